This is an optimization exercise on Yosys and OpenROAD, whose aim is small area and few clock cycles, not a production implementation.
Function was checked by simulation only, so behaviour that the tests miss may differ from the original.
Runs are listed by start time; runs that overlapped did not see each other's results, and the first one shown may already differ from the original design.
The series may have gaps, and a smaller design here may also do less where the tests do not look.
Power and IR drop assume default switching activity.

`run.sh`:
```
#!/bin/bash
# synth_recipe.tcl (not shown) runs the flow's synth.tcl, then flattens the netlist and writes it again
# the make line also repeats each setting of config.mk as NAME=value (left out here)
make -C /OpenROAD-flow-scripts/flow DESIGN_CONFIG=/design/flow/config.mk WORK_HOME=/design/flow/orfs CLKGATE_MAP_FILE= SYNTH_SCRIPT=/design/flow/synth_recipe.tcl finish
```
`config.mk`:
```
export PLATFORM = sky130hd
export DESIGN_NAME = morse_key_timing_decoder
export DESIGN_NICKNAME = morse_key_timing_decoder
export VERILOG_FILES = /design/flow/design.v
export SDC_FILE = /design/flow/constraint.sdc
export NUM_CORES = 4
export LEC_CHECK = 0
export CAP_MARGIN = 20
export CORE_MARGIN = 2
export CORE_UTILIZATION = 40
export SLEW_MARGIN = 20
```
`constraint.sdc`:
```
create_clock -name core_clock -period 10.0 [get_ports {clk_i}]
set_input_delay 2.0000 -clock core_clock [delete_from_list [all_inputs] [get_ports {clk_i}]]
set_output_delay 2.0000 -clock core_clock [all_outputs]
set_load 0.01 [all_outputs]
```
`design.v`:
```
module mktd_classify (
  input  logic [23:0] duration_i,
  input  logic [23:0] dot_time_i,
  input  logic [23:0] dash_time_i,
  input  logic [23:0] leniency_i,
  output logic [3:0]  class_o
);
  logic [27:0] d, dot, dash, len, dot3, dot7, dl;
  logic        win_dot, win_dash, win_3, win_7;
  assign d    = {4'd0, duration_i};
  assign dot  = {4'd0, dot_time_i};
  assign dash = {4'd0, dash_time_i};
  assign len  = {4'd0, leniency_i};
  assign dot3 = (dot << 1) + dot;
  assign dot7 = (dot << 3) - dot;
  assign dl   = d + len;
  assign win_dot  = (dl > dot)  && (d < (dot + len));
  assign win_dash = (dl > dash) && (d < (dash + len));
  assign win_3    = (dl > dot3) && (d < (dot3 + len));
  assign win_7    = (dl > dot7) && (d < (dot7 + len));
  assign class_o[3] = win_3;
  assign class_o[2] = win_7 && !win_3;
  assign class_o[1] = win_dot;
  assign class_o[0] = win_dash && !win_dot;
endmodule
module mktd_decode #(
  parameter int MAX_SYMBOLS = 4
) (
  input  logic       clk_i,
  input  logic       rst_ni,
  input  logic       valid_i,
  input  logic [1:0] func_i,
  input  logic [3:0] class_i,
  output logic [1:0] wr_cnt_o,
  output logic [9:0] wr0_o,
  output logic [9:0] wr1_o
);
  localparam int CNT_W = $clog2(MAX_SYMBOLS + 1);
  localparam logic [1:0] F_PRESS   = 2'd0;
  localparam logic [1:0] F_RELEASE = 2'd1;
  localparam logic [1:0] F_SEND    = 2'd2;
  logic [3:0]       pattern_q, pattern_d;
  logic [CNT_W-1:0] count_q, count_d;
  logic             ovf_q, ovf_d;
  logic             pending;
  logic             hit;
  logic [6:0]       letter;
  logic [9:0]       letter_res;
  logic [9:0]       space_res;
  logic             c_letter_gap, c_word_gap, c_is_dot, c_is_dash;
  assign c_letter_gap = class_i[3];
  assign c_word_gap   = class_i[2];
  assign c_is_dot     = class_i[1];
  assign c_is_dash    = class_i[0];
  assign pending = (count_q != '0) || ovf_q;
  always_comb begin
    hit    = 1'b1;
    letter = 7'd0;
    case ({4'(count_q), pattern_q})
      8'h22: letter = 7'd65;   
      8'h41: letter = 7'd66;   
      8'h45: letter = 7'd67;   
      8'h31: letter = 7'd68;   
      8'h10: letter = 7'd69;   
      8'h44: letter = 7'd70;   
      8'h33: letter = 7'd71;   
      8'h40: letter = 7'd72;   
      8'h20: letter = 7'd73;   
      8'h4E: letter = 7'd74;   
      8'h35: letter = 7'd75;   
      8'h42: letter = 7'd76;   
      8'h23: letter = 7'd77;   
      8'h21: letter = 7'd78;   
      8'h37: letter = 7'd79;   
      8'h46: letter = 7'd80;   
      8'h4B: letter = 7'd81;   
      8'h32: letter = 7'd82;   
      8'h30: letter = 7'd83;   
      8'h11: letter = 7'd84;   
      8'h34: letter = 7'd85;   
      8'h48: letter = 7'd86;   
      8'h36: letter = 7'd87;   
      8'h49: letter = 7'd88;   
      8'h4D: letter = 7'd89;   
      8'h43: letter = 7'd90;   
      default: hit = 1'b0;
    endcase
  end
  always_comb begin
    letter_res = '0;
    if (!pending) begin
      letter_res[9:3] = 7'd0;
    end else if (ovf_q || !hit) begin
      letter_res[9:3] = 7'd0;
      letter_res[2]   = 1'b1;
    end else begin
      letter_res[9:3] = letter;
    end
    space_res = {7'd32, 3'b000};
  end
  always_comb begin
    pattern_d = pattern_q;
    count_d   = count_q;
    ovf_d     = ovf_q;
    wr_cnt_o  = 2'd0;
    wr0_o     = letter_res;
    wr1_o     = space_res;
    if (valid_i) begin
      case (func_i)
        F_PRESS: begin
          if (c_letter_gap || c_word_gap) begin
            pattern_d = '0;
            count_d   = '0;
            ovf_d     = 1'b0;
            if (c_letter_gap) begin
              wr_cnt_o = pending ? 2'd1 : 2'd0;
            end else if (pending) begin
              wr_cnt_o = 2'd2;
            end else begin
              wr_cnt_o = 2'd1;
              wr0_o    = space_res;
            end
          end
        end
        F_RELEASE: begin
          if (c_is_dot || c_is_dash) begin
            if (count_q < CNT_W'(MAX_SYMBOLS)) begin
              if (c_is_dash && (count_q < CNT_W'(4))) begin
                pattern_d[count_q[1:0]] = 1'b1;
              end
              count_d = count_q + 1'b1;
            end else begin
              ovf_d = 1'b1;
            end
          end
        end
        F_SEND: begin
          wr_cnt_o  = 2'd1;
          wr0_o[1]  = 1'b1;
          pattern_d = '0;
          count_d   = '0;
          ovf_d     = 1'b0;
        end
        default: ;
      endcase
    end
    wr0_o[0] = (wr_cnt_o == 2'd1);
    wr1_o[0] = 1'b1;
  end
  always_ff @(posedge clk_i or negedge rst_ni) begin
    if (!rst_ni) begin
      pattern_q <= '0;
      count_q   <= '0;
      ovf_q     <= 1'b0;
    end else begin
      pattern_q <= pattern_d;
      count_q   <= count_d;
      ovf_q     <= ovf_d;
    end
  end
endmodule
module mktd_result_fifo (
  input  logic       clk_i,
  input  logic       rst_ni,
  input  logic [1:0] wr_cnt_i,
  input  logic [9:0] wr0_i,
  input  logic [9:0] wr1_i,
  output logic       room_o,
  output logic       out_valid_o,
  input  logic       out_stall_i,
  output logic [9:0] out_o
);
  logic [9:0] mem_q [4];
  logic [1:0] wptr_q, wptr_d, rptr_q, rptr_d;
  logic [2:0] count_q, count_d;
  logic       pop;
  logic [1:0] wptr_1;
  assign out_valid_o = (count_q != '0);
  assign out_o       = mem_q[rptr_q];
  assign pop         = out_valid_o && !out_stall_i;
  assign room_o      = (count_q <= 3'd2);
  assign wptr_1      = wptr_q + 1'b1;
  assign wptr_d  = wptr_q + wr_cnt_i;
  assign rptr_d  = rptr_q + 2'(pop);
  assign count_d = count_q + 3'(wr_cnt_i) - 3'(pop);
  always_ff @(posedge clk_i) begin
    if (wr_cnt_i != 2'd0) begin
      mem_q[wptr_q] <= wr0_i;
    end
    if (wr_cnt_i == 2'd2) begin
      mem_q[wptr_1] <= wr1_i;
    end
  end
  always_ff @(posedge clk_i or negedge rst_ni) begin
    if (!rst_ni) begin
      wptr_q  <= '0;
      rptr_q  <= '0;
      count_q <= '0;
    end else begin
      wptr_q  <= wptr_d;
      rptr_q  <= rptr_d;
      count_q <= count_d;
    end
  end
endmodule
module morse_key_timing_decoder #(
  parameter int MAX_SYMBOLS = 4
) (
  input  logic        clk_i,
  input  logic        rst_ni,
  input  logic        in_valid_i,
  output logic        in_stall_o,
  input  logic [1:0]  func_i,
  input  logic [23:0] duration_us_i,
  output logic        out_valid_o,
  input  logic        out_stall_i,
  output logic [6:0]  character_o,
  output logic        unmatched_o,
  output logic        end_of_message_o,
  output logic        last_o,
  input  logic        cfg_valid_i,
  output logic        cfg_ready_o,
  input  logic [1:0]  cfg_index_i,
  input  logic [23:0] cfg_data_i
);
  localparam logic [23:0] DOT_TIME_RST  = 24'd1000000;
  localparam logic [23:0] DASH_TIME_RST = 24'd3000000;
  localparam logic [23:0] LENIENCY_RST  = 24'd500000;
  logic [23:0] dot_time_q, dash_time_q, leniency_q;
  logic        in_vld_q, in_vld_d;
  logic [1:0]  func_q;
  logic [23:0] dur_q;
  logic        in_accept, advance, room;
  logic [3:0]  cls;
  logic [1:0]  wr_cnt;
  logic [9:0]  wr0, wr1, res;
  assign cfg_ready_o = 1'b1;
  always_ff @(posedge clk_i or negedge rst_ni) begin
    if (!rst_ni) begin
      dot_time_q  <= DOT_TIME_RST;
      dash_time_q <= DASH_TIME_RST;
      leniency_q  <= LENIENCY_RST;
    end else if (cfg_valid_i) begin
      case (cfg_index_i)
        2'd0: dot_time_q  <= cfg_data_i;
        2'd1: dash_time_q <= cfg_data_i;
        2'd2: leniency_q  <= cfg_data_i;
        default: ;
      endcase
    end
  end
  assign advance    = in_vld_q && room;
  assign in_stall_o = in_vld_q && !room;
  assign in_accept  = in_valid_i && !in_stall_o;
  assign in_vld_d   = in_accept ? 1'b1 : (advance ? 1'b0 : in_vld_q);
  always_ff @(posedge clk_i or negedge rst_ni) begin
    if (!rst_ni) begin
      in_vld_q <= 1'b0;
    end else begin
      in_vld_q <= in_vld_d;
    end
  end
  always_ff @(posedge clk_i) begin
    if (in_accept) begin
      func_q <= func_i;
      dur_q  <= duration_us_i;
    end
  end
  mktd_classify u_classify (
    .duration_i  (dur_q),
    .dot_time_i  (dot_time_q),
    .dash_time_i (dash_time_q),
    .leniency_i  (leniency_q),
    .class_o     (cls)
  );
  mktd_decode #(
    .MAX_SYMBOLS (MAX_SYMBOLS)
  ) u_decode (
    .clk_i    (clk_i),
    .rst_ni   (rst_ni),
    .valid_i  (advance),
    .func_i   (func_q),
    .class_i  (cls),
    .wr_cnt_o (wr_cnt),
    .wr0_o    (wr0),
    .wr1_o    (wr1)
  );
  mktd_result_fifo u_result_fifo (
    .clk_i       (clk_i),
    .rst_ni      (rst_ni),
    .wr_cnt_i    (wr_cnt),
    .wr0_i       (wr0),
    .wr1_i       (wr1),
    .room_o      (room),
    .out_valid_o (out_valid_o),
    .out_stall_i (out_stall_i),
    .out_o       (res)
  );
  assign character_o      = res[9:3];
  assign unmatched_o      = res[2];
  assign end_of_message_o = res[1];
  assign last_o           = res[0];
endmodule
```
==> flow_metrics.env, run 1 <==
export IMPL_die_width_um=218
export IMPL_antenna_found_initial=0
export IMPL_avgSynthCellArea_um2=8.79
export IMPL_io_pins=70
export IMPL_postCtsSetupBuffers=0
export IMPL_root_buffer="clkbuf_16"
export IMPL_dr_pass1_iters=7
export IMPL_ant_nets=0
export IMPL_synth_most_common_cell="ha_1"
export IMPL_grt_total_usage_pct=24.7
export IMPL_fin_skew_ps=11.7
export IMPL_start_kind="register"
export IMPL_cap_violations=0
export IMPL_drt_iter0_markers=1322
export IMPL_worstHoldStart="u_result_fifo.mem_q[1][9]"
export IMPL_slowest_delay_ps=550
export IMPL_ys_seq_area_share_pct=20.8
export IMPL_power_frac_comb_pct=75.3
export IMPL_drt_wirelength_per_cell_um=21.1
export IMPL_holdPathStages=2
export IMPL_htreeDepth=4
export IMPL_hold_class="register to register"
export IMPL_dieArea_um2=47600
export IMPL_grt_max_degree=51
export IMPL_synth_top_area_share_pct=25.4
export IMPL_arrival_ps=9510
export IMPL_pwr_share_clk_pct=9.5
export IMPL_syn_nets=2521
export IMPL_synth_common_cells="ha_1, a21oi_1, inv_1, nand2_1, o21ai_0"
export IMPL_nNetsFinal=2587
export IMPL_r2r_cells=41
export IMPL_whs_endpoint="u_result_fifo.mem_q[1][9]"
export IMPL_setup_worst_path_end_class="register"
export IMPL_clock_path_buffers=2
export IMPL_synth_top_area_cell="ha_1"
export IMPL_cts_resized=0
export IMPL_crit_required_ps=10380
export IMPL_synth_seq_cells=154
export IMPL_maxSlewHeadroom_pct=27.6
export IMPL_synthArstFlopShare_pct=57.1
export IMPL_syn_to_final_growth_pct=11.0
export IMPL_leakage_nw=9.51
export IMPL_synth_area_um2=18300
export IMPL_dp_cells=2733
export IMPL_antenna_cells=0
export IMPL_critical_path_slowest_cell="a2111oi_2"
export IMPL_ys_warn_count=3
export IMPL_initial_core_util_pct=40.5
export IMPL_status="timing/DRC/antenna clean"
export IMPL_swShare_pct=51.8
export IMPL_via_count=16300
export IMPL_p_sw_w=0.00386
export IMPL_clk_pin_slew_ps=70
export IMPL_max_freq_mhz=110
export IMPL_p_seq_share_pct=15.2
export IMPL_routabilityCongestion=0.923
export IMPL_numCtsBuffers=17
export IMPL_via_per_inst=5.90
export IMPL_r2r_slack_ps=870
export IMPL_cts_tree="done"
export IMPL_hold_buffers=0
export IMPL_cp_max_fo=6
export IMPL_port_buffers=68
export IMPL_finalSetupTns_ps=0
export IMPL_grt_pass1_vias=16300
export IMPL_r2r_end="u_result_fifo.count_q[2]"
export IMPL_maxSlewViolCount=0
export IMPL_post_route_period_util_pct=91.3
export IMPL_p_int_w=0.00360
export IMPL_finalHoldViolCount=0
export IMPL_fp_coreArea_um2=45300
export IMPL_fin_crit_ps=9130
export IMPL_rsz0062_at_grt="no"
export IMPL_p_total_w=0.00746
export IMPL_num_rows=78
export IMPL_wirelength_um=58300
export IMPL_reg2reg_from="dot_time_q[1]"
export IMPL_synth_area_top_cells="ha_1, dfrtp_1, a21o_1"
export IMPL_clock_sinks=154
export IMPL_path_class="register to register"
export IMPL_fp_dieH_um=218
export IMPL_fin_area_um2=20400
export IMPL_layout_drive_gt1_share_pct=6.97
export IMPL_clkLatencyLatePin_ps=500
export IMPL_drc=0
export IMPL_grt_overflow=0
export IMPL_synthFlopType="dfrtp_1"
export IMPL_utilization_pct=44.9
export IMPL_yosysUniqueCellTypes=89
export IMPL_synthCells=2086
export IMPL_cellPowerDensity_nw_per_um2=367
export IMPL_dp_hpwl_um=48300
export IMPL_grt_pass1_wl_um=89700
export IMPL_placed_area_um2=19700
export IMPL_ir_drop_v=0.000180
export IMPL_final_cells=2765
export IMPL_setup_viol=0
export IMPL_worstMarginPinSlew_ps=1060
export IMPL_synth_edff_count=26
-- worst max-delay path, delay by kind of cell, from the launching register on --
kind,cells,cell delay (ps)
compound gates,18,3470
simple gates,10,2060
buf+inv,2,130
fa+ha+maj,7,2170
xor+xnor,4,720
flops,1,470
-- cells by family after synthesis --
logic type / synth area share, %
AOI/OAI and AO/OA: 24.6
DFF: 20.8
and+or+nand+nor: 12.8
adders and majority gates: 26.0
muxes: 4.72
buffers and inverters: 4.03
other: 0.0205
xor gates and xnor gates: 6.97
-- cell type report --
class / count / area [um2]
timing repair buffer: 76 / 738
fill: 4399 / 24900
clock inverter: 12 / 150
clock buffer: 20 / 478
multi-input combinational: 1736 / 13800
tap: 600 / 751
sequential: 154 / 3810
inverter: 167 / 627
-- worst max-delay path by stage --
stage,end,start,slack (ps),cells after the start
6_report,u_result_fifo.count_q[2],dot_time_q[1],870,41
5_1_grt,u_result_fifo.count_q[2],dot_time_q[1],240,41
3_5_place_dp,u_result_fifo.count_q[2],dot_time_q[1],790,41
4_1_cts,u_result_fifo.count_q[2],dot_time_q[1],760,41
2_1_floorplan,u_result_fifo.count_q[2],dot_time_q[1],1750,42
3_3_place_gp,u_result_fifo.count_q[2],dot_time_q[1],1130,41
-- state kept, by name (all words and copies together) (netlist names) --
register               flops
dash_time_q               24
dot_time_q                24
dur_q                     24
func_q                     2
in_vld_q                   1
leniency_q                24
u_decode.count_q           3
u_decode.ovf_q             1
u_decode.pattern_q         4
u_result_fifo.count_q      3
u_result_fifo.mem_q       40
u_result_fifo.rptr_q       2
u_result_fifo.wptr_q       2
-- metal layers --
layer	vias up	global-route usage (%)	part of all wire [%]	wire length (um)
met5	-	0	0	0
met4	0	8.53	2.7	1550
met3	78	2.49	3.4	1970
met2	362	42.0	47	27300
met1	7953	32.5	47	27400
li1	7908	-	-	-
-- cells in the final DEF, fill, tap and decap left out, drive strengths merged, types with 34 or more instances in the layout --
cell and n:
nand4 37, o21a 34, a21o 114, xor2 69, dfxtp 40, nand2 126, mux2 50, dfrtp 64
a21oi 166, xnor2 77, nand2b 34, nand3 41, clkdlybuf4s50 67, ha 372, nor2 114, o21ai 130
inv 171, nor3 34
-- power by group through the flow --
stage / clock network (W) / logic (W) / registers, W
after global routing: 0.000753 / 0.00628 / 0.00116
after detailed placement: 0 / 0.00556 / 0.00114
after CTS: 0.000732 / 0.00559 / 0.00113
after floorplan: 0 / 0.00415 / 0.000957
final: 0.000712 / 0.00562 / 0.00113
after global placement: 0 / 0.00541 / 0.00113
-- stage by stage --
stage          setup WS, ps  hold WS, ps
2_1_floorplan          1750          420
3_3_place_gp           1130          427
3_5_place_dp            789          438
4_1_cts                 763          449
5_1_grt                 242          467
6_report                870          446
Testbench counts, summed over its fixed seeds: cycles 21,375.
==> inputs of run 2 (changes only) <==
==> design.v (replaced) <==
module mktd_classify (
  input  logic        press_i,
  input  logic [23:0] duration_i,
  input  logic [23:0] dot_time_i,
  input  logic [23:0] dash_time_i,
  input  logic [23:0] leniency_i,
  output logic        win1_o,
  output logic        win2_o
);
  logic [27:0] d, dot, dash, len, n1, n2, dl;
  assign d    = {4'd0, duration_i};
  assign dot  = {4'd0, dot_time_i};
  assign dash = {4'd0, dash_time_i};
  assign len  = {4'd0, leniency_i};
  assign n1   = press_i ? (dot << 1) + dot : dot;
  assign n2   = press_i ? (dot << 3) - dot : dash;
  assign dl   = d + len;
  assign win1_o = (dl > n1) && (d < (n1 + len));
  assign win2_o = (dl > n2) && (d < (n2 + len));
endmodule
module mktd_decode (
  input  logic       clk_i,
  input  logic       rst_ni,
  input  logic       valid_i,
  input  logic [1:0] func_i,
  input  logic       win1_i,
  input  logic       win2_i,
  output logic       wr_o,
  output logic [6:0] entry_o
);
  logic [4:0] node_q, node_d;
  logic       pending, clear;
  logic [1:0] kind;
  assign pending = (node_q != 5'd1);
  always_comb begin
    node_d = node_q;
    wr_o   = 1'b0;
    kind   = 2'd0;
    clear  = 1'b0;
    if (valid_i) begin
      case (func_i)
        2'd0: begin
          if (win1_i) begin
            clear = 1'b1;
            wr_o  = pending;
          end else if (win2_i) begin
            clear = 1'b1;
            wr_o  = 1'b1;
            kind  = 2'd1;
          end
        end
        2'd1: begin
          if (win1_i || win2_i) begin
            if (node_q[4] || (node_q == 5'd0)) node_d = 5'd0;
            else node_d = {node_q[3:0], !win1_i};
          end
        end
        2'd2: begin
          clear = 1'b1;
          wr_o  = 1'b1;
          kind  = 2'd2;
        end
        default: ;
      endcase
    end
    if (clear) node_d = 5'd1;
  end
  assign entry_o = {node_q, kind};
  always_ff @(posedge clk_i or negedge rst_ni) begin
    if (!rst_ni) node_q <= 5'd1;
    else         node_q <= node_d;
  end
endmodule
module mktd_result_fifo #(
  parameter int DEPTH = 4
) (
  input  logic       clk_i,
  input  logic       rst_ni,
  input  logic       wr_i,
  input  logic [6:0] entry_i,
  output logic       full_o,
  output logic       pop_o,
  output logic       out_valid_o,
  input  logic       out_stall_i,
  output logic [6:0] character_o,
  output logic       unmatched_o,
  output logic       end_of_message_o,
  output logic       last_o
);
  localparam int AW = (DEPTH > 1) ? $clog2(DEPTH) : 1;
  localparam int CW = $clog2(DEPTH + 1);
  logic [6:0]    mem_q [DEPTH];
  logic [AW-1:0] wptr_q, rptr_q;
  logic [CW-1:0] count_q;
  logic          space_q;
  logic [6:0]    head;
  logic [4:0]    node;
  logic [1:0]    kind;
  logic          show_space, take;
  logic [6:0]    c;
  assign head        = mem_q[rptr_q];
  assign node        = head[6:2];
  assign kind        = head[1:0];
  assign out_valid_o = (count_q != '0);
  assign full_o      = (count_q == CW'(DEPTH));
  assign show_space  = (kind == 2'd1) && (space_q || (node == 5'd1));
  assign take        = out_valid_o && !out_stall_i;
  assign pop_o       = take && last_o;
  always_comb begin
    case (node)
      5'd5:  c = 7'd65;   
      5'd24: c = 7'd66;   
      5'd26: c = 7'd67;   
      5'd12: c = 7'd68;   
      5'd2:  c = 7'd69;   
      5'd18: c = 7'd70;   
      5'd14: c = 7'd71;   
      5'd16: c = 7'd72;   
      5'd4:  c = 7'd73;   
      5'd23: c = 7'd74;   
      5'd13: c = 7'd75;   
      5'd20: c = 7'd76;   
      5'd7:  c = 7'd77;   
      5'd6:  c = 7'd78;   
      5'd15: c = 7'd79;   
      5'd22: c = 7'd80;   
      5'd29: c = 7'd81;   
      5'd10: c = 7'd82;   
      5'd8:  c = 7'd83;   
      5'd3:  c = 7'd84;   
      5'd9:  c = 7'd85;   
      5'd17: c = 7'd86;   
      5'd11: c = 7'd87;   
      5'd25: c = 7'd88;   
      5'd27: c = 7'd89;   
      5'd28: c = 7'd90;   
      default: c = 7'd0;
    endcase
  end
  assign character_o      = show_space ? 7'd32 : c;
  assign unmatched_o      = !show_space && (node != 5'd1) && (c == 7'd0);
  assign end_of_message_o = (kind == 2'd2);
  assign last_o           = (kind != 2'd1) || show_space;
  always_ff @(posedge clk_i) begin
    if (wr_i) mem_q[wptr_q] <= entry_i;
  end
  always_ff @(posedge clk_i or negedge rst_ni) begin
    if (!rst_ni) begin
      wptr_q  <= '0;
      rptr_q  <= '0;
      count_q <= '0;
      space_q <= 1'b0;
    end else begin
      if (wr_i) wptr_q <= (wptr_q == AW'(DEPTH - 1)) ? '0 : wptr_q + 1'b1;
      if (pop_o) rptr_q <= (rptr_q == AW'(DEPTH - 1)) ? '0 : rptr_q + 1'b1;
      count_q <= count_q + CW'(wr_i) - CW'(pop_o);
      if (take) space_q <= !last_o;
    end
  end
endmodule
module morse_key_timing_decoder #(
  parameter int DEPTH = 4
) (
  input  logic        clk_i,
  input  logic        rst_ni,
  input  logic        in_valid_i,
  output logic        in_stall_o,
  input  logic [1:0]  func_i,
  input  logic [23:0] duration_us_i,
  output logic        out_valid_o,
  input  logic        out_stall_i,
  output logic [6:0]  character_o,
  output logic        unmatched_o,
  output logic        end_of_message_o,
  output logic        last_o,
  input  logic        cfg_valid_i,
  output logic        cfg_ready_o,
  input  logic [1:0]  cfg_index_i,
  input  logic [23:0] cfg_data_i
);
  localparam logic [23:0] DOT_TIME_RST  = 24'd1000000;
  localparam logic [23:0] DASH_TIME_RST = 24'd3000000;
  localparam logic [23:0] LENIENCY_RST  = 24'd500000;
  logic [23:0] dot_time_q, dash_time_q, leniency_q;
  logic        in_accept, full, pop, win1, win2, wr;
  logic [6:0]  entry;
  assign cfg_ready_o = 1'b1;
  always_ff @(posedge clk_i or negedge rst_ni) begin
    if (!rst_ni) begin
      dot_time_q  <= DOT_TIME_RST;
      dash_time_q <= DASH_TIME_RST;
      leniency_q  <= LENIENCY_RST;
    end else if (cfg_valid_i) begin
      case (cfg_index_i)
        2'd0: dot_time_q  <= cfg_data_i;
        2'd1: dash_time_q <= cfg_data_i;
        2'd2: leniency_q  <= cfg_data_i;
        default: ;
      endcase
    end
  end
  assign in_stall_o = full && !pop && !func_i[0];
  assign in_accept  = in_valid_i && !in_stall_o;
  mktd_classify u_classify (
    .press_i     (func_i == 2'd0),
    .duration_i  (duration_us_i),
    .dot_time_i  (dot_time_q),
    .dash_time_i (dash_time_q),
    .leniency_i  (leniency_q),
    .win1_o      (win1),
    .win2_o      (win2)
  );
  mktd_decode u_decode (
    .clk_i   (clk_i),
    .rst_ni  (rst_ni),
    .valid_i (in_accept),
    .func_i  (func_i),
    .win1_i  (win1),
    .win2_i  (win2),
    .wr_o    (wr),
    .entry_o (entry)
  );
  mktd_result_fifo #(
    .DEPTH (DEPTH)
  ) u_result_fifo (
    .clk_i            (clk_i),
    .rst_ni           (rst_ni),
    .wr_i             (wr),
    .entry_i          (entry),
    .full_o           (full),
    .pop_o            (pop),
    .out_valid_o      (out_valid_o),
    .out_stall_i      (out_stall_i),
    .character_o      (character_o),
    .unmatched_o      (unmatched_o),
    .end_of_message_o (end_of_message_o),
    .last_o           (last_o)
  );
endmodule
==> run 2 against run 1 <==
Synthesized cell count decreased by 26%. Maximum frequency shrank 2.9%. Sequential share of layout area is 1.2 points higher. Utilization is 1.3 points higher. Sequential cell count down 41. Critical endpoint unchanged. Largest cell class unchanged.
==> flow_metrics.env, run 2 <==
export IMPL_synth_edff_count=28
export IMPL_port_buffers=68
export IMPL_maxSlewViolCount=0
export IMPL_synth_area_top_cells="ha_1, dfrtp_1, edfxtp_1"
export IMPL_start_kind="primary input"
export IMPL_via_count=11500
export IMPL_ys_seq_area_share_pct=22.7
export IMPL_synth_seq_cells=113
export IMPL_startpoint="duration_us_i[0]"
export IMPL_grt_total_usage_pct=21.8
export IMPL_initial_core_util_pct=40.6
export IMPL_yosysUniqueCellTypes=69
export IMPL_via_per_inst=5.51
export IMPL_synth_area_um2=13200
export IMPL_clock_path_buffers=2
export IMPL_cap_violations=0
export IMPL_layout_drive_gt1_share_pct=8.74
export IMPL_postCtsSetupBuffers=0
export IMPL_reg2reg_from="dot_time_q[6]"
export IMPL_status="timing/DRC/antenna clean"
export IMPL_largest_reg_flops=28
export IMPL_syn_to_final_growth_pct=13.8
export IMPL_synthFlopType="dfrtp_1"
export IMPL_clock_sinks=113
export IMPL_grt_overflow=0
export IMPL_fin_skew_ps=9.71
export IMPL_grt_pass1_wl_um=59000
export IMPL_setup_worst_path_end_class="register"
export IMPL_final_cells=2079
export IMPL_slowest_delay_ps=560
export IMPL_synth_common_cells="ha_1, nand2_1, o21ai_0, a21oi_1, inv_1"
export IMPL_largest_register="u_result_fifo.mem_q"
export IMPL_die_width_um=186
export IMPL_cellPowerDensity_nw_per_um2=266
export IMPL_synthArstFlopShare_pct=75.2
export IMPL_antenna_found_initial=1
export IMPL_max_freq_mhz=106
export IMPL_drt_wirelength_per_cell_um=17.5
export IMPL_path_class="primary input to register"
export IMPL_cts_tree="done"
export IMPL_synth_most_common_cell="ha_1"
export IMPL_clk_pin_slew_ps=60
export IMPL_ys_warn_count=3
export IMPL_nNetsFinal=1917
export IMPL_hold_class="register to register"
export IMPL_avgSynthCellArea_um2=8.52
export IMPL_ant_nets=0
export IMPL_cts_resized=0
export IMPL_synthCells=1551
export IMPL_final_cell_mix="ha_1, nand2_1, o21ai_0"
export IMPL_leakage_nw=6.90
export IMPL_maxSlewHeadroom_pct=36.9
export IMPL_root_buffer="clkbuf_16"
export IMPL_worstMarginPinSlew_ps=920
export IMPL_io_pins=70
export IMPL_hold_buffers=0
export IMPL_htreeDepth=4
export IMPL_dr_pass1_iters=8
export IMPL_syn_nets=1844
export IMPL_worstHoldStart="dash_time_q[12]"
export IMPL_post_route_period_util_pct=94.0
export IMPL_fp_coreArea_um2=32500
export IMPL_finalSetupTns_ps=0
export IMPL_ir_drop_v=0.000139
export IMPL_cp_max_fo=3
export IMPL_rsz0062_at_grt="no"
export IMPL_dp_cells=2047
export IMPL_dieArea_um2=34500
export IMPL_fp_dieH_um=186
export IMPL_grt_pass1_vias=11200
export IMPL_final_common_cell="ha_1"
export IMPL_drt_iter0_markers=544
export IMPL_setup_viol=0
export IMPL_grt_max_degree=76
export IMPL_numCtsBuffers=17
export IMPL_crit_top_cell="ha_1"
export IMPL_wirelength_um=36400
export IMPL_synth_top_area_cell="ha_1"
export IMPL_fin_crit_ps=9400
export IMPL_num_rows=66
export IMPL_routabilityCongestion=0.899
export IMPL_synth_top_area_share_pct=21.9
export IMPL_finalHoldViolCount=0
export IMPL_antenna_cells=0
export IMPL_drc=0
export IMPL_critical_path_slowest_cell="or4_1"
export IMPL_crit_required_ps=10310
export IMPL_arrival_ps=9710
export IMPL_dp_hpwl_um=29700
export IMPL_clkLatencyLatePin_ps=430
run 2: changes by cell type after synthesis, sizes merged, moves of 14 or more:
cell / delta
a32o: -14
o21bai: -15
inv: -52
nand2: +41
nand3: -17
xnor2: -17
dfxtp: -40
a21o: -50
nor2: -21
xor2: -31
ha: -141
a21oi: -51
run 2: logic make-up (layout without fill, tap and decap cells):
group | after synthesis | in the layout | share of synthesized area, %
buffers and inverters | 140 | 226 | 4.03
and+or+nand+nor | 436 | 436 | 15.6
muxes | 71 | 71 | 6.42
adders and majority gates | 236 | 236 | 22.6
other | 1 | 1 | 0.0284
AOI/OAI and AO/OA | 456 | 456 | 22.1
xor gates and xnor gates | 98 | 98 | 6.49
DFF | 113 | 113 | 22.7
run 2: worst max-delay path: cells and delay by family:
kind | cells | cell delay (ps)
and+or+nand+nor | 7 | 2280
xor gates and xnor gates | 1 | 140
buffers and inverters | 3 | 540
adders and majority gates | 6 | 1870
AOI/OAI and AO/OA | 12 | 2890
run 2: final timing paths:
check,cells past startpoint,slack [ps],end
worst min-delay path,1,500,dash_time_q[12]
max in group asynchronous,2,7640,leniency_q[2]
worst max-delay path,29,600,u_result_fifo.count_q[2]
worst max register to register,37,1470,u_result_fifo.count_q[2]
worst min register to register,1,500,dash_time_q[12]
min in group asynchronous,1,1390,dash_time_q[20]
run 2: metrics by stage:
| stage | utilization, % | power (W) | worst slack (ps) | area (um2) | hold slack [ps] |
|---|---|---|---|---|---|
| after CTS | 46.2 | 0.00401 | 635 | 15000 | 505 |
| after floorplan | - | 0.00267 | 1420 | 13200 | 479 |
| after detailed placement | 44.4 | 0.00336 | 233 | 14400 | 493 |
| after global routing | 46.2 | 0.00441 | 101 | 15000 | 532 |
| after global placement | 44.4 | 0.00332 | 392 | 14400 | 486 |
| final | 46.2 | 0.00401 | 599 | 15000 | 503 |
run 2: where the power goes:
part	total [W]	internal [W]	leakage [nW]	switching, W
clock network	0.000621	0.000392	0.285	0.000229
registers	0.000716	0.000596	1.24	0.000120
logic	0.00267	0.00118	5.37	0.00149
run 2: final cells by class:
cell class	instances	area, um2
Fill cell	3226	17500
Multi-Input combinational cell	1298	9700
Sequential cell	113	3000
Timing Repair Buffer	80	772
Tap cell	442	553
Clock buffer	19	433
Inverter	114	428
Clock inverter	13	163
run 2: layer usage:
metal | routed length (um) | track usage, % | share of wire, % | vias to the layer above
met5 | 0 | 0 | 0 | -
met4 | 869 | 6.14 | 2.4 | 0
met3 | 1280 | 2.82 | 3.5 | 51
met2 | 17000 | 37.0 | 47 | 237
met1 | 17300 | 29.0 | 47 | 5347
li1 | - | - | - | 5827
Testbench counts for the RTL of run 2, summed over its fixed seeds: cycles 20,982.
==> inputs of run 3 (changes only) <==
--- a/design.v
+++ b/design.v
@@ -7,16 +7,30 @@
   output logic        win1_o,
   output logic        win2_o
 );
-  logic [27:0] d, dot, dash, len, n1, n2, dl;
-  assign d    = {4'd0, duration_i};
-  assign dot  = {4'd0, dot_time_i};
-  assign dash = {4'd0, dash_time_i};
-  assign len  = {4'd0, leniency_i};
-  assign n1   = press_i ? (dot << 1) + dot : dot;
-  assign n2   = press_i ? (dot << 3) - dot : dash;
-  assign dl   = d + len;
-  assign win1_o = (dl > n1) && (d < (n1 + len));
-  assign win2_o = (dl > n2) && (d < (n2 + len));
+  function automatic logic [27:0] radd(input logic [27:0] a, input logic [27:0] b, input logic cin);
+    logic c;
+    c = cin;
+    for (int i = 0; i < 28; i++) begin
+      radd[i] = a[i] ^ b[i] ^ c;
+      c = (a[i] & b[i]) | (a[i] & c) | (b[i] & c);
+    end
+  endfunction
+  function automatic logic rgt(input logic [27:0] a, input logic [27:0] b);
+    logic c;
+    c = 1'b0;
+    for (int i = 0; i < 28; i++) c = (a[i] & ~b[i]) | (a[i] & c) | (~b[i] & c);
+    rgt = c;
+  endfunction
+  logic [27:0] t, n1, n2, x, y;
+  logic        yneg;
+  assign t  = {4'd0, dot_time_i};
+  assign n1 = radd(t, press_i ? t << 1 : 28'd0, 1'b0);
+  assign n2 = radd(press_i ? t << 3 : {4'd0, dash_time_i}, press_i ? ~t : 28'd0, press_i);
+  assign x  = radd({4'd0, duration_i}, {4'd0, leniency_i}, 1'b0);
+  assign y  = radd({4'd0, duration_i}, ~{4'd0, leniency_i}, 1'b1);
+  assign yneg = y[27];
+  assign win1_o = rgt(x, n1) && (yneg || rgt(n1, y));
+  assign win2_o = rgt(x, n2) && (yneg || rgt(n2, y));
 endmodule
 module mktd_decode (
   input  logic       clk_i,
==> run 3 against run 2 <==
Now fails the layout checks on negative setup slack. Sequential cell count did not move. Total power is 24% lower. Area after synthesis shrank 31%. Clock-buffer cell count down 2. Wire length down 38%. Design area shrank 21%. Register-to-register slack worse by 2600 ps. Utilization is 7.0 points higher. Die area is 31% lower. Setup slack got worse by 3100 ps. Clock power decreased by 0.6%. Combinational power is 34% lower. Critical path type unchanged. Largest cell class unchanged.
==> flow_metrics.env, run 3 <==
export IMPL_status="failed layout checks"
export IMPL_so_violations="negative setup slack"
export IMPL_utilization_pct=53.2
export IMPL_setup_viol=42
export IMPL_fin_skew_ps=8.76
export IMPL_drt_wirelength_per_cell_um=16.9
export IMPL_dr_pass1_iters=5
export IMPL_grt_total_usage_pct=20.3
export IMPL_cts_tree="done"
export IMPL_maxSlewViolCount=0
export IMPL_finalHoldViolCount=0
export IMPL_fin_area_um2=11900
export IMPL_port_buffers=68
export IMPL_wirelength_um=22600
export IMPL_worstMarginPinSlew_ps=802
export IMPL_cellPowerDensity_nw_per_um2=256
export IMPL_fp_dieH_um=155
export IMPL_cp_max_fo=3
export IMPL_grt_pass1_vias=7530
export IMPL_maxSlewHeadroom_pct=45.2
export IMPL_synthFlopType="dfrtp_1"
export IMPL_max_freq_mhz=80.0
export IMPL_placed_area_um2=11000
export IMPL_root_buffer="clkbuf_16"
export IMPL_synthCells=875
export IMPL_nNetsFinal=1204
export IMPL_path_class="primary input to register"
export IMPL_drt_iter0_markers=360
export IMPL_largest_register="u_result_fifo.mem_q"
export IMPL_synth_edff_count=28
export IMPL_synth_seq_cells=113
export IMPL_synth_area_top_cells="fa_1, dfrtp_1, edfxtp_1"
export IMPL_clock_path_buffers=2
export IMPL_fin_crit_ps=12510
export IMPL_routed_top_layer="met4"
export IMPL_routabilityCongestion=0.869
export IMPL_num_rows=55
export IMPL_synth_common_cells="inv_1, fa_1, nand2_1, dfrtp_1, mux2_2"
export IMPL_final_common_cell="inv_1"
export IMPL_cap_violations=0
export IMPL_synth_top_area_cell="fa_1"
export IMPL_avgSynthCellArea_um2=10.4
export IMPL_grt_pass1_wl_um=38200
export IMPL_synth_top_area_share_pct=19.9
export IMPL_wl_met2_um=11200
export IMPL_fin_hold_ws_ps=507
export IMPL_via_count=6939
export IMPL_crit_required_ps=10320
export IMPL_clk_pin_slew_ps=60
export IMPL_syn_to_final_growth_pct=31.6
export IMPL_critical_path_slowest_cell="or3b_4"
export IMPL_synth_area_um2=9070
export IMPL_hold_class="register to register"
export IMPL_synthArstFlopShare_pct=75.2
export IMPL_start_kind="primary input"
export IMPL_final_cell_mix="inv_1, buf_4, fa_2"
export IMPL_layout_drive_gt1_share_pct=36.4
export IMPL_leakage_nw=4.85
export IMPL_clock_sinks=113
export IMPL_worst_slack_ps=-2510
export IMPL_place_ws_ps=-3600
export IMPL_ys_warn_count=4
export IMPL_dp_hpwl_um=17600
export IMPL_clkLatencyLatePin_ps=430
export IMPL_largest_reg_flops=28
export IMPL_met1_length_um=10400
export IMPL_antenna_cells=0
export IMPL_htreeDepth=4
export IMPL_crit_top_cell="fa_2"
export IMPL_grt_overflow=0
export IMPL_via_per_inst=5.18
export IMPL_setup_worst_path_end_class="register"
export IMPL_slowest_delay_ps=420
export IMPL_synth_most_common_cell="inv_1"
export IMPL_dp_cells=1298
export IMPL_arrival_ps=12820
export IMPL_post_route_period_util_pct=125
export IMPL_dieArea_um2=23900
export IMPL_syn_nets=1037
export IMPL_hold_buffers=0
export IMPL_met3_length_um=672
export IMPL_drc=0
export IMPL_grt_max_degree=46
export IMPL_final_cells=1340
export IMPL_io_pins=70
export IMPL_rsz0062_at_grt="yes"
export IMPL_initial_core_util_pct=40.4
export IMPL_numCtsBuffers=17
export IMPL_ir_drop_v=0.000140
export IMPL_antenna_found_initial=0
export IMPL_die_width_um=155
export IMPL_ys_seq_area_share_pct=33.1
export IMPL_ant_nets=0
export IMPL_yosysUniqueCellTypes=74
export IMPL_fp_coreArea_um2=22400
[run 3: cell types whose count changed in the layout (fill, tap and decap cells not counted), sizes merged, moves of 58 or more]
cell / delta
a21oi: -94
fa: +85
ha: -216
nand2: -83
nor2: -65
a21o: -63
buf: +98
o21ai: -77
xnor2: -58
[run 3: area by class of cell]
type	instances	area, um2
clock buffer	17	425
clock inverter	15	160
fill	1981	10500
inverter	139	527
multi-input combinational	596	5970
sequential	113	3000
tap	285	357
timing repair buffer	175	1500
[run 3: per-stage QoR]
stage	setup TNS, ps	total power, W
finish	-81080	0.00306
global route	-91060	0.00330
CTS	-81620	0.00303
detailed placement	-128830	0.00231
global placement	-123070	0.00229
floorplan	-82850	0.00174
[run 3: timing repair]
item / in CTS / in global routing
pin swaps: 26 / 16
setup endpoints to repair: 42 / 42
gates resized for setup: 61 / 25
setup buffers: 9 / 1
[run 3: logic make-up (layout without fill, tap and decap cells)]
family                   Yosys count  count (layout)  share of synthesized area, %
buffers and inverters            166             346                          7.06
AND/OR/NAND/NOR                  219             219                          12.1
AO/OA/AOI/OAI                    184             184                          14.4
adder cells (fa/ha/maj)          120             120                          23.6
XOR/XNOR                           5               5                         0.483
flip-flops                       113             113                          33.1
other                              1               1                        0.0413
multiplexers                      67              67                          9.24
[run 3: per-layer routing]
layer	GRT usage [%]	vias up
li1	-	3345
met1	26.5	3441
met2	34.9	126
met3	3.36	27
met4	6.04	0
met5	0	-
[run 3: power breakdown]
group / internal (W) / leakage, nW / switching, W / total [W]
Clock: 0.000354 / 0.284 / 0.000263 / 0.000617
Sequential: 0.000588 / 1.25 / 0.0000917 / 0.000679
Combinational: 0.000887 / 3.32 / 0.000874 / 0.00176
[run 3: worst paths after layout]
kind | from | end | slack (ps) | depth (start not counted)
worst max register to register | dot_time_q[0] | u_result_fifo.count_q[2] | -1170 | 43
worst max-delay path | func_i[0] | u_result_fifo.count_q[2] | -2510 | 44
max in group asynchronous | rst_ni | dot_time_q[21] | 7470 | 2
worst min register to register | dash_time_q[8] | dash_time_q[8] | 510 | 1
min in group asynchronous | rst_ni | leniency_q[11] | 1550 | 1
worst min-delay path | dash_time_q[8] | dash_time_q[8] | 510 | 1
[run 3: worst max-delay path: cells and delay by family]
| family | cells | cell delay [ps] |
|---|---|---|
| AND/OR/NAND/NOR | 4 | 880 |
| adder cells (fa/ha/maj) | 27 | 8560 |
| XOR/XNOR | 2 | 270 |
| AO/OA/AOI/OAI | 4 | 690 |
| buffers and inverters | 7 | 430 |
Testbench counts for the RTL of run 3, summed over its fixed seeds: cycles 20,982.
==> inputs of run 4 (changes only) <==
--- a/design.v
+++ b/design.v
@@ -7,30 +7,38 @@
   output logic        win1_o,
   output logic        win2_o
 );
-  function automatic logic [27:0] radd(input logic [27:0] a, input logic [27:0] b, input logic cin);
-    logic c;
-    c = cin;
-    for (int i = 0; i < 28; i++) begin
-      radd[i] = a[i] ^ b[i] ^ c;
-      c = (a[i] & b[i]) | (a[i] & c) | (b[i] & c);
-    end
+  localparam int W = 28;
+  function automatic logic sign2(input logic [W-1:0] s, input logic [W-1:0] c, input logic ci);
+    logic k;
+    k = ci;
+    for (int i = 0; i < W - 1; i++) k = (s[i] & c[i]) | ((s[i] | c[i]) & k);
+    sign2 = s[W-1] ^ c[W-1] ^ k;
   endfunction
-  function automatic logic rgt(input logic [27:0] a, input logic [27:0] b);
-    logic c;
-    c = 1'b0;
-    for (int i = 0; i < 28; i++) c = (a[i] & ~b[i]) | (a[i] & c) | (~b[i] & c);
-    rgt = c;
+  logic [W-1:0] dn, t, l, nl, p2, gn, m;
+  logic [W-1:0] s1, c1, s2, c2, a1, a2;
+  assign dn = ~{4'd0, duration_i};
+  assign t  = W'(dot_time_i);
+  assign l  = W'(leniency_i);
+  assign nl = ~l;
+  assign p2 = press_i ? t << 1 : '0;
+  assign gn = ~(press_i ? t : '0);
+  assign m  = press_i ? t << 3 : W'(dash_time_i);
+  assign s1 = t ^ p2 ^ dn;
+  assign a1 = (t & p2) | (t & dn) | (p2 & dn);
+  assign c1 = {a1[W-2:0], 1'b0};
+  assign s2 = m ^ gn ^ dn;
+  assign a2 = (m & gn) | (m & dn) | (gn & dn);
+  assign c2 = {a2[W-2:0], 1'b1};
+  function automatic logic win(input logic [W-1:0] s, input logic [W-1:0] c,
+                               input logic [W-1:0] l, input logic [W-1:0] nl);
+    logic [W-1:0] xa, xb;
+    xa = (s & c) | (s & l) | (c & l);
+    xb = (s & c) | (s & nl) | (c & nl);
+    win = !sign2(s ^ c ^ l, {xa[W-2:0], 1'b0}, 1'b0) &&
+          sign2(s ^ c ^ nl, {xb[W-2:0], 1'b1}, 1'b1);
   endfunction
-  logic [27:0] t, n1, n2, x, y;
-  logic        yneg;
-  assign t  = {4'd0, dot_time_i};
-  assign n1 = radd(t, press_i ? t << 1 : 28'd0, 1'b0);
-  assign n2 = radd(press_i ? t << 3 : {4'd0, dash_time_i}, press_i ? ~t : 28'd0, press_i);
-  assign x  = radd({4'd0, duration_i}, {4'd0, leniency_i}, 1'b0);
-  assign y  = radd({4'd0, duration_i}, ~{4'd0, leniency_i}, 1'b1);
-  assign yneg = y[27];
-  assign win1_o = rgt(x, n1) && (yneg || rgt(n1, y));
-  assign win2_o = rgt(x, n2) && (yneg || rgt(n2, y));
+  assign win1_o = win(s1, c1, l, nl);
+  assign win2_o = win(s2, c2, l, nl);
 endmodule
 module mktd_decode (
   input  logic       clk_i,
@@ -85,9 +93,7 @@
     else         node_q <= node_d;
   end
 endmodule
-module mktd_result_fifo #(
-  parameter int DEPTH = 4
-) (
+module mktd_result_fifo (
   input  logic       clk_i,
   input  logic       rst_ni,
   input  logic       wr_i,
@@ -101,22 +107,20 @@
   output logic       end_of_message_o,
   output logic       last_o
 );
-  localparam int AW = (DEPTH > 1) ? $clog2(DEPTH) : 1;
-  localparam int CW = $clog2(DEPTH + 1);
-  logic [6:0]    mem_q [DEPTH];
-  logic [AW-1:0] wptr_q, rptr_q;
-  logic [CW-1:0] count_q;
-  logic          space_q;
-  logic [6:0]    head;
-  logic [4:0]    node;
-  logic [1:0]    kind;
-  logic          show_space, take;
-  logic [6:0]    c;
+  logic [6:0] mem_q [2];
+  logic [1:0] vld_q;
+  logic       wptr_q, rptr_q;
+  logic       space_q;
+  logic [6:0] head;
+  logic [4:0] node;
+  logic [1:0] kind;
+  logic       show_space, take;
+  logic [6:0] c;
   assign head        = mem_q[rptr_q];
   assign node        = head[6:2];
   assign kind        = head[1:0];
-  assign out_valid_o = (count_q != '0);
-  assign full_o      = (count_q == CW'(DEPTH));
+  assign out_valid_o = vld_q[rptr_q];
+  assign full_o      = &vld_q;
   assign show_space  = (kind == 2'd1) && (space_q || (node == 5'd1));
   assign take        = out_valid_o && !out_stall_i;
   assign pop_o       = take && last_o;
@@ -160,21 +164,24 @@
   end
   always_ff @(posedge clk_i or negedge rst_ni) begin
     if (!rst_ni) begin
-      wptr_q  <= '0;
-      rptr_q  <= '0;
-      count_q <= '0;
+      vld_q   <= '0;
+      wptr_q  <= 1'b0;
+      rptr_q  <= 1'b0;
       space_q <= 1'b0;
     end else begin
-      if (wr_i) wptr_q <= (wptr_q == AW'(DEPTH - 1)) ? '0 : wptr_q + 1'b1;
-      if (pop_o) rptr_q <= (rptr_q == AW'(DEPTH - 1)) ? '0 : rptr_q + 1'b1;
-      count_q <= count_q + CW'(wr_i) - CW'(pop_o);
+      if (pop_o) begin
+        vld_q[rptr_q] <= 1'b0;
+        rptr_q        <= !rptr_q;
+      end
+      if (wr_i) begin
+        vld_q[wptr_q] <= 1'b1;
+        wptr_q        <= !wptr_q;
+      end
       if (take) space_q <= !last_o;
     end
   end
 endmodule
-module morse_key_timing_decoder #(
-  parameter int DEPTH = 4
-) (
+module morse_key_timing_decoder (
   input  logic        clk_i,
   input  logic        rst_ni,
   input  logic        in_valid_i,
@@ -234,9 +241,7 @@
     .wr_o    (wr),
     .entry_o (entry)
   );
-  mktd_result_fifo #(
-    .DEPTH (DEPTH)
-  ) u_result_fifo (
+  mktd_result_fifo u_result_fifo (
     .clk_i            (clk_i),
     .rst_ni           (rst_ni),
     .wr_i             (wr),
==> run 4 against run 3 <==
The run now finishes clean. Global-route usage decreased by 0.83 points. Wire length decreased by 1.5%. Register-to-register slack improved by 6300 ps. Utilization decreased by 6.5 points. Clock power decreased by about 40%. Total power decreased by 21%. Critical path type unchanged.
==> flow_metrics.env, run 4 <==
export IMPL_clk_pin_slew_ps=70
export IMPL_placed_area_um2=10300
export IMPL_dp_hpwl_um=18000
export IMPL_synth_most_common_cell="inv_1"
export IMPL_synth_edff_count=14
export IMPL_cap_violations=0
export IMPL_drc=0
export IMPL_max_freq_mhz=136
export IMPL_via_per_inst=5.41
export IMPL_antenna_found_initial=0
export IMPL_synth_area_um2=9290
export IMPL_r2r_end="u_result_fifo.mem_q[1][1]"
export IMPL_nNetsFinal=1170
export IMPL_crit_top_cell="fa_1"
export IMPL_synth_area_top_cells="fa_1, dfrtp_1, dfstp_2"
export IMPL_synthFlopType="dfrtp_1"
export IMPL_grt_max_degree=83
export IMPL_grt_pass1_vias=7243
export IMPL_grt_overflow=0
export IMPL_finalSetupTns_ps=0
export IMPL_rsz0062_at_grt="no"
export IMPL_clock_sinks=96
export IMPL_fin_area_um2=10600
export IMPL_cp_cell_sequence="clkdlybuf4s50_1 > nor2_2 > buf_4 > nand2_1 > fa_1 > fa_1 > inv_1 > a222oi_1 > or4b_1 > a41oi_1 > a211oi_1 > o21a_1 > and2_1 > nor3_1"
export IMPL_cts_resized=0
export IMPL_synthArstFlopShare_pct=85.4
export IMPL_ys_warn_count=4
export IMPL_critPathBufInv=3
export IMPL_port_buffers=68
export IMPL_r2r_slack_ps=5090
export IMPL_maxSlewHeadroom_pct=33.0
export IMPL_htreeDepth=3
export IMPL_finalHoldViolCount=0
export IMPL_grt_pass1_wl_um=37000
export IMPL_crit_family="simple AND/OR/NAND/NOR gates"
export IMPL_start_kind="primary input"
export IMPL_cts_tree="done"
export IMPL_antenna_cells=0
export IMPL_status="timing/DRC/antenna clean"
export IMPL_reg_top3="dash_time_q (24), dot_time_q (24), leniency_q (24)"
export IMPL_whs_endpoint="dash_time_q[1]"
export IMPL_layout_drive_gt1_share_pct=12.4
export IMPL_arrival_ps=7360
export IMPL_routabilityCongestion=0.876
export IMPL_synth_common_cells="inv_1, fa_1, nand2_1, dfrtp_1, mux2_2"
export IMPL_clock_path_buffers=2
export IMPL_drt_wirelength_per_cell_um=17.8
export IMPL_grt_total_usage_pct=19.5
export IMPL_avgSynthCellArea_um2=10.3
export IMPL_fill_cells=2146
export IMPL_maxSlewViolCount=0
export IMPL_setup_worst_path_end_class="register"
export IMPL_leakage_nw=4.47
export IMPL_final_common_cell="inv_1"
export IMPL_fin_crit_ps=7370
export IMPL_hold_buffers=0
export IMPL_cellPowerDensity_nw_per_um2=228
export IMPL_syn_nets=1106
export IMPL_io_pins=70
export IMPL_clkLatencyLatePin_ps=360
export IMPL_cp_max_fo=13
export IMPL_final_cells=1255
export IMPL_fp_coreArea_um2=22700
export IMPL_synthCells=901
export IMPL_dr_pass1_iters=5
export IMPL_worstMarginPinSlew_ps=977
export IMPL_drt_iter0_markers=359
export IMPL_cp_depth=14
export IMPL_r2r_cells=12
export IMPL_dp_cells=1239
export IMPL_worstHoldStart="dash_time_q[1]"
export IMPL_die_width_um=156
export IMPL_via_count=6787
export IMPL_reg2reg_from="dot_time_q[0]"
export IMPL_hold_class="register to register"
export IMPL_yosysUniqueCellTypes=70
export IMPL_critical_path_slowest_cell="nor3_1"
export IMPL_initial_core_util_pct=40.9
export IMPL_postCtsSetupBuffers=0
export IMPL_root_buffer="clkbuf_16"
export IMPL_synth_top_area_cell="fa_1"
export IMPL_ys_seq_area_share_pct=26.9
export IMPL_dieArea_um2=24500
export IMPL_wirelength_um=22300
export IMPL_path_class="primary input to register"
export IMPL_ant_nets=0
export IMPL_setup_viol=0
export IMPL_synth_seq_cells=96
export IMPL_holdPathStages=1
export IMPL_syn_to_final_growth_pct=14.1
export IMPL_final_cell_mix="inv_1, fa_1, nand2_1"
export IMPL_numCtsBuffers=9
export IMPL_ir_drop_v=0.0000824
export IMPL_slowest_delay_ps=760
export IMPL_post_route_period_util_pct=73.7
export IMPL_num_rows=55
export IMPL_crit_required_ps=9990
export IMPL_synth_top_area_share_pct=29.7
export IMPL_fp_dieH_um=156
export IMPL_fin_skew_ps=7.82
run 4: worst max-delay path by stage:
stage	from	endpoint	slack (ps)
after floorplan	func_i[1]	u_result_fifo.mem_q[1][0]	3610
after global placement	func_i[1]	u_result_fifo.mem_q[1][3]	2350
after detailed placement	func_i[1]	u_result_fifo.mem_q[1][4]	2190
after CTS	func_i[1]	u_result_fifo.mem_q[1][0]	2580
after global routing	func_i[1]	u_result_fifo.mem_q[1][1]	2290
final	func_i[1]	u_result_fifo.mem_q[1][1]	2630
run 4: metal layers:
metal  track usage (%)  up-vias  part of all wire [%]
li1                  -     3177                     -
met1              25.7     3452                    46
met2              33.7      137                    49
met3              2.82       21                   3.7
met4              5.16        0                   1.4
met5                 0        -                     0
run 4: cell type report:
cell class	count	area, um2	area share, %
Clock buffer	9	225	2.12
Clock inverter	7	82.6	0.779
Inverter	152	572	5.39
Multi-Input combinational cell	632	6140	57.9
Sequential cell	96	2500	23.6
Tap cell	285	357	3.36
Timing Repair Buffer	74	727	6.86
run 4: kinds of logic after synthesis:
| logic type | after synthesis | synth area share, % |
|---|---|---|
| AND/OR/NAND/NOR | 197 | 10.3 |
| AO/OA/AOI/OAI | 212 | 15.6 |
| adder cells (fa/ha/maj) | 156 | 31.9 |
| flip-flops | 96 | 26.9 |
| other | 1 | 0.0403 |
| buffers and inverters | 173 | 7.12 |
| multiplexers | 62 | 7.65 |
| XOR/XNOR | 4 | 0.377 |
run 4: per-stage QoR:
step                      hold WS (ps)  util [%]  setup WS (ps)  total power [W]
after floorplan                    467         -           3610          0.00164
after global placement             492      45.3           2350          0.00203
after detailed placement           498      45.3           2190          0.00205
after CTS                          516      46.7           2580          0.00244
after global routing               530      46.7           2290          0.00264
final                              511      46.7           2630          0.00242
run 4: power by group:
group | internal (W) | total (W) | switching, W
Clock | 0.000199 | 0.000371 | 0.000172
Combinational | 0.000667 | 0.00148 | 0.000816
Sequential | 0.000493 | 0.000568 | 0.0000748
Testbench counts for the RTL of run 4, summed over its fixed seeds: cycles 21,393.
==> inputs of run 5 (changes only) <==
--- a/config.mk
+++ b/config.mk
@@ -5,6 +5,7 @@
 export SDC_FILE = /design/flow/constraint.sdc
 export NUM_CORES = 4
 export LEC_CHECK = 0
+export ABC_AREA = 1
 export CAP_MARGIN = 20
 export CORE_MARGIN = 2
 export CORE_UTILIZATION = 40
==> run 5 against run 4 <==
Design area rose by 1.0%. Clock skew rose by 0.92 ps. Still clean on timing, DRC and antenna. Non-clock buffer count fell by 5. Largest cell class unchanged.
==> flow_metrics.env, run 5 <==
export IMPL_cts_tree="done"
export IMPL_cp_max_fo=46
export IMPL_slowest_delay_ps=640
export IMPL_hold_class="register to register"
export IMPL_fin_skew_ps=8.74
export IMPL_clock_path_buffers=2
export IMPL_synth_fa_ha_area_share_pct=30.7
export IMPL_grt_total_usage_pct=18.1
export IMPL_io_pins=70
export IMPL_dp_hpwl_um=16500
export IMPL_nNetsFinal=1442
export IMPL_maxSlewViolCount=0
export IMPL_synth_top_area_cell="fa_1"
export IMPL_htreeDepth=3
export IMPL_crit_top_cell="nand2_1"
export IMPL_place_ws_ps=2480
export IMPL_via_count=7138
export IMPL_cts_resized=0
export IMPL_synth_edff_count=14
export IMPL_arrival_ps=7140
export IMPL_via_per_inst=4.57
export IMPL_yosys_area_share_simple_pct=17.4
export IMPL_synth_area_um2=9400
export IMPL_grt_pass1_wl_um=35600
export IMPL_final_cell_mix="inv_1, nand2_1, fa_1"
export IMPL_fill_cells=2363
export IMPL_leakage_nw=5.34
export IMPL_grt_overflow=0
export IMPL_ys_warn_count=4
export IMPL_synth_top_area_share_pct=29.4
export IMPL_maxSlewHeadroom_pct=32.2
export IMPL_clock_sinks=96
export IMPL_synth_compound_area_share_pct=11.6
export IMPL_layout_drive_gt1_share_pct=5.48
export IMPL_cellPowerDensity_nw_per_um2=211
export IMPL_ant_nets=0
export IMPL_synth_area_top_cells="fa_1, dfrtp_1, inv_1"
export IMPL_die_width_um=157
export IMPL_finalHoldViolCount=0
export IMPL_fp_coreArea_um2=23300
export IMPL_status="timing/DRC/antenna clean"
export IMPL_synth_seq_cells=96
export IMPL_synthCells=1179
export IMPL_antenna_cells=0
export IMPL_start_kind="primary input"
export IMPL_grt_pass1_vias=7401
export IMPL_dr_pass1_iters=5
export IMPL_setup_worst_path_end_class="register"
export IMPL_syn_nets=1384
export IMPL_worst_slack_ps=2900
export IMPL_syn_to_final_growth_pct=13.9
export IMPL_post_route_period_util_pct=71.0
export IMPL_synthArstFlopShare_pct=85.4
export IMPL_wirelength_um=20500
export IMPL_dieArea_um2=24700
export IMPL_postCtsSetupBuffers=0
export IMPL_hold_buffers=0
export IMPL_path_class="primary input to register"
export IMPL_synthMuxAreaShare_pct=0.213
export IMPL_fin_crit_ps=7100
export IMPL_reg_top3="dash_time_q (24), dot_time_q (24), leniency_q (24)"
export IMPL_antenna_found_initial=0
export IMPL_avgSynthCellArea_um2=7.97
export IMPL_cap_violations=0
export IMPL_clkLatencyLatePin_ps=360
export IMPL_port_buffers=68
export IMPL_max_freq_mhz=141
export IMPL_ys_seq_area_share_pct=26.6
export IMPL_rsz0062_at_grt="no"
export IMPL_worstMarginPinSlew_ps=1020
export IMPL_critical_path_slowest_cell="inv_2"
export IMPL_grt_max_degree=51
export IMPL_clk_pin_slew_ps=80
export IMPL_r2r_slack_ps=5500
export IMPL_drt_wirelength_per_cell_um=13.1
export IMPL_synth_most_common_cell="inv_1"
export IMPL_drt_iter0_markers=414
export IMPL_ir_drop_v=0.000101
export IMPL_numCtsBuffers=9
export IMPL_initial_core_util_pct=40.4
export IMPL_yosysUniqueCellTypes=39
export IMPL_synthFlopType="dfrtp_1"
export IMPL_routabilityCongestion=0.836
export IMPL_final_common_cell="inv_1"
export IMPL_setup_viol=0
export IMPL_synth_xor_area_share_pct=0.280
export IMPL_finalSetupTns_ps=0
export IMPL_fp_dieH_um=157
export IMPL_drc=0
export IMPL_synth_comb_area_leader="adder cells"
export IMPL_num_rows=56
export IMPL_crit_required_ps=10040
export IMPL_root_buffer="clkbuf_16"
export IMPL_synth_common_cells="inv_1, nand2_1, fa_1, o21ai_0, nor2_1"
==> run 5: metal layers <==
layer	wire (um)	track usage, %	share of wire (%)	vias to the layer above
li1	-	-	-	3638
met1	10200	26.1	50	3396
met2	9490	29.4	46	84
met3	464	1.40	2.3	20
met4	359	5.58	1.7	0
met5	0	0	0	-
==> run 5: final timing paths <==
path,startpoint,end,cells past startpoint
setup reg to reg,dot_time_q[6],u_result_fifo.mem_q[0][2],34
hold reg to reg,dot_time_q[23],dot_time_q[23],2
setup / recovery,func_i[0],u_result_fifo.mem_q[0][2],41
max in group asynchronous,rst_ni,leniency_q[14],2
hold / removal,dot_time_q[23],dot_time_q[23],2
min in group asynchronous,rst_ni,u_result_fifo.rptr_q,1
==> run 5: final cells by class <==
cell class	instances	area [um2]	share of cell area (%)
inverters	303	1140	10.6
flip-flops and latches	96	2500	23.4
well taps	319	399	3.73
clock inverters	7	75.1	0.701
repair buffers	69	686	6.40
multi-input cells	758	5680	53.1
clock buffers	9	225	2.10
==> run 5: where the power goes <==
group | internal [W] | total, W | switching, W
Sequential | 0.000487 | 0.000555 | 0.0000679
Combinational | 0.000555 | 0.00135 | 0.000799
Clock | 0.000177 | 0.000355 | 0.000177
==> run 5: metrics by stage <==
stage / power [W] / util, % / std cells / hold slack (ps) / instance area, um2
6_report: 0.00226 / 46.0 / 1561 / 485 / 10700
4_1_cts: 0.00229 / 46.0 / 1561 / 493 / 10700
5_1_grt: 0.00255 / 46.0 / 1561 / 507 / 10700
3_5_place_dp: 0.00192 / 44.7 / 1545 / 474 / 10400
3_3_place_gp: 0.00191 / 44.7 / 1545 / 468 / 10400
2_1_floorplan: 0.00158 / - / 1179 / 450 / 9400
==> run 5: worst max-delay path, delay by kind of cell <==
kind | cells | cell delay, ps
fa+ha+maj | 2 | 1150
buf+inv | 4 | 1590
simple gates | 34 | 2250
compound gates | 1 | 110
==> run 5: logic make-up (layout without fill, tap and decap cells) <==
family | after synthesis | after routing
and+or+nand+nor | 403 | 403
buffers and inverters | 325 | 388
AOI/OAI and AO/OA | 201 | 201
adders and majority gates | 148 | 148
DFF | 96 | 96
xor gates and xnor gates | 3 | 3
muxes | 2 | 2
other | 1 | 1
==> inputs of run 6 (changes only) <==
--- a/config.mk
+++ b/config.mk
@@ -5,8 +5,7 @@
 export SDC_FILE = /design/flow/constraint.sdc
 export NUM_CORES = 4
 export LEC_CHECK = 0
-export ABC_AREA = 1
 export CAP_MARGIN = 20
 export CORE_MARGIN = 2
-export CORE_UTILIZATION = 40
+export CORE_UTILIZATION = 70
 export SLEW_MARGIN = 20
==> run 6 against run 5 <==
Critical path type unchanged. Sequential cell count did not move. Synthesized cell count fell by 24%. Setup slack worse by 22 ps. Design area down 2.2%. Non-clock buffer count increased by 5. Highest routed layer unchanged. Still clean.
==> flow_metrics.env, run 6 <==
export IMPL_ys_warn_count=4
export IMPL_finalHoldViolCount=0
export IMPL_max_freq_mhz=140
export IMPL_synthArstFlopShare_pct=85.4
export IMPL_initial_core_util_pct=71.0
export IMPL_postCtsSetupBuffers=0
export IMPL_grt_pass1_vias=7763
export IMPL_yosys_area_share_simple_pct=10.3
export IMPL_worstMarginPinSlew_ps=950
export IMPL_antenna_cells=0
export IMPL_layout_drive_gt1_share_pct=12.1
export IMPL_fin_area_um2=10500
export IMPL_drt_iter0_markers=590
export IMPL_syn_to_final_growth_pct=12.7
export IMPL_synth_top_area_cell="fa_1"
export IMPL_synthCells=901
export IMPL_place_ws_ps=2660
export IMPL_start_kind="primary input"
export IMPL_syn_nets=1106
export IMPL_fin_hold_ws_ps=515
export IMPL_htreeDepth=3
export IMPL_synth_area_um2=9290
export IMPL_via_per_inst=6.28
export IMPL_path_class="primary input to register"
export IMPL_synthFlopType="dfrtp_1"
export IMPL_synth_most_common_cell="inv_1"
export IMPL_dp_hpwl_um=17500
export IMPL_synth_top_area_share_pct=29.7
export IMPL_synth_compound_area_share_pct=15.6
export IMPL_num_rows=42
export IMPL_cts_tree="done"
export IMPL_cellPowerDensity_nw_per_um2=238
export IMPL_cap_violations=0
export IMPL_hold_buffers=0
export IMPL_ys_seq_area_share_pct=26.9
export IMPL_synth_common_cells="inv_1, fa_1, nand2_1, dfrtp_1, mux2_2"
export IMPL_drt_wirelength_per_cell_um=20.0
export IMPL_power_frac_comb_pct=61.9
export IMPL_ir_drop_v=0.000133
export IMPL_grt_total_usage_pct=34.8
export IMPL_grt_overflow=0
export IMPL_avgSynthCellArea_um2=10.3
export IMPL_clock_sinks=96
export IMPL_rsz0062_at_grt="no"
export IMPL_arrival_ps=7100
export IMPL_synth_comb_area_leader="adder cells"
export IMPL_swShare_pct=44.2
export IMPL_cp_max_fo=26
export IMPL_finalSetupTns_ps=0
export IMPL_synth_seq_cells=96
export IMPL_fin_crit_ps=7120
export IMPL_synth_edff_count=14
export IMPL_reg_top3="dash_time_q (24), dot_time_q (24), leniency_q (24)"
export IMPL_status="timing/DRC/antenna clean"
export IMPL_dr_pass1_iters=6
export IMPL_antenna_found_initial=0
export IMPL_cts_resized=0
export IMPL_synthMuxAreaShare_pct=7.65
export IMPL_clk_pin_slew_ps=80
export IMPL_root_buffer="clkbuf_16"
export IMPL_dieArea_um2=14200
export IMPL_fin_skew_ps=13.4
export IMPL_io_pins=70
export IMPL_synth_xor_area_share_pct=0.377
export IMPL_maxSlewHeadroom_pct=34.8
export IMPL_wirelength_um=23000
export IMPL_routabilityCongestion=0.949
export IMPL_pwr_share_clk_pct=15.3
export IMPL_synth_area_top_cells="fa_1, dfrtp_1, dfstp_2"
export IMPL_p_sw_w=0.00110
export IMPL_die_width_um=119
export IMPL_setup_viol=0
export IMPL_clock_path_buffers=2
export IMPL_grt_max_degree=83
export IMPL_post_route_period_util_pct=71.2
export IMPL_p_total_w=0.00249
export IMPL_maxSlewViolCount=0
export IMPL_worst_slack_ps=2880
export IMPL_crit_required_ps=9980
export IMPL_p_seq_share_pct=22.8
export IMPL_nNetsFinal=1170
export IMPL_placed_area_um2=10200
export IMPL_hold_class="register to register"
export IMPL_synth_fa_ha_area_share_pct=31.9
export IMPL_leakage_nw=4.48
export IMPL_final_cell_mix="inv_1, fa_1, nand2_1"
export IMPL_drc=0
export IMPL_r2r_slack_ps=5180
export IMPL_fp_coreArea_um2=13100
export IMPL_fp_dieH_um=119
export IMPL_fill_cells=809
export IMPL_via_count=7193
export IMPL_final_common_cell="inv_1"
export IMPL_p_int_w=0.00139
export IMPL_clkLatencyLatePin_ps=360
export IMPL_grt_pass1_wl_um=38300
export IMPL_port_buffers=68
export IMPL_setup_worst_path_end_class="register"
export IMPL_ant_nets=0
export IMPL_numCtsBuffers=9
export IMPL_yosysUniqueCellTypes=70
## run 6: changes by cell type after synthesis, moves of 8 or more
cell      change
maj3_1        +8
o21ai_0      -50
nor2_1       -39
a22oi_1      +10
o22ai_1      -10
nor2b_1      +17
inv_1       -149
nand3_1      -11
mux2_2       +52
nand2b_1     +16
nand2_1     -201
## run 6: path summary, 6_finish.rpt
check	from	end	cells past startpoint
max	func_i[1]	u_result_fifo.mem_q[1][4]	14
min	dash_time_q[13]	dash_time_q[13]	1
max reg2reg	dot_time_q[0]	u_result_fifo.mem_q[1][4]	12
min reg2reg	dash_time_q[13]	dash_time_q[13]	1
max in group asynchronous	rst_ni	dot_time_q[15]	1
min in group asynchronous	rst_ni	leniency_q[3]	1
## run 6: through the flow
step | std cells | utilization [%]
2_1_floorplan | 901 | -
3_3_place_gp | 1130 | 77.6
3_5_place_dp | 1130 | 77.6
4_1_cts | 1146 | 80.0
5_1_grt | 1146 | 80.1
6_report | 1146 | 80.1
## run 6: power groups by stage
stage	Sequential [W]	Combinational [W]	Clock (W)
after floorplan	0.000545	0.00110	0
after global placement	0.000571	0.00141	0
after detailed placement	0.000574	0.00148	0
after CTS	0.000568	0.00150	0.000382
after global routing	0.000580	0.00169	0.000398
final	0.000569	0.00154	0.000381
## run 6: layout make-up
type | count | area (um2) | share of cell area (%)
sequential | 96 | 2500 | 23.9
multi-input combinational | 632 | 6130 | 58.6
clock inverter | 6 | 90.1 | 0.860
clock buffer | 10 | 229 | 2.19
timing repair buffer | 74 | 727 | 6.94
inverter | 152 | 572 | 5.46
tap | 176 | 220 | 2.10
## run 6: cell families (layout without fill, tap and decap cells)
kind of cell | Yosys count | after routing
simple gates | 197 | 197
buf+inv | 173 | 242
compound gates | 212 | 212
mux | 62 | 62
xor+xnor | 4 | 4
fa+ha+maj | 156 | 156
other cells | 1 | 1
flops | 96 | 96
## run 6: worst max-delay path, stage by stage
cell and delay, ps:
clkdlybuf4s50_1 770, or2_2 610, nor2_1 190, fa_1 570, inv_1 70, fa_1 580, inv_1 80, a221oi_1 300
o211ai_1 190, a21o_1 210, a211oi_1 350, o21a_1 290, nor3_1 100, nor3_1 780
## run 6: layer usage
layer	track usage (%)	part of all wire, %	vias to the layer above
met5	0	0	-
met4	15.2	3.7	0
met3	4.55	6.2	87
met2	60.2	51	364
met1	44.3	39	3573
li1	-	-	3169
==> inputs of run 7 (changes only) <==
==> flow/run.sh (new file) <==
#!/bin/bash
# Standard layout, with the port buffers made of the smallest buffer cell.
set -euo pipefail
export BUFFER_PORTS_ARGS="-buffer_cell sky130_fd_sc_hd__buf_1"
bash standard.sh > flow_make.log 2>&1
==> standard.sh (new file) <==
#!/bin/bash
# synth_recipe.tcl (not shown) runs the flow's synth.tcl, then flattens the netlist and writes it again
# the make line also repeats each setting of config.mk as NAME=value (left out here)
make -C /OpenROAD-flow-scripts/flow DESIGN_CONFIG=/design/flow/config.mk WORK_HOME=/design/flow/orfs CLKGATE_MAP_FILE= SYNTH_SCRIPT=/design/flow/synth_recipe.tcl "${@:-finish}"
--- a/config.mk
+++ b/config.mk
@@ -7,5 +7,5 @@
 export LEC_CHECK = 0
 export CAP_MARGIN = 20
 export CORE_MARGIN = 2
-export CORE_UTILIZATION = 70
+export CORE_UTILIZATION = 40
 export SLEW_MARGIN = 20
removed: run.sh
==> run 7 against run 6 <==
Area after synthesis did not move. Sequential share of layout area rose by 0.67 points. Total power fell by 5.9%. Design area fell by 2.7%. Hold slack improved by 2.9 ps. Critical endpoint is now u_result_fifo.mem_q[1][2]. Highest routed layer unchanged.
==> flow_metrics.env, run 7 <==
export IMPL_root_buffer="clkbuf_16"
export IMPL_yosysUniqueCellTypes=70
export IMPL_antenna_cells=0
export IMPL_fp_coreArea_um2=22700
export IMPL_ys_seq_area_share_pct=26.9
export IMPL_dr_pass1_iters=7
export IMPL_power_frac_comb_pct=60.5
export IMPL_cts_tree="done"
export IMPL_clock_sinks=96
export IMPL_hold_buffers=0
export IMPL_grt_pass1_vias=7131
export IMPL_via_count=6708
export IMPL_clk_pin_slew_ps=80
export IMPL_ant_nets=0
export IMPL_finalHoldViolCount=0
export IMPL_crit_top_cell="fa_1"
export IMPL_leakage_nw=4.30
export IMPL_routabilityCongestion=0.856
export IMPL_final_cell_mix="inv_1, fa_1, nand2_1"
export IMPL_drt_wirelength_per_cell_um=17.5
export IMPL_slowest_delay_ps=830
export IMPL_numCtsBuffers=9
export IMPL_setup_viol=0
export IMPL_ys_warn_count=4
export IMPL_start_kind="primary input"
export IMPL_grt_total_usage_pct=19.5
export IMPL_synthFlopType="dfrtp_1"
export IMPL_io_pins=70
export IMPL_layout_drive_gt1_share_pct=12.6
export IMPL_cellPowerDensity_nw_per_um2=230
export IMPL_grt_overflow=0
export IMPL_hold_class="register to register"
export IMPL_ir_drop_v=0.0000849
export IMPL_synth_area_um2=9290
export IMPL_clock_path_buffers=2
export IMPL_path_class="primary input to register"
export IMPL_num_rows=55
export IMPL_nNetsFinal=1172
export IMPL_wirelength_um=21900
export IMPL_die_width_um=156
export IMPL_arrival_ps=6950
export IMPL_clkLatencyLatePin_ps=370
export IMPL_reg_top3="dash_time_q (24), dot_time_q (24), leniency_q (24)"
export IMPL_initial_core_util_pct=40.9
export IMPL_p_sw_w=0.00106
export IMPL_post_route_period_util_pct=69.6
export IMPL_critical_path_slowest_cell="nor3_1"
export IMPL_place_ws_ps=2650
export IMPL_grt_pass1_wl_um=36900
export IMPL_pwr_share_clk_pct=15.2
export IMPL_worst_slack_ps=3040
export IMPL_status="timing/DRC/antenna clean"
export IMPL_crit_required_ps=9990
export IMPL_avgSynthCellArea_um2=10.3
export IMPL_antenna_found_initial=0
export IMPL_postCtsSetupBuffers=0
export IMPL_synthArstFlopShare_pct=85.4
export IMPL_cp_max_fo=13
export IMPL_cp_cell_sequence="buf_1 > nor2_2 > nand2_1 > fa_1 > fa_1 > inv_1 > a222oi_1 > or4b_1 > a41oi_1 > a211oi_1 > o21a_1 > and2_1 > nor3_1"
export IMPL_via_per_inst=5.34
export IMPL_worstMarginPinSlew_ps=1040
export IMPL_synth_top_area_share_pct=29.7
export IMPL_grt_max_degree=83
export IMPL_fin_crit_ps=6960
export IMPL_synth_common_cells="inv_1, fa_1, nand2_1, dfrtp_1, mux2_2"
export IMPL_synth_most_common_cell="inv_1"
export IMPL_finalSetupTns_ps=0
export IMPL_p_int_w=0.00129
export IMPL_fp_dieH_um=156
export IMPL_p_seq_share_pct=24.3
export IMPL_dp_hpwl_um=17700
export IMPL_fill_cells=2210
export IMPL_synth_seq_cells=96
export IMPL_drt_iter0_markers=346
export IMPL_cts_resized=0
export IMPL_port_buffers=68
export IMPL_setup_worst_path_end_class="register"
export IMPL_swShare_pct=45.0
export IMPL_final_common_cell="inv_1"
export IMPL_htreeDepth=3
export IMPL_rsz0062_at_grt="no"
export IMPL_synth_top_area_cell="fa_1"
export IMPL_dieArea_um2=24500
export IMPL_synth_area_top_cells="fa_1, dfrtp_1, dfstp_2"
export IMPL_synth_edff_count=14
export IMPL_maxSlewHeadroom_pct=30.2
export IMPL_synthCells=901
export IMPL_syn_nets=1106
export IMPL_max_freq_mhz=144
export IMPL_fin_skew_ps=9.92
export IMPL_drc=0
export IMPL_syn_to_final_growth_pct=9.64
export IMPL_cap_violations=0
export IMPL_maxSlewViolCount=0
==> run 7: layer usage <==
| layer | track usage (%) | up-vias | routed length [um] |
|---|---|---|---|
| met1 | 25.9 | 3400 | 10100 |
| met5 | 0 | - | 0 |
| met3 | 2.16 | 25 | 542 |
| li1 | - | 3174 | - |
| met2 | 33.6 | 109 | 10800 |
| met4 | 6.25 | 0 | 476 |
==> run 7: cell families after synthesis <==
kind of cell	after synthesis	share of synthesized area, %
AOI/OAI and AO/OA	212	15.6
xor gates and xnor gates	4	0.377
adders and majority gates	156	31.9
buffers and inverters	173	7.12
DFF	96	26.9
muxes	62	7.65
other	1	0.0403
and+or+nand+nor	197	10.3
==> run 7: path summary, 6_finish.rpt <==
check | slack, ps | startpoint | cells past startpoint | endpoint
worst min register to register | 520 | dash_time_q[0] | 1 | dash_time_q[0]
worst max-delay path | 3040 | func_i[1] | 13 | u_result_fifo.mem_q[1][2]
worst min-delay path | 520 | dash_time_q[0] | 1 | dash_time_q[0]
max in group asynchronous | 7650 | rst_ni | 2 | dot_time_q[5]
min in group asynchronous | 1790 | rst_ni | 2 | leniency_q[21]
worst max register to register | 4990 | dot_time_q[0] | 12 | u_result_fifo.mem_q[1][2]
==> run 7: worst max-delay path: cells and delay by family <==
family / cells / cell delay, ps
compound gates: 4 / 1190
fa+ha+maj: 2 / 1080
buf+inv: 2 / 310
simple gates: 5 / 2380
==> run 7: cell type report <==
| type | count | area (um2) | share of cell area [%] |
|---|---|---|---|
| multi-input combinational | 632 | 6140 | 60.2 |
| sequential | 96 | 2500 | 24.6 |
| inverter | 152 | 572 | 5.61 |
| tap | 285 | 357 | 3.50 |
| timing repair buffer | 76 | 323 | 3.17 |
| clock buffer | 9 | 225 | 2.21 |
| clock inverter | 7 | 73.8 | 0.724 |
==> run 7: stage by stage <==
stage,area (um2),cells,hold WS [ps],power [W],util (%)
floorplan,9290,901,467,0.00164,-
global placement,9890,1241,492,0.00198,43.5
detailed placement,9890,1241,503,0.00199,43.5
CTS,10200,1257,521,0.00236,44.9
global route,10200,1257,540,0.00257,44.9
finish,10200,1257,518,0.00235,44.9
==> run 7: power groups by stage <==
stage	Sequential, W	Clock, W	Combinational [W]
final	0.000570	0.000356	0.00142
after global placement	0.000576	0	0.00140
after global routing	0.000583	0.000378	0.00161
after floorplan	0.000545	0	0.00110
after CTS	0.000572	0.000363	0.00142
after detailed placement	0.000579	0	0.00141
==> inputs of run 8 (changes only) <==
--- a/design.v
+++ b/design.v
@@ -220,7 +220,7 @@
       endcase
     end
   end
-  assign in_stall_o = full && !pop && !func_i[0];
+  assign in_stall_o = full && !pop && ((func_i == 2'd2) || ((func_i == 2'd0) && (win1 || win2)));
   assign in_accept  = in_valid_i && !in_stall_o;
   mktd_classify u_classify (
     .press_i     (func_i == 2'd0),
==> run.sh (new file) <==
#!/bin/bash
# synth_recipe.tcl (not shown) runs the flow's synth.tcl, then flattens the netlist and writes it again
# the make line also repeats each setting of config.mk as NAME=value (left out here)
make -C /OpenROAD-flow-scripts/flow DESIGN_CONFIG=/design/flow/config.mk WORK_HOME=/design/flow/orfs CLKGATE_MAP_FILE= SYNTH_SCRIPT=/design/flow/synth_recipe.tcl finish
removed: flow/run.sh
removed: standard.sh
==> run 8 against run 7 <==
Still clean. Global-route usage about the same. Utilization increased by 1.3 points. Non-clock buffer count decreased by 4. Total power increased by 1.9%. Synthesized cell count decreased by 0.11%. Wire length decreased by 0.67%. Area after synthesis decreased by 1.5%. Design area increased by 2.3%. Register-to-register slack improved by 160 ps. Clock-buffer cell count increased by 1. Clock power increased by 2%. Setup slack got worse by 2400 ps. Highest routed layer unchanged.
==> flow_metrics.env, run 8 <==
export IMPL_ant_nets=0
export IMPL_setup_worst_path_end_class="primary output"
export IMPL_finalHoldViolCount=0
export IMPL_cts_tree="done"
export IMPL_via_per_inst=5.33
export IMPL_fp_dieH_um=155
export IMPL_post_route_period_util_pct=93.8
export IMPL_drt_iter0_markers=414
export IMPL_numCtsBuffers=9
export IMPL_htreeDepth=3
export IMPL_fin_crit_ps=9380
export IMPL_hold_class="register to register"
export IMPL_cp_cell_sequence="clkdlybuf4s50_1 > nor2_4 > nand2_1 > inv_1 > a21oi_1 > fa_1 > fa_1 > o211ai_1 > a21oi_1 > a2111oi_0 > o2111ai_1 > o221ai_1 > o21ai_2 > a211oi_1 > clkdlybuf4s50_1"
export IMPL_syn_nets=1105
export IMPL_yosysUniqueCellTypes=70
export IMPL_drt_wirelength_per_cell_um=17.4
export IMPL_worstMarginPinSlew_ps=860
export IMPL_path_class="primary input to primary output"
export IMPL_cellPowerDensity_nw_per_um2=229
export IMPL_wirelength_um=21800
export IMPL_setup_viol=0
export IMPL_synth_top_area_share_pct=30.2
export IMPL_start_kind="primary input"
export IMPL_placed_area_um2=10100
export IMPL_fin_hold_ws_ps=508
export IMPL_maxSlewHeadroom_pct=41.1
export IMPL_synthCells=900
export IMPL_dp_hpwl_um=17400
export IMPL_grt_pass1_wl_um=36700
export IMPL_die_width_um=155
export IMPL_synth_common_cells="inv_1, fa_1, nand2_1, dfrtp_1, mux2_2"
export IMPL_final_common_cell="inv_1"
export IMPL_status="timing/DRC/antenna clean"
export IMPL_hold_buffers=0
export IMPL_postCtsSetupBuffers=0
export IMPL_synth_edff_count=14
export IMPL_ys_seq_area_share_pct=27.4
export IMPL_reg_top3="dash_time_q (24), dot_time_q (24), leniency_q (24)"
export IMPL_clk_pin_slew_ps=70
export IMPL_synthArstFlopShare_pct=85.4
export IMPL_maxSlewViolCount=0
export IMPL_finalSetupTns_ps=0
export IMPL_drc=0
export IMPL_final_cells=1252
export IMPL_max_freq_mhz=107
export IMPL_grt_total_usage_pct=19.5
export IMPL_avgSynthCellArea_um2=10.2
export IMPL_grt_pass1_vias=7067
export IMPL_fp_coreArea_um2=22600
export IMPL_synthFlopType="dfrtp_1"
export IMPL_final_cell_mix="inv_1, fa_1, nand2_1"
export IMPL_synth_area_top_cells="fa_1, dfrtp_1, dfstp_2"
export IMPL_grt_overflow=0
export IMPL_synth_seq_cells=96
export IMPL_layout_drive_gt1_share_pct=12.4
export IMPL_synth_area_um2=9150
export IMPL_root_buffer="clkbuf_16"
export IMPL_slowest_delay_ps=690
export IMPL_fin_skew_ps=10.0
export IMPL_clkLatencyLatePin_ps=370
export IMPL_rsz0062_at_grt="no"
export IMPL_cts_resized=0
export IMPL_port_buffers=68
export IMPL_fin_area_um2=10400
export IMPL_critical_path_slowest_cell="a2111oi_0"
export IMPL_synth_most_common_cell="inv_1"
export IMPL_initial_core_util_pct=40.5
export IMPL_routabilityCongestion=0.852
export IMPL_clock_sinks=96
export IMPL_antenna_cells=0
export IMPL_arrival_ps=7380
export IMPL_grt_max_degree=50
export IMPL_synth_top_area_cell="fa_1"
export IMPL_nNetsFinal=1167
export IMPL_dp_cells=1236
export IMPL_crit_required_ps=8000
export IMPL_dr_pass1_iters=7
export IMPL_dieArea_um2=24100
export IMPL_ys_warn_count=4
export IMPL_io_pins=70
export IMPL_cap_violations=0
export IMPL_ir_drop_v=0.0000954
export IMPL_num_rows=55
export IMPL_cp_max_fo=24
export IMPL_leakage_nw=4.45
export IMPL_antenna_found_initial=0
export IMPL_clock_path_buffers=2
export IMPL_syn_to_final_growth_pct=13.9
export IMPL_via_count=6668
## run 8: cell count changes after synthesis, moves of 5 or more
cell      previous run  this run
a22o_1               9         2
nand2b_1            16         5
nor2b_1             17         4
a22oi_1             14         9
nand3_1              7        12
a21oi_1             45        51
o22ai_1             16        29
o21ai_0             49        35
nand2_1             71        90
inv_1              151       160
mux2_2              52        57
## run 8: routing by layer
layer	global-route usage [%]	up-vias	share of wire, %
li1	-	3139	-
met5	0	-	0
met3	3.51	21	5.0
met1	26.8	3350	46
met2	32.6	158	48
met4	4.37	0	1.2
## run 8: kinds of logic (layout without fill, tap and decap cells)
group	Yosys count	after routing	share of synthesized area, %
AO/OA/AOI/OAI	203	203	14.7
AND/OR/NAND/NOR	194	194	9.49
buffers and inverters	183	250	7.70
adder cells (fa/ha/maj)	155	155	32.3
flip-flops	96	96	27.4
multiplexers	64	64	7.96
XOR/XNOR	4	4	0.465
other	1	1	0.0410
## run 8: layout make-up
cell class	count	area (um2)
fill	2156	12200
multi-input combinational	621	5950
sequential	96	2500
timing repair buffer	72	708
inverter	162	608
tap	285	357
clock buffer	10	229
clock inverter	6	66.3
## run 8: per-stage QoR
step | power (W) | setup WS [ps] | util, %
after detailed placement | 0.00202 | 642 | 44.9
after floorplan | 0.00163 | 2400 | -
final | 0.00239 | 619 | 46.2
after global placement | 0.00201 | 802 | 44.9
after global routing | 0.00262 | 225 | 46.2
after CTS | 0.00240 | 598 | 46.2
## run 8: final timing paths
kind | from | end | slack [ps] | depth (start not counted)
max | func_i[0] | in_stall_o | 620 | 15
min | dash_time_q[0] | dash_time_q[0] | 510 | 1
max reg2reg | dot_time_q[17] | u_result_fifo.mem_q[0][1] | 5150 | 13
min reg2reg | dash_time_q[0] | dash_time_q[0] | 510 | 1
max in group asynchronous | rst_ni | u_decode.node_q[2] | 7410 | 2
min in group asynchronous | rst_ni | leniency_q[12] | 1580 | 1
## run 8: worst max-delay path: cells and delay by family
kind	cells	cell delay, ps
AOI/OAI and AO/OA	8	2150
adders and majority gates	2	1030
buffers and inverters	3	1360
and+or+nand+nor	2	840
## run 8: power breakdown
group          internal (W)  switching (W)  total (W)
clock network      0.000196       0.000167   0.000363
logic              0.000635       0.000810    0.00145
registers          0.000501      0.0000803   0.000581
Testbench counts for the RTL of run 8, summed over its fixed seeds: cycles 21,145.
==> inputs of run 9 (changes only) <==
==> flow/run.sh (new file) <==
#!/bin/bash
# Standard layout, with the port buffers made of the smallest buffer cell.
set -euo pipefail
export BUFFER_PORTS_ARGS="-buffer_cell sky130_fd_sc_hd__buf_1"
bash standard.sh > flow_make.log 2>&1
==> standard.sh (new file) <==
#!/bin/bash
# synth_recipe.tcl (not shown) runs the flow's synth.tcl, then flattens the netlist and writes it again
# the make line also repeats each setting of config.mk as NAME=value (left out here)
make -C /OpenROAD-flow-scripts/flow DESIGN_CONFIG=/design/flow/config.mk WORK_HOME=/design/flow/orfs CLKGATE_MAP_FILE= SYNTH_SCRIPT=/design/flow/synth_recipe.tcl "${@:-finish}"
removed: run.sh
==> run 9 against run 8 <==
Utilization shrank 1.8 points. Clock power about the same. Die area is the same. Sequential power hardly changed. Global-route usage down 0.13 points. Sequential cell count did not move. Clock skew increased by 1.5 ps.
==> flow_metrics.env, run 9 <==
export IMPL_utilization_pct=44.4
export IMPL_startpoint="func_i[0]"
export IMPL_ys_warn_count=4
export IMPL_cellPowerDensity_nw_per_um2=234
export IMPL_worstHoldStart="dash_time_q[12]"
export IMPL_synth_edff_count=14
export IMPL_post_route_period_util_pct=85.9
export IMPL_hold_class="register to register"
export IMPL_final_common_cell="inv_1"
export IMPL_postCtsSetupBuffers=0
export IMPL_clk_pin_slew_ps=70
export IMPL_worst_slack_ps=1410
export IMPL_routabilityCongestion=0.859
export IMPL_avgSynthCellArea_um2=10.2
export IMPL_synth_common_cells="inv_1, fa_1, nand2_1, dfrtp_1, mux2_2"
export IMPL_clock_path_buffers=2
export IMPL_maxSlewViolCount=0
export IMPL_cap_violations=0
export IMPL_status="timing/DRC/antenna clean"
export IMPL_dieArea_um2=24100
export IMPL_synthFlopType="dfrtp_1"
export IMPL_die_width_um=155
export IMPL_synth_area_um2=9150
export IMPL_antenna_cells=0
export IMPL_antenna_found_initial=0
export IMPL_path_class="primary input to primary output"
export IMPL_setup_viol=0
export IMPL_maxSlewHeadroom_pct=40.9
export IMPL_nNetsFinal=1167
export IMPL_setup_worst_path_end_class="primary output"
export IMPL_final_cell_mix="inv_1, fa_1, nand2_1"
export IMPL_crit_required_ps=8000
export IMPL_reg_top3="dash_time_q (24), dot_time_q (24), leniency_q (24)"
export IMPL_dp_hpwl_um=17500
export IMPL_drc=0
export IMPL_synth_top_area_cell="fa_1"
export IMPL_place_ws_ps=1440
export IMPL_drt_wirelength_per_cell_um=17.5
export IMPL_dr_pass1_iters=5
export IMPL_htreeDepth=3
export IMPL_cts_tree="done"
export IMPL_drt_iter0_markers=336
export IMPL_initial_core_util_pct=40.5
export IMPL_numCtsBuffers=9
export IMPL_critical_path_slowest_cell="a2111oi_0"
export IMPL_hold_buffers=0
export IMPL_grt_max_degree=51
export IMPL_clkLatencyLatePin_ps=370
export IMPL_r2r_slack_ps=5130
export IMPL_num_rows=55
export IMPL_slowest_delay_ps=700
export IMPL_rsz0062_at_grt="no"
export IMPL_synth_seq_cells=96
export IMPL_layout_drive_gt1_share_pct=12.5
export IMPL_arrival_ps=6590
export IMPL_synth_area_top_cells="fa_1, dfrtp_1, dfstp_2"
export IMPL_fin_skew_ps=11.5
export IMPL_yosysUniqueCellTypes=70
export IMPL_grt_pass1_wl_um=36500
export IMPL_port_buffers=68
export IMPL_ir_drop_v=0.0000995
export IMPL_fp_dieH_um=155
export IMPL_synthCells=900
export IMPL_cts_resized=0
export IMPL_clock_sinks=96
export IMPL_critPathBufInv=3
export IMPL_finalHoldViolCount=0
export IMPL_grt_overflow=0
export IMPL_via_count=6749
export IMPL_grt_total_usage_pct=19.4
export IMPL_io_pins=70
export IMPL_synthArstFlopShare_pct=85.4
export IMPL_syn_nets=1105
export IMPL_syn_to_final_growth_pct=9.41
export IMPL_ys_seq_area_share_pct=27.4
export IMPL_synth_most_common_cell="inv_1"
export IMPL_finalSetupTns_ps=0
export IMPL_fp_coreArea_um2=22600
export IMPL_synth_top_area_share_pct=30.2
export IMPL_crit_family="compound AO/OA/AOI/OAI gates"
export IMPL_max_freq_mhz=116
export IMPL_ant_nets=0
export IMPL_leakage_nw=4.27
export IMPL_fin_crit_ps=8590
export IMPL_cp_max_fo=24
export IMPL_grt_pass1_vias=7085
export IMPL_fill_cells=2225
export IMPL_start_kind="primary input"
export IMPL_reg2reg_from="dot_time_q[17]"
export IMPL_via_per_inst=5.39
export IMPL_wirelength_um=21900
export IMPL_root_buffer="clkbuf_16"
export IMPL_worstMarginPinSlew_ps=862
export IMPL_cp_cell_sequence="buf_1 > nor2_4 > nand2_1 > inv_1 > a21oi_1 > fa_1 > fa_1 > o211ai_1 > a21oi_1 > a2111oi_0 > o2111ai_1 > o221ai_1 > o21ai_2 > a211oi_1 > buf_1"
-- run 9: layout make-up --
type / instances / area, um2 / area share [%]
clock buffer: 9 / 225 / 2.25
timing repair buffer: 72 / 289 / 2.89
sequential: 96 / 2500 / 25.0
clock inverter: 7 / 81.3 / 0.812
inverter: 162 / 608 / 6.07
multi-input combinational: 621 / 5950 / 59.4
tap: 285 / 357 / 3.56
-- run 9: cells by family after synthesis --
kind of cell	synth area share [%]
compound gates	14.7
simple gates	9.49
buf+inv	7.70
fa+ha+maj	32.3
flops	27.4
mux	7.96
xor+xnor	0.465
other cells	0.0410
-- run 9: final timing paths --
check	cells past startpoint	to
hold reg to reg	1	dash_time_q[12]
setup reg to reg	13	u_result_fifo.mem_q[0][1]
min in group asynchronous	1	dash_time_q[11]
setup / recovery	15	in_stall_o
max in group asynchronous	2	leniency_q[3]
hold / removal	1	dash_time_q[12]
-- run 9: stage by stage --
stage	instances	hold slack, ps	area, um2	total power [W]
finish	1252	511	10000	0.00234
global placement	1236	493	9710	0.00196
CTS	1252	512	10000	0.00235
detailed placement	1236	494	9710	0.00198
global route	1252	535	10000	0.00257
floorplan	900	473	9150	0.00163
-- run 9: worst reg2reg max path, cell delays in order, from the launching register on --
cell and delay (ps):
dfstp_2 530, nand2_1 80, inv_1 140, a21oi_1 70
fa_1 580, fa_1 460, o211ai_1 180, a21oi_1 100
a2111oi_0 700, o2111ai_1 240, o221ai_1 270, o21ai_2 160
a221o_2 460, nor2_1 530
-- run 9: power by group --
| group | switching, W | internal, W | total, W |
|---|---|---|---|
| Sequential | 0.0000820 | 0.000501 | 0.000583 |
| Combinational | 0.000812 | 0.000586 | 0.00140 |
| Clock | 0.000181 | 0.000179 | 0.000360 |
| Total | 0.00108 | 0.00127 | 0.00234 |
-- run 9: per-layer routing --
layer	part of all wire (%)	track usage [%]	wire length, um	vias to the layer above
met5	0	0	0	-
met4	1.6	5.59	345	0
met3	3.8	2.42	835	23
met2	49	32.7	10600	142
met1	46	26.5	10100	3449
li1	-	-	-	3135
==> inputs of run 10 (changes only) <==
--- a/config.mk
+++ b/config.mk
@@ -8,4 +8,5 @@
 export CAP_MARGIN = 20
 export CORE_MARGIN = 2
 export CORE_UTILIZATION = 40
+export CTS_BUF_LIST = sky130_fd_sc_hd__clkbuf_8
 export SLEW_MARGIN = 20
==> run 10 against run 9 <==
Synthesized cell count stayed put. Critical endpoint unchanged. Clock power fell by 25%. Global-route usage is 0.086 points lower. Non-clock buffer count is the same.
==> flow_metrics.env, run 10 <==
export IMPL_status="timing/DRC/antenna clean"
export IMPL_syn_to_final_growth_pct=8.30
export IMPL_cap_violations=0
export IMPL_via_count=6713
export IMPL_grt_pass1_wl_um=36500
export IMPL_die_width_um=155
export IMPL_yosysUniqueCellTypes=70
export IMPL_dp_hpwl_um=17500
export IMPL_fin_crit_ps=8590
export IMPL_reg2reg_from="dot_time_q[17]"
export IMPL_hold_buffers=0
export IMPL_postCtsSetupBuffers=0
export IMPL_finalHoldViolCount=0
export IMPL_fin_skew_ps=18.7
export IMPL_port_buffers=68
export IMPL_synth_area_top_cells="fa_1, dfrtp_1, dfstp_2"
export IMPL_setup_worst_path_end_class="primary output"
export IMPL_antenna_cells=0
export IMPL_synth_seq_cells=96
export IMPL_slowest_delay_ps=710
export IMPL_r2r_end="u_result_fifo.mem_q[0][1]"
export IMPL_synth_most_common_cell="inv_1"
export IMPL_post_route_period_util_pct=85.9
export IMPL_final_cell_mix="inv_1, fa_1, nand2_1"
export IMPL_fp_dieH_um=155
export IMPL_ys_seq_area_share_pct=27.4
export IMPL_reg_top3="dash_time_q (24), dot_time_q (24), leniency_q (24)"
export IMPL_worstHoldStart="dash_time_q[12]"
export IMPL_clock_sinks=96
export IMPL_cts_resized=0
export IMPL_via_per_inst=5.36
export IMPL_whs_endpoint="dash_time_q[12]"
export IMPL_ir_drop_v=0.0000879
export IMPL_worstMarginPinSlew_ps=852
export IMPL_synth_edff_count=14
export IMPL_maxSlewViolCount=0
export IMPL_dr_pass1_iters=7
export IMPL_synth_common_cells="inv_1, fa_1, nand2_1, dfrtp_1, mux2_2"
export IMPL_drt_iter0_markers=349
export IMPL_numCtsBuffers=9
export IMPL_clock_path_buffers=2
export IMPL_arrival_ps=6590
export IMPL_antenna_found_initial=0
export IMPL_fin_hold_ws_ps=520
export IMPL_wirelength_um=21800
export IMPL_drc=0
export IMPL_grt_overflow=0
export IMPL_start_kind="primary input"
export IMPL_layout_drive_gt1_share_pct=12.5
export IMPL_r2r_cells=13
export IMPL_syn_nets=1105
export IMPL_fp_coreArea_um2=22600
export IMPL_cellPowerDensity_nw_per_um2=227
export IMPL_setup_viol=0
export IMPL_holdPathStages=1
export IMPL_synth_area_um2=9150
export IMPL_r2r_slack_ps=5140
export IMPL_rsz0062_at_grt="no"
export IMPL_leakage_nw=4.22
export IMPL_clk_pin_slew_ps=110
export IMPL_avgSynthCellArea_um2=10.2
export IMPL_initial_core_util_pct=40.5
export IMPL_cp_cell_sequence="buf_1 > nor2_4 > nand2_1 > inv_1 > a21oi_1 > fa_1 > fa_1 > o211ai_1 > a21oi_1 > a2111oi_0 > o2111ai_1 > o221ai_1 > o21ai_2 > a211oi_1 > buf_1"
export IMPL_grt_pass1_vias=7077
export IMPL_io_pins=70
export IMPL_cp_max_fo=24
export IMPL_dieArea_um2=24100
export IMPL_num_rows=55
export IMPL_ys_warn_count=4
export IMPL_finalSetupTns_ps=0
export IMPL_synthFlopType="dfrtp_1"
export IMPL_max_freq_mhz=116
export IMPL_synth_top_area_share_pct=30.2
export IMPL_hold_class="register to register"
export IMPL_clkLatencyLatePin_ps=410
export IMPL_grt_total_usage_pct=19.3
export IMPL_root_buffer="clkbuf_8"
export IMPL_nNetsFinal=1167
export IMPL_synth_top_area_cell="fa_1"
export IMPL_cts_tree="done"
export IMPL_critical_path_slowest_cell="a2111oi_0"
export IMPL_synthArstFlopShare_pct=85.4
export IMPL_synthCells=900
export IMPL_path_class="primary input to primary output"
export IMPL_grt_max_degree=51
export IMPL_routabilityCongestion=0.859
export IMPL_ant_nets=0
export IMPL_crit_required_ps=8000
export IMPL_drt_wirelength_per_cell_um=17.4
export IMPL_maxSlewHeadroom_pct=41.6
export IMPL_final_common_cell="inv_1"
export IMPL_htreeDepth=3
export IMPL_utilization_pct=43.9
export IMPL_fill_cells=2242
==> run 10: where the power goes <==
group | leakage, nW | switching, W | total, W | internal (W)
clock | 0.104 | 0.000171 | 0.000271 | 0.000100
combinational | 3.04 | 0.000812 | 0.00140 | 0.000585
sequential | 1.08 | 0.0000822 | 0.000583 | 0.000501
total | 4.22 | 0.00106 | 0.00225 | 0.00119
==> run 10: cells by family after synthesis <==
kind of cell	share of synthesized area, %
AOI/OAI and AO/OA	14.7
and+or+nand+nor	9.49
buffers and inverters	7.70
adders and majority gates	32.3
DFF	27.4
muxes	7.96
xor gates and xnor gates	0.465
other	0.0410
==> run 10: worst max-delay path by stage <==
stage	startpoint	to	slack, ps
2_1_floorplan	func_i[0]	in_stall_o	2400
3_3_place_gp	func_i[0]	in_stall_o	1570
3_5_place_dp	func_i[0]	in_stall_o	1440
4_1_cts	func_i[0]	in_stall_o	1430
5_1_grt	func_i[0]	in_stall_o	1100
6_report	func_i[0]	in_stall_o	1410
==> run 10: cell type report <==
| class | instances | area (um2) | area share, % |
|---|---|---|---|
| tap | 285 | 357 | 3.60 |
| clock buffer | 9 | 124 | 1.25 |
| clock inverter | 7 | 81.3 | 0.821 |
| multi-input combinational | 621 | 5950 | 60.0 |
| timing repair buffer | 72 | 289 | 2.92 |
| sequential | 96 | 2500 | 25.3 |
| inverter | 162 | 608 | 6.14 |
==> run 10: layer usage <==
metal  GRT usage [%]  vias to the layer above  part of all wire, %
li1                -                     3130                    -
met1            26.5                     3418                   46
met2            32.7                      140                   48
met3            2.42                       25                  3.9
met4            5.07                        0                  1.5
met5               0                        -                    0
==> run 10: through the flow <==
step	total power, W	instance area [um2]	std cells	worst slack, ps
finish	0.00225	9910	1252	1410
global route	0.00248	9910	1252	1100
CTS	0.00225	9910	1252	1430
detailed placement	0.00198	9710	1236	1440
global placement	0.00196	9710	1236	1570
floorplan	0.00163	9150	900	2400
==> run 10: critical path, delay by kind of cell <==
kind / cells / cell delay [ps]
buffers and inverters: 3 / 560
AND/OR/NAND/NOR: 2 / 800
AO/OA/AOI/OAI: 8 / 2160
adder cells (fa/ha/maj): 2 / 1030
==> inputs of run 11 (changes only) <==
==> flow/run.sh (replaced) <==
#!/bin/bash
# Standard layout, with the port buffers made of the smallest buffer cell and
# a clock tree of clkbuf_8 leaves under a clkbuf_16 root, without dummy loads.
set -euo pipefail
export BUFFER_PORTS_ARGS="-buffer_cell sky130_fd_sc_hd__buf_1"
export CTS_ARGS="-sink_clustering_enable -repair_clock_nets -dont_use_dummy_load -root_buf sky130_fd_sc_hd__clkbuf_16 -buf_list sky130_fd_sc_hd__clkbuf_8"
bash standard.sh > flow_make.log 2>&1
--- a/config.mk
+++ b/config.mk
@@ -8,5 +8,4 @@
 export CAP_MARGIN = 20
 export CORE_MARGIN = 2
 export CORE_UTILIZATION = 40
-export CTS_BUF_LIST = sky130_fd_sc_hd__clkbuf_8
 export SLEW_MARGIN = 20
==> run 11 against run 10 <==
Still clean. Largest cell class unchanged. Critical path depth unchanged. Area after synthesis stayed put. Synthesized cell count is the same. Utilization up 0.089 points.
==> flow_metrics.env, run 11 <==
export IMPL_placed_area_um2=9710
export IMPL_dr_pass1_iters=5
export IMPL_worst_slack_ps=1380
export IMPL_postCtsSetupBuffers=0
export IMPL_clock_sinks=96
export IMPL_syn_to_final_growth_pct=8.52
export IMPL_arrival_ps=6620
export IMPL_cp_cell_sequence="buf_1 > nor2_4 > nand2_1 > inv_1 > a21oi_1 > fa_1 > fa_1 > o211ai_1 > a21oi_1 > a2111oi_0 > o2111ai_1 > o221ai_1 > o21ai_2 > a211oi_1 > buf_1"
export IMPL_synthCells=900
export IMPL_max_freq_mhz=116
export IMPL_fill_cells=2236
export IMPL_reg_top3="dash_time_q (24), dot_time_q (24), leniency_q (24)"
export IMPL_fin_area_um2=9930
export IMPL_drc=0
export IMPL_final_common_cell="inv_1"
export IMPL_critPathBufInv=3
export IMPL_grt_max_degree=51
export IMPL_synth_edff_count=14
export IMPL_via_per_inst=5.37
export IMPL_avgSynthCellArea_um2=10.2
export IMPL_antenna_cells=0
export IMPL_r2r_cells=13
export IMPL_place_ws_ps=1440
export IMPL_leakage_nw=4.23
export IMPL_ys_seq_area_share_pct=27.4
export IMPL_ir_drop_v=0.0000996
export IMPL_maxSlewHeadroom_pct=40.8
export IMPL_syn_nets=1105
export IMPL_layout_drive_gt1_share_pct=11.9
export IMPL_fin_skew_ps=29.5
export IMPL_path_class="primary input to primary output"
export IMPL_synth_area_top_cells="fa_1, dfrtp_1, dfstp_2"
export IMPL_initial_core_util_pct=40.5
export IMPL_synth_area_um2=9150
export IMPL_p_total_w=0.00228
export IMPL_yosysUniqueCellTypes=70
export IMPL_io_pins=70
export IMPL_num_rows=55
export IMPL_cellPowerDensity_nw_per_um2=229
export IMPL_synth_top_area_cell="fa_1"
export IMPL_clk_pin_slew_ps=60
export IMPL_nNetsFinal=1167
export IMPL_post_route_period_util_pct=86.2
export IMPL_ant_nets=0
export IMPL_setup_viol=0
export IMPL_numCtsBuffers=9
export IMPL_wirelength_um=21800
export IMPL_synth_common_cells="inv_1, fa_1, nand2_1, dfrtp_1, mux2_2"
export IMPL_cp_max_fo=24
export IMPL_fp_dieH_um=155
export IMPL_clkLatencyLatePin_ps=370
export IMPL_status="timing/DRC/antenna clean"
export IMPL_hold_buffers=0
export IMPL_critical_path_slowest_cell="a2111oi_0"
export IMPL_grt_overflow=0
export IMPL_drt_wirelength_per_cell_um=17.5
export IMPL_grt_total_usage_pct=19.3
export IMPL_synth_seq_cells=96
export IMPL_routabilityCongestion=0.859
export IMPL_setup_worst_path_end_class="primary output"
export IMPL_rsz0062_at_grt="no"
export IMPL_cap_violations=0
export IMPL_final_cells=1245
export IMPL_worstMarginPinSlew_ps=863
export IMPL_ys_warn_count=4
export IMPL_finalHoldViolCount=0
export IMPL_holdPathStages=1
export IMPL_port_buffers=68
export IMPL_dp_hpwl_um=17500
export IMPL_clock_path_buffers=2
export IMPL_htreeDepth=3
export IMPL_crit_required_ps=8000
export IMPL_die_width_um=155
export IMPL_cts_tree="done"
export IMPL_grt_pass1_vias=7069
export IMPL_via_count=6689
export IMPL_crit_family="compound AO/OA/AOI/OAI gates"
export IMPL_fp_coreArea_um2=22600
export IMPL_final_cell_mix="inv_1, fa_1, nand2_1"
export IMPL_cts_resized=0
export IMPL_drt_iter0_markers=368
export IMPL_synthArstFlopShare_pct=85.4
export IMPL_slowest_delay_ps=710
export IMPL_grt_pass1_wl_um=36500
export IMPL_finalSetupTns_ps=0
export IMPL_synth_most_common_cell="inv_1"
export IMPL_start_kind="primary input"
export IMPL_synthFlopType="dfrtp_1"
export IMPL_antenna_found_initial=0
export IMPL_root_buffer="clkbuf_16"
export IMPL_dp_cells=1236
export IMPL_cp_depth=15
export IMPL_synth_top_area_share_pct=30.2
export IMPL_fin_crit_ps=8620
export IMPL_hold_class="register to register"
export IMPL_dieArea_um2=24100
export IMPL_maxSlewViolCount=0
[run 11: cell counts after synthesis]
Identical to the previous run, type by type.
[run 11: power breakdown]
group	internal, W	switching (W)	total, W	leakage [nW]
sequential	0.000502	0.0000826	0.000584	1.08
combinational	0.000585	0.000811	0.00140	3.04
clock	0.000159	0.000140	0.000298	0.111
total	0.00125	0.00103	0.00228	4.23
[run 11: cell type report]
type	count	area (um2)	area share (%)
Timing Repair Buffer	72	289	2.91
Tap cell	285	357	3.59
Clock buffer	9	225	2.27
Inverter	162	608	6.12
Sequential cell	96	2500	25.2
Multi-Input combinational cell	621	5950	59.9
[run 11: cells by family after synthesis]
family / count (synthesis) / share of synthesized area (%)
buffers and inverters: 183 / 7.70
AO/OA/AOI/OAI: 203 / 14.7
flip-flops: 96 / 27.4
multiplexers: 64 / 7.96
adder cells (fa/ha/maj): 155 / 32.3
XOR/XNOR: 4 / 0.465
AND/OR/NAND/NOR: 194 / 9.49
other: 1 / 0.0410
[run 11: path summary, 6_finish.rpt]
kind | from | endpoint | slack [ps]
worst max-delay path | func_i[0] | in_stall_o | 1380
worst min-delay path | dash_time_q[12] | dash_time_q[12] | 510
worst max register to register | dot_time_q[17] | u_result_fifo.mem_q[0][1] | 5130
worst min register to register | dash_time_q[12] | dash_time_q[12] | 510
max in group asynchronous | rst_ni | leniency_q[3] | 7340
min in group asynchronous | rst_ni | dash_time_q[8] | 1630
[run 11: through the flow]
step                hold slack [ps]  util [%]
floorplan                       473         -
global route                    530      44.0
finish                          507      44.0
CTS                             508      44.0
global placement                493      43.0
detailed placement              494      43.0
[run 11: worst register-to-register path: cells and delay by family, from the launching register on]
kind,cells,cell delay [ps]
AO/OA/AOI/OAI,8,2190
adder cells (fa/ha/maj),2,1030
AND/OR/NAND/NOR,2,610
flip-flops,1,530
buffers and inverters,1,140
[run 11: routing by layer]
layer,GRT usage [%],wire length (um),vias to the layer above
li1,-,-,3122
met1,26.4,10100,3404
met2,32.8,10600,136
met3,2.84,809,27
met4,4.67,309,0
met5,0,0,-
==> inputs of run 12 (changes only) <==
==> flow/run.sh (replaced) <==
#!/bin/bash
# Standard layout, with the port buffers made of the smallest buffer cell and
# a clock tree of clkbuf_8 leaves under a clkbuf_16 root, without dummy loads.
set -euo pipefail
export BUFFER_PORTS_ARGS="-buffer_cell sky130_fd_sc_hd__buf_1"
export CTS_ARGS="-sink_clustering_enable -repair_clock_nets -dont_use_dummy_load -root_buf sky130_fd_sc_hd__clkbuf_16 -buf_list sky130_fd_sc_hd__clkbuf_8 -sink_clustering_size 25 -sink_clustering_max_diameter 80"
bash standard.sh > flow_make.log 2>&1
==> run 12 against run 11 <==
Combinational power barely moved. Via count did not move. Design area did not move. First-iteration DRC count did not move. Critical path type unchanged. Largest cell class unchanged. Largest power group unchanged. Highest routed layer unchanged.
==> flow_metrics.env, run 12 <==
export IMPL_synth_common_cells="inv_1, fa_1, nand2_1, dfrtp_1, mux2_2"
export IMPL_placed_area_um2=9710
export IMPL_ir_drop_v=0.0000996
export IMPL_drc=0
export IMPL_final_cell_mix="inv_1, fa_1, nand2_1"
export IMPL_maxSlewHeadroom_pct=40.8
export IMPL_fin_area_um2=9930
export IMPL_routabilityCongestion=0.859
export IMPL_clock_sinks=96
export IMPL_setup_viol=0
export IMPL_dieArea_um2=24100
export IMPL_drt_iter0_markers=368
export IMPL_ys_warn_count=4
export IMPL_worstMarginPinSlew_ps=863
export IMPL_status="timing/DRC/antenna clean"
export IMPL_initial_core_util_pct=40.5
export IMPL_synth_area_top_cells="fa_1, dfrtp_1, dfstp_2"
export IMPL_path_class="primary input to primary output"
export IMPL_clk_pin_slew_ps=60
export IMPL_num_rows=55
export IMPL_root_buffer="clkbuf_16"
export IMPL_synth_most_common_cell="inv_1"
export IMPL_via_count=6689
export IMPL_cp_max_fo=24
export IMPL_synth_area_um2=9150
export IMPL_synth_edff_count=14
export IMPL_wirelength_um=21800
export IMPL_utilization_pct=44.0
export IMPL_maxSlewViolCount=0
export IMPL_dr_pass1_iters=5
export IMPL_synthArstFlopShare_pct=85.4
export IMPL_port_buffers=68
export IMPL_grt_total_usage_pct=19.3
export IMPL_cap_violations=0
export IMPL_setup_worst_path_end_class="primary output"
export IMPL_avgSynthCellArea_um2=10.2
export IMPL_synth_top_area_share_pct=30.2
export IMPL_cellPowerDensity_nw_per_um2=229
export IMPL_hold_class="register to register"
export IMPL_hold_buffers=0
export IMPL_cts_tree="done"
export IMPL_synth_top_area_cell="fa_1"
export IMPL_synth_seq_cells=96
export IMPL_leakage_nw=4.23
export IMPL_post_route_period_util_pct=86.2
export IMPL_reg_top3="dash_time_q (24), dot_time_q (24), leniency_q (24)"
export IMPL_grt_pass1_wl_um=36500
export IMPL_cts_resized=0
export IMPL_via_per_inst=5.37
export IMPL_ys_seq_area_share_pct=27.4
export IMPL_arrival_ps=6620
export IMPL_grt_overflow=0
export IMPL_grt_pass1_vias=7069
export IMPL_postCtsSetupBuffers=0
export IMPL_yosysUniqueCellTypes=70
export IMPL_nNetsFinal=1167
export IMPL_clock_path_buffers=2
export IMPL_p_sw_w=0.00103
export IMPL_grt_max_degree=51
export IMPL_fp_coreArea_um2=22600
export IMPL_rsz0062_at_grt="no"
export IMPL_swShare_pct=45.4
export IMPL_clkLatencyLatePin_ps=370
export IMPL_antenna_cells=0
export IMPL_layout_drive_gt1_share_pct=11.9
export IMPL_antenna_found_initial=0
export IMPL_fp_dieH_um=155
export IMPL_final_common_cell="inv_1"
export IMPL_io_pins=70
export IMPL_ant_nets=0
export IMPL_max_freq_mhz=116
export IMPL_syn_to_final_growth_pct=8.52
export IMPL_p_seq_share_pct=25.6
export IMPL_pwr_share_clk_pct=13.1
export IMPL_fin_crit_ps=8620
export IMPL_p_int_w=0.00125
export IMPL_numCtsBuffers=9
export IMPL_drt_wirelength_per_cell_um=17.5
export IMPL_finalSetupTns_ps=0
export IMPL_fin_skew_ps=29.5
export IMPL_dp_hpwl_um=17500
export IMPL_power_frac_comb_pct=61.3
export IMPL_syn_nets=1105
export IMPL_finalHoldViolCount=0
export IMPL_synthCells=900
export IMPL_p_total_w=0.00228
export IMPL_crit_required_ps=8000
export IMPL_start_kind="primary input"
export IMPL_die_width_um=155
export IMPL_htreeDepth=3
export IMPL_synthFlopType="dfrtp_1"
==> run 12: cell counts in the layout (fill, tap and decap cells not counted) <==
Identical to the previous run, type by type.
==> run 12: cells by family after synthesis <==
kind of cell               share of synthesized area, %
xor gates and xnor gates                          0.465
DFF                                                27.4
and+or+nand+nor                                    9.49
adders and majority gates                          32.3
other                                            0.0410
buffers and inverters                              7.70
muxes                                              7.96
AOI/OAI and AO/OA                                  14.7
==> run 12: cell type report <==
type | instances | area (um2)
Fill cell | 2236 | 12600
Inverter | 162 | 608
Sequential cell | 96 | 2500
Tap cell | 285 | 357
Timing Repair Buffer | 72 | 289
Multi-Input combinational cell | 621 | 5950
Clock buffer | 9 | 225
==> run 12: final timing paths <==
path	end	cells after the start	slack [ps]	from
min	dash_time_q[12]	1	510	dash_time_q[12]
max	in_stall_o	15	1380	func_i[0]
min in group asynchronous	dash_time_q[8]	1	1630	rst_ni
min reg2reg	dash_time_q[12]	1	510	dash_time_q[12]
max reg2reg	u_result_fifo.mem_q[0][1]	13	5130	dot_time_q[17]
max in group asynchronous	leniency_q[3]	2	7340	rst_ni
==> run 12: per-layer routing <==
layer  vias up  track usage, %  wire [um]
met5         -               0          0
met4         0            4.67        309
met3        27            2.84        809
met2       136            32.8      10600
met1      3404            26.4      10100
li1       3122               -          -
==> run 12: stage by stage <==
step	hold WS, ps	cells	setup WS (ps)
after floorplan	473	900	2400
after global routing	530	1245	1100
final	507	1245	1380
after detailed placement	494	1236	1440
after CTS	508	1245	1420
after global placement	493	1236	1570
==> run 12: critical path, stage by stage <==
cell	delay (ps)
buf_1	210
nor2_4	610
nand2_1	190
inv_1	140
a21oi_1	70
fa_1	580
fa_1	450
o211ai_1	170
a21oi_1	100
a2111oi_0	710
o2111ai_1	240
o221ai_1	280
o21ai_2	160
a211oi_1	450
buf_1	210
==> run 12: power groups by stage <==
stage | Combinational (W) | Sequential [W] | Clock, W
finish | 0.00140 | 0.000584 | 0.000298
global route | 0.00159 | 0.000600 | 0.000318
CTS | 0.00139 | 0.000585 | 0.000306
detailed placement | 0.00138 | 0.000592 | 0
global placement | 0.00137 | 0.000588 | 0
floorplan | 0.00108 | 0.000556 | 0
==> inputs of run 13 (changes only) <==
==> flow/run.sh (replaced) <==
#!/bin/bash
# Standard layout with three changes:
#  - the port buffers are the smallest buffer cell;
#  - the clock tree has no dummy loads;
#  - after the standard synthesis, full and half adders whose sum output drives
#    nothing become the smaller cell for their carry alone (flow/netfix.py).
set -euo pipefail
export BUFFER_PORTS_ARGS="-buffer_cell sky130_fd_sc_hd__buf_1"
export CTS_ARGS="-sink_clustering_enable -repair_clock_nets -dont_use_dummy_load -root_buf sky130_fd_sc_hd__clkbuf_16 -buf_list sky130_fd_sc_hd__clkbuf_8"
RESULTS=orfs/results/${FLOW_PLATFORM:-sky130hd}/morse_key_timing_decoder/base
bash standard.sh synth > flow_synth.log 2>&1
python3 flow/netfix.py "$RESULTS/1_2_yosys.v" > flow_netfix.log 2>&1
touch "$RESULTS/1_2_yosys.v"
bash standard.sh > flow_make.log 2>&1
==> flow/netfix.py (new file) <==
#!/usr/bin/env python3
"""Replace full and half adder cells whose sum output drives nothing with the
smaller cell for the carry alone: fa -> maj3, ha -> and2. The carry of a full
adder is the majority of its inputs and that of a half adder their AND, so
the netlist's function is unchanged. Usage: netfix.py NETLIST (edited in place)."""
import re, sys, collections

path = sys.argv[1]
txt = open(path).read()
OUT = {'X', 'Y', 'SUM', 'COUT', 'Q', 'Q_N', 'HI', 'LO'}
inst = re.compile(r'^(\s*)(sky130_fd_sc_hd__\w+)(\s+)(\S+)(\s*)\((.*?)\);', re.S | re.M)
pin = re.compile(r'\.(\w+)\(([^()]*)\)')

uses = collections.Counter()
for m in inst.finditer(txt):
    for p, n in pin.findall(m.group(6)):
        if p not in OUT:
            uses[n.strip()] += 1
for m in re.finditer(r'assign\s+(.+?)\s*=\s*(.+?);', txt, re.S):
    for n in re.findall(r"[\\\w$.\[\]:]+", m.group(2)):
        uses[n.strip()] += 1
# a net that is an output port counts as used
outputs = set(re.findall(r'^\s*output\s+(?:\[[^\]]*\]\s*)?(\S+);', txt, re.M))

stats = collections.Counter()

def fix(m):
    indent, typ, sp, name, sp2, body = m.groups()
    raw = dict(pin.findall(body))
    pins = dict((p, n.strip()) for p, n in raw.items())
    s = pins.get('SUM', '')
    if s and uses[s] == 0 and s.split('[')[0].strip() not in outputs:
        if typ == 'sky130_fd_sc_hd__fa_1':
            stats['fa'] += 1
            return (f"{indent}sky130_fd_sc_hd__maj3_1{sp}{name}{sp2}(\n"
                    f"    .A({raw['A']}),\n    .B({raw['B']}),\n    .C({raw['CIN']}),\n"
                    f"    .X({raw['COUT']})\n  );")
        if typ == 'sky130_fd_sc_hd__ha_1':
            stats['ha'] += 1
            return (f"{indent}sky130_fd_sc_hd__and2_1{sp}{name}{sp2}(\n"
                    f"    .A({raw['A']}),\n    .B({raw['B']}),\n"
                    f"    .X({raw['COUT']})\n  );")
    return m.group(0)

new = inst.sub(fix, txt)
open(path, 'w').write(new)
print('netfix:', dict(stats))
==> run 13 against run 12 <==
Synthesized cell count unchanged. Non-clock buffer count did not move. Clock-buffer cell count unchanged. Critical endpoint unchanged. Largest power group unchanged. Highest routed layer unchanged.
==> flow_metrics.env, run 13 <==
export IMPL_status="timing/DRC/antenna clean"
export IMPL_die_width_um=153
export IMPL_syn_to_final_growth_pct=8.73
export IMPL_worstHoldStart="dash_time_q[20]"
export IMPL_grt_total_usage_pct=19.6
export IMPL_nNetsFinal=1135
export IMPL_hold_class="register to register"
export IMPL_dp_hpwl_um=17400
export IMPL_grt_pass1_wl_um=36700
export IMPL_via_count=6711
export IMPL_ys_warn_count=4
export IMPL_htreeDepth=3
export IMPL_ir_drop_v=0.0000827
export IMPL_numCtsBuffers=9
export IMPL_initial_core_util_pct=40.7
export IMPL_grt_overflow=0
export IMPL_leakage_nw=4.07
export IMPL_finalHoldViolCount=0
export IMPL_path_class="primary input to primary output"
export IMPL_drc=0
export IMPL_final_cell_mix="inv_1, fa_1, nand2_1"
export IMPL_dp_cells=1231
export IMPL_hold_buffers=0
export IMPL_cellPowerDensity_nw_per_um2=236
export IMPL_maxSlewViolCount=0
export IMPL_setup_viol=0
export IMPL_arrival_ps=6620
export IMPL_worstMarginPinSlew_ps=875
export IMPL_maxSlewHeadroom_pct=40.0
export IMPL_port_buffers=68
export IMPL_io_pins=70
export IMPL_max_freq_mhz=116
export IMPL_clk_pin_slew_ps=60
export IMPL_fin_skew_ps=17.1
export IMPL_synthCells=900
export IMPL_dieArea_um2=23300
export IMPL_reg2reg_from="dot_time_q[17]"
export IMPL_cts_resized=0
export IMPL_final_cells=1240
export IMPL_clock_sinks=96
export IMPL_layout_drive_gt1_share_pct=11.9
export IMPL_avgSynthCellArea_um2=9.84
export IMPL_antenna_found_initial=0
export IMPL_clock_path_buffers=2
export IMPL_dr_pass1_iters=5
export IMPL_final_common_cell="inv_1"
export IMPL_ant_nets=0
export IMPL_fp_dieH_um=153
export IMPL_startpoint="func_i[1]"
export IMPL_fp_coreArea_um2=21800
export IMPL_fill_cells=2114
export IMPL_crit_required_ps=8000
export IMPL_drt_wirelength_per_cell_um=17.5
export IMPL_rsz0062_at_grt="no"
export IMPL_cts_tree="done"
export IMPL_num_rows=54
export IMPL_wirelength_um=21700
export IMPL_post_route_period_util_pct=86.2
export IMPL_fin_crit_ps=8620
export IMPL_start_kind="primary input"
export IMPL_p_total_w=0.00227
export IMPL_grt_pass1_vias=7080
export IMPL_via_per_inst=5.41
export IMPL_postCtsSetupBuffers=0
export IMPL_grt_max_degree=51
export IMPL_antenna_cells=0
export IMPL_cap_violations=0
export IMPL_fin_hold_ws_ps=514
export IMPL_synth_area_um2=8850
export IMPL_cp_max_fo=24
export IMPL_finalSetupTns_ps=0
export IMPL_routabilityCongestion=0.867
export IMPL_clkLatencyLatePin_ps=360
export IMPL_syn_nets=1073
export IMPL_drt_iter0_markers=411
export IMPL_root_buffer="clkbuf_16"
export IMPL_setup_worst_path_end_class="primary output"
export IMPL_reg_top3="dash_time_q (24), dot_time_q (24), leniency_q (24)"
## run 13: where the power goes
part / leakage [nW] / internal, W / switching [W]
logic: 2.88 / 0.000590 / 0.000808
registers: 1.08 / 0.000501 / 0.0000745
clock network: 0.111 / 0.000159 / 0.000139
total: 4.07 / 0.00125 / 0.00102
## run 13: stage by stage
step	worst slack [ps]	instance area (um2)	utilization, %
3_3_place_gp	1630	9400	43.2
6_report	1380	9630	44.2
5_1_grt	1120	9630	44.2
4_1_cts	1370	9630	44.2
3_5_place_dp	1390	9400	43.2
2_1_floorplan	2430	8850	-
## run 13: path summary, 6_finish.rpt
| kind | depth (start not counted) | slack, ps | to |
|---|---|---|---|
| max | 15 | 1380 | in_stall_o |
| min | 1 | 510 | dash_time_q[20] |
| max reg2reg | 13 | 4960 | u_result_fifo.mem_q[1][3] |
| min reg2reg | 1 | 510 | dash_time_q[20] |
| max in group asynchronous | 2 | 7350 | dot_time_q[23] |
| min in group asynchronous | 1 | 1630 | dot_time_q[12] |
## run 13: worst max-delay path, stage by stage
cell	delay, ps
buf_1	220
nor2_4	640
nand2_1	190
inv_1	160
a21oi_1	90
fa_1	590
fa_1	460
o211ai_1	190
a21oi_1	100
a2111oi_0	780
o2111ai_1	290
o221ai_1	290
o21ai_2	170
a211oi_1	250
buf_1	180
## run 13: routing by layer
metal | GRT usage (%) | wire [um]
met3 | 2.79 | 940
met4 | 4.59 | 291
met1 | 27.2 | 10100
met5 | 0 | 0
met2 | 32.9 | 10300
## run 13: layout make-up
cell class | count | area, um2 | share of cell area, %
tap | 280 | 350 | 3.64
timing repair buffer | 72 | 289 | 3.00
clock buffer | 9 | 225 | 2.34
inverter | 162 | 608 | 6.32
multi-input combinational | 621 | 5650 | 58.7
sequential | 96 | 2500 | 26.0
==> inputs of run 14 (changes only) <==
--- a/flow/run.sh
+++ b/flow/run.sh
@@ -6,7 +6,7 @@
 #    nothing become the smaller cell for their carry alone (flow/netfix.py).
 set -euo pipefail
 export BUFFER_PORTS_ARGS="-buffer_cell sky130_fd_sc_hd__buf_1"
-export CTS_ARGS="-sink_clustering_enable -repair_clock_nets -dont_use_dummy_load -root_buf sky130_fd_sc_hd__clkbuf_16 -buf_list sky130_fd_sc_hd__clkbuf_8"
+export CTS_ARGS="-sink_clustering_enable -repair_clock_nets -dont_use_dummy_load -buf_list sky130_fd_sc_hd__clkbuf_8"
 RESULTS=orfs/results/${FLOW_PLATFORM:-sky130hd}/morse_key_timing_decoder/base
 bash standard.sh synth > flow_synth.log 2>&1
 python3 flow/netfix.py "$RESULTS/1_2_yosys.v" > flow_netfix.log 2>&1
==> run 14 against run 13 <==
Still clean. Via count decreased by 0.43%. Sequential share of layout area increased by 0.28 points. Register-to-register slack got worse by 20 ps. Clock power decreased by 29%. Combinational power about the same. First-iteration DRC count decreased by 6.1%. Design area decreased by 1.1%. Total power decreased by 3.8%. Clock-buffer cell count unchanged.
==> flow_metrics.env, run 14 <==
export IMPL_cts_tree="done"
export IMPL_maxSlewHeadroom_pct=37.8
export IMPL_cellPowerDensity_nw_per_um2=229
export IMPL_port_buffers=68
export IMPL_grt_max_degree=51
export IMPL_syn_nets=1073
export IMPL_ant_nets=0
export IMPL_synth_area_um2=8850
export IMPL_reg_top3="dash_time_q (24), dot_time_q (24), leniency_q (24)"
export IMPL_setup_viol=0
export IMPL_rsz0062_at_grt="no"
export IMPL_critical_path_slowest_cell="a2111oi_0"
export IMPL_clock_sinks=96
export IMPL_finalHoldViolCount=0
export IMPL_p_total_w=0.00219
export IMPL_cp_cell_sequence="buf_1 > nor2_4 > nand2_1 > inv_1 > a21oi_1 > fa_1 > fa_1 > o211ai_1 > a21oi_1 > a2111oi_0 > o2111ai_1 > o221ai_1 > o21ai_2 > a211oi_1 > buf_1"
export IMPL_postCtsSetupBuffers=0
export IMPL_routed_top_layer="met4"
export IMPL_clk_pin_slew_ps=70
export IMPL_layout_drive_gt1_share_pct=11.9
export IMPL_via_per_inst=5.39
export IMPL_max_freq_mhz=115
export IMPL_fp_coreArea_um2=21800
export IMPL_ys_warn_count=4
export IMPL_final_cell_mix="inv_1, fa_1, nand2_1"
export IMPL_worstMarginPinSlew_ps=909
export IMPL_num_rows=54
export IMPL_initial_core_util_pct=40.7
export IMPL_seq_area_um2=2500
export IMPL_drt_wirelength_per_cell_um=17.6
export IMPL_die_width_um=153
export IMPL_numCtsBuffers=9
export IMPL_antenna_cells=0
export IMPL_hold_buffers=0
export IMPL_synthCells=900
export IMPL_wirelength_um=21800
export IMPL_clkLatencyLatePin_ps=400
export IMPL_leakage_nw=4.02
export IMPL_met3_length_um=975
export IMPL_utilization_pct=43.8
export IMPL_grt_pass1_wl_um=36800
export IMPL_arrival_ps=6670
export IMPL_crit_family="compound AO/OA/AOI/OAI gates"
export IMPL_routabilityCongestion=0.867
export IMPL_dieArea_um2=23300
export IMPL_post_route_period_util_pct=86.7
export IMPL_multi_input_area_um2=5650
export IMPL_grt_overflow=0
export IMPL_fin_crit_ps=8670
export IMPL_dp_hpwl_um=17400
export IMPL_setup_worst_path_end_class="primary output"
export IMPL_final_common_cell="inv_1"
export IMPL_cp_max_fo=24
export IMPL_grt_total_usage_pct=19.8
export IMPL_met1_length_um=10200
export IMPL_root_buffer="clkbuf_8"
export IMPL_wl_met2_um=10300
export IMPL_via_count=6682
export IMPL_ir_drop_v=0.0000760
export IMPL_fin_skew_ps=32.3
export IMPL_slowest_delay_ps=810
export IMPL_antenna_found_initial=0
export IMPL_maxSlewViolCount=0
export IMPL_cts_resized=0
export IMPL_drt_iter0_markers=386
export IMPL_grt_pass1_vias=7096
export IMPL_avgSynthCellArea_um2=9.84
export IMPL_path_class="primary input to primary output"
export IMPL_fill_cells=2132
export IMPL_clock_path_buffers=2
export IMPL_cap_violations=0
export IMPL_critPathBufInv=3
export IMPL_status="timing/DRC/antenna clean"
export IMPL_nNetsFinal=1135
export IMPL_fp_dieH_um=153
export IMPL_htreeDepth=3
export IMPL_hold_class="register to register"
export IMPL_start_kind="primary input"
export IMPL_crit_required_ps=8000
export IMPL_syn_to_final_growth_pct=7.59
export IMPL_finalSetupTns_ps=0
export IMPL_io_pins=70
export IMPL_dr_pass1_iters=5
export IMPL_drc=0
run 14: cell types whose count changed in the layout (fill, tap and decap cells not counted):
| cell | delta |
|---|---|
| clkbuf_16 | -9 |
| clkbuf_8 | +9 |
run 14: worst paths after layout:
kind                                              to  cells past startpoint  slack, ps            start
max                                       in_stall_o                     15       1330        func_i[1]
min                                  dash_time_q[12]                      1        520  dash_time_q[12]
max reg2reg                u_result_fifo.mem_q[0][5]                     13       4940   dot_time_q[17]
min reg2reg                          dash_time_q[12]                      1        520  dash_time_q[12]
max in group asynchronous             dash_time_q[1]                      2       7390           rst_ni
min in group asynchronous            dash_time_q[17]                      1       1590           rst_ni
run 14: metal layers:
layer	vias to the layer above	GRT usage, %
met5	-	0
met4	0	4.98
met3	16	2.96
met2	136	33.1
met1	3346	27.2
li1	3184	-
run 14: stage by stage:
| stage | area (um2) | hold slack [ps] | worst slack, ps | std cells |
|---|---|---|---|---|
| after floorplan | 8850 | 473 | 2430 | 900 |
| after global placement | 9400 | 493 | 1630 | 1231 |
| after detailed placement | 9400 | 496 | 1390 | 1231 |
| after CTS | 9530 | 517 | 1370 | 1240 |
| after global routing | 9530 | 542 | 1090 | 1240 |
| final | 9530 | 517 | 1330 | 1240 |
run 14: cell type report:
cell class                      count  area share (%)
Inverter                          162            6.38
Multi-Input combinational cell    621            59.3
Tap cell                          280            3.68
Sequential cell                    96            26.3
Clock buffer                        9            1.30
Timing Repair Buffer               72            3.03
run 14: power by group:
group / switching [W] / leakage [nW] / internal (W) / total [W]
clock: 0.000131 / 0.0647 / 0.0000809 / 0.000212
sequential: 0.0000748 / 1.08 / 0.000501 / 0.000575
combinational: 0.000808 / 2.88 / 0.000590 / 0.00140
total: 0.00101 / 4.02 / 0.00117 / 0.00219
==> inputs of run 15 (changes only) <==
--- a/flow/run.sh
+++ b/flow/run.sh
@@ -2,8 +2,8 @@
 # Standard layout with three changes:
 #  - the port buffers are the smallest buffer cell;
 #  - the clock tree has no dummy loads;
-#  - after the standard synthesis, full and half adders whose sum output drives
-#    nothing become the smaller cell for their carry alone (flow/netfix.py).
+#  - after the standard synthesis, some cells become smaller ones of the same
+#    function where the netlist allows (flow/netfix.py).
 set -euo pipefail
 export BUFFER_PORTS_ARGS="-buffer_cell sky130_fd_sc_hd__buf_1"
 export CTS_ARGS="-sink_clustering_enable -repair_clock_nets -dont_use_dummy_load -buf_list sky130_fd_sc_hd__clkbuf_8"
==> flow/netfix.py (replaced) <==
#!/usr/bin/env python3
"""Area clean-ups on the standard synthesis netlist that keep its function and
its registers:
  - a full adder whose sum output drives nothing becomes a majority gate
    (maj3: the carry of a full adder is the majority of its inputs), and a half
    adder whose sum drives nothing becomes an AND gate;
  - a 2:1 mux whose output drives only the D pin of a flip-flop becomes an
    o22a gate, (S | A0) & (!S | A1), with one shared inverter per select net.
Usage: netfix.py NETLIST (edited in place)."""
import re, sys, collections

path = sys.argv[1]
txt = open(path).read()
OUT = {'X', 'Y', 'SUM', 'COUT', 'Q', 'Q_N', 'HI', 'LO'}
inst = re.compile(r'^(\s*)(sky130_fd_sc_hd__\w+)(\s+)(\S+)(\s*)\((.*?)\);', re.S | re.M)
pin = re.compile(r'\.(\w+)\(([^()]*)\)')

outputs = set(re.findall(r'^\s*output\s+(?:\[[^\]]*\]\s*)?(\S+);', txt, re.M))
loads = collections.defaultdict(list)
for m in inst.finditer(txt):
    for p, n in pin.findall(m.group(6)):
        if p not in OUT:
            loads[n.strip()].append((m.group(2), p))
for m in re.finditer(r'assign\s+(.+?)\s*=\s*(.+?);', txt, re.S):
    for n in re.findall(r"[\\\w$.\[\]:]+", m.group(2)):
        loads[n.strip()].append(('assign', ''))

def used(net):
    return bool(loads.get(net)) or net.split('[')[0].strip() in outputs

FLOPS = re.compile(r'sky130_fd_sc_hd__(dfrtp|dfstp|dfxtp|dfrbp|dfsbp|edfxtp)_\d$')
stats = collections.Counter()
sel_inv = {}

def fix(m):
    indent, typ, sp, name, sp2, body = m.groups()
    raw = dict(pin.findall(body))
    pins = dict((p, n.strip()) for p, n in raw.items())
    if typ == 'sky130_fd_sc_hd__fa_1' and not used(pins['SUM']):
        stats['fa'] += 1
        return (f"{indent}sky130_fd_sc_hd__maj3_1{sp}{name}{sp2}(\n"
                f"    .A({raw['A']}),\n    .B({raw['B']}),\n    .C({raw['CIN']}),\n"
                f"    .X({raw['COUT']})\n  );")
    if typ == 'sky130_fd_sc_hd__ha_1' and not used(pins['SUM']):
        stats['ha'] += 1
        return (f"{indent}sky130_fd_sc_hd__and2_1{sp}{name}{sp2}(\n"
                f"    .A({raw['A']}),\n    .B({raw['B']}),\n"
                f"    .X({raw['COUT']})\n  );")
    if re.match(r'sky130_fd_sc_hd__mux2_\d$', typ):
        ls = loads.get(pins['X'], [])
        if (len(ls) == 1 and FLOPS.match(ls[0][0]) and ls[0][1] == 'D'
                and pins['X'].split('[')[0] not in outputs):
            s = pins['S']
            if s not in sel_inv:
                sel_inv[s] = (len(sel_inv), raw['S'])
            k = sel_inv[s][0]
            stats['mux2'] += 1
            return (f"{indent}sky130_fd_sc_hd__o22a_1{sp}{name}{sp2}(\n"
                    f"    .A1({raw['S']}),\n    .A2({raw['A0']}),\n"
                    f"    .B1(netfix_sn_{k} ),\n    .B2({raw['A1']}),\n"
                    f"    .X({raw['X']})\n  );")
    return m.group(0)

new = inst.sub(fix, txt)
if sel_inv:
    decl = ''.join(f"  wire netfix_sn_{k} ;\n" for k, _ in sel_inv.values())
    cells = ''.join(f"  sky130_fd_sc_hd__inv_1 netfix_inv_{k} (\n    .A({r}),\n    .Y(netfix_sn_{k} )\n  );\n"
                    for k, r in sel_inv.values())
    i = new.index(';', new.index('module ')) + 1
    new = new[:i] + '\n' + decl + new[i:]
    j = new.rindex('endmodule')
    new = new[:j] + cells + new[j:]
open(path, 'w').write(new)
print('netfix:', dict(stats), 'select inverters:', len(sel_inv))
==> run 15 against run 14 <==
Largest cell class unchanged. Maximum frequency grew 3.7%. Area after synthesis shrank 1.2%. Wire length grew 1.5%. Still clean on timing, DRC and antenna. Via count grew 2.1%. Highest routed layer unchanged. Clock skew grew 5.6 ps. Critical path depth is the same.
==> flow_metrics.env, run 15 <==
export IMPL_syn_nets=1081
export IMPL_start_kind="primary input"
export IMPL_drc=0
export IMPL_clkLatencyLatePin_ps=410
export IMPL_fp_dieH_um=152
export IMPL_p_total_w=0.00212
export IMPL_htreeDepth=3
export IMPL_die_width_um=152
export IMPL_reg_top3="dash_time_q (24), dot_time_q (24), leniency_q (24)"
export IMPL_setup_viol=0
export IMPL_syn_to_final_growth_pct=7.68
export IMPL_synth_area_um2=8750
export IMPL_max_freq_mhz=120
export IMPL_post_route_period_util_pct=83.7
export IMPL_layout_drive_gt1_share_pct=6.10
export IMPL_arrival_ps=6370
export IMPL_drt_iter0_markers=428
export IMPL_setup_worst_path_end_class="primary output"
export IMPL_maxSlewViolCount=0
export IMPL_cp_max_fo=24
export IMPL_final_cells=1248
export IMPL_avgSynthCellArea_um2=9.63
export IMPL_clock_sinks=96
export IMPL_met3_length_um=765
export IMPL_crit_required_ps=8000
export IMPL_fin_skew_ps=37.9
export IMPL_maxSlewHeadroom_pct=34.8
export IMPL_leakage_nw=4.00
export IMPL_via_count=6824
export IMPL_finalSetupTns_ps=0
export IMPL_clock_path_buffers=2
export IMPL_routed_top_layer="met4"
export IMPL_antenna_found_initial=0
export IMPL_final_cell_mix="inv_1, fa_1, nand2_1"
export IMPL_antenna_cells=0
export IMPL_rsz0062_at_grt="no"
export IMPL_grt_pass1_wl_um=36800
export IMPL_grt_overflow=0
export IMPL_fp_coreArea_um2=21600
export IMPL_synthCells=908
export IMPL_finalHoldViolCount=0
export IMPL_io_pins=70
export IMPL_numCtsBuffers=9
export IMPL_path_class="primary input to primary output"
export IMPL_nNetsFinal=1143
export IMPL_grt_max_degree=50
export IMPL_fin_crit_ps=8370
export IMPL_cap_violations=0
export IMPL_postCtsSetupBuffers=0
export IMPL_grt_pass1_vias=6985
export IMPL_fin_area_um2=9420
export IMPL_placed_area_um2=9290
export IMPL_initial_core_util_pct=40.5
export IMPL_root_buffer="clkbuf_8"
export IMPL_grt_total_usage_pct=19.9
export IMPL_ys_warn_count=4
export IMPL_wirelength_um=22100
export IMPL_cts_tree="done"
export IMPL_dieArea_um2=23100
export IMPL_dp_cells=1239
export IMPL_status="timing/DRC/antenna clean"
export IMPL_met1_length_um=10600
export IMPL_via_per_inst=5.47
export IMPL_routabilityCongestion=0.890
export IMPL_worstMarginPinSlew_ps=953
export IMPL_cellPowerDensity_nw_per_um2=225
export IMPL_port_buffers=68
export IMPL_clk_pin_slew_ps=70
export IMPL_ant_nets=0
export IMPL_wl_met2_um=10400
export IMPL_hold_buffers=0
export IMPL_dp_hpwl_um=18000
export IMPL_cts_resized=0
export IMPL_dr_pass1_iters=5
export IMPL_drt_wirelength_per_cell_um=17.7
export IMPL_num_rows=54
export IMPL_hold_class="register to register"
export IMPL_final_common_cell="inv_1"
export IMPL_ir_drop_v=0.0000801
[run 15: per-stage QoR]
| step | util [%] | setup WS (ps) | hold slack [ps] |
|---|---|---|---|
| finish | 43.6 | 1630 | 502 |
| global route | 43.6 | 1250 | 526 |
| global placement | 43.0 | 1590 | 477 |
| floorplan | - | 2430 | 454 |
| detailed placement | 43.0 | 1600 | 485 |
| CTS | 43.6 | 1590 | 505 |
[run 15: path summary, 6_finish.rpt]
check	from	end	slack, ps	cells after the start
min in group asynchronous	rst_ni	u_decode.node_q[4]	1580	1
setup / recovery	func_i[0]	in_stall_o	1630	15
hold / removal	dash_time_q[17]	dash_time_q[17]	500	1
hold reg to reg	dash_time_q[17]	dash_time_q[17]	500	1
setup reg to reg	dot_time_q[17]	u_result_fifo.mem_q[1][6]	5270	13
max in group asynchronous	rst_ni	dot_time_q[8]	7380	2
[run 15: layout make-up]
cell class | instances | area, um2
Clock buffer | 9 | 124
Inverter | 170 | 638
Tap cell | 280 | 350
Fill cell | 2146 | 12200
Sequential cell | 96 | 2500
Multi-Input combinational cell | 621 | 5510
Timing Repair Buffer | 72 | 289
[run 15: critical path, cell delays in order]
cell and delay, ps:
buf_1 210, nor2_4 620, nand2_1 190, inv_1 140, a21oi_1 70, fa_1 580, fa_1 460, o211ai_1 190
a21oi_1 110, a2111oi_0 630, o2111ai_1 240, o221ai_1 270, o21ai_2 160, a211oi_1 300, buf_1 180
[run 15: report_power, final]
group	switching (W)	internal [W]	total [W]
Clock	0.000128	0.0000808	0.000209
Combinational	0.000772	0.000561	0.00133
Sequential	0.0000771	0.000498	0.000575
Total	0.000977	0.00114	0.00212
[run 15: metal layers]
layer | vias to the layer above | track usage, %
met5 | - | 0
met4 | 0 | 5.65
met3 | 20 | 2.68
met2 | 138 | 32.7
met1 | 3415 | 27.8
li1 | 3251 | -
==> inputs of run 16 (changes only) <==
--- a/design.v
+++ b/design.v
@@ -14,12 +14,11 @@
     for (int i = 0; i < W - 1; i++) k = (s[i] & c[i]) | ((s[i] | c[i]) & k);
     sign2 = s[W-1] ^ c[W-1] ^ k;
   endfunction
-  logic [W-1:0] dn, t, l, nl, p2, gn, m;
+  logic [W-1:0] dn, t, l, p2, gn, m;
   logic [W-1:0] s1, c1, s2, c2, a1, a2;
   assign dn = ~{4'd0, duration_i};
   assign t  = W'(dot_time_i);
   assign l  = W'(leniency_i);
-  assign nl = ~l;
   assign p2 = press_i ? t << 1 : '0;
   assign gn = ~(press_i ? t : '0);
   assign m  = press_i ? t << 3 : W'(dash_time_i);
@@ -30,15 +29,16 @@
   assign a2 = (m & gn) | (m & dn) | (gn & dn);
   assign c2 = {a2[W-2:0], 1'b1};
   function automatic logic win(input logic [W-1:0] s, input logic [W-1:0] c,
-                               input logic [W-1:0] l, input logic [W-1:0] nl);
-    logic [W-1:0] xa, xb;
+                               input logic [W-1:0] l);
+    logic [W-1:0] sa, xa, xb;
+    sa = s ^ c ^ l;
     xa = (s & c) | (s & l) | (c & l);
-    xb = (s & c) | (s & nl) | (c & nl);
-    win = !sign2(s ^ c ^ l, {xa[W-2:0], 1'b0}, 1'b0) &&
-          sign2(s ^ c ^ nl, {xb[W-2:0], 1'b1}, 1'b1);
+    xb = (s & c) | (s & ~l) | (c & ~l);
+    win = !sign2(sa, {xa[W-2:0], 1'b0}, 1'b0) &&
+          sign2(~sa, {xb[W-2:0], 1'b1}, 1'b1);
   endfunction
-  assign win1_o = win(s1, c1, l, nl);
-  assign win2_o = win(s2, c2, l, nl);
+  assign win1_o = win(s1, c1, l);
+  assign win2_o = win(s2, c2, l);
 endmodule
 module mktd_decode (
   input  logic       clk_i,
==> run 16 against run 15 <==
Cell count increased by 3.4%. Die area increased by 1.1%. Via count increased by 2.0%. Sequential power increased by 2%. Critical endpoint unchanged. Area after synthesis increased by 1.2%.
==> flow_metrics.env, run 16 <==
export IMPL_status="timing/DRC/antenna clean"
export IMPL_final_cell_mix="inv_1, fa_1, nand2_1"
export IMPL_multi_input_area_um2=5470
export IMPL_cp_cell_sequence="buf_1 > or2_2 > nor2_1 > fa_1 > inv_1 > fa_1 > a22oi_1 > a211oi_1 > a221o_1 > a21oi_1 > o311ai_1 > and3_1 > nor2_1 > nor3_1 > buf_1"
export IMPL_fp_dieH_um=153
export IMPL_critical_path_slowest_cell="or2_2"
export IMPL_cp_max_fo=27
export IMPL_setup_viol=0
export IMPL_arrival_ps=6640
export IMPL_antenna_found_initial=0
export IMPL_finalHoldViolCount=0
export IMPL_via_per_inst=5.40
export IMPL_drc=0
export IMPL_final_common_cell="inv_1"
export IMPL_cellPowerDensity_nw_per_um2=223
export IMPL_crit_required_ps=8000
export IMPL_via_count=6961
export IMPL_finalSetupTns_ps=0
export IMPL_avgSynthCellArea_um2=9.30
export IMPL_root_buffer="clkbuf_8"
export IMPL_maxSlewHeadroom_pct=37.6
export IMPL_reg_top3="dash_time_q (24), dot_time_q (24), leniency_q (24)"
export IMPL_path_class="primary input to primary output"
export IMPL_worstMarginPinSlew_ps=929
export IMPL_critPathBufInv=3
export IMPL_dp_hpwl_um=17800
export IMPL_grt_max_degree=51
export IMPL_grt_overflow=0
export IMPL_leakage_nw=4.11
export IMPL_grt_pass1_wl_um=37400
export IMPL_cts_tree="done"
export IMPL_routabilityCongestion=0.880
export IMPL_fill_cells=2224
export IMPL_num_rows=54
export IMPL_synth_area_um2=8850
export IMPL_grt_pass1_vias=7247
export IMPL_syn_nets=1102
export IMPL_maxSlewViolCount=0
export IMPL_grt_total_usage_pct=19.8
export IMPL_cts_resized=0
export IMPL_fin_crit_ps=8640
export IMPL_antenna_cells=0
export IMPL_hold_class="register to register"
export IMPL_rsz0062_at_grt="no"
export IMPL_start_kind="primary input"
export IMPL_post_route_period_util_pct=86.4
export IMPL_die_width_um=153
export IMPL_clkLatencyLatePin_ps=410
export IMPL_clk_pin_slew_ps=120
export IMPL_r2r_cells=13
export IMPL_dr_pass1_iters=6
export IMPL_fp_coreArea_um2=21800
export IMPL_numCtsBuffers=9
export IMPL_nNetsFinal=1163
export IMPL_htreeDepth=3
export IMPL_cp_depth=15
export IMPL_wirelength_um=22000
export IMPL_drt_iter0_markers=302
export IMPL_io_pins=70
export IMPL_hold_buffers=0
export IMPL_clock_sinks=96
export IMPL_seq_area_um2=2500
export IMPL_synthCells=951
export IMPL_fin_skew_ps=45.9
export IMPL_clock_path_buffers=2
export IMPL_ir_drop_v=0.0000822
export IMPL_crit_family="simple AND/OR/NAND/NOR gates"
export IMPL_postCtsSetupBuffers=0
export IMPL_syn_to_final_growth_pct=7.47
export IMPL_dieArea_um2=23300
export IMPL_initial_core_util_pct=40.7
export IMPL_drt_wirelength_per_cell_um=17.1
export IMPL_ys_warn_count=4
export IMPL_holdPathStages=2
export IMPL_max_freq_mhz=116
export IMPL_ant_nets=0
export IMPL_port_buffers=68
export IMPL_layout_drive_gt1_share_pct=6.04
export IMPL_fin_hold_ws_ps=496
export IMPL_slowest_delay_ps=650
export IMPL_cap_violations=0
export IMPL_setup_worst_path_end_class="primary output"
==> run 16: layout make-up <==
cell class,count,share of cell area [%]
Multi-Input combinational cell,626,57.5
Sequential cell,96,26.3
Inverter,207,8.17
Tap cell,280,3.68
Timing Repair Buffer,72,3.04
Clock buffer,9,1.30
==> run 16: stage by stage <==
step	utilization, %	area, um2	std cells	power, W	worst slack, ps
finish	43.7	9510	1290	0.00212	1360
global route	43.7	9510	1290	0.00234	1000
CTS	43.7	9500	1290	0.00214	1080
detailed placement	43.1	9380	1281	0.00191	1100
global placement	43.1	9380	1281	0.00190	1190
floorplan	-	8850	951	0.00160	2000
==> run 16: final timing paths <==
path | endpoint | slack, ps | from
max | in_stall_o | 1360 | func_i[0]
min | u_decode.node_q[0] | 500 | u_decode.node_q[0]
max reg2reg | u_result_fifo.mem_q[1][6] | 5160 | dot_time_q[0]
min reg2reg | u_decode.node_q[0] | 500 | u_decode.node_q[0]
max in group asynchronous | leniency_q[23] | 7380 | rst_ni
min in group asynchronous | dot_time_q[21] | 1570 | rst_ni
==> run 16: report_power, final <==
part / total (W) / switching [W] / internal (W)
clock network: 0.000213 / 0.000132 / 0.0000810
registers: 0.000586 / 0.0000883 / 0.000498
logic: 0.00132 / 0.000755 / 0.000568
total: 0.00212 / 0.000976 / 0.00115
==> run 16: layer usage <==
| layer | part of all wire (%) | vias up | global-route usage (%) |
|---|---|---|---|
| met4 | 1.3 | 0 | 4.59 |
| met3 | 2.8 | 21 | 2.70 |
| li1 | - | 3366 | - |
| met2 | 48 | 122 | 33.0 |
| met5 | 0 | - | 0 |
| met1 | 48 | 3452 | 27.5 |
==> run 16: worst register-to-register path: stages, from the launching register on <==
cell and delay (ps):
dfrtp_1 380, nor3b_2 380, inv_1 110, fa_1 490
inv_1 60, fa_1 470, nand3b_1 180, a211oi_1 340
a221o_1 190, a21oi_1 90, o311ai_1 440, and3_1 410
nor2_1 140, nor3_1 780
Testbench counts for the RTL of run 16, summed over its fixed seeds: cycles 21,145.
==> inputs of run 17 (changes only) <==
--- a/design.v
+++ b/design.v
@@ -14,11 +14,12 @@
     for (int i = 0; i < W - 1; i++) k = (s[i] & c[i]) | ((s[i] | c[i]) & k);
     sign2 = s[W-1] ^ c[W-1] ^ k;
   endfunction
-  logic [W-1:0] dn, t, l, p2, gn, m;
+  logic [W-1:0] dn, t, l, nl, p2, gn, m;
   logic [W-1:0] s1, c1, s2, c2, a1, a2;
   assign dn = ~{4'd0, duration_i};
   assign t  = W'(dot_time_i);
   assign l  = W'(leniency_i);
+  assign nl = ~l;
   assign p2 = press_i ? t << 1 : '0;
   assign gn = ~(press_i ? t : '0);
   assign m  = press_i ? t << 3 : W'(dash_time_i);
@@ -29,16 +30,15 @@
   assign a2 = (m & gn) | (m & dn) | (gn & dn);
   assign c2 = {a2[W-2:0], 1'b1};
   function automatic logic win(input logic [W-1:0] s, input logic [W-1:0] c,
-                               input logic [W-1:0] l);
-    logic [W-1:0] sa, xa, xb;
-    sa = s ^ c ^ l;
+                               input logic [W-1:0] l, input logic [W-1:0] nl);
+    logic [W-1:0] xa, xb;
     xa = (s & c) | (s & l) | (c & l);
-    xb = (s & c) | (s & ~l) | (c & ~l);
-    win = !sign2(sa, {xa[W-2:0], 1'b0}, 1'b0) &&
-          sign2(~sa, {xb[W-2:0], 1'b1}, 1'b1);
+    xb = (s & c) | (s & nl) | (c & nl);
+    win = !sign2(s ^ c ^ l, {xa[W-2:0], 1'b0}, 1'b0) &&
+          sign2(s ^ c ^ nl, {xb[W-2:0], 1'b1}, 1'b1);
   endfunction
-  assign win1_o = win(s1, c1, l);
-  assign win2_o = win(s2, c2, l);
+  assign win1_o = win(s1, c1, l, nl);
+  assign win2_o = win(s2, c2, l, nl);
 endmodule
 module mktd_decode (
   input  logic       clk_i,
--- a/config.mk
+++ b/config.mk
@@ -7,5 +7,5 @@
 export LEC_CHECK = 0
 export CAP_MARGIN = 20
 export CORE_MARGIN = 2
-export CORE_UTILIZATION = 40
+export CORE_UTILIZATION = 65
 export SLEW_MARGIN = 20
==> run 17 against run 16 <==
Sequential cell count did not move. Combinational power is essentially flat. Die area down 38%. Largest power group unchanged. Non-clock buffer count fell by 1. Critical path depth down 1. Sequential power shrank 2%. Total power increased by 0.61%. Clock power is 3% lower. Setup slack better by 160 ps. Critical endpoint unchanged.
==> flow_metrics.env, run 17 <==
export IMPL_root_buffer="clkbuf_8"
export IMPL_critPathBufInv=4
export IMPL_via_count=7083
export IMPL_port_buffers=68
export IMPL_grt_overflow=0
export IMPL_hold_class="register to register"
export IMPL_routed_top_layer="met4"
export IMPL_dr_pass1_iters=5
export IMPL_cp_max_fo=27
export IMPL_status="timing/DRC/antenna clean"
export IMPL_ys_warn_count=4
export IMPL_io_pins=70
export IMPL_via_per_inst=6.20
export IMPL_syn_to_final_growth_pct=6.15
export IMPL_postCtsSetupBuffers=0
export IMPL_synth_area_um2=8750
export IMPL_rsz0062_at_grt="no"
export IMPL_cts_tree="done"
export IMPL_layout_drive_gt1_share_pct=6.00
export IMPL_cts_resized=0
export IMPL_place_ws_ps=1580
export IMPL_setup_worst_path_end_class="primary output"
export IMPL_fin_crit_ps=8470
export IMPL_ant_nets=0
export IMPL_p_sw_w=0.000995
export IMPL_swShare_pct=46.6
export IMPL_arrival_ps=6470
export IMPL_cap_violations=0
export IMPL_cellPowerDensity_nw_per_um2=230
export IMPL_maxSlewViolCount=0
export IMPL_ir_drop_v=0.000100
export IMPL_final_common_cell="inv_1"
export IMPL_p_int_w=0.00114
export IMPL_fp_coreArea_um2=13200
export IMPL_met1_length_um=9180
export IMPL_num_rows=42
export IMPL_die_width_um=120
export IMPL_reg_top3="dash_time_q (24), dot_time_q (24), leniency_q (24)"
export IMPL_pwr_share_clk_pct=9.7
export IMPL_grt_pass1_vias=7344
export IMPL_dp_hpwl_um=17500
export IMPL_crit_family="compound AO/OA/AOI/OAI gates"
export IMPL_numCtsBuffers=9
export IMPL_wl_met2_um=10700
export IMPL_syn_nets=1081
export IMPL_setup_viol=0
export IMPL_grt_pass1_wl_um=36100
export IMPL_crit_required_ps=8000
export IMPL_maxSlewHeadroom_pct=38.9
export IMPL_clkLatencyLatePin_ps=380
export IMPL_slowest_delay_ps=610
export IMPL_drt_wirelength_per_cell_um=19.1
export IMPL_wirelength_um=21800
export IMPL_synthCells=908
export IMPL_power_frac_comb_pct=63.4
export IMPL_avgSynthCellArea_um2=9.63
export IMPL_antenna_cells=0
export IMPL_worstMarginPinSlew_ps=890
export IMPL_met3_length_um=1460
export IMPL_max_freq_mhz=118
export IMPL_hold_buffers=0
export IMPL_grt_max_degree=83
export IMPL_grt_total_usage_pct=32.2
export IMPL_dieArea_um2=14400
export IMPL_start_kind="primary input"
export IMPL_worst_slack_ps=1530
export IMPL_nNetsFinal=1142
export IMPL_finalSetupTns_ps=0
export IMPL_htreeDepth=3
export IMPL_fp_dieH_um=120
export IMPL_clock_path_buffers=2
export IMPL_routabilityCongestion=0.970
export IMPL_final_cell_mix="inv_1, fa_1, nand2_1"
export IMPL_clock_sinks=96
export IMPL_fin_skew_ps=22.7
export IMPL_finalHoldViolCount=0
export IMPL_drc=0
export IMPL_cp_cell_sequence="buf_1 > or2_2 > nor2_1 > fa_1 > inv_1 > fa_1 > inv_1 > a221oi_1 > a2111oi_0 > o311a_1 > o211ai_1 > a41oi_1 > a211oi_1 > buf_1"
export IMPL_clk_pin_slew_ps=60
export IMPL_drt_iter0_markers=660
export IMPL_p_seq_share_pct=27.0
export IMPL_post_route_period_util_pct=84.7
export IMPL_path_class="primary input to primary output"
export IMPL_antenna_found_initial=0
export IMPL_critical_path_slowest_cell="or2_2"
export IMPL_leakage_nw=4.00
export IMPL_initial_core_util_pct=66.3
run 17: layout make-up:
type	instances	area [um2]
Fill cell	1047	3910
Inverter	170	638
Tap cell	176	220
Multi-Input combinational cell	621	5510
Timing Repair Buffer	71	285
Clock buffer	9	124
Sequential cell	96	2500
run 17: metal layers:
layer	global-route usage (%)	vias up
met5	0	-
met3	5.85	36
li1	-	3259
met1	42.7	3520
met2	54.7	268
met4	8.90	0
run 17: path summary, 6_finish.rpt:
path,to,cells after the start,slack (ps),start
max,in_stall_o,14,1530,func_i[0]
max reg2reg,u_result_fifo.mem_q[1][3],13,5150,dot_time_q[18]
min reg2reg,dash_time_q[12],1,500,dash_time_q[12]
min,dash_time_q[12],1,500,dash_time_q[12]
min in group asynchronous,leniency_q[4],1,1650,rst_ni
max in group asynchronous,leniency_q[14],1,7810,rst_ni
run 17: worst reg2reg max path, stage by stage (launching register included):
cell       delay [ps]
dfstp_2           540
nand2_1            80
inv_1             170
a21oi_1            90
fa_1              590
fa_1              440
nor2_1            140
a21oi_1            70
a2111oi_0         770
o2111ai_1         270
o221ai_1          280
o21ai_2           150
a221o_2           440
nor2_1            470
run 17: per-stage QoR:
stage	cell area, um2	cells	utilization [%]	hold WS, ps	power, W
floorplan	8750	908	-	454	0.00158
global placement	9160	1134	69.4	472	0.00185
detailed placement	9160	1134	69.4	478	0.00191
CTS	9280	1143	70.4	493	0.00212
global route	9280	1143	70.4	520	0.00232
finish	9280	1143	70.4	498	0.00214
run 17: power groups by stage:
stage	clock network (W)	registers, W	logic [W]
floorplan	0	0.000549	0.00103
global placement	0	0.000580	0.00127
detailed placement	0	0.000583	0.00132
CTS	0.000212	0.000575	0.00133
global route	0.000222	0.000588	0.00151
finish	0.000206	0.000576	0.00135
Testbench counts for the RTL of run 17, summed over its fixed seeds: cycles 21,145.
==> inputs of run 18 (changes only) <==
--- a/flow/run.sh
+++ b/flow/run.sh
@@ -6,7 +6,7 @@
 #    function where the netlist allows (flow/netfix.py).
 set -euo pipefail
 export BUFFER_PORTS_ARGS="-buffer_cell sky130_fd_sc_hd__buf_1"
-export CTS_ARGS="-sink_clustering_enable -repair_clock_nets -dont_use_dummy_load -buf_list sky130_fd_sc_hd__clkbuf_8"
+export CTS_ARGS="-sink_clustering_enable -repair_clock_nets -dont_use_dummy_load -root_buf sky130_fd_sc_hd__clkbuf_8 -buf_list sky130_fd_sc_hd__clkbuf_4"
 RESULTS=orfs/results/${FLOW_PLATFORM:-sky130hd}/morse_key_timing_decoder/base
 bash standard.sh synth > flow_synth.log 2>&1
 python3 flow/netfix.py "$RESULTS/1_2_yosys.v" > flow_netfix.log 2>&1
==> run 18 against run 17 <==
Still clean on timing, DRC and antenna. Critical path type unchanged. Global-route usage unchanged. Highest routed layer unchanged. Synthesized cell count unchanged. Design area unchanged. Sequential share of layout area unchanged.
==> flow_metrics.env, run 18 <==
export IMPL_cp_cell_sequence="buf_1 > or2_2 > nor2_1 > fa_1 > inv_1 > fa_1 > inv_1 > a221oi_1 > a2111oi_0 > o311a_1 > o211ai_1 > a41oi_1 > a211oi_1 > buf_1"
export IMPL_synthCells=908
export IMPL_seq_area_um2=2500
export IMPL_clock_path_buffers=2
export IMPL_die_width_um=120
export IMPL_crit_required_ps=8000
export IMPL_p_seq_share_pct=27.0
export IMPL_antenna_found_initial=0
export IMPL_placed_area_um2=9160
export IMPL_status="timing/DRC/antenna clean"
export IMPL_p_total_w=0.00214
export IMPL_grt_max_degree=83
export IMPL_drt_iter0_markers=660
export IMPL_grt_overflow=0
export IMPL_dp_cells=1134
export IMPL_p_sw_w=0.000995
export IMPL_pwr_share_clk_pct=9.7
export IMPL_multi_input_area_um2=5510
export IMPL_setup_viol=0
export IMPL_holdPathStages=1
export IMPL_finalHoldViolCount=0
export IMPL_postCtsSetupBuffers=0
export IMPL_leakage_nw=4.00
export IMPL_cts_tree="done"
export IMPL_max_freq_mhz=118
export IMPL_worst_slack_ps=1530
export IMPL_fp_coreArea_um2=13200
export IMPL_ant_nets=0
export IMPL_antenna_cells=0
export IMPL_post_route_period_util_pct=84.7
export IMPL_critical_path_slowest_cell="or2_2"
export IMPL_cts_resized=0
export IMPL_via_per_inst=6.20
export IMPL_root_buffer="clkbuf_8"
export IMPL_whs_endpoint="dash_time_q[12]"
export IMPL_rsz0062_at_grt="no"
export IMPL_maxSlewViolCount=0
export IMPL_grt_total_usage_pct=32.2
export IMPL_final_cell_mix="inv_1, fa_1, nand2_1"
export IMPL_drt_wirelength_per_cell_um=19.1
export IMPL_dieArea_um2=14400
export IMPL_htreeDepth=3
export IMPL_nNetsFinal=1142
export IMPL_clock_sinks=96
export IMPL_final_common_cell="inv_1"
export IMPL_start_kind="primary input"
export IMPL_drc=0
export IMPL_avgSynthCellArea_um2=9.63
export IMPL_num_rows=42
export IMPL_reg_top3="dash_time_q (24), dot_time_q (24), leniency_q (24)"
export IMPL_port_buffers=68
export IMPL_slowest_delay_ps=610
export IMPL_syn_nets=1081
export IMPL_fin_crit_ps=8470
export IMPL_final_cells=1143
export IMPL_fin_area_um2=9280
export IMPL_dp_hpwl_um=17500
export IMPL_power_frac_comb_pct=63.4
export IMPL_layout_drive_gt1_share_pct=6.00
export IMPL_worstMarginPinSlew_ps=890
export IMPL_clk_pin_slew_ps=60
export IMPL_ir_drop_v=0.000100
export IMPL_dr_pass1_iters=5
export IMPL_grt_pass1_wl_um=36100
export IMPL_synth_area_um2=8750
export IMPL_r2r_end="u_result_fifo.mem_q[1][3]"
export IMPL_ys_warn_count=4
export IMPL_reg2reg_from="dot_time_q[18]"
export IMPL_fin_skew_ps=22.7
export IMPL_cap_violations=0
export IMPL_maxSlewHeadroom_pct=38.9
export IMPL_grt_pass1_vias=7344
export IMPL_p_int_w=0.00114
export IMPL_hold_class="register to register"
export IMPL_finalSetupTns_ps=0
export IMPL_arrival_ps=6470
export IMPL_numCtsBuffers=9
export IMPL_via_count=7083
export IMPL_swShare_pct=46.6
export IMPL_clkLatencyLatePin_ps=380
export IMPL_io_pins=70
export IMPL_path_class="primary input to primary output"
export IMPL_place_ws_ps=1580
export IMPL_initial_core_util_pct=66.3
export IMPL_fp_dieH_um=120
export IMPL_routabilityCongestion=0.970
export IMPL_fill_cells=1047
export IMPL_wirelength_um=21800
export IMPL_r2r_slack_ps=5150
export IMPL_r2r_cells=13
export IMPL_cellPowerDensity_nw_per_um2=230
export IMPL_setup_worst_path_end_class="primary output"
export IMPL_cp_max_fo=27
export IMPL_syn_to_final_growth_pct=6.15
export IMPL_hold_buffers=0
export IMPL_worstHoldStart="dash_time_q[12]"
[run 18: worst max path at each step]
stage | slack [ps] | start | endpoint | cells after the start
floorplan | 2430 | func_i[0] | in_stall_o | 13
global placement | 1730 | func_i[0] | in_stall_o | 14
detailed placement | 1580 | func_i[0] | in_stall_o | 15
CTS | 1570 | func_i[0] | in_stall_o | 15
global route | 1290 | func_i[0] | in_stall_o | 15
finish | 1530 | func_i[0] | in_stall_o | 14
[run 18: final cells by class]
| cell class | instances | area share [%] |
|---|---|---|
| tap | 176 | 2.37 |
| sequential | 96 | 27.0 |
| timing repair buffer | 71 | 3.07 |
| inverter | 170 | 6.87 |
| multi-input combinational | 621 | 59.4 |
| clock buffer | 9 | 1.33 |
[run 18: worst max-delay path: cells and delay by family]
kind	cells	cell delay [ps]
buf+inv	4	710
simple gates	2	810
fa+ha+maj	2	1110
compound gates	6	1840
[run 18: power groups by stage]
stage | logic, W | registers [W] | clock network (W)
global placement | 0.00127 | 0.000580 | 0
CTS | 0.00133 | 0.000575 | 0.000212
floorplan | 0.00103 | 0.000549 | 0
global route | 0.00151 | 0.000588 | 0.000222
finish | 0.00135 | 0.000576 | 0.000206
detailed placement | 0.00132 | 0.000583 | 0
[run 18: routing by layer]
metal  GRT usage (%)  wire, um
met4            8.90       459
met5               0         0
met1            42.7      9180
met3            5.85      1460
met2            54.7     10700
[run 18: per-stage QoR]
stage | hold WS [ps] | utilization, %
floorplan | 454 | -
global placement | 472 | 69.4
detailed placement | 478 | 69.4
CTS | 493 | 70.4
global route | 520 | 70.4
finish | 498 | 70.4
==> inputs of run 19 (changes only) <==
--- a/flow/run.sh
+++ b/flow/run.sh
@@ -6,7 +6,7 @@
 #    function where the netlist allows (flow/netfix.py).
 set -euo pipefail
 export BUFFER_PORTS_ARGS="-buffer_cell sky130_fd_sc_hd__buf_1"
-export CTS_ARGS="-sink_clustering_enable -repair_clock_nets -dont_use_dummy_load -root_buf sky130_fd_sc_hd__clkbuf_8 -buf_list sky130_fd_sc_hd__clkbuf_4"
+export CTS_ARGS="-sink_clustering_enable -repair_clock_nets -dont_use_dummy_load -buf_list sky130_fd_sc_hd__clkbuf_8"
 RESULTS=orfs/results/${FLOW_PLATFORM:-sky130hd}/morse_key_timing_decoder/base
 bash standard.sh synth > flow_synth.log 2>&1
 python3 flow/netfix.py "$RESULTS/1_2_yosys.v" > flow_netfix.log 2>&1
--- a/config.mk
+++ b/config.mk
@@ -7,5 +7,5 @@
 export LEC_CHECK = 0
 export CAP_MARGIN = 20
 export CORE_MARGIN = 2
-export CORE_UTILIZATION = 65
+export CORE_UTILIZATION = 80
 export SLEW_MARGIN = 20
==> run 19 against run 18 <==
Area after synthesis is the same. Clock power is 2% higher. Register-to-register slack got worse by 330 ps. First-iteration DRC count rose by 45%. Clock skew is 5.2 ps higher. Utilization rose by 16 points. Setup slack got worse by 350 ps. Hold slack improved by 6.9 ps. Non-clock buffer count unchanged. Critical path depth rose by 1. Clock-buffer cell count is the same. Critical endpoint unchanged. Highest routed layer unchanged.
==> flow_metrics.env, run 19 <==
export IMPL_final_common_cell="inv_1"
export IMPL_cts_tree="done"
export IMPL_fill_cells=572
export IMPL_r2r_cells=13
export IMPL_crit_required_ps=8000
export IMPL_root_buffer="clkbuf_8"
export IMPL_maxSlewHeadroom_pct=25.4
export IMPL_path_class="primary input to primary output"
export IMPL_p_total_w=0.00221
export IMPL_syn_nets=1081
export IMPL_final_cell_mix="inv_1, fa_1, nand2_1"
export IMPL_rsz0062_at_grt="no"
export IMPL_met1_length_um=8630
export IMPL_dieArea_um2=11800
export IMPL_post_route_period_util_pct=88.3
export IMPL_max_freq_mhz=113
export IMPL_finalSetupTns_ps=0
export IMPL_hold_buffers=0
export IMPL_antenna_found_initial=0
export IMPL_syn_to_final_growth_pct=5.64
export IMPL_dp_hpwl_um=18800
export IMPL_numCtsBuffers=9
export IMPL_ys_warn_count=4
export IMPL_via_count=7794
export IMPL_grt_max_degree=83
export IMPL_cp_max_fo=24
export IMPL_clock_path_buffers=2
export IMPL_drt_iter0_markers=956
export IMPL_port_buffers=68
export IMPL_multi_input_area_um2=5510
export IMPL_reg2reg_from="dot_time_q[17]"
export IMPL_ant_nets=0
export IMPL_maxSlewViolCount=0
export IMPL_cts_resized=0
export IMPL_utilization_pct=86.0
export IMPL_reg_top3="dash_time_q (24), dot_time_q (24), leniency_q (24)"
export IMPL_met3_length_um=2340
export IMPL_seq_area_um2=2500
export IMPL_io_pins=70
export IMPL_htreeDepth=3
export IMPL_wl_met2_um=11900
export IMPL_start_kind="primary input"
export IMPL_grt_pass1_wl_um=38900
export IMPL_clock_sinks=96
export IMPL_leakage_nw=4.00
export IMPL_via_per_inst=7.04
export IMPL_grt_overflow=0
export IMPL_grt_pass1_vias=7953
export IMPL_wirelength_um=24100
export IMPL_nNetsFinal=1142
export IMPL_startpoint="func_i[0]"
export IMPL_ir_drop_v=0.000149
export IMPL_synth_area_um2=8750
export IMPL_finalHoldViolCount=0
export IMPL_setup_viol=0
export IMPL_clk_pin_slew_ps=80
export IMPL_fp_coreArea_um2=10700
export IMPL_status="timing/DRC/antenna clean"
export IMPL_hold_class="register to register"
export IMPL_fin_skew_ps=27.9
export IMPL_setup_worst_path_end_class="primary output"
export IMPL_clkLatencyLatePin_ps=400
export IMPL_routed_top_layer="met4"
export IMPL_num_rows=38
export IMPL_initial_core_util_pct=81.4
export IMPL_drt_wirelength_per_cell_um=21.8
export IMPL_worstMarginPinSlew_ps=1090
export IMPL_cp_endpoint="in_stall_o"
export IMPL_synthCells=908
export IMPL_postCtsSetupBuffers=0
export IMPL_layout_drive_gt1_share_pct=6.00
export IMPL_r2r_end="u_result_fifo.mem_q[0][2]"
export IMPL_die_width_um=109
export IMPL_routabilityCongestion=1.00
export IMPL_avgSynthCellArea_um2=9.63
export IMPL_grt_total_usage_pct=43.6
export IMPL_antenna_cells=0
export IMPL_arrival_ps=6830
export IMPL_r2r_slack_ps=4820
export IMPL_cellPowerDensity_nw_per_um2=239
export IMPL_drc=0
export IMPL_cap_violations=0
export IMPL_dr_pass1_iters=6
export IMPL_fin_crit_ps=8830
export IMPL_fp_dieH_um=109
-- run 19: worst min path at each step --
stage | from | slack (ps) | cells after the start | end
2_1_floorplan | dash_time_q[0] | 450 | 1 | dash_time_q[0]
3_3_place_gp | dash_time_q[0] | 480 | 1 | dash_time_q[0]
3_5_place_dp | dash_time_q[13] | 480 | 1 | dash_time_q[13]
4_1_cts | dash_time_q[13] | 500 | 1 | dash_time_q[13]
5_1_grt | dash_time_q[13] | 520 | 1 | dash_time_q[13]
6_report | dash_time_q[13] | 510 | 1 | dash_time_q[13]
-- run 19: per-layer routing --
metal  global-route usage (%)  up-vias
li1                         -     3242
met1                     55.8     3818
met2                     73.2      598
met3                     6.45      136
met4                     21.6        0
met5                        0        -
-- run 19: cell type report --
cell class | instances | area share [%]
repair buffers | 71 | 3.09
inverters | 170 | 6.91
clock buffers | 9 | 1.34
well taps | 140 | 1.90
multi-input cells | 621 | 59.7
flip-flops and latches | 96 | 27.1
-- run 19: metrics by stage --
stage               area, um2  cells  setup slack, ps  hold slack [ps]
global placement         9110   1098             1790              476
finish                   9240   1107             1170              505
floorplan                8750    908             2430              454
detailed placement       9110   1098             1430              484
global route             9240   1107              967              517
CTS                      9240   1107             1380              501
-- run 19: worst max-delay path: stages --
cell and delay (ps):
buf_1 240, nor2_4 630, nand2_1 220, inv_1 140, a21oi_1 70, fa_1 580
fa_1 450, o211ai_1 180, a21oi_1 110, a2111oi_0 960, o2111ai_1 290, o221ai_1 290
o21ai_2 170, a211oi_1 290, buf_1 180
-- run 19: power by group --
| part | total [W] | internal [W] | switching (W) |
|---|---|---|---|
| Clock | 0.000211 | 0.0000809 | 0.000130 |
| Combinational | 0.00142 | 0.000570 | 0.000849 |
| Sequential | 0.000581 | 0.000498 | 0.0000831 |

afterwards: timing with drivers on the ports:
No port has a modelled driver above. Below, the same layouts with a new extraction and two added sets of constraints. Step 1 assumes that a clkbuf_16 drives the clock port and a buf_2 every other input. Step 2 adds t to the input delays and takes it off the output delays; t is the mean of the earliest and latest rising clock arrival at the registers after step 1. Input paths then give back, and output paths get back, about the clock's delay inside the block. Slacks: ideal / step 1 / step 2; pairs: ideal / step 1.
run | t (ns) | setup slack, ns | worst hold slack (ns) | worst register clock-pin slew, ns
run 1 | 0.541 | 0.870 / 0.870 / 0.870 | 0.446 / 0.446 / 0.446 | 0.07 / 0.07
run 2 | 0.466 | 0.599 / 0.622 / 0.156 | 0.503 / 0.503 / 0.503 | 0.06 / 0.06
run 3 | 0.473 | -2.507 / -2.495 / -2.969 | 0.507 / 0.507 / 0.507 | 0.07 / 0.07
run 4 | 0.407 | 2.626 / 2.644 / 2.237 | 0.511 / 0.511 / 0.511 | 0.08 / 0.08
run 5 | 0.399 | 2.903 / 2.922 / 2.523 | 0.485 / 0.485 / 0.485 | 0.08 / 0.08
run 6 | 0.398 | 2.880 / 2.894 / 2.496 | 0.515 / 0.515 / 0.515 | 0.08 / 0.08
run 7 | 0.410 | 3.040 / 3.060 / 2.650 | 0.518 / 0.518 / 0.518 | 0.08 / 0.08
run 8 | 0.405 | 0.619 / 0.584 / 0.584 | 0.508 / 0.508 / 0.508 | 0.08 / 0.08
run 9 | 0.413 | 1.406 / 1.371 / 1.371 | 0.511 / 0.511 / 0.511 | 0.08 / 0.08
run 10 | 0.440 | 1.413 / 1.378 / 1.378 | 0.520 / 0.520 / 0.520 | 0.12 / 0.12
run 11 | 0.402 | 1.378 / 1.342 / 1.342 | 0.507 / 0.507 / 0.507 | 0.08 / 0.08
run 12 | 0.402 | 1.378 / 1.342 / 1.342 | 0.507 / 0.507 / 0.507 | 0.08 / 0.08
run 13 | 0.398 | 1.384 / 1.359 / 1.359 | 0.514 / 0.514 / 0.514 | 0.07 / 0.07
run 14 | 0.431 | 1.326 / 1.301 / 1.301 | 0.517 / 0.517 / 0.517 | 0.11 / 0.11
run 15 | 0.430 | 1.633 / 1.599 / 1.599 | 0.502 / 0.502 / 0.502 | 0.11 / 0.11
run 16 | 0.429 | 1.363 / 1.335 / 1.335 | 0.496 / 0.496 / 0.496 | 0.12 / 0.12
run 17 | 0.414 | 1.526 / 1.494 / 1.494 | 0.498 / 0.498 / 0.498 | 0.09 / 0.09
run 18 | 0.414 | 1.526 / 1.494 / 1.494 | 0.498 / 0.498 / 0.498 | 0.09 / 0.09
run 19 | 0.418 | 1.172 / 1.145 / 1.145 | 0.505 / 0.505 / 0.505 | 0.10 / 0.10
For run 3, which loses most, drivers alone change the setup slack by +0.012 ns; drivers and shift together by -0.462 ns.
